Context: an optimization exercise on an open-source flow, tuned for small area and a short achievable clock period. The choices shown serve that exercise and are no tape-out recipe.
In this exercise RTL edits were held to simulation tests only and were not proved equivalent to the original.
Order is by start time. A run may have started before the one above it ended, and the first run may already hold edits.
Not every run is shown, and edits may drop behaviour that the tests do not exercise.
Power is estimated from default activity; no workload was simulated.

==> flow/design.v <==
module fft16_pt #(
  parameter int DW = 24,
  parameter int TW = 14,
  parameter int IW = 16
) (
  input  logic                 clk,
  input  logic                 rst,
  input  logic signed [IW-1:0] din_r,
  input  logic signed [IW-1:0] din_i,
  output logic signed [DW-1:0] x1_r,
  output logic signed [DW-1:0] x1_c,
  output logic signed [DW-1:0] x2_r,
  output logic signed [DW-1:0] x2_c,
  output logic signed [DW-1:0] y1_r,
  output logic signed [DW-1:0] y1_c,
  output logic signed [DW-1:0] y2_r,
  output logic signed [DW-1:0] y2_c,
  output logic signed [TW-1:0] ra1_r,
  output logic signed [TW-1:0] ra1_c,
  output logic signed [DW-1:0] z1_r,
  output logic signed [DW-1:0] z1_c,
  output logic signed [DW-1:0] z2_r,
  output logic signed [DW-1:0] z2_c
);
  localparam int SW = 21;    
  localparam int OW = 20;    
  localparam int XW = 34;    
  logic [5:0] c;
  always_ff @(posedge clk) begin
    if (rst) c <= 6'd0;
    else if (c != 6'd56) c <= c + 6'd1;
  end
  logic ld, cmp, outp;
  assign ld   = (c < 6'd16);
  assign cmp  = (c >= 6'd16) && (c < 6'd48);
  assign outp = (c >= 6'd48) && (c < 6'd56);
  logic signed [SW-1:0] tr [8], ti [8], lr [8], li [8];
  logic signed [SW-1:0] z1r_v, z1i_v, z2r_v, z2i_v;    
  logic [4:0] b;         
  assign b = 5'(c - 6'd16);
  logic [2:0] n8;        
  assign n8 = c[2:0];
  logic tx7, tx6, tx4;   
  assign tx7 = cmp && (b[4:3] == 2'd1) && !b[0];
  assign tx6 = cmp && (b[4:3] == 2'd2) && !b[1];
  assign tx4 = cmp && (b[4:3] == 2'd3) && !b[2];
  logic ins_l0, ins_t5, ins_l3;
  assign ins_t5 = ld && (n8 == 3'd1 || n8 == 3'd3);
  assign ins_l3 = ld && (n8 == 3'd4 || n8 == 3'd6);
  assign ins_l0 = ld && !(n8 == 3'd1 || n8 == 3'd3 || n8 == 3'd4 || n8 == 3'd6);
  logic signed [SW-1:0] dr, di;
  assign dr = SW'(din_r);
  assign di = SW'(din_i);
  always_ff @(posedge clk) begin
    tr[0] <= ld ? lr[7] : z1r_v;
    ti[0] <= ld ? li[7] : z1i_v;
    tr[1] <= tr[0]; ti[1] <= ti[0];
    tr[2] <= tr[1]; ti[2] <= ti[1];
    tr[3] <= tr[2]; ti[3] <= ti[2];
    tr[4] <= tx4 ? lr[7] : tr[3];
    ti[4] <= tx4 ? li[7] : ti[3];
    tr[5] <= ins_t5 ? dr : tr[4];
    ti[5] <= ins_t5 ? di : ti[4];
    tr[6] <= tx6 ? lr[7] : tr[5];
    ti[6] <= tx6 ? li[7] : ti[5];
    tr[7] <= tx7 ? lr[7] : tr[6];
    ti[7] <= tx7 ? li[7] : ti[6];
    lr[0] <= ins_l0 ? dr : (ld ? tr[7] : z2r_v);
    li[0] <= ins_l0 ? di : (ld ? ti[7] : z2i_v);
    lr[1] <= lr[0]; li[1] <= li[0];
    lr[2] <= lr[1]; li[2] <= li[1];
    lr[3] <= ins_l3 ? dr : lr[2];
    li[3] <= ins_l3 ? di : li[2];
    lr[4] <= lr[3]; li[4] <= li[3];
    lr[5] <= lr[4]; li[5] <= li[4];
    lr[6] <= lr[5]; li[6] <= li[5];
    lr[7] <= lr[6]; li[7] <= li[6];
  end
  logic [4:0] bb;        
  assign bb = 5'(c - 6'd14);
  logic bt;              
  logic [1:0] bsel;
  always_comb begin
    bt = 1'b0;
    case (bb[4:3])
      2'd1: bt = !bb[0];
      2'd2: bt = !bb[1];
      2'd3: bt = !bb[2];
      default: bt = 1'b0;
    endcase
  end
  logic signed [OW-1:0] bsr, bsi;
  always_comb begin
    if (!bt) begin
      bsr = OW'(lr[5]); bsi = OW'(li[5]);
    end else begin
      case (bb[4:3])
        2'd1: begin bsr = OW'(tr[4]); bsi = OW'(ti[4]); end
        2'd2: begin bsr = OW'(tr[3]); bsi = OW'(ti[3]); end
        default: begin bsr = OW'(tr[1]); bsi = OW'(ti[1]); end
      endcase
    end
  end
  function automatic logic [2:0] tw_m(input logic [4:0] bi);
    case (bi[4:3])
      2'd0: tw_m = 3'd0;
      2'd1: tw_m = {bi[0], 2'b00};
      2'd2: tw_m = {bi[1:0], 1'b0};
      default: tw_m = bi[2:0];
    endcase
  endfunction
  logic [2:0] mr;
  assign mr = tw_m(bb);
  logic rp_v, rp_n, rq_v, rq_n, ip_v, ip_n, iq_v, iq_n;
  always_comb begin
    case (mr)
      3'd0: begin rp_v=0; rp_n=0; rq_v=1; rq_n=0; ip_v=1; ip_n=0; iq_v=0; iq_n=0; end
      3'd1: begin rp_v=0; rp_n=0; rq_v=1; rq_n=0; ip_v=1; ip_n=0; iq_v=0; iq_n=1; end
      3'd2: begin rp_v=0; rp_n=0; rq_v=1; rq_n=0; ip_v=1; ip_n=0; iq_v=0; iq_n=1; end
      3'd3: begin rp_v=1; rp_n=0; rq_v=0; rq_n=0; ip_v=0; ip_n=1; iq_v=1; iq_n=0; end
      3'd4: begin rp_v=1; rp_n=0; rq_v=0; rq_n=0; ip_v=0; ip_n=1; iq_v=1; iq_n=0; end
      3'd5: begin rp_v=1; rp_n=0; rq_v=0; rq_n=1; ip_v=0; ip_n=1; iq_v=1; iq_n=1; end
      3'd6: begin rp_v=1; rp_n=0; rq_v=0; rq_n=1; ip_v=0; ip_n=1; iq_v=1; iq_n=1; end
      default: begin rp_v=0; rp_n=1; rq_v=1; rq_n=0; ip_v=1; ip_n=1; iq_v=0; iq_n=1; end
    endcase
  end
  logic m_odd, m_sq2;
  assign m_odd = mr[0];
  assign m_sq2 = (mr == 3'd2) || (mr == 3'd6);
  function automatic logic [OW:0] sel_p(input logic [OW-1:0] u, input logic [OW-1:0] v,
      input logic p_v, input logic p_n, input logic q_v, input logic q_n, input logic sq2);
    logic signed [OW-1:0] pt, qt;
    pt = (p_v ? v : u) ^ {OW{p_n}};
    qt = (q_v ? v : u) ^ {OW{q_n}};
    sel_p = sq2 ? ((OW+1)'(pt) + (OW+1)'(qt) + (OW+1)'(p_n) + (OW+1)'(q_n))
                : (OW+1)'(pt);
  endfunction
  logic [OW:0]   pop_r, pop_i;
  logic [OW-1:0] qop_r, qop_i;
  logic k_odd, k_sq2, k_rpn, k_rqn, k_ipn, k_iqn;
  always_ff @(posedge clk) begin
    pop_r <= sel_p(bsr, bsi, rp_v, rp_n, rq_v, rq_n, m_sq2);
    pop_i <= sel_p(bsr, bsi, ip_v, ip_n, iq_v, iq_n, m_sq2);
    qop_r <= ((rq_v ? bsi : bsr) ^ {OW{rq_n}});
    qop_i <= ((iq_v ? bsi : bsr) ^ {OW{iq_n}});
    k_odd <= m_odd;
    k_sq2 <= m_sq2;
    k_rpn <= rp_n; k_rqn <= rq_n; k_ipn <= ip_n; k_iqn <= iq_n;
  end
  logic [OW-1:0] xr, xi;
  fft16_pt_rot u_rot_r (.p(pop_r), .q(qop_r), .odd(k_odd), .sq2(k_sq2), .pn(k_rpn), .qn(k_rqn), .prod(xr));
  fft16_pt_rot u_rot_i (.p(pop_i), .q(qop_i), .odd(k_odd), .sq2(k_sq2), .pn(k_ipn), .qn(k_iqn), .prod(xi));
  logic signed [OW-1:0] pq_r, pq_i;
  always_ff @(posedge clk) begin
    pq_r <= xr;
    pq_i <= xi;
  end
  logic bt2;
  always_comb begin
    case (b[4:3])
      2'd1: bt2 = !b[0];
      2'd2: bt2 = !b[1];
      2'd3: bt2 = !b[2];
      default: bt2 = 1'b0;
    endcase
  end
  logic signed [OW-1:0] bxr, bxi;
  always_comb begin
    if (!bt2) begin
      bxr = OW'(lr[7]); bxi = OW'(li[7]);
    end else begin
      case (b[4:3])
        2'd1: begin bxr = OW'(tr[6]); bxi = OW'(ti[6]); end
        2'd2: begin bxr = OW'(tr[5]); bxi = OW'(ti[5]); end
        default: begin bxr = OW'(tr[3]); bxi = OW'(ti[3]); end
      endcase
    end
  end
  logic signed [OW-1:0] ar, ai;
  assign ar = OW'(tr[7]);
  assign ai = OW'(ti[7]);
  assign z1r_v = SW'(ar) + SW'(pq_r);
  assign z1i_v = SW'(ai) + SW'(pq_i);
  assign z2r_v = SW'(ar) - SW'(pq_r);
  assign z2i_v = SW'(ai) - SW'(pq_i);
  logic [2:0] mb;
  assign mb = tw_m(b);
  logic signed [TW-1:0] wr, wi;
  always_comb begin
    case (mb)
      3'd0: begin wr =  14'sd4096; wi =  14'sd0;    end
      3'd1: begin wr =  14'sd3784; wi = -14'sd1567; end
      3'd2: begin wr =  14'sd2896; wi = -14'sd2896; end
      3'd3: begin wr =  14'sd1567; wi = -14'sd3784; end
      3'd4: begin wr =  14'sd0;    wi = -14'sd4096; end
      3'd5: begin wr = -14'sd1567; wi = -14'sd3784; end
      3'd6: begin wr = -14'sd2896; wi = -14'sd2896; end
      default: begin wr = -14'sd3784; wi = -14'sd1567; end
    endcase
  end
  logic signed [OW-1:0] x1r_q, x1i_q, x2r_q, x2i_q, y1r_q, y1i_q, y2r_q, y2i_q;
  logic signed [SW-1:0] z1r_q, z1i_q, z2r_q, z2i_q;
  logic signed [TW-1:0] war_q, wai_q;
  always_ff @(posedge clk) begin
    if (rst || !cmp) begin
      x1r_q <= '0; x1i_q <= '0; x2r_q <= '0; x2i_q <= '0;
      y1r_q <= '0; y1i_q <= '0; y2r_q <= '0; y2i_q <= '0;
      war_q <= '0; wai_q <= '0;
    end else begin
      x1r_q <= ar; x1i_q <= ai; x2r_q <= bxr; x2i_q <= bxi;
      y1r_q <= pq_r; y1i_q <= pq_i; y2r_q <= -pq_r; y2i_q <= -pq_i;
      war_q <= wr; wai_q <= wi;
    end
  end
  always_ff @(posedge clk) begin
    if (rst || ld) begin
      z1r_q <= '0; z1i_q <= '0; z2r_q <= '0; z2i_q <= '0;
    end else if (cmp) begin
      z1r_q <= z1r_v; z1i_q <= z1i_v; z2r_q <= z2r_v; z2i_q <= z2i_v;
    end else if (outp) begin
      z1r_q <= tr[7]; z1i_q <= ti[7]; z2r_q <= lr[7]; z2i_q <= li[7];
    end
  end
  assign x1_r = DW'(x1r_q); assign x1_c = DW'(x1i_q);
  assign x2_r = DW'(x2r_q); assign x2_c = DW'(x2i_q);
  assign y1_r = DW'(y1r_q); assign y1_c = DW'(y1i_q);
  assign y2_r = DW'(y2r_q); assign y2_c = DW'(y2i_q);
  assign ra1_r = war_q; assign ra1_c = wai_q;
  assign z1_r = DW'(z1r_q); assign z1_c = DW'(z1i_q);
  assign z2_r = DW'(z2r_q); assign z2_c = DW'(z2i_q);
endmodule
module fft16_pt_rot (
  input  logic [20:0] p,
  input  logic [19:0] q,
  input  logic        odd,
  input  logic        sq2,
  input  logic        pn,
  input  logic        qn,
  output logic [19:0] prod
);
  logic any;
  assign any = odd | sq2;
  logic [31:0] sa, sb, s;
  wire w1 = (odd & ~q[0]);
  wire w2 = ((odd & ~sq2 & ~pn & ~qn) | (odd & ~sq2 & pn & ~qn));
  wire w3 = (odd & ~q[1]);
  wire w4 = (odd & ~q[2]);
  wire w5 = (odd & p[0]);
  wire w6 = (odd & ~q[3]);
  wire w7 = ((odd & ~sq2 & pn & ~qn) | (odd & ~sq2 & pn & qn));
  wire w8 = (odd & p[1]);
  wire w9 = (sq2 & p[0]);
  wire w10 = (odd & ~q[4]);
  wire w11 = (odd & p[2]);
  wire w12 = (sq2 & p[1]);
  wire w13 = (odd & q[0]);
  wire w14 = (odd & ~q[5]);
  wire w15 = ((odd & ~sq2 & ~pn & qn) | (odd & ~sq2 & pn & qn));
  wire w16 = (odd & ~p[0]);
  wire w17 = ((odd & p[3]) | (sq2 & p[0]));
  wire w18 = (sq2 & p[2]);
  wire w19 = (odd & q[1]);
  wire w20 = (odd & ~q[6]);
  wire w21 = ((odd & ~sq2 & ~pn & ~qn) | (odd & ~sq2 & ~pn & qn));
  wire w22 = (odd & ~p[1]);
  wire w23 = ((odd & p[4]) | (sq2 & p[1]));
  wire w24 = (sq2 & p[3]);
  wire w25 = (odd & q[2]);
  wire w26 = (odd & ~q[7]);
  wire w27 = (any & ~p[0]);
  wire w28 = (odd & ~p[2]);
  wire w29 = ((odd & p[5]) | (sq2 & p[2]));
  wire w30 = (sq2 & p[4]);
  wire w31 = (odd & q[3]);
  wire w32 = (odd & ~q[8]);
  wire w33 = ((~odd & sq2 & ~pn & ~qn) | (~odd & sq2 & ~pn & qn) | (~odd & sq2 & pn & ~qn) | (~odd & sq2 & pn & qn) | (odd & ~sq2 & ~pn & ~qn) | (odd & ~sq2 & ~pn & qn));
  wire w34 = (any & ~p[1]);
  wire w35 = (odd & ~p[3]);
  wire w36 = ((odd & p[6]) | (sq2 & p[3]));
  wire w37 = (sq2 & p[5]);
  wire w38 = (odd & ~q[0]);
  wire w39 = (odd & q[4]);
  wire w40 = (odd & ~q[9]);
  wire w41 = ((odd & ~sq2 & ~pn & ~qn) | (odd & ~sq2 & pn & ~qn));
  wire w42 = (any & ~p[2]);
  wire w43 = ((odd & ~p[4]) | (sq2 & ~p[0]));
  wire w44 = ((odd & p[7]) | (sq2 & p[4]));
  wire w45 = (sq2 & p[6]);
  wire w46 = (odd & ~q[1]);
  wire w47 = (odd & q[5]);
  wire w48 = (odd & ~q[10]);
  wire w49 = ((~odd & sq2 & ~pn & ~qn) | (~odd & sq2 & ~pn & qn) | (~odd & sq2 & pn & ~qn) | (~odd & sq2 & pn & qn));
  wire w50 = (any & ~p[3]);
  wire w51 = ((odd & ~p[5]) | (sq2 & ~p[1]));
  wire w52 = ((odd & p[8]) | (sq2 & p[5]));
  wire w53 = ((odd & q[0]) | (sq2 & p[7]));
  wire w54 = (odd & ~q[2]);
  wire w55 = (odd & q[6]);
  wire w56 = (odd & ~q[11]);
  wire w57 = ((odd & ~sq2 & ~pn & qn) | (odd & ~sq2 & pn & qn));
  wire w58 = p[0];
  wire w59 = (any & ~p[4]);
  wire w60 = ((odd & ~p[6]) | (sq2 & ~p[2]));
  wire w61 = ((odd & p[9]) | (sq2 & p[6]));
  wire w62 = ((odd & q[1]) | (sq2 & p[8]));
  wire w63 = (odd & ~q[3]);
  wire w64 = (odd & q[7]);
  wire w65 = (odd & ~q[12]);
  wire w66 = ((~odd & ~sq2 & pn & ~qn) | (~odd & ~sq2 & pn & qn) | (odd & ~sq2 & pn & ~qn) | (odd & ~sq2 & pn & qn));
  wire w67 = p[1];
  wire w68 = (any & ~p[5]);
  wire w69 = ((odd & ~p[7]) | (sq2 & ~p[3]));
  wire w70 = ((odd & p[10]) | (sq2 & p[7]));
  wire w71 = ((odd & q[2]) | (sq2 & p[9]));
  wire w72 = (odd & ~q[4]);
  wire w73 = (odd & q[8]);
  wire w74 = (odd & ~q[13]);
  wire w75 = p[2];
  wire w76 = (any & ~p[6]);
  wire w77 = ((odd & ~p[8]) | (sq2 & ~p[4]));
  wire w78 = ((odd & p[11]) | (sq2 & p[8]));
  wire w79 = ((odd & q[3]) | (sq2 & p[10]));
  wire w80 = (odd & ~q[5]);
  wire w81 = (odd & q[9]);
  wire w82 = (odd & ~q[14]);
  wire w83 = p[3];
  wire w84 = (any & ~p[7]);
  wire w85 = ((odd & ~p[9]) | (sq2 & ~p[5]));
  wire w86 = ((odd & p[12]) | (sq2 & p[9]));
  wire w87 = ((odd & q[4]) | (sq2 & p[11]));
  wire w88 = (odd & ~q[6]);
  wire w89 = (odd & q[10]);
  wire w90 = (odd & ~q[15]);
  wire w91 = p[4];
  wire w92 = (any & ~p[8]);
  wire w93 = ((odd & ~p[10]) | (sq2 & ~p[6]));
  wire w94 = ((odd & p[13]) | (sq2 & p[10]));
  wire w95 = ((odd & q[5]) | (sq2 & p[12]));
  wire w96 = (odd & ~q[7]);
  wire w97 = (odd & q[11]);
  wire w98 = (odd & ~q[16]);
  wire w99 = p[5];
  wire w100 = (any & ~p[9]);
  wire w101 = ((odd & ~p[11]) | (sq2 & ~p[7]));
  wire w102 = ((odd & p[14]) | (sq2 & p[11]));
  wire w103 = ((odd & q[6]) | (sq2 & p[13]));
  wire w104 = (odd & ~q[8]);
  wire w105 = (odd & q[12]);
  wire w106 = (odd & ~q[17]);
  wire w107 = p[6];
  wire w108 = (any & ~p[10]);
  wire w109 = ((odd & ~p[12]) | (sq2 & ~p[8]));
  wire w110 = ((odd & p[15]) | (sq2 & p[12]));
  wire w111 = ((odd & q[7]) | (sq2 & p[14]));
  wire w112 = (odd & ~q[9]);
  wire w113 = (odd & q[13]);
  wire w114 = (odd & ~q[18]);
  wire w115 = p[7];
  wire w116 = (any & ~p[11]);
  wire w117 = ((odd & ~p[13]) | (sq2 & ~p[9]));
  wire w118 = ((odd & p[16]) | (sq2 & p[13]));
  wire w119 = ((odd & q[8]) | (sq2 & p[15]));
  wire w120 = (odd & ~q[10]);
  wire w121 = (odd & q[14]);
  wire w122 = (odd & q[19]);
  wire w123 = ((odd & ~sq2 & ~pn & ~qn) | (odd & ~sq2 & ~pn & qn) | (odd & ~sq2 & pn & ~qn) | (odd & ~sq2 & pn & qn));
  wire w124 = p[8];
  wire w125 = (any & ~p[12]);
  wire w126 = ((odd & ~p[14]) | (sq2 & ~p[10]));
  wire w127 = ((odd & p[17]) | (sq2 & p[14]));
  wire w128 = ((odd & q[9]) | (sq2 & p[16]));
  wire w129 = (odd & ~q[11]);
  wire w130 = (odd & q[15]);
  wire w131 = ((odd & ~sq2 & ~pn & ~qn) | (odd & ~sq2 & ~pn & qn) | (odd & ~sq2 & pn & ~qn) | (odd & ~sq2 & pn & qn));
  wire w132 = p[9];
  wire w133 = (any & ~p[13]);
  wire w134 = ((odd & ~p[15]) | (sq2 & ~p[11]));
  wire w135 = ((odd & p[18]) | (sq2 & p[15]));
  wire w136 = ((odd & q[10]) | (sq2 & p[17]));
  wire w137 = (odd & ~q[12]);
  wire w138 = (odd & q[16]);
  wire w139 = ((odd & ~sq2 & ~pn & ~qn) | (odd & ~sq2 & ~pn & qn) | (odd & ~sq2 & pn & ~qn) | (odd & ~sq2 & pn & qn));
  wire w140 = p[10];
  wire w141 = (any & ~p[14]);
  wire w142 = ((odd & ~p[16]) | (sq2 & ~p[12]));
  wire w143 = ((odd & p[19]) | (sq2 & p[16]));
  wire w144 = ((odd & q[11]) | (sq2 & p[18]));
  wire w145 = (odd & ~q[13]);
  wire w146 = (odd & q[17]);
  wire w147 = ((odd & ~sq2 & ~pn & ~qn) | (odd & ~sq2 & ~pn & qn) | (odd & ~sq2 & pn & ~qn) | (odd & ~sq2 & pn & qn));
  wire w148 = p[11];
  wire w149 = (any & ~p[15]);
  wire w150 = ((odd & ~p[17]) | (sq2 & ~p[13]));
  wire w151 = ((odd & ~p[20]) | (sq2 & p[17]));
  wire w152 = ((odd & q[12]) | (sq2 & p[19]));
  wire w153 = (odd & ~q[14]);
  wire w154 = (odd & q[18]);
  wire w155 = p[12];
  wire w156 = (any & ~p[16]);
  wire w157 = ((odd & ~p[18]) | (sq2 & ~p[14]));
  wire w158 = (sq2 & p[18]);
  wire w159 = ((odd & q[13]) | (sq2 & ~p[20]));
  wire w160 = (odd & ~q[15]);
  wire w161 = (odd & ~q[19]);
  wire w162 = ((~odd & sq2 & ~pn & ~qn) | (~odd & sq2 & ~pn & qn) | (~odd & sq2 & pn & ~qn) | (~odd & sq2 & pn & qn));
  wire w163 = p[13];
  wire w164 = (any & ~p[17]);
  wire w165 = ((odd & ~p[19]) | (sq2 & ~p[15]));
  wire w166 = (sq2 & p[19]);
  wire w167 = (odd & q[14]);
  wire w168 = (odd & ~q[16]);
  wire w169 = ((~odd & sq2 & ~pn & ~qn) | (~odd & sq2 & ~pn & qn) | (~odd & sq2 & pn & ~qn) | (~odd & sq2 & pn & qn) | (odd & ~sq2 & ~pn & ~qn) | (odd & ~sq2 & ~pn & qn) | (odd & ~sq2 & pn & ~qn) | (odd & ~sq2 & pn & qn));
  wire w170 = p[14];
  wire w171 = (any & ~p[18]);
  wire w172 = ((odd & p[20]) | (sq2 & ~p[16]));
  wire w173 = (sq2 & ~p[20]);
  wire w174 = (odd & q[15]);
  wire w175 = (odd & ~q[17]);
  wire w176 = p[15];
  wire w177 = (any & ~p[19]);
  wire w178 = (sq2 & ~p[17]);
  wire w179 = (odd & q[16]);
  wire w180 = (odd & ~q[18]);
  wire w181 = ((~odd & sq2 & ~pn & ~qn) | (~odd & sq2 & ~pn & qn) | (~odd & sq2 & pn & ~qn) | (~odd & sq2 & pn & qn) | (odd & ~sq2 & ~pn & ~qn) | (odd & ~sq2 & ~pn & qn) | (odd & ~sq2 & pn & ~qn) | (odd & ~sq2 & pn & qn));
  wire w182 = p[16];
  wire w183 = (any & p[20]);
  wire w184 = (sq2 & ~p[18]);
  wire w185 = (odd & q[17]);
  wire w186 = (odd & q[19]);
  wire w187 = ((odd & ~sq2 & ~pn & ~qn) | (odd & ~sq2 & ~pn & qn) | (odd & ~sq2 & pn & ~qn) | (odd & ~sq2 & pn & qn));
  wire w188 = p[17];
  wire w189 = (sq2 & ~p[19]);
  wire w190 = (odd & q[18]);
  wire w191 = ((~odd & sq2 & ~pn & ~qn) | (~odd & sq2 & ~pn & qn) | (~odd & sq2 & pn & ~qn) | (~odd & sq2 & pn & qn));
  wire w192 = p[18];
  wire w193 = (sq2 & p[20]);
  wire w194 = (odd & ~q[19]);
  wire w195 = p[19];
  wire w196 = ((~odd & sq2 & ~pn & ~qn) | (~odd & sq2 & ~pn & qn) | (~odd & sq2 & pn & ~qn) | (~odd & sq2 & pn & qn) | (odd & ~sq2 & ~pn & ~qn) | (odd & ~sq2 & ~pn & qn) | (odd & ~sq2 & pn & ~qn) | (odd & ~sq2 & pn & qn));
  wire w197 = w27 ^ w28;
  wire w198 = w27 & w28;
  wire w199 = w34 ^ w35 ^ w36;
  wire w200 = (w34 & w35) | (w34 & w36) | (w35 & w36);
  wire w201 = w37 ^ w38;
  wire w202 = w37 & w38;
  wire w203 = w42 ^ w43 ^ w44;
  wire w204 = (w42 & w43) | (w42 & w44) | (w43 & w44);
  wire w205 = w45 ^ w46 ^ w47;
  wire w206 = (w45 & w46) | (w45 & w47) | (w46 & w47);
  wire w207 = w50 ^ w51 ^ w52;
  wire w208 = (w50 & w51) | (w50 & w52) | (w51 & w52);
  wire w209 = w53 ^ w54 ^ w55;
  wire w210 = (w53 & w54) | (w53 & w55) | (w54 & w55);
  wire w211 = w58 ^ w59 ^ w60;
  wire w212 = (w58 & w59) | (w58 & w60) | (w59 & w60);
  wire w213 = w61 ^ w62 ^ w63;
  wire w214 = (w61 & w62) | (w61 & w63) | (w62 & w63);
  wire w215 = w64 ^ w65;
  wire w216 = w64 & w65;
  wire w217 = w67 ^ w68 ^ w69;
  wire w218 = (w67 & w68) | (w67 & w69) | (w68 & w69);
  wire w219 = w70 ^ w71 ^ w72;
  wire w220 = (w70 & w71) | (w70 & w72) | (w71 & w72);
  wire w221 = w73 ^ w74;
  wire w222 = w73 & w74;
  wire w223 = w75 ^ w76 ^ w77;
  wire w224 = (w75 & w76) | (w75 & w77) | (w76 & w77);
  wire w225 = w78 ^ w79 ^ w80;
  wire w226 = (w78 & w79) | (w78 & w80) | (w79 & w80);
  wire w227 = w81 ^ w82;
  wire w228 = w81 & w82;
  wire w229 = w83 ^ w84 ^ w85;
  wire w230 = (w83 & w84) | (w83 & w85) | (w84 & w85);
  wire w231 = w86 ^ w87 ^ w88;
  wire w232 = (w86 & w87) | (w86 & w88) | (w87 & w88);
  wire w233 = w89 ^ w90;
  wire w234 = w89 & w90;
  wire w235 = w91 ^ w92 ^ w93;
  wire w236 = (w91 & w92) | (w91 & w93) | (w92 & w93);
  wire w237 = w94 ^ w95 ^ w96;
  wire w238 = (w94 & w95) | (w94 & w96) | (w95 & w96);
  wire w239 = w97 ^ w98;
  wire w240 = w97 & w98;
  wire w241 = w99 ^ w100 ^ w101;
  wire w242 = (w99 & w100) | (w99 & w101) | (w100 & w101);
  wire w243 = w102 ^ w103 ^ w104;
  wire w244 = (w102 & w103) | (w102 & w104) | (w103 & w104);
  wire w245 = w105 ^ w106;
  wire w246 = w105 & w106;
  wire w247 = w107 ^ w108 ^ w109;
  wire w248 = (w107 & w108) | (w107 & w109) | (w108 & w109);
  wire w249 = w110 ^ w111 ^ w112;
  wire w250 = (w110 & w111) | (w110 & w112) | (w111 & w112);
  wire w251 = w113 ^ w114;
  wire w252 = w113 & w114;
  wire w253 = w115 ^ w116 ^ w117;
  wire w254 = (w115 & w116) | (w115 & w117) | (w116 & w117);
  wire w255 = w118 ^ w119 ^ w120;
  wire w256 = (w118 & w119) | (w118 & w120) | (w119 & w120);
  wire w257 = w121 ^ w122 ^ w123;
  wire w258 = (w121 & w122) | (w121 & w123) | (w122 & w123);
  wire w259 = w124 ^ w125 ^ w126;
  wire w260 = (w124 & w125) | (w124 & w126) | (w125 & w126);
  wire w261 = w127 ^ w128 ^ w129;
  wire w262 = (w127 & w128) | (w127 & w129) | (w128 & w129);
  wire w263 = w130 ^ w131;
  wire w264 = w130 & w131;
  wire w265 = w132 ^ w133 ^ w134;
  wire w266 = (w132 & w133) | (w132 & w134) | (w133 & w134);
  wire w267 = w135 ^ w136 ^ w137;
  wire w268 = (w135 & w136) | (w135 & w137) | (w136 & w137);
  wire w269 = w138 ^ w139;
  wire w270 = w138 & w139;
  wire w271 = w140 ^ w141 ^ w142;
  wire w272 = (w140 & w141) | (w140 & w142) | (w141 & w142);
  wire w273 = w143 ^ w144 ^ w145;
  wire w274 = (w143 & w144) | (w143 & w145) | (w144 & w145);
  wire w275 = w146 ^ w147;
  wire w276 = w146 & w147;
  wire w277 = w148 ^ w149 ^ w150;
  wire w278 = (w148 & w149) | (w148 & w150) | (w149 & w150);
  wire w279 = w151 ^ w152 ^ w153;
  wire w280 = (w151 & w152) | (w151 & w153) | (w152 & w153);
  wire w281 = w155 ^ w156 ^ w157;
  wire w282 = (w155 & w156) | (w155 & w157) | (w156 & w157);
  wire w283 = w158 ^ w159 ^ w160;
  wire w284 = (w158 & w159) | (w158 & w160) | (w159 & w160);
  wire w285 = w163 ^ w164 ^ w165;
  wire w286 = (w163 & w164) | (w163 & w165) | (w164 & w165);
  wire w287 = w166 ^ w167;
  wire w288 = w166 & w167;
  wire w289 = w170 ^ w171 ^ w172;
  wire w290 = (w170 & w171) | (w170 & w172) | (w171 & w172);
  wire w291 = w176 ^ w177;
  wire w292 = w176 & w177;
  wire w293 = w182 ^ w183;
  wire w294 = w182 & w183;
  wire w295 = w11 ^ w12;
  wire w296 = w11 & w12;
  wire w297 = w16 ^ w17 ^ w18;
  wire w298 = (w16 & w17) | (w16 & w18) | (w17 & w18);
  wire w299 = w19 ^ w20;
  wire w300 = w19 & w20;
  wire w301 = w22 ^ w23 ^ w24;
  wire w302 = (w22 & w23) | (w22 & w24) | (w23 & w24);
  wire w303 = w25 ^ w26;
  wire w304 = w25 & w26;
  wire w305 = w29 ^ w30 ^ w31;
  wire w306 = (w29 & w30) | (w29 & w31) | (w30 & w31);
  wire w307 = w32 ^ w33 ^ w197;
  wire w308 = (w32 & w33) | (w32 & w197) | (w33 & w197);
  wire w309 = w39 ^ w40 ^ w41;
  wire w310 = (w39 & w40) | (w39 & w41) | (w40 & w41);
  wire w311 = w199 ^ w201 ^ w198;
  wire w312 = (w199 & w201) | (w199 & w198) | (w201 & w198);
  wire w313 = w48 ^ w49 ^ w203;
  wire w314 = (w48 & w49) | (w48 & w203) | (w49 & w203);
  wire w315 = w205 ^ w200 ^ w202;
  wire w316 = (w205 & w200) | (w205 & w202) | (w200 & w202);
  wire w317 = w56 ^ w57 ^ w207;
  wire w318 = (w56 & w57) | (w56 & w207) | (w57 & w207);
  wire w319 = w209 ^ w204 ^ w206;
  wire w320 = (w209 & w204) | (w209 & w206) | (w204 & w206);
  wire w321 = w66 ^ w211 ^ w213;
  wire w322 = (w66 & w211) | (w66 & w213) | (w211 & w213);
  wire w323 = w215 ^ w208 ^ w210;
  wire w324 = (w215 & w208) | (w215 & w210) | (w208 & w210);
  wire w325 = w217 ^ w219 ^ w221;
  wire w326 = (w217 & w219) | (w217 & w221) | (w219 & w221);
  wire w327 = w212 ^ w214 ^ w216;
  wire w328 = (w212 & w214) | (w212 & w216) | (w214 & w216);
  wire w329 = w223 ^ w225 ^ w227;
  wire w330 = (w223 & w225) | (w223 & w227) | (w225 & w227);
  wire w331 = w218 ^ w220 ^ w222;
  wire w332 = (w218 & w220) | (w218 & w222) | (w220 & w222);
  wire w333 = w229 ^ w231 ^ w233;
  wire w334 = (w229 & w231) | (w229 & w233) | (w231 & w233);
  wire w335 = w224 ^ w226 ^ w228;
  wire w336 = (w224 & w226) | (w224 & w228) | (w226 & w228);
  wire w337 = w235 ^ w237 ^ w239;
  wire w338 = (w235 & w237) | (w235 & w239) | (w237 & w239);
  wire w339 = w230 ^ w232 ^ w234;
  wire w340 = (w230 & w232) | (w230 & w234) | (w232 & w234);
  wire w341 = w241 ^ w243 ^ w245;
  wire w342 = (w241 & w243) | (w241 & w245) | (w243 & w245);
  wire w343 = w236 ^ w238 ^ w240;
  wire w344 = (w236 & w238) | (w236 & w240) | (w238 & w240);
  wire w345 = w247 ^ w249 ^ w251;
  wire w346 = (w247 & w249) | (w247 & w251) | (w249 & w251);
  wire w347 = w242 ^ w244 ^ w246;
  wire w348 = (w242 & w244) | (w242 & w246) | (w244 & w246);
  wire w349 = w253 ^ w255 ^ w257;
  wire w350 = (w253 & w255) | (w253 & w257) | (w255 & w257);
  wire w351 = w248 ^ w250 ^ w252;
  wire w352 = (w248 & w250) | (w248 & w252) | (w250 & w252);
  wire w353 = w259 ^ w261 ^ w263;
  wire w354 = (w259 & w261) | (w259 & w263) | (w261 & w263);
  wire w355 = w254 ^ w256 ^ w258;
  wire w356 = (w254 & w256) | (w254 & w258) | (w256 & w258);
  wire w357 = w265 ^ w267 ^ w269;
  wire w358 = (w265 & w267) | (w265 & w269) | (w267 & w269);
  wire w359 = w260 ^ w262 ^ w264;
  wire w360 = (w260 & w262) | (w260 & w264) | (w262 & w264);
  wire w361 = w271 ^ w273 ^ w275;
  wire w362 = (w271 & w273) | (w271 & w275) | (w273 & w275);
  wire w363 = w266 ^ w268 ^ w270;
  wire w364 = (w266 & w268) | (w266 & w270) | (w268 & w270);
  wire w365 = w154 ^ w277 ^ w279;
  wire w366 = (w154 & w277) | (w154 & w279) | (w277 & w279);
  wire w367 = w272 ^ w274 ^ w276;
  wire w368 = (w272 & w274) | (w272 & w276) | (w274 & w276);
  wire w369 = w161 ^ w162 ^ w281;
  wire w370 = (w161 & w162) | (w161 & w281) | (w162 & w281);
  wire w371 = w283 ^ w278 ^ w280;
  wire w372 = (w283 & w278) | (w283 & w280) | (w278 & w280);
  wire w373 = w168 ^ w169 ^ w285;
  wire w374 = (w168 & w169) | (w168 & w285) | (w169 & w285);
  wire w375 = w287 ^ w282 ^ w284;
  wire w376 = (w287 & w282) | (w287 & w284) | (w282 & w284);
  wire w377 = w173 ^ w174 ^ w175;
  wire w378 = (w173 & w174) | (w173 & w175) | (w174 & w175);
  wire w379 = w289 ^ w286 ^ w288;
  wire w380 = (w289 & w286) | (w289 & w288) | (w286 & w288);
  wire w381 = w178 ^ w179 ^ w180;
  wire w382 = (w178 & w179) | (w178 & w180) | (w179 & w180);
  wire w383 = w181 ^ w291 ^ w290;
  wire w384 = (w181 & w291) | (w181 & w290) | (w291 & w290);
  wire w385 = w184 ^ w185 ^ w186;
  wire w386 = (w184 & w185) | (w184 & w186) | (w185 & w186);
  wire w387 = w187 ^ w293 ^ w292;
  wire w388 = (w187 & w293) | (w187 & w292) | (w293 & w292);
  wire w389 = w188 ^ w189 ^ w190;
  wire w390 = (w188 & w189) | (w188 & w190) | (w189 & w190);
  wire w391 = w191 ^ w294;
  wire w392 = w191 & w294;
  wire w393 = w192 ^ w193;
  wire w394 = w192 & w193;
  wire w395 = w13 ^ w14;
  wire w396 = w13 & w14;
  wire w397 = w21 ^ w297 ^ w299;
  wire w398 = (w21 & w297) | (w21 & w299) | (w297 & w299);
  wire w399 = w301 ^ w303 ^ w298;
  wire w400 = (w301 & w303) | (w301 & w298) | (w303 & w298);
  wire w401 = w305 ^ w307 ^ w302;
  wire w402 = (w305 & w307) | (w305 & w302) | (w307 & w302);
  wire w403 = w309 ^ w311 ^ w306;
  wire w404 = (w309 & w311) | (w309 & w306) | (w311 & w306);
  wire w405 = w313 ^ w315 ^ w310;
  wire w406 = (w313 & w315) | (w313 & w310) | (w315 & w310);
  wire w407 = w317 ^ w319 ^ w314;
  wire w408 = (w317 & w319) | (w317 & w314) | (w319 & w314);
  wire w409 = w321 ^ w323 ^ w318;
  wire w410 = (w321 & w323) | (w321 & w318) | (w323 & w318);
  wire w411 = w325 ^ w327 ^ w322;
  wire w412 = (w325 & w327) | (w325 & w322) | (w327 & w322);
  wire w413 = w329 ^ w331 ^ w326;
  wire w414 = (w329 & w331) | (w329 & w326) | (w331 & w326);
  wire w415 = w333 ^ w335 ^ w330;
  wire w416 = (w333 & w335) | (w333 & w330) | (w335 & w330);
  wire w417 = w337 ^ w339 ^ w334;
  wire w418 = (w337 & w339) | (w337 & w334) | (w339 & w334);
  wire w419 = w341 ^ w343 ^ w338;
  wire w420 = (w341 & w343) | (w341 & w338) | (w343 & w338);
  wire w421 = w345 ^ w347 ^ w342;
  wire w422 = (w345 & w347) | (w345 & w342) | (w347 & w342);
  wire w423 = w349 ^ w351 ^ w346;
  wire w424 = (w349 & w351) | (w349 & w346) | (w351 & w346);
  wire w425 = w353 ^ w355 ^ w350;
  wire w426 = (w353 & w355) | (w353 & w350) | (w355 & w350);
  wire w427 = w357 ^ w359 ^ w354;
  wire w428 = (w357 & w359) | (w357 & w354) | (w359 & w354);
  wire w429 = w361 ^ w363 ^ w358;
  wire w430 = (w361 & w363) | (w361 & w358) | (w363 & w358);
  wire w431 = w365 ^ w367 ^ w362;
  wire w432 = (w365 & w367) | (w365 & w362) | (w367 & w362);
  wire w433 = w369 ^ w371 ^ w366;
  wire w434 = (w369 & w371) | (w369 & w366) | (w371 & w366);
  wire w435 = w373 ^ w375 ^ w370;
  wire w436 = (w373 & w375) | (w373 & w370) | (w375 & w370);
  wire w437 = w377 ^ w379 ^ w374;
  wire w438 = (w377 & w379) | (w377 & w374) | (w379 & w374);
  wire w439 = w381 ^ w383 ^ w378;
  wire w440 = (w381 & w383) | (w381 & w378) | (w383 & w378);
  wire w441 = w385 ^ w387 ^ w382;
  wire w442 = (w385 & w387) | (w385 & w382) | (w387 & w382);
  wire w443 = w389 ^ w391 ^ w386;
  wire w444 = (w389 & w391) | (w389 & w386) | (w391 & w386);
  wire w445 = w194 ^ w393 ^ w390;
  wire w446 = (w194 & w393) | (w194 & w390) | (w393 & w390);
  wire w447 = w195 ^ w196;
  wire w448 = w195 & w196;
  wire w449 = w5 ^ w6;
  wire w450 = w5 & w6;
  wire w451 = w8 ^ w9 ^ w10;
  wire w452 = (w8 & w9) | (w8 & w10) | (w9 & w10);
  wire w453 = w15 ^ w295 ^ w395;
  wire w454 = (w15 & w295) | (w15 & w395) | (w295 & w395);
  wire w455 = w296 ^ w397 ^ w396;
  wire w456 = (w296 & w397) | (w296 & w396) | (w397 & w396);
  wire w457 = w300 ^ w399 ^ w398;
  wire w458 = (w300 & w399) | (w300 & w398) | (w399 & w398);
  wire w459 = w304 ^ w401 ^ w400;
  wire w460 = (w304 & w401) | (w304 & w400) | (w401 & w400);
  wire w461 = w308 ^ w403 ^ w402;
  wire w462 = (w308 & w403) | (w308 & w402) | (w403 & w402);
  wire w463 = w312 ^ w405 ^ w404;
  wire w464 = (w312 & w405) | (w312 & w404) | (w405 & w404);
  wire w465 = w316 ^ w407 ^ w406;
  wire w466 = (w316 & w407) | (w316 & w406) | (w407 & w406);
  wire w467 = w320 ^ w409 ^ w408;
  wire w468 = (w320 & w409) | (w320 & w408) | (w409 & w408);
  wire w469 = w324 ^ w411 ^ w410;
  wire w470 = (w324 & w411) | (w324 & w410) | (w411 & w410);
  wire w471 = w328 ^ w413 ^ w412;
  wire w472 = (w328 & w413) | (w328 & w412) | (w413 & w412);
  wire w473 = w332 ^ w415 ^ w414;
  wire w474 = (w332 & w415) | (w332 & w414) | (w415 & w414);
  wire w475 = w336 ^ w417 ^ w416;
  wire w476 = (w336 & w417) | (w336 & w416) | (w417 & w416);
  wire w477 = w340 ^ w419 ^ w418;
  wire w478 = (w340 & w419) | (w340 & w418) | (w419 & w418);
  wire w479 = w344 ^ w421 ^ w420;
  wire w480 = (w344 & w421) | (w344 & w420) | (w421 & w420);
  wire w481 = w348 ^ w423 ^ w422;
  wire w482 = (w348 & w423) | (w348 & w422) | (w423 & w422);
  wire w483 = w352 ^ w425 ^ w424;
  wire w484 = (w352 & w425) | (w352 & w424) | (w425 & w424);
  wire w485 = w356 ^ w427 ^ w426;
  wire w486 = (w356 & w427) | (w356 & w426) | (w427 & w426);
  wire w487 = w360 ^ w429 ^ w428;
  wire w488 = (w360 & w429) | (w360 & w428) | (w429 & w428);
  wire w489 = w364 ^ w431 ^ w430;
  wire w490 = (w364 & w431) | (w364 & w430) | (w431 & w430);
  wire w491 = w368 ^ w433 ^ w432;
  wire w492 = (w368 & w433) | (w368 & w432) | (w433 & w432);
  wire w493 = w372 ^ w435 ^ w434;
  wire w494 = (w372 & w435) | (w372 & w434) | (w435 & w434);
  wire w495 = w376 ^ w437 ^ w436;
  wire w496 = (w376 & w437) | (w376 & w436) | (w437 & w436);
  wire w497 = w380 ^ w439 ^ w438;
  wire w498 = (w380 & w439) | (w380 & w438) | (w439 & w438);
  wire w499 = w384 ^ w441 ^ w440;
  wire w500 = (w384 & w441) | (w384 & w440) | (w441 & w440);
  wire w501 = w388 ^ w443 ^ w442;
  wire w502 = (w388 & w443) | (w388 & w442) | (w443 & w442);
  wire w503 = w392 ^ w445 ^ w444;
  wire w504 = (w392 & w445) | (w392 & w444) | (w445 & w444);
  wire w505 = w394 ^ w447 ^ w446;
  wire w506 = (w394 & w447) | (w394 & w446) | (w447 & w446);
  assign sa = {w505, w503, w501, w499, w497, w495, w493, w491, w489, w487, w485, w483, w481, w479, w477, w475, w473, w471, w469, w467, w465, w463, w461, w459, w457, w455, w453, w451, w7, w4, w3, w1};
  assign sb = {w504, w502, w500, w498, w496, w494, w492, w490, w488, w486, w484, w482, w480, w478, w476, w474, w472, w470, w468, w466, w464, w462, w460, w458, w456, w454, w452, w450, w449, 1'b0, 1'b0, w2};
  assign s = sa + sb;
  assign prod = s[31:12];
endmodule
==> flow/run.sh <==
#!/bin/bash
# synth_recipe.tcl (not shown) runs the flow's synth.tcl, then flattens the netlist and writes it again
# the make line also repeats each setting of config.mk as NAME=value (left out here)
make -C /OpenROAD-flow-scripts/flow DESIGN_CONFIG=/design/flow/config.mk WORK_HOME=/design/flow/orfs CLKGATE_MAP_FILE= SYNTH_SCRIPT=/design/flow/synth_recipe.tcl finish
==> flow/config.mk <==
export PLATFORM = sky130hd
export DESIGN_NAME = fft16_pt
export DESIGN_NICKNAME = fft16_pt
export VERILOG_FILES = /design/flow/design.v
export SDC_FILE = /design/flow/constraint.sdc
export NUM_CORES = 4
export LEC_CHECK = 0
export CAP_MARGIN = 20
export CORE_MARGIN = 2
export CORE_UTILIZATION = 40
export SLEW_MARGIN = 20
==> flow/constraint.sdc <==
create_clock -name core_clock -period 15.0 [get_ports {clk}]
set_input_delay 3.0000 -clock core_clock [delete_from_list [all_inputs] [get_ports {clk}]]
set_output_delay 3.0000 -clock core_clock [all_outputs]
set_load 0.01 [all_outputs]
==> results of run 1 <==
==> critical path: stages, from the launching register on <==
cell and delay [ns]:
sky130_fd_sc_hd__dfxtp_2 0.31, sky130_fd_sc_hd__buf_4 0.42, sky130_fd_sc_hd__buf_4 0.55, sky130_fd_sc_hd__clkinv_1 0.18, sky130_fd_sc_hd__buf_4 0.39, sky130_fd_sc_hd__ha_1 0.54, sky130_fd_sc_hd__inv_1 0.56, sky130_fd_sc_hd__fa_1 0.52
sky130_fd_sc_hd__inv_1 0.08, sky130_fd_sc_hd__fa_1 0.43, sky130_fd_sc_hd__fa_1 0.47, sky130_fd_sc_hd__ha_1 0.33, sky130_fd_sc_hd__a21oi_1 0.14, sky130_fd_sc_hd__o21ai_0 0.09, sky130_fd_sc_hd__a32oi_1 0.38, sky130_fd_sc_hd__a211oi_1 0.23
sky130_fd_sc_hd__o21a_1 0.26, sky130_fd_sc_hd__o21a_1 0.25, sky130_fd_sc_hd__a31o_1 0.24, sky130_fd_sc_hd__a21oi_1 0.17, sky130_fd_sc_hd__xnor2_1 0.13
==> routing by layer <==
layer,share of wire,global-route usage
met5,0.00017,0
met4,0.023,0.0667
met3,0.064,0.0398
met2,0.44,0.383
met1,0.47,0.359
==> kinds of logic after synthesis <==
group	after synthesis	share of synthesized area
xor+xnor	236	0.0408
compound gates	1079	0.133
simple gates	1103	0.0987
mux	318	0.0693
other cells	1	0.0000740
buf+inv	773	0.0616
flops	1067	0.421
fa+ha+maj	549	0.175
==> power by group <==
part	switching (W)	internal, W	leakage, nW
Sequential	0.000500	0.00340	8.90
Combinational	0.00371	0.00253	14.7
Clock	0.00119	0.00167	1.87
==> stage by stage <==
step                total power (W)  hold slack [ns]  cell area [um2]
CTS                          0.0130            0.299            59200
floorplan                   0.00834            0.310            50700
global route                 0.0140            0.314            59200
global placement             0.0100            0.310            55300
finish                       0.0130            0.304            59200
detailed placement           0.0101            0.312            55300
==> synthesized netlist by cell type (10+ instances only) <==
cell	instances	area share
sky130_fd_sc_hd__o211ai_1	10	0.0015
sky130_fd_sc_hd__clkbuf_1	220	0.016
sky130_fd_sc_hd__nor2_1	387	0.029
sky130_fd_sc_hd__fa_1	268	0.11
sky130_fd_sc_hd__a22oi_1	119	0.018
sky130_fd_sc_hd__o21bai_1	17	0.0025
sky130_fd_sc_hd__and3_1	11	0.0014
sky130_fd_sc_hd__buf_4	55	0.0081
sky130_fd_sc_hd__nand2b_1	40	0.0049
sky130_fd_sc_hd__a21oi_1	309	0.031
sky130_fd_sc_hd__nor3_1	40	0.0040
sky130_fd_sc_hd__mux2_2	257	0.057
sky130_fd_sc_hd__mux2i_1	59	0.012
sky130_fd_sc_hd__o21a_1	25	0.0037
sky130_fd_sc_hd__nand4_1	17	0.0021
sky130_fd_sc_hd__nand3_1	32	0.0032
sky130_fd_sc_hd__and2_1	80	0.0099
sky130_fd_sc_hd__o21ai_0	251	0.025
sky130_fd_sc_hd__nor4_1	18	0.0022
sky130_fd_sc_hd__nand2_1	357	0.026
sky130_fd_sc_hd__buf_1	34	0.0025
sky130_fd_sc_hd__xnor2_1	188	0.032
sky130_fd_sc_hd__xor2_1	48	0.0083
sky130_fd_sc_hd__o22ai_1	26	0.0032
sky130_fd_sc_hd__a31oi_1	20	0.0025
sky130_fd_sc_hd__inv_1	454	0.034
sky130_fd_sc_hd__ha_1	281	0.069
sky130_fd_sc_hd__nor2b_1	56	0.0069
sky130_fd_sc_hd__dfxtp_1	1067	0.42
sky130_fd_sc_hd__a211oi_1	112	0.017
sky130_fd_sc_hd__or2_2	38	0.0047
sky130_fd_sc_hd__a21o_1	101	0.015
==> state kept, by name, summed over array words and instances, names as in the netlist, 21 cells and up <==
signal,count
pop_i,21
tr,168
pop_r,21
z1i_q,21
ti,168
z1r_q,21
li,168
z2r_q,21
lr,168
z2i_q,21
==> cell type report <==
type / count / area [um2]
well taps: 1650 / 2060
fillers: 11700 / 66500
flip-flops and latches: 1067 / 21400
repair buffers: 398 / 3880
clock inverters: 50 / 741
clock buffers: 150 / 3080
inverters: 458 / 1720
multi-input cells: 3288 / 26300
diodes: 2 / 5.00
==> how the worst max path moves through the flow <==
stage | from | to | slack (ns) | depth (start not counted)
floorplan | k_odd | pq_r[17] | 9.28 | 24
global placement | k_odd | pq_i[17] | 8.24 | 20
detailed placement | k_odd | pq_i[17] | 8.19 | 20
CTS | k_odd | pq_i[13] | 8.20 | 20
global route | k_odd | pq_r[17] | 7.73 | 20
finish | k_odd | pq_i[13] | 8.16 | 20
==> flow_metrics.tcl, run 1 <==
set metrics [dict create \
    run_status "complete, no violations" \
    io-pin-count 350 \
    grt_pass1_wl_mm 243 \
    dieArea_um2 130000 \
    grt_pass1_vias 37700 \
    leakagePower_nw 25.4 \
    grt_use_total 0.248 \
    placed_cells 6859 \
    vias_per_cell 5.33 \
    ys_async_sr_fraction 0 \
    mostFrequentLayoutCells "sky130_fd_sc_hd__dfxtp_1, sky130_fd_sc_hd__inv_1, sky130_fd_sc_hd__nor2_1" \
    worstHoldPathCells 0 \
    clk_root_buffer_cell "sky130_fd_sc_hd__clkbuf_16" \
    clk-insertion-delay-late_ns 0.75 \
    most_common_cell_after_layout_fill_and_taps_aside "sky130_fd_sc_hd__dfxtp_1" \
    worstHoldEndpoint "li[1][2]" \
    regToRegStartpoint "k_odd" \
    crit_fanout 65 \
    synth.cell_area_um2 50700 \
    synth.yosys.seq_area_share 0.421 \
    pwr_density_cell_nw_per_um2 220 \
    critPathLaunchType "flop" \
    vdd_ir_drop_max_mv 0.174 \
    finClkSkew_ns 0.0347 \
    worstSetupPathType "flop to flop" \
    htree_levels 3 \
    ys_seq_elements 1067 \
    finalNetCount 5904 \
    worstSetupEndpointType "flop" \
    r2r-end "pq_i[13]" \
    globalRoute.totalOverflow 0 \
    core_region_area_um2 126000 \
    hold_start "li[0][2]" \
    reg2reg_slack_ns 8.16 \
    syn-instance-count 5126 \
    final_layout_size_suffix_gt1_frac 0.105 \
    drc 0 \
    worst_hold_path_type "flop to flop" \
    clock_path_buffers 3 \
    numPortBuffers 346 \
    max_slew.worst_pin.slew_ns 1.17 \
    area_delta_synth_final_pct 16.8 \
    cts.repair_timing.setup_buffer_count 0 \
    setup-tns-final_ns 0 \
    die_width_um 360 \
    rsz0062_at_grt "no" \
    dr.pass1.iters 5 \
    final_cell_count_no_fill 7063 \
    synth_edf_count 0 \
    number_of_antenna_violations_at_the_first_check_in_global_routing 6 \
    hold_viol_final 0 \
    critPathRequiredTime_ns 15.65 \
    tritoncts "built" \
    antenna_left 0 \
    dr_total_vias 37600 \
    numCtsBuffers 108 \
    dr.first_iter.drc_count 2846 \
    data_arrival_time_of_the_critical_path_ns 7.49 \
    syn-mean-instance-area_um2 9.89 \
    dpl_worst_slack_ns 8.19 \
    routability_congestion_estimate 0.929 \
    dominantRegCellSynth "sky130_fd_sc_hd__dfxtp_1" \
    ys_types 79 \
    clock.fmax_ghz 0.146 \
    detail_route.wl_per_cell_um 23.0 \
    timing_max_transition_violations_final 0 \
    routed_wl_mm 163 \
    final.setup.worst_slack_ns 8.16 \
    final-setup-viol-count 0 \
    place.detailed.hpwl_mm 118 \
    cap_violations 0 \
    cts_num_sinks 1067 \
    cts_hold_buffers 0 \
    worst_r2r_path_depth 20 \
    fin_crit_ns 6.84 \
    post-route-util 0.471 \
    placementRows 130 \
    yosysWarnings 5 \
    ctsResizeCount 0 \
    floorplan.initialDensity 0.403 \
    die_y_um 360 \
    layout_worst_path_cycle_share 0.456 \
    slew_headroom 0.214 \
    grt_max_degree 74 \
    cts.reportedPaths.clkPinSlew_ns 0.07 \
]
==> run 2, diff against run 1 <==
==> flow/design.v (replaced) <==
module fft16_pt #(
  parameter int DW = 24,
  parameter int TW = 14,
  parameter int IW = 16
) (
  input  logic                 clk,
  input  logic                 rst,
  input  logic signed [IW-1:0] din_r,
  input  logic signed [IW-1:0] din_i,
  output logic signed [DW-1:0] x1_r,
  output logic signed [DW-1:0] x1_c,
  output logic signed [DW-1:0] x2_r,
  output logic signed [DW-1:0] x2_c,
  output logic signed [DW-1:0] y1_r,
  output logic signed [DW-1:0] y1_c,
  output logic signed [DW-1:0] y2_r,
  output logic signed [DW-1:0] y2_c,
  output logic signed [TW-1:0] ra1_r,
  output logic signed [TW-1:0] ra1_c,
  output logic signed [DW-1:0] z1_r,
  output logic signed [DW-1:0] z1_c,
  output logic signed [DW-1:0] z2_r,
  output logic signed [DW-1:0] z2_c
);
  localparam int SW = 21;    
  localparam int OW = 20;    
  localparam int PW = 23;    
  logic [5:0] c;
  always_ff @(posedge clk) begin
    if (rst) c <= 6'd0;
    else if (c != 6'd56) c <= c + 6'd1;
  end
  logic ld, cmp, outp;
  assign ld   = (c < 6'd16);
  assign cmp  = (c >= 6'd16) && (c < 6'd48);
  assign outp = (c >= 6'd48) && (c < 6'd56);
  logic signed [SW-1:0] tr [8], ti [8], lr [8], li [8];
  logic signed [SW-1:0] z1r_v, z1i_v, z2r_v, z2i_v;    
  logic [4:0] b;         
  assign b = 5'(c - 6'd16);
  logic [2:0] n8;        
  assign n8 = c[2:0];
  logic tx7, tx6, tx4;   
  assign tx7 = cmp && (b[4:3] == 2'd1) && !b[0];
  assign tx6 = cmp && (b[4:3] == 2'd2) && !b[1];
  assign tx4 = cmp && (b[4:3] == 2'd3) && !b[2];
  logic ins_l0, ins_t5, ins_l3;
  assign ins_t5 = ld && (n8 == 3'd1 || n8 == 3'd3);
  assign ins_l3 = ld && (n8 == 3'd4 || n8 == 3'd6);
  assign ins_l0 = ld && !(n8 == 3'd1 || n8 == 3'd3 || n8 == 3'd4 || n8 == 3'd6);
  logic signed [SW-1:0] dr, di;
  assign dr = SW'(din_r);
  assign di = SW'(din_i);
  always_ff @(posedge clk) begin
    tr[0] <= ld ? lr[7] : z1r_v;
    ti[0] <= ld ? li[7] : z1i_v;
    tr[1] <= tr[0]; ti[1] <= ti[0];
    tr[2] <= tr[1]; ti[2] <= ti[1];
    tr[3] <= tr[2]; ti[3] <= ti[2];
    tr[4] <= tx4 ? lr[7] : tr[3];
    ti[4] <= tx4 ? li[7] : ti[3];
    tr[5] <= ins_t5 ? dr : tr[4];
    ti[5] <= ins_t5 ? di : ti[4];
    tr[6] <= tx6 ? lr[7] : tr[5];
    ti[6] <= tx6 ? li[7] : ti[5];
    tr[7] <= tx7 ? lr[7] : tr[6];
    ti[7] <= tx7 ? li[7] : ti[6];
    lr[0] <= ins_l0 ? dr : (ld ? tr[7] : z2r_v);
    li[0] <= ins_l0 ? di : (ld ? ti[7] : z2i_v);
    lr[1] <= lr[0]; li[1] <= li[0];
    lr[2] <= lr[1]; li[2] <= li[1];
    lr[3] <= ins_l3 ? dr : lr[2];
    li[3] <= ins_l3 ? di : li[2];
    lr[4] <= lr[3]; li[4] <= li[3];
    lr[5] <= lr[4]; li[5] <= li[4];
    lr[6] <= lr[5]; li[6] <= li[5];
    lr[7] <= lr[6]; li[7] <= li[6];
  end
  function automatic logic [2:0] tw_m(input logic [4:0] bi);
    case (bi[4:3])
      2'd0: tw_m = 3'd0;
      2'd1: tw_m = {bi[0], 2'b00};
      2'd2: tw_m = {bi[1:0], 1'b0};
      default: tw_m = bi[2:0];
    endcase
  endfunction
  logic [5:0] c_nx;
  assign c_nx = (c == 6'd56) ? c : c + 6'd1;
  logic [4:0] bb_nx;     
  assign bb_nx = 5'(c_nx - 6'd14);
  logic [2:0] mr_nx;
  assign mr_nx = tw_m(bb_nx);
  logic [7:0] sl_nx;     
  always_comb begin
    case (mr_nx)
      3'd0: sl_nx = 8'b0010_1000;
      3'd1: sl_nx = 8'b0010_1001;
      3'd2: sl_nx = 8'b0010_1001;
      3'd3: sl_nx = 8'b1000_0110;
      3'd4: sl_nx = 8'b1000_0110;
      3'd5: sl_nx = 8'b1001_0111;
      3'd6: sl_nx = 8'b1001_0111;
      default: sl_nx = 8'b0110_1101;
    endcase
  end
  logic bt_nx;           
  always_comb begin
    case (bb_nx[4:3])
      2'd1: bt_nx = !bb_nx[0];
      2'd2: bt_nx = !bb_nx[1];
      2'd3: bt_nx = !bb_nx[2];
      default: bt_nx = 1'b0;
    endcase
  end
  logic rd_bt, rd_s1, rd_s2, rd_odd, rd_sq2;
  logic rp_v, rp_n, rq_v, rq_n, ip_v, ip_n, iq_v, iq_n;
  always_ff @(posedge clk) begin
    rd_bt  <= bt_nx;
    rd_s1  <= (bb_nx[4:3] == 2'd1);
    rd_s2  <= (bb_nx[4:3] == 2'd2);
    rd_odd <= mr_nx[0];
    rd_sq2 <= (mr_nx == 3'd2) || (mr_nx == 3'd6);
    {rp_v, rp_n, rq_v, rq_n, ip_v, ip_n, iq_v, iq_n} <= sl_nx;
  end
  logic m_odd, m_sq2;
  assign m_odd = rd_odd;
  assign m_sq2 = rd_sq2;
  logic signed [OW-1:0] bsr, bsi;
  always_comb begin
    if (!rd_bt) begin
      bsr = OW'(lr[5]); bsi = OW'(li[5]);
    end else if (rd_s1) begin
      bsr = OW'(tr[4]); bsi = OW'(ti[4]);
    end else if (rd_s2) begin
      bsr = OW'(tr[3]); bsi = OW'(ti[3]);
    end else begin
      bsr = OW'(tr[1]); bsi = OW'(ti[1]);
    end
  end
  function automatic logic [PW-1:0] sel_p(input logic [OW-1:0] u, input logic [OW-1:0] v,
      input logic p_v, input logic p_n, input logic q_v, input logic q_n,
      input logic odd, input logic sq2);
    logic signed [OW-1:0] pt, qt;
    logic signed [PW-1:0] a, c;
    pt = (p_v ? v : u) ^ {OW{p_n}};
    qt = (q_v ? v : u) ^ {OW{q_n}};
    a  = odd ? {pt, 3'b000} : {{3{pt[OW-1]}}, pt};
    c  = odd ? ~{{3{qt[OW-1]}}, qt} : (sq2 ? {{3{qt[OW-1]}}, qt} : {PW{1'b0}});
    sel_p = a + c + {{(PW-1){1'b0}}, odd};
  endfunction
  logic [PW-1:0] pop_r, pop_i;
  logic [OW-1:0] qop_r, qop_i;
  logic k_odd, k_sq2, k_rpn, k_rqn, k_ipn, k_iqn;
  always_ff @(posedge clk) begin
    pop_r <= sel_p(bsr, bsi, rp_v, rp_n, rq_v, rq_n, m_odd, m_sq2);
    pop_i <= sel_p(bsr, bsi, ip_v, ip_n, iq_v, iq_n, m_odd, m_sq2);
    qop_r <= ((rq_v ? bsi : bsr) ^ {OW{rq_n}});
    qop_i <= ((iq_v ? bsi : bsr) ^ {OW{iq_n}});
    k_odd <= m_odd;
    k_sq2 <= m_sq2;
    k_rpn <= rp_n; k_rqn <= rq_n; k_ipn <= ip_n; k_iqn <= iq_n;
  end
  logic [OW-1:0] xsr, xcr, xsi, xci;
  logic          xcir, xcii;
  fft16_pt_rot u_rot_r (.p(pop_r), .q(qop_r), .odd(k_odd), .sq2(k_sq2), .pn(k_rpn), .qn(k_rqn),
                        .ps(xsr), .pc(xcr), .pci(xcir));
  fft16_pt_rot u_rot_i (.p(pop_i), .q(qop_i), .odd(k_odd), .sq2(k_sq2), .pn(k_ipn), .qn(k_iqn),
                        .ps(xsi), .pc(xci), .pci(xcii));
  logic [OW-1:0] pqs_r, pqc_r, pqs_i, pqc_i;
  logic          pqci_r, pqci_i;
  always_ff @(posedge clk) begin
    pqs_r <= xsr; pqc_r <= xcr; pqci_r <= xcir;
    pqs_i <= xsi; pqc_i <= xci; pqci_i <= xcii;
  end
  logic signed [OW-1:0] pq_r, pq_i;
  assign pq_r = pqs_r + pqc_r + OW'(pqci_r);
  assign pq_i = pqs_i + pqc_i + OW'(pqci_i);
  logic bt2;
  always_comb begin
    case (b[4:3])
      2'd1: bt2 = !b[0];
      2'd2: bt2 = !b[1];
      2'd3: bt2 = !b[2];
      default: bt2 = 1'b0;
    endcase
  end
  logic signed [OW-1:0] bxr, bxi;
  always_comb begin
    if (!bt2) begin
      bxr = OW'(lr[7]); bxi = OW'(li[7]);
    end else begin
      case (b[4:3])
        2'd1: begin bxr = OW'(tr[6]); bxi = OW'(ti[6]); end
        2'd2: begin bxr = OW'(tr[5]); bxi = OW'(ti[5]); end
        default: begin bxr = OW'(tr[3]); bxi = OW'(ti[3]); end
      endcase
    end
  end
  logic signed [OW-1:0] ar, ai;
  assign ar = OW'(tr[7]);
  assign ai = OW'(ti[7]);
  assign z1r_v = SW'(ar) + SW'(pq_r);
  assign z1i_v = SW'(ai) + SW'(pq_i);
  assign z2r_v = SW'(ar) - SW'(pq_r);
  assign z2i_v = SW'(ai) - SW'(pq_i);
  logic [2:0] mb;
  assign mb = tw_m(b);
  logic signed [TW-1:0] wr, wi;
  always_comb begin
    case (mb)
      3'd0: begin wr =  14'sd4096; wi =  14'sd0;    end
      3'd1: begin wr =  14'sd3784; wi = -14'sd1567; end
      3'd2: begin wr =  14'sd2896; wi = -14'sd2896; end
      3'd3: begin wr =  14'sd1567; wi = -14'sd3784; end
      3'd4: begin wr =  14'sd0;    wi = -14'sd4096; end
      3'd5: begin wr = -14'sd1567; wi = -14'sd3784; end
      3'd6: begin wr = -14'sd2896; wi = -14'sd2896; end
      default: begin wr = -14'sd3784; wi = -14'sd1567; end
    endcase
  end
  logic signed [OW-1:0] x1r_q, x1i_q, x2r_q, x2i_q, y1r_q, y1i_q, y2r_q, y2i_q;
  logic signed [SW-1:0] z1r_q, z1i_q, z2r_q, z2i_q;
  logic signed [TW-1:0] war_q, wai_q;
  always_ff @(posedge clk) begin
    if (rst || !cmp) begin
      x1r_q <= '0; x1i_q <= '0; x2r_q <= '0; x2i_q <= '0;
      y1r_q <= '0; y1i_q <= '0; y2r_q <= '0; y2i_q <= '0;
      war_q <= '0; wai_q <= '0;
    end else begin
      x1r_q <= ar; x1i_q <= ai; x2r_q <= bxr; x2i_q <= bxi;
      y1r_q <= pq_r; y1i_q <= pq_i; y2r_q <= -pq_r; y2i_q <= -pq_i;
      war_q <= wr; wai_q <= wi;
    end
  end
  always_ff @(posedge clk) begin
    if (rst || ld) begin
      z1r_q <= '0; z1i_q <= '0; z2r_q <= '0; z2i_q <= '0;
    end else if (cmp) begin
      z1r_q <= z1r_v; z1i_q <= z1i_v; z2r_q <= z2r_v; z2i_q <= z2i_v;
    end else if (outp) begin
      z1r_q <= tr[7]; z1i_q <= ti[7]; z2r_q <= lr[7]; z2i_q <= li[7];
    end
  end
  assign x1_r = DW'(x1r_q); assign x1_c = DW'(x1i_q);
  assign x2_r = DW'(x2r_q); assign x2_c = DW'(x2i_q);
  assign y1_r = DW'(y1r_q); assign y1_c = DW'(y1i_q);
  assign y2_r = DW'(y2r_q); assign y2_c = DW'(y2i_q);
  assign ra1_r = war_q; assign ra1_c = wai_q;
  assign z1_r = DW'(z1r_q); assign z1_c = DW'(z1i_q);
  assign z2_r = DW'(z2r_q); assign z2_c = DW'(z2i_q);
endmodule
module fft16_pt_rot (
  input  logic [22:0] p,
  input  logic [19:0] q,
  input  logic        odd,
  input  logic        sq2,
  input  logic        pn,
  input  logic        qn,
  output logic [19:0] ps,
  output logic [19:0] pc,
  output logic        pci
);
  logic [31:0] sa, sb;
  wire w1 = (odd & p[0]);
  wire w2 = ((odd & ~sq2 & ~pn & qn) | (odd & ~sq2 & pn & qn));
  wire w3 = (odd & p[1]);
  wire w4 = ((odd & ~sq2 & ~pn & qn) | (odd & ~sq2 & pn & qn));
  wire w5 = (odd & p[2]);
  wire w6 = ((odd & ~sq2 & ~pn & qn) | (odd & ~sq2 & pn & qn));
  wire w7 = (odd & ~p[0]);
  wire w8 = (odd & p[3]);
  wire w9 = (odd & ~q[0]);
  wire w10 = ((odd & ~sq2 & ~pn & qn) | (odd & ~sq2 & pn & ~qn));
  wire w11 = (odd & ~p[1]);
  wire w12 = (odd & p[4]);
  wire w13 = (sq2 & p[0]);
  wire w14 = (odd & ~q[1]);
  wire w15 = ((~odd & sq2 & ~pn & qn) | (~odd & sq2 & pn & ~qn) | (odd & ~sq2 & ~pn & ~qn) | (odd & ~sq2 & pn & ~qn) | (odd & ~sq2 & pn & qn));
  wire w16 = (odd & ~p[0]);
  wire w17 = (odd & ~p[2]);
  wire w18 = (odd & p[5]);
  wire w19 = (sq2 & p[1]);
  wire w20 = (odd & ~q[2]);
  wire w21 = ((~odd & sq2 & pn & qn) | (odd & ~sq2 & ~pn & ~qn) | (odd & ~sq2 & pn & ~qn));
  wire w22 = (odd & ~p[1]);
  wire w23 = (odd & ~p[3]);
  wire w24 = ((odd & p[6]) | (sq2 & p[0]));
  wire w25 = (sq2 & p[2]);
  wire w26 = (odd & ~q[3]);
  wire w27 = ((~odd & sq2 & ~pn & qn) | (~odd & sq2 & pn & ~qn) | (odd & ~sq2 & ~pn & qn) | (odd & ~sq2 & pn & ~qn));
  wire w28 = (odd & ~p[2]);
  wire w29 = (odd & ~p[4]);
  wire w30 = ((odd & p[7]) | (sq2 & p[1]));
  wire w31 = (sq2 & p[3]);
  wire w32 = (odd & ~q[4]);
  wire w33 = ((~odd & sq2 & pn & qn) | (odd & ~sq2 & pn & ~qn));
  wire w34 = (odd & ~p[3]);
  wire w35 = ((odd & ~p[5]) | (sq2 & ~p[0]));
  wire w36 = ((odd & p[8]) | (sq2 & p[2]));
  wire w37 = (sq2 & p[4]);
  wire w38 = (odd & ~q[5]);
  wire w39 = ((~odd & sq2 & ~pn & ~qn) | (~odd & sq2 & pn & qn) | (odd & ~sq2 & pn & qn));
  wire w40 = (odd & p[0]);
  wire w41 = (odd & ~p[4]);
  wire w42 = ((odd & ~p[6]) | (sq2 & ~p[1]));
  wire w43 = ((odd & p[9]) | (sq2 & p[3]));
  wire w44 = (sq2 & p[5]);
  wire w45 = (odd & ~q[6]);
  wire w46 = ((~odd & sq2 & pn & qn) | (odd & ~sq2 & ~pn & qn) | (odd & ~sq2 & pn & ~qn));
  wire w47 = (odd & p[1]);
  wire w48 = ((odd & ~p[5]) | (sq2 & ~p[0]));
  wire w49 = ((odd & ~p[7]) | (sq2 & ~p[2]));
  wire w50 = ((odd & p[10]) | (sq2 & p[4]));
  wire w51 = (sq2 & p[6]);
  wire w52 = (odd & ~q[7]);
  wire w53 = ((~odd & sq2 & ~pn & ~qn) | (odd & ~sq2 & ~pn & qn) | (odd & ~sq2 & pn & ~qn) | (odd & ~sq2 & pn & qn));
  wire w54 = (odd & p[2]);
  wire w55 = ((odd & ~p[6]) | (sq2 & ~p[1]));
  wire w56 = ((odd & ~p[8]) | (sq2 & ~p[3]));
  wire w57 = ((odd & p[11]) | (sq2 & p[5]));
  wire w58 = ((odd & q[0]) | (sq2 & p[7]));
  wire w59 = (odd & ~q[8]);
  wire w60 = ((~odd & sq2 & pn & qn) | (odd & ~sq2 & pn & ~qn));
  wire w61 = ((odd & p[3]) | (~odd & p[0]));
  wire w62 = ((odd & ~p[7]) | (sq2 & ~p[2]));
  wire w63 = ((odd & ~p[9]) | (sq2 & ~p[4]));
  wire w64 = ((odd & p[12]) | (sq2 & p[6]));
  wire w65 = ((odd & q[1]) | (sq2 & p[8]));
  wire w66 = (odd & ~q[9]);
  wire w67 = ((~odd & ~sq2 & pn & ~qn) | (~odd & ~sq2 & pn & qn) | (~odd & sq2 & ~pn & qn) | (~odd & sq2 & pn & ~qn) | (~odd & sq2 & pn & qn) | (odd & ~sq2 & pn & qn));
  wire w68 = ((odd & p[4]) | (~odd & p[1]));
  wire w69 = ((odd & ~p[8]) | (sq2 & ~p[3]));
  wire w70 = ((odd & ~p[10]) | (sq2 & ~p[5]));
  wire w71 = ((odd & p[13]) | (sq2 & p[7]));
  wire w72 = ((odd & q[2]) | (sq2 & p[9]));
  wire w73 = (odd & ~q[10]);
  wire w74 = ((odd & p[5]) | (~odd & p[2]));
  wire w75 = ((odd & ~p[9]) | (sq2 & ~p[4]));
  wire w76 = ((odd & ~p[11]) | (sq2 & ~p[6]));
  wire w77 = ((odd & p[14]) | (sq2 & p[8]));
  wire w78 = ((odd & q[3]) | (sq2 & p[10]));
  wire w79 = (odd & ~q[11]);
  wire w80 = ((odd & p[6]) | (~odd & p[3]));
  wire w81 = ((odd & ~p[10]) | (sq2 & ~p[5]));
  wire w82 = ((odd & ~p[12]) | (sq2 & ~p[7]));
  wire w83 = ((odd & p[15]) | (sq2 & p[9]));
  wire w84 = ((odd & q[4]) | (sq2 & p[11]));
  wire w85 = (odd & ~q[12]);
  wire w86 = ((odd & p[7]) | (~odd & p[4]));
  wire w87 = ((odd & ~p[11]) | (sq2 & ~p[6]));
  wire w88 = ((odd & ~p[13]) | (sq2 & ~p[8]));
  wire w89 = ((odd & p[16]) | (sq2 & p[10]));
  wire w90 = ((odd & q[5]) | (sq2 & p[12]));
  wire w91 = (odd & ~q[13]);
  wire w92 = ((odd & p[8]) | (~odd & p[5]));
  wire w93 = ((odd & ~p[12]) | (sq2 & ~p[7]));
  wire w94 = ((odd & ~p[14]) | (sq2 & ~p[9]));
  wire w95 = ((odd & p[17]) | (sq2 & p[11]));
  wire w96 = ((odd & q[6]) | (sq2 & p[13]));
  wire w97 = (odd & ~q[14]);
  wire w98 = ((odd & p[9]) | (~odd & p[6]));
  wire w99 = ((odd & ~p[13]) | (sq2 & ~p[8]));
  wire w100 = ((odd & ~p[15]) | (sq2 & ~p[10]));
  wire w101 = ((odd & p[18]) | (sq2 & p[12]));
  wire w102 = ((odd & q[7]) | (sq2 & p[14]));
  wire w103 = (odd & ~q[15]);
  wire w104 = ((odd & p[10]) | (~odd & p[7]));
  wire w105 = ((odd & ~p[14]) | (sq2 & ~p[9]));
  wire w106 = ((odd & ~p[16]) | (sq2 & ~p[11]));
  wire w107 = ((odd & p[19]) | (sq2 & p[13]));
  wire w108 = ((odd & q[8]) | (sq2 & p[15]));
  wire w109 = (odd & ~q[16]);
  wire w110 = ((odd & p[11]) | (~odd & p[8]));
  wire w111 = ((odd & ~p[15]) | (sq2 & ~p[10]));
  wire w112 = ((odd & ~p[17]) | (sq2 & ~p[12]));
  wire w113 = ((odd & p[20]) | (sq2 & p[14]));
  wire w114 = ((odd & q[9]) | (sq2 & p[16]));
  wire w115 = (odd & ~q[17]);
  wire w116 = ((odd & p[12]) | (~odd & p[9]));
  wire w117 = ((odd & ~p[16]) | (sq2 & ~p[11]));
  wire w118 = ((odd & ~p[18]) | (sq2 & ~p[13]));
  wire w119 = ((odd & p[21]) | (sq2 & p[15]));
  wire w120 = ((odd & q[10]) | (sq2 & p[17]));
  wire w121 = (odd & ~q[18]);
  wire w122 = ((odd & p[13]) | (~odd & p[10]));
  wire w123 = ((odd & ~p[17]) | (sq2 & ~p[12]));
  wire w124 = ((odd & ~p[19]) | (sq2 & ~p[14]));
  wire w125 = ((odd & ~p[22]) | (sq2 & p[16]));
  wire w126 = ((odd & q[11]) | (sq2 & p[18]));
  wire w127 = (odd & q[19]);
  wire w128 = ((odd & p[14]) | (~odd & p[11]));
  wire w129 = ((odd & ~p[18]) | (sq2 & ~p[13]));
  wire w130 = ((odd & ~p[20]) | (sq2 & ~p[15]));
  wire w131 = (sq2 & p[17]);
  wire w132 = ((odd & q[12]) | (sq2 & p[19]));
  wire w133 = ((odd & ~sq2 & ~pn & ~qn) | (odd & ~sq2 & ~pn & qn) | (odd & ~sq2 & pn & ~qn) | (odd & ~sq2 & pn & qn));
  wire w134 = ((odd & p[15]) | (~odd & p[12]));
  wire w135 = ((odd & ~p[19]) | (sq2 & ~p[14]));
  wire w136 = ((odd & ~p[21]) | (sq2 & ~p[16]));
  wire w137 = (sq2 & p[18]);
  wire w138 = ((odd & q[13]) | (sq2 & p[20]));
  wire w139 = ((odd & ~sq2 & ~pn & ~qn) | (odd & ~sq2 & ~pn & qn) | (odd & ~sq2 & pn & ~qn) | (odd & ~sq2 & pn & qn));
  wire w140 = ((odd & p[16]) | (~odd & p[13]));
  wire w141 = ((odd & ~p[20]) | (sq2 & ~p[15]));
  wire w142 = ((odd & p[22]) | (sq2 & ~p[17]));
  wire w143 = (sq2 & p[19]);
  wire w144 = ((odd & q[14]) | (sq2 & p[21]));
  wire w145 = ((odd & p[17]) | (~odd & p[14]));
  wire w146 = ((odd & ~p[21]) | (sq2 & ~p[16]));
  wire w147 = (sq2 & ~p[18]);
  wire w148 = (sq2 & p[20]);
  wire w149 = ((odd & q[15]) | (sq2 & ~p[22]));
  wire w150 = ((~odd & sq2 & ~pn & ~qn) | (~odd & sq2 & ~pn & qn) | (~odd & sq2 & pn & ~qn) | (~odd & sq2 & pn & qn) | (odd & ~sq2 & ~pn & ~qn) | (odd & ~sq2 & ~pn & qn) | (odd & ~sq2 & pn & ~qn) | (odd & ~sq2 & pn & qn));
  wire w151 = ((odd & p[18]) | (~odd & p[15]));
  wire w152 = ((odd & p[22]) | (sq2 & ~p[17]));
  wire w153 = (sq2 & ~p[19]);
  wire w154 = (sq2 & p[21]);
  wire w155 = (odd & q[16]);
  wire w156 = ((~odd & sq2 & ~pn & ~qn) | (~odd & sq2 & ~pn & qn) | (~odd & sq2 & pn & ~qn) | (~odd & sq2 & pn & qn));
  wire w157 = ((odd & p[19]) | (~odd & p[16]));
  wire w158 = (sq2 & ~p[18]);
  wire w159 = (sq2 & ~p[20]);
  wire w160 = (sq2 & ~p[22]);
  wire w161 = (odd & q[17]);
  wire w162 = ((odd & ~sq2 & ~pn & ~qn) | (odd & ~sq2 & ~pn & qn) | (odd & ~sq2 & pn & ~qn) | (odd & ~sq2 & pn & qn));
  wire w163 = ((odd & p[20]) | (~odd & p[17]));
  wire w164 = (sq2 & ~p[19]);
  wire w165 = (sq2 & ~p[21]);
  wire w166 = (odd & q[18]);
  wire w167 = ((~odd & sq2 & ~pn & ~qn) | (~odd & sq2 & ~pn & qn) | (~odd & sq2 & pn & ~qn) | (~odd & sq2 & pn & qn) | (odd & ~sq2 & ~pn & ~qn) | (odd & ~sq2 & ~pn & qn) | (odd & ~sq2 & pn & ~qn) | (odd & ~sq2 & pn & qn));
  wire w168 = ((odd & p[21]) | (~odd & p[18]));
  wire w169 = (sq2 & ~p[20]);
  wire w170 = (sq2 & p[22]);
  wire w171 = (odd & ~q[19]);
  wire w172 = ((odd & ~p[22]) | (~odd & p[19]));
  wire w173 = (sq2 & ~p[21]);
  wire w174 = ((~odd & sq2 & ~pn & ~qn) | (~odd & sq2 & ~pn & qn) | (~odd & sq2 & pn & ~qn) | (~odd & sq2 & pn & qn));
  wire w175 = w40 ^ w41;
  wire w176 = w40 & w41;
  wire w177 = w47 ^ w48 ^ w49;
  wire w178 = (w47 & w48) | (w47 & w49) | (w48 & w49);
  wire w179 = w54 ^ w55 ^ w56;
  wire w180 = (w54 & w55) | (w54 & w56) | (w55 & w56);
  wire w181 = w61 ^ w62 ^ w63;
  wire w182 = (w61 & w62) | (w61 & w63) | (w62 & w63);
  wire w183 = w68 ^ w69;
  wire w184 = w68 & w69;
  wire w185 = w74 ^ w75;
  wire w186 = w74 & w75;
  wire w187 = w80 ^ w81;
  wire w188 = w80 & w81;
  wire w189 = w86 ^ w87;
  wire w190 = w86 & w87;
  wire w191 = w92 ^ w93;
  wire w192 = w92 & w93;
  wire w193 = w98 ^ w99;
  wire w194 = w98 & w99;
  wire w195 = w104 ^ w105;
  wire w196 = w104 & w105;
  wire w197 = w110 ^ w111;
  wire w198 = w110 & w111;
  wire w199 = w116 ^ w117;
  wire w200 = w116 & w117;
  wire w201 = w122 ^ w123;
  wire w202 = w122 & w123;
  wire w203 = w128 ^ w129;
  wire w204 = w128 & w129;
  wire w205 = w134 ^ w135;
  wire w206 = w134 & w135;
  wire w207 = w11 ^ w12;
  wire w208 = w11 & w12;
  wire w209 = w16 ^ w17 ^ w18;
  wire w210 = (w16 & w17) | (w16 & w18) | (w17 & w18);
  wire w211 = w19 ^ w20;
  wire w212 = w19 & w20;
  wire w213 = w22 ^ w23 ^ w24;
  wire w214 = (w22 & w23) | (w22 & w24) | (w23 & w24);
  wire w215 = w25 ^ w26 ^ w27;
  wire w216 = (w25 & w26) | (w25 & w27) | (w26 & w27);
  wire w217 = w28 ^ w29 ^ w30;
  wire w218 = (w28 & w29) | (w28 & w30) | (w29 & w30);
  wire w219 = w31 ^ w32 ^ w33;
  wire w220 = (w31 & w32) | (w31 & w33) | (w32 & w33);
  wire w221 = w34 ^ w35 ^ w36;
  wire w222 = (w34 & w35) | (w34 & w36) | (w35 & w36);
  wire w223 = w37 ^ w38 ^ w39;
  wire w224 = (w37 & w38) | (w37 & w39) | (w38 & w39);
  wire w225 = w42 ^ w43 ^ w44;
  wire w226 = (w42 & w43) | (w42 & w44) | (w43 & w44);
  wire w227 = w45 ^ w46 ^ w175;
  wire w228 = (w45 & w46) | (w45 & w175) | (w46 & w175);
  wire w229 = w50 ^ w51 ^ w52;
  wire w230 = (w50 & w51) | (w50 & w52) | (w51 & w52);
  wire w231 = w53 ^ w177 ^ w176;
  wire w232 = (w53 & w177) | (w53 & w176) | (w177 & w176);
  wire w233 = w57 ^ w58 ^ w59;
  wire w234 = (w57 & w58) | (w57 & w59) | (w58 & w59);
  wire w235 = w60 ^ w179 ^ w178;
  wire w236 = (w60 & w179) | (w60 & w178) | (w179 & w178);
  wire w237 = w64 ^ w65 ^ w66;
  wire w238 = (w64 & w65) | (w64 & w66) | (w65 & w66);
  wire w239 = w67 ^ w181 ^ w180;
  wire w240 = (w67 & w181) | (w67 & w180) | (w181 & w180);
  wire w241 = w70 ^ w71 ^ w72;
  wire w242 = (w70 & w71) | (w70 & w72) | (w71 & w72);
  wire w243 = w73 ^ w183 ^ w182;
  wire w244 = (w73 & w183) | (w73 & w182) | (w183 & w182);
  wire w245 = w76 ^ w77 ^ w78;
  wire w246 = (w76 & w77) | (w76 & w78) | (w77 & w78);
  wire w247 = w79 ^ w185 ^ w184;
  wire w248 = (w79 & w185) | (w79 & w184) | (w185 & w184);
  wire w249 = w82 ^ w83 ^ w84;
  wire w250 = (w82 & w83) | (w82 & w84) | (w83 & w84);
  wire w251 = w85 ^ w187 ^ w186;
  wire w252 = (w85 & w187) | (w85 & w186) | (w187 & w186);
  wire w253 = w88 ^ w89 ^ w90;
  wire w254 = (w88 & w89) | (w88 & w90) | (w89 & w90);
  wire w255 = w91 ^ w189 ^ w188;
  wire w256 = (w91 & w189) | (w91 & w188) | (w189 & w188);
  wire w257 = w94 ^ w95 ^ w96;
  wire w258 = (w94 & w95) | (w94 & w96) | (w95 & w96);
  wire w259 = w97 ^ w191 ^ w190;
  wire w260 = (w97 & w191) | (w97 & w190) | (w191 & w190);
  wire w261 = w100 ^ w101 ^ w102;
  wire w262 = (w100 & w101) | (w100 & w102) | (w101 & w102);
  wire w263 = w103 ^ w193 ^ w192;
  wire w264 = (w103 & w193) | (w103 & w192) | (w193 & w192);
  wire w265 = w106 ^ w107 ^ w108;
  wire w266 = (w106 & w107) | (w106 & w108) | (w107 & w108);
  wire w267 = w109 ^ w195 ^ w194;
  wire w268 = (w109 & w195) | (w109 & w194) | (w195 & w194);
  wire w269 = w112 ^ w113 ^ w114;
  wire w270 = (w112 & w113) | (w112 & w114) | (w113 & w114);
  wire w271 = w115 ^ w197 ^ w196;
  wire w272 = (w115 & w197) | (w115 & w196) | (w197 & w196);
  wire w273 = w118 ^ w119 ^ w120;
  wire w274 = (w118 & w119) | (w118 & w120) | (w119 & w120);
  wire w275 = w121 ^ w199 ^ w198;
  wire w276 = (w121 & w199) | (w121 & w198) | (w199 & w198);
  wire w277 = w124 ^ w125 ^ w126;
  wire w278 = (w124 & w125) | (w124 & w126) | (w125 & w126);
  wire w279 = w127 ^ w201 ^ w200;
  wire w280 = (w127 & w201) | (w127 & w200) | (w201 & w200);
  wire w281 = w130 ^ w131 ^ w132;
  wire w282 = (w130 & w131) | (w130 & w132) | (w131 & w132);
  wire w283 = w133 ^ w203 ^ w202;
  wire w284 = (w133 & w203) | (w133 & w202) | (w203 & w202);
  wire w285 = w136 ^ w137 ^ w138;
  wire w286 = (w136 & w137) | (w136 & w138) | (w137 & w138);
  wire w287 = w139 ^ w205 ^ w204;
  wire w288 = (w139 & w205) | (w139 & w204) | (w205 & w204);
  wire w289 = w140 ^ w141 ^ w142;
  wire w290 = (w140 & w141) | (w140 & w142) | (w141 & w142);
  wire w291 = w143 ^ w144 ^ w206;
  wire w292 = (w143 & w144) | (w143 & w206) | (w144 & w206);
  wire w293 = w145 ^ w146 ^ w147;
  wire w294 = (w145 & w146) | (w145 & w147) | (w146 & w147);
  wire w295 = w148 ^ w149 ^ w150;
  wire w296 = (w148 & w149) | (w148 & w150) | (w149 & w150);
  wire w297 = w151 ^ w152 ^ w153;
  wire w298 = (w151 & w152) | (w151 & w153) | (w152 & w153);
  wire w299 = w154 ^ w155 ^ w156;
  wire w300 = (w154 & w155) | (w154 & w156) | (w155 & w156);
  wire w301 = w157 ^ w158 ^ w159;
  wire w302 = (w157 & w158) | (w157 & w159) | (w158 & w159);
  wire w303 = w160 ^ w161 ^ w162;
  wire w304 = (w160 & w161) | (w160 & w162) | (w161 & w162);
  wire w305 = w163 ^ w164 ^ w165;
  wire w306 = (w163 & w164) | (w163 & w165) | (w164 & w165);
  wire w307 = w166 ^ w167;
  wire w308 = w166 & w167;
  wire w309 = w168 ^ w169 ^ w170;
  wire w310 = (w168 & w169) | (w168 & w170) | (w169 & w170);
  wire w311 = w7 ^ w8;
  wire w312 = w7 & w8;
  wire w313 = w13 ^ w14 ^ w15;
  wire w314 = (w13 & w14) | (w13 & w15) | (w14 & w15);
  wire w315 = w21 ^ w209 ^ w211;
  wire w316 = (w21 & w209) | (w21 & w211) | (w209 & w211);
  wire w317 = w213 ^ w215 ^ w210;
  wire w318 = (w213 & w215) | (w213 & w210) | (w215 & w210);
  wire w319 = w217 ^ w219 ^ w214;
  wire w320 = (w217 & w219) | (w217 & w214) | (w219 & w214);
  wire w321 = w221 ^ w223 ^ w218;
  wire w322 = (w221 & w223) | (w221 & w218) | (w223 & w218);
  wire w323 = w225 ^ w227 ^ w222;
  wire w324 = (w225 & w227) | (w225 & w222) | (w227 & w222);
  wire w325 = w229 ^ w231 ^ w226;
  wire w326 = (w229 & w231) | (w229 & w226) | (w231 & w226);
  wire w327 = w233 ^ w235 ^ w230;
  wire w328 = (w233 & w235) | (w233 & w230) | (w235 & w230);
  wire w329 = w237 ^ w239 ^ w234;
  wire w330 = (w237 & w239) | (w237 & w234) | (w239 & w234);
  wire w331 = w241 ^ w243 ^ w238;
  wire w332 = (w241 & w243) | (w241 & w238) | (w243 & w238);
  wire w333 = w245 ^ w247 ^ w242;
  wire w334 = (w245 & w247) | (w245 & w242) | (w247 & w242);
  wire w335 = w249 ^ w251 ^ w246;
  wire w336 = (w249 & w251) | (w249 & w246) | (w251 & w246);
  wire w337 = w253 ^ w255 ^ w250;
  wire w338 = (w253 & w255) | (w253 & w250) | (w255 & w250);
  wire w339 = w257 ^ w259 ^ w254;
  wire w340 = (w257 & w259) | (w257 & w254) | (w259 & w254);
  wire w341 = w261 ^ w263 ^ w258;
  wire w342 = (w261 & w263) | (w261 & w258) | (w263 & w258);
  wire w343 = w265 ^ w267 ^ w262;
  wire w344 = (w265 & w267) | (w265 & w262) | (w267 & w262);
  wire w345 = w269 ^ w271 ^ w266;
  wire w346 = (w269 & w271) | (w269 & w266) | (w271 & w266);
  wire w347 = w273 ^ w275 ^ w270;
  wire w348 = (w273 & w275) | (w273 & w270) | (w275 & w270);
  wire w349 = w277 ^ w279 ^ w274;
  wire w350 = (w277 & w279) | (w277 & w274) | (w279 & w274);
  wire w351 = w281 ^ w283 ^ w278;
  wire w352 = (w281 & w283) | (w281 & w278) | (w283 & w278);
  wire w353 = w285 ^ w287 ^ w282;
  wire w354 = (w285 & w287) | (w285 & w282) | (w287 & w282);
  wire w355 = w289 ^ w291 ^ w286;
  wire w356 = (w289 & w291) | (w289 & w286) | (w291 & w286);
  wire w357 = w293 ^ w295 ^ w290;
  wire w358 = (w293 & w295) | (w293 & w290) | (w295 & w290);
  wire w359 = w297 ^ w299 ^ w294;
  wire w360 = (w297 & w299) | (w297 & w294) | (w299 & w294);
  wire w361 = w301 ^ w303 ^ w298;
  wire w362 = (w301 & w303) | (w301 & w298) | (w303 & w298);
  wire w363 = w305 ^ w307 ^ w302;
  wire w364 = (w305 & w307) | (w305 & w302) | (w307 & w302);
  wire w365 = w171 ^ w309 ^ w306;
  wire w366 = (w171 & w309) | (w171 & w306) | (w309 & w306);
  wire w367 = w172 ^ w173 ^ w174;
  wire w368 = (w172 & w173) | (w172 & w174) | (w173 & w174);
  wire w369 = w9 ^ w10;
  wire w370 = w9 & w10;
  wire w371 = w207 ^ w313 ^ w312;
  wire w372 = (w207 & w313) | (w207 & w312) | (w313 & w312);
  wire w373 = w208 ^ w315 ^ w314;
  wire w374 = (w208 & w315) | (w208 & w314) | (w315 & w314);
  wire w375 = w212 ^ w317 ^ w316;
  wire w376 = (w212 & w317) | (w212 & w316) | (w317 & w316);
  wire w377 = w216 ^ w319 ^ w318;
  wire w378 = (w216 & w319) | (w216 & w318) | (w319 & w318);
  wire w379 = w220 ^ w321 ^ w320;
  wire w380 = (w220 & w321) | (w220 & w320) | (w321 & w320);
  wire w381 = w224 ^ w323 ^ w322;
  wire w382 = (w224 & w323) | (w224 & w322) | (w323 & w322);
  wire w383 = w228 ^ w325 ^ w324;
  wire w384 = (w228 & w325) | (w228 & w324) | (w325 & w324);
  wire w385 = w232 ^ w327 ^ w326;
  wire w386 = (w232 & w327) | (w232 & w326) | (w327 & w326);
  wire w387 = w236 ^ w329 ^ w328;
  wire w388 = (w236 & w329) | (w236 & w328) | (w329 & w328);
  wire w389 = w240 ^ w331 ^ w330;
  wire w390 = (w240 & w331) | (w240 & w330) | (w331 & w330);
  wire w391 = w244 ^ w333 ^ w332;
  wire w392 = (w244 & w333) | (w244 & w332) | (w333 & w332);
  wire w393 = w248 ^ w335 ^ w334;
  wire w394 = (w248 & w335) | (w248 & w334) | (w335 & w334);
  wire w395 = w252 ^ w337 ^ w336;
  wire w396 = (w252 & w337) | (w252 & w336) | (w337 & w336);
  wire w397 = w256 ^ w339 ^ w338;
  wire w398 = (w256 & w339) | (w256 & w338) | (w339 & w338);
  wire w399 = w260 ^ w341 ^ w340;
  wire w400 = (w260 & w341) | (w260 & w340) | (w341 & w340);
  wire w401 = w264 ^ w343 ^ w342;
  wire w402 = (w264 & w343) | (w264 & w342) | (w343 & w342);
  wire w403 = w268 ^ w345 ^ w344;
  wire w404 = (w268 & w345) | (w268 & w344) | (w345 & w344);
  wire w405 = w272 ^ w347 ^ w346;
  wire w406 = (w272 & w347) | (w272 & w346) | (w347 & w346);
  wire w407 = w276 ^ w349 ^ w348;
  wire w408 = (w276 & w349) | (w276 & w348) | (w349 & w348);
  wire w409 = w280 ^ w351 ^ w350;
  wire w410 = (w280 & w351) | (w280 & w350) | (w351 & w350);
  wire w411 = w284 ^ w353 ^ w352;
  wire w412 = (w284 & w353) | (w284 & w352) | (w353 & w352);
  wire w413 = w288 ^ w355 ^ w354;
  wire w414 = (w288 & w355) | (w288 & w354) | (w355 & w354);
  wire w415 = w292 ^ w357 ^ w356;
  wire w416 = (w292 & w357) | (w292 & w356) | (w357 & w356);
  wire w417 = w296 ^ w359 ^ w358;
  wire w418 = (w296 & w359) | (w296 & w358) | (w359 & w358);
  wire w419 = w300 ^ w361 ^ w360;
  wire w420 = (w300 & w361) | (w300 & w360) | (w361 & w360);
  wire w421 = w304 ^ w363 ^ w362;
  wire w422 = (w304 & w363) | (w304 & w362) | (w363 & w362);
  wire w423 = w308 ^ w365 ^ w364;
  wire w424 = (w308 & w365) | (w308 & w364) | (w365 & w364);
  wire w425 = w310 ^ w367 ^ w366;
  wire w426 = (w310 & w367) | (w310 & w366) | (w367 & w366);
  assign sa = {w425, w423, w421, w419, w417, w415, w413, w411, w409, w407, w405, w403, w401, w399, w397, w395, w393, w391, w389, w387, w385, w383, w381, w379, w377, w375, w373, w371, w311, w5, w3, w1};
  assign sb = {w424, w422, w420, w418, w416, w414, w412, w410, w408, w406, w404, w402, w400, w398, w396, w394, w392, w390, w388, w386, w384, w382, w380, w378, w376, w374, w372, w370, w369, w6, w4, w2};
  logic [12:0] lo;
  assign lo  = {1'b0, sa[11:0]} + {1'b0, sb[11:0]};
  assign ps  = sa[31:12];
  assign pc  = sb[31:12];
  assign pci = lo[12];
endmodule
==> flow/flow/run.sh (new file) <==
#!/bin/bash
set -euo pipefail
bash standard.sh synth > synth.log 2>&1
bash standard.sh SETUP_SLACK_MARGIN=10.5 finish > layout.log 2>&1
==> flow/standard.sh (new file) <==
#!/bin/bash
# synth_recipe.tcl (not shown) runs the flow's synth.tcl, then flattens the netlist and writes it again
# the make line also repeats each setting of config.mk as NAME=value (left out here)
make -C /OpenROAD-flow-scripts/flow DESIGN_CONFIG=/design/flow/config.mk WORK_HOME=/design/flow/orfs CLKGATE_MAP_FILE= SYNTH_SCRIPT=/design/flow/synth_recipe.tcl "${@:-finish}"
--- a/flow/config.mk
+++ b/flow/config.mk
@@ -7,5 +7,5 @@
 export LEC_CHECK = 0
 export CAP_MARGIN = 20
 export CORE_MARGIN = 2
-export CORE_UTILIZATION = 40
+export CORE_UTILIZATION = 60
 export SLEW_MARGIN = 20
removed: flow/run.sh
==> run 2 against run 1 <==
  * Largest cell class unchanged
  * Highest routed layer is now met4
  * Hold slack gained 0.017 ns
  * Still clean
  * Count of clock-buffer cells in the layout is the same
  * Maximum frequency grew 49%
  * Critical endpoint is now z1r_q[19]
==> flow_metrics.tcl, run 2 <==
set metrics [dict create \
    clk_root_buffer_cell "sky130_fd_sc_hd__clkbuf_16" \
    mostFrequentLayoutCells "sky130_fd_sc_hd__dfxtp_1, sky130_fd_sc_hd__inv_1, sky130_fd_sc_hd__nand2_1" \
    final_layout_size_suffix_gt1_frac 0.162 \
    synth_top_cell_by_area "sky130_fd_sc_hd__dfxtp_1" \
    ys_types 102 \
    dr.first_iter.drc_count 3204 \
    clk-insertion-delay-late_ns 0.72 \
    globalRoute.totalOverflow 0 \
    grt_pass1_vias 37300 \
    tritoncts "built" \
    cts_num_sinks 1124 \
    clock.fmax_ghz 0.217 \
    detail_route.wl_per_cell_um 24.5 \
    synth.yosys.seq_area_share 0.439 \
    synth.most_common_cell "sky130_fd_sc_hd__dfxtp_1" \
    syn-instance-count 5042 \
    die_width_um 296 \
    dr_total_vias 38400 \
    number_of_antenna_violations_at_the_first_check_in_global_routing 2 \
    yosys.area.top_type_share 0.439 \
    ys_seq_elements 1124 \
    synth_top_cells_by_area "sky130_fd_sc_hd__dfxtp_1, sky130_fd_sc_hd__fa_1, sky130_fd_sc_hd__ha_1, sky130_fd_sc_hd__mux2_2, sky130_fd_sc_hd__mux2i_1" \
    critPathRequiredTime_ns 15.56 \
    area_delta_synth_final_pct 19.2 \
    io-pin-count 350 \
    place.detailed.hpwl_mm 114 \
    most_frequent_cells_after_synthesis "sky130_fd_sc_hd__dfxtp_1, sky130_fd_sc_hd__inv_1, sky130_fd_sc_hd__nand2_1" \
    dieArea_um2 87700 \
    worstSetupEndpointType "flop" \
    placement.cell_area_um2 55200 \
    cap_violations 0 \
    vias_per_cell 5.85 \
    drc 0 \
    numPortBuffers 346 \
    final-setup-viol-count 0 \
    post-route-util 0.719 \
    critPathLaunchType "flop" \
    crit_fanout 4 \
    routability_congestion_estimate 0.920 \
    grt_max_degree 77 \
    htree_levels 3 \
    worst_hold_path_type "flop to flop" \
    core_region_area_um2 84900 \
    max_slew.worst_pin.slew_ns 1.03 \
    fin_crit_ns 4.61 \
    rsz0062_at_grt "yes" \
    synth_edf_count 0 \
    grt_pass1_wl_mm 236 \
    cts.reportedPaths.clkPinSlew_ns 0.07 \
    antenna_left 0 \
    placementRows 107 \
    yosysWarnings 5 \
    ys_async_sr_fraction 0 \
    finClkSkew_ns 0.0787 \
    layout_worst_path_cycle_share 0.307 \
    most_common_cell_after_layout_fill_and_taps_aside "sky130_fd_sc_hd__dfxtp_1" \
    run_status "complete, no violations" \
    synth.cell_area_um2 51200 \
    finalNetCount 5815 \
    syn-mean-instance-area_um2 10.2 \
    die_y_um 296 \
    setup-tns-final_ns 0 \
    routed_wl_mm 161 \
    dr.pass1.iters 5 \
    hold_viol_final 0 \
    numCtsBuffers 109 \
    timing_max_transition_violations_final 0 \
    worstSetupPathType "flop to flop" \
    grt_use_total 0.361 \
    holdWs_ns 0.320 \
    clock_path_buffers 3 \
    dominantRegCellSynth "sky130_fd_sc_hd__dfxtp_1" \
    floorplan.initialDensity 0.603 \
    data_arrival_time_of_the_critical_path_ns 5.17 \
    finish.instance_area_um2 61000 \
    slew_headroom 0.294 \
]
## run 2: changes by cell type in the layout (fill, tap and decap cells not counted), moves of 37 or more
cell	before	now
sky130_fd_sc_hd__mux2i_1	59	181
sky130_fd_sc_hd__clkdlybuf4s50_1	346	32
sky130_fd_sc_hd__fa_1	268	218
sky130_fd_sc_hd__ha_1	273	205
sky130_fd_sc_hd__a21oi_1	308	206
sky130_fd_sc_hd__nor2_1	385	292
sky130_fd_sc_hd__inv_1	452	409
sky130_fd_sc_hd__dlygate4sd2_1	0	312
sky130_fd_sc_hd__buf_4	49	109
sky130_fd_sc_hd__a22oi_1	118	79
sky130_fd_sc_hd__dfxtp_2	2	39
## run 2: critical path, cell delays in order (launching register included)
cell and delay [ns]:
sky130_fd_sc_hd__dfxtp_2 0.32, sky130_fd_sc_hd__fa_2 0.40, sky130_fd_sc_hd__buf_4 0.16, sky130_fd_sc_hd__a211oi_4 0.31
sky130_fd_sc_hd__o21bai_2 0.12, sky130_fd_sc_hd__a21oi_1 0.19, sky130_fd_sc_hd__xor2_1 0.23, sky130_fd_sc_hd__buf_4 0.24
sky130_fd_sc_hd__clkinvlp_4 0.12, sky130_fd_sc_hd__ha_1 0.23, sky130_fd_sc_hd__or3_1 0.31, sky130_fd_sc_hd__or3b_4 0.41
sky130_fd_sc_hd__a2111o_1 0.43, sky130_fd_sc_hd__a41o_1 0.30, sky130_fd_sc_hd__a211oi_2 0.25, sky130_fd_sc_hd__nor2_2 0.08
sky130_fd_sc_hd__buf_4 0.15, sky130_fd_sc_hd__mux2i_1 0.17, sky130_fd_sc_hd__a211oi_1 0.09
## run 2: final timing paths
kind | endpoint | from | slack [ns] | depth (start not counted)
worst min-delay path | ti[3][1] | ti[2][1] | 0.32 | 0
worst min register to register | ti[3][1] | ti[2][1] | 0.32 | 0
worst max-delay path | z1r_q[19] | pqci_r | 10.39 | 18
worst max register to register | z1r_q[19] | pqci_r | 10.39 | 18
## run 2: logic make-up after synthesis
kind of cell	share of synthesized area
flip-flops	0.439
AND/OR/NAND/NOR	0.0955
AO/OA/AOI/OAI	0.121
buffers and inverters	0.0579
multiplexers	0.100
adder cells (fa/ha/maj)	0.144
XOR/XNOR	0.0423
other	0.0000732
## run 2: what timing repair did
action / 4_1_cts / 5_1_grt
hold buffers: 0 / 0
pin swaps: 21 / 54
gates resized for setup: 491 / 157
setup buffers: 41 / 51
setup endpoints to repair: 513 / 97
gates cloned: 4 / 0
## run 2: area by class of cell
class,count,area (um2)
flip-flops and latches,1124,22600
fillers,6484,23800
multi-input cells,3190,27100
clock inverters,57,792
clock buffers,150,3200
inverters,422,1600
well taps,1144,1430
diodes,2,5.00
repair buffers,480,4350
## run 2: metal layers
metal,global-route usage,share of wire
met5,0,0
met4,0.113,0.031
met3,0.0697,0.086
met2,0.579,0.46
met1,0.493,0.42
## run 2: through the flow
step	setup WS, ns	instances
after CTS	10.45	6516
final	10.39	6569
after detailed placement	9.19	6264
after floorplan	10.48	5044
after global routing	10.22	6567
after global placement	9.27	6264
Power of run 2 is not shown: the default activity estimate is doubtful for this run.
==> run 3, diff against run 2 <==
==> flow/run.sh (new file) <==
#!/bin/bash
# synth_recipe.tcl (not shown) runs the flow's synth.tcl, then flattens the netlist and writes it again
# the make line also repeats each setting of config.mk as NAME=value (left out here)
make -C /OpenROAD-flow-scripts/flow DESIGN_CONFIG=/design/flow/config.mk WORK_HOME=/design/flow/orfs CLKGATE_MAP_FILE= SYNTH_SCRIPT=/design/flow/synth_recipe.tcl finish
removed: flow/flow/run.sh
removed: flow/standard.sh
==> run 3 against run 2 <==
  * Cell count down 1.5%
  * Hold slack got worse by 0.0021 ns
  * Die area stayed put
  * Via count shrank 2.5%
  * First-iteration DRC count shrank 6.4%
  * Synthesized area is the same
  * Register-to-register slack worse by 1.5 ns
  * Sequential cell count unchanged
  * Clock skew down 0.0085 ns
  * Cell area is 3.4% lower
  * Critical path type unchanged
  * Critical endpoint is now pop_r[22]
==> flow_metrics.tcl, run 3 <==
set metrics [dict create \
    n_fill_cell 6662 \
    tritoncts "built" \
    htree_levels 3 \
    synth_edf_count 0 \
    worstSetupStartpoint "rd_s2" \
    critPathLaunchType "flop" \
    dominantRegCellSynth "sky130_fd_sc_hd__dfxtp_1" \
    critical_path_destination "pop_r[22]" \
    placementRows 107 \
    reg2reg_slack_ns 8.87 \
    clk_root_buffer_cell "sky130_fd_sc_hd__clkbuf_16" \
    floorplan.initialDensity 0.603 \
    grt_pass1_vias 36700 \
    met2_length_mm 71.5 \
    wl_met3_mm 10.3 \
    vias_per_cell 5.79 \
    io-pin-count 350 \
    cts_hold_buffers 0 \
    routability_congestion_estimate 0.948 \
    rsz0062_at_grt "no" \
    clk-insertion-delay-late_ns 0.72 \
    data_arrival_time_of_the_critical_path_ns 6.69 \
    cts.repair_timing.setup_buffer_count 0 \
    met1Wirelength_mm 66.7 \
    critPathRequiredTime_ns 15.55 \
    ys_seq_elements 1124 \
    place.detailed.hpwl_mm 112 \
    most_frequent_cells_after_synthesis "sky130_fd_sc_hd__dfxtp_1, sky130_fd_sc_hd__inv_1, sky130_fd_sc_hd__nand2_1" \
    grt_max_degree 80 \
    multiInputGateArea_um2 25800 \
    synth.yosys.seq_area_share 0.439 \
    core_region_area_um2 84900 \
    die_width_um 296 \
    finClkSkew_ns 0.0702 \
    cap_violations 0 \
    worst_r2r_path_depth 19 \
    routed_wl_mm 153 \
    die_y_um 296 \
    synth.most_common_cell "sky130_fd_sc_hd__dfxtp_1" \
    run_status "complete, no violations" \
    ys_types 102 \
    cts_num_sinks 1124 \
    synth_top_cells_by_area "sky130_fd_sc_hd__dfxtp_1, sky130_fd_sc_hd__fa_1, sky130_fd_sc_hd__ha_1, sky130_fd_sc_hd__mux2_2, sky130_fd_sc_hd__mux2i_1" \
    dr.first_iter.drc_count 2998 \
    detail_route.wl_per_cell_um 23.7 \
    dr_total_vias 37400 \
    regToRegStartpoint "rd_s2" \
    worstHoldPathCells 0 \
    number_of_antenna_violations_at_the_first_check_in_global_routing 5 \
    drc 0 \
    fin_crit_ns 6.13 \
    worst_hold_path_type "flop to flop" \
    syn-instance-count 5042 \
    setup-tns-final_ns 0 \
    grt_use_total 0.345 \
    ff_latch_area_um2 22500 \
    yosysWarnings 5 \
    crit_fanout 31 \
    synth.cell_area_um2 51200 \
    placed_cells 6270 \
    slew_headroom 0.201 \
    r2r-end "pop_r[22]" \
    finalNetCount 5727 \
    area_delta_synth_final_pct 15.1 \
    hold_viol_final 0 \
    post-route-util 0.694 \
    worstSetupPathType "flop to flop" \
    clock.fmax_ghz 0.163 \
    most_common_cell_after_layout_fill_and_taps_aside "sky130_fd_sc_hd__dfxtp_1" \
    worstSetupEndpointType "flop" \
    mostFrequentLayoutCells "sky130_fd_sc_hd__dfxtp_1, sky130_fd_sc_hd__inv_1, sky130_fd_sc_hd__nand2_1" \
    timing_max_transition_violations_final 0 \
    syn-mean-instance-area_um2 10.2 \
    ys_async_sr_fraction 0 \
    final_layout_size_suffix_gt1_frac 0.101 \
    layout_worst_path_cycle_share 0.409 \
    antenna_left 0 \
    yosys.area.top_type_share 0.439 \
    max_slew.worst_pin.slew_ns 1.16 \
    synth_top_cell_by_area "sky130_fd_sc_hd__dfxtp_1" \
    globalRoute.totalOverflow 0 \
    final_cell_count_no_fill 6469 \
    dr.pass1.iters 6 \
    cts.reportedPaths.clkPinSlew_ns 0.06 \
    clock_path_buffers 3 \
    dieArea_um2 87700 \
    ctsResizeCount 0 \
    numCtsBuffers 111 \
    numPortBuffers 346 \
    final-setup-viol-count 0 \
    routed.top_layer "met4" \
    grt_pass1_wl_mm 227 \
]
==> run 3: cell counts after synthesis <==
Identical to the previous run, type by type.
==> run 3: kinds of logic (layout without fill, tap and decap cells) <==
family / after synthesis / after routing / synth area share
other: 1 / 4 / 0.0000732
muxes: 480 / 480 / 0.100
and+or+nand+nor: 1043 / 1043 / 0.0955
buffers and inverters: 731 / 1011 / 0.0579
DFF: 1124 / 1124 / 0.439
AOI/OAI and AO/OA: 964 / 964 / 0.121
adders and majority gates: 454 / 454 / 0.144
xor gates and xnor gates: 245 / 245 / 0.0423
==> run 3: critical path, stage by stage, from the launching register on <==
cell	delay (ns)
sky130_fd_sc_hd__dfxtp_2	0.55
sky130_fd_sc_hd__buf_4	0.64
sky130_fd_sc_hd__mux2i_1	0.25
sky130_fd_sc_hd__o21ai_0	0.09
sky130_fd_sc_hd__mux2i_1	0.73
sky130_fd_sc_hd__mux2i_1	0.29
sky130_fd_sc_hd__xor2_1	0.24
sky130_fd_sc_hd__mux2_2	0.37
sky130_fd_sc_hd__fa_1	0.44
sky130_fd_sc_hd__inv_1	0.10
sky130_fd_sc_hd__fa_1	0.22
sky130_fd_sc_hd__nor2b_1	0.06
sky130_fd_sc_hd__o21a_1	0.17
sky130_fd_sc_hd__o21ai_0	0.34
sky130_fd_sc_hd__a21o_1	0.21
sky130_fd_sc_hd__a21oi_1	0.18
sky130_fd_sc_hd__a211o_1	0.33
sky130_fd_sc_hd__a31o_2	0.23
sky130_fd_sc_hd__a21oi_1	0.17
sky130_fd_sc_hd__xnor3_1	0.32
==> run 3: worst min path at each step <==
stage | from | slack [ns] | to
after CTS | li[6][18] | 0.32 | li[7][18]
after global placement | lr[0][13] | 0.31 | lr[1][13]
after global routing | lr[6][8] | 0.32 | lr[7][8]
after detailed placement | li[3][8] | 0.31 | li[4][8]
after floorplan | li[0][0] | 0.31 | li[1][0]
final | lr[6][10] | 0.32 | lr[7][10]
==> run 3: layout make-up <==
cell class / count / share of cell area
flip-flops and latches: 1124 / 0.382
multi-input cells: 3189 / 0.438
inverters: 422 / 0.0269
clock inverters: 42 / 0.0108
clock buffers: 156 / 0.0530
diodes: 1 / 0.0000425
well taps: 1144 / 0.0243
repair buffers: 391 / 0.0645
==> run 3: metal layers <==
layer | vias up | global-route usage
met5 | - | 0
met1 | 18600 | 0.470
li1 | 17300 | -
met4 | 0 | 0.111
met3 | 266 | 0.0592
met2 | 1305 | 0.560
==> run 3: stage by stage <==
stage / setup WS, ns / cell area (um2) / hold WS, ns
2_1_floorplan: 10.21 / 51200 / 0.310
4_1_cts: 9.03 / 58900 / 0.317
6_report: 8.87 / 58900 / 0.318
3_5_place_dp: 8.56 / 55200 / 0.312
5_1_grt: 8.64 / 58900 / 0.324
3_3_place_gp: 8.64 / 55200 / 0.310
Power of run 3 is not shown: the default activity estimate is doubtful for this run.
==> run 4, diff against run 3 <==
==> flow/flow/run.sh (new file) <==
#!/bin/bash
set -euo pipefail
bash standard.sh synth > synth.log 2>&1
bash standard.sh SETUP_SLACK_MARGIN=10.8 "BUFFER_PORTS_ARGS=-buffer_cell sky130_fd_sc_hd__buf_2" finish > layout.log 2>&1
==> flow/standard.sh (new file) <==
#!/bin/bash
# synth_recipe.tcl (not shown) runs the flow's synth.tcl, then flattens the netlist and writes it again
# the make line also repeats each setting of config.mk as NAME=value (left out here)
make -C /OpenROAD-flow-scripts/flow DESIGN_CONFIG=/design/flow/config.mk WORK_HOME=/design/flow/orfs CLKGATE_MAP_FILE= SYNTH_SCRIPT=/design/flow/synth_recipe.tcl "${@:-finish}"
--- a/flow/config.mk
+++ b/flow/config.mk
@@ -7,5 +7,6 @@
 export LEC_CHECK = 0
 export CAP_MARGIN = 20
 export CORE_MARGIN = 2
-export CORE_UTILIZATION = 60
+export CORE_UTILIZATION = 65
+export CTS_BUF_LIST = sky130_fd_sc_hd__clkbuf_8
 export SLEW_MARGIN = 20
removed: flow/run.sh
==> run 4 against run 3 <==
  * Still clean on timing, DRC and antenna
  * Cell area up 7.2%
  * Register-to-register slack gained 1.6 ns
  * Worst setup slack gained 1.6 ns
  * Via count is 9.8% higher
  * Routed wire length rose by 12%
  * Critical path depth is 4 lower
  * Largest cell class unchanged
==> flow_metrics.tcl, run 4 <==
set metrics [dict create \
    grt_pass1_vias 40200 \
    clock.fmax_ghz 0.219 \
    data_arrival_time_of_the_critical_path_ns 5.32 \
    ys_seq_elements 1124 \
    die_width_um 285 \
    max_slew.worst_pin.slew_ns 1.18 \
    grt_pass1_wl_mm 246 \
    yosys.area.top_type_share 0.439 \
    numCtsBuffers 170 \
    hold_viol_final 0 \
    synth.yosys.seq_area_share 0.439 \
    ys_async_sr_fraction 0 \
    placementRows 102 \
    critPathRequiredTime_ns 15.74 \
    core_region_area_um2 77700 \
    htree_levels 4 \
    numPortBuffers 346 \
    cell_type_of_the_slowest_stage_on_the_worst_timing_path "sky130_fd_sc_hd__or3b_4" \
    detail_route.wl_per_cell_um 25.8 \
    slew_headroom 0.210 \
    tritoncts "built" \
    antenna_left 0 \
    worstSetupPathType "flop to flop" \
    placed_cells 6160 \
    dpl_worst_slack_ns 9.52 \
    final.setup.worst_slack_ns 10.42 \
    finish.instance_area_um2 63200 \
    ys_types 102 \
    worstSetupEndpointType "flop" \
    crit_fanout 4 \
    run_status "complete, no violations" \
    syn-instance-count 5042 \
    syn-mean-instance-area_um2 10.2 \
    finClkSkew_ns 0.0539 \
    grt_use_total 0.402 \
    synth_top_cell_by_area "sky130_fd_sc_hd__dfxtp_1" \
    dieArea_um2 81000 \
    worst_hold_path_type "flop to flop" \
    io-pin-count 350 \
    area_delta_synth_final_pct 23.5 \
    dr.first_iter.drc_count 4601 \
    most_frequent_cells_after_synthesis "sky130_fd_sc_hd__dfxtp_1, sky130_fd_sc_hd__inv_1, sky130_fd_sc_hd__nand2_1" \
    finalNetCount 5977 \
    final-setup-viol-count 0 \
    dr.pass1.iters 6 \
    cap_violations 0 \
    crit_path_cell_trace "fa_2 -> fa_2 -> a21o_1 -> a221oi_4 -> buf_6 -> xnor2_4 -> ha_4 -> or3_1 -> or3b_4 -> a2111o_1 -> a41o_1 -> a211oi_2 -> nor2_2 -> or4_1 -> nand3_2" \
    routed_wl_mm 172 \
    rsz0062_at_grt "yes" \
    vias_per_cell 6.17 \
    place.detailed.hpwl_mm 112 \
    mostFrequentLayoutCells "sky130_fd_sc_hd__dfxtp_1, sky130_fd_sc_hd__inv_1, sky130_fd_sc_hd__nand2_1" \
    critical_path.max_stage_delay_ns 0.45 \
    number_of_antenna_violations_at_the_first_check_in_global_routing 10 \
    fin_crit_ns 4.58 \
    drc 0 \
    cpMostUsedCell "sky130_fd_sc_hd__fa_2" \
    cts.reportedPaths.clkPinSlew_ns 0.07 \
    most_common_cell_after_layout_fill_and_taps_aside "sky130_fd_sc_hd__dfxtp_1" \
    final_layout_size_suffix_gt1_frac 0.304 \
    floorplan.initialDensity 0.659 \
    dominantRegCellSynth "sky130_fd_sc_hd__dfxtp_1" \
    clock_path_buffers 3 \
    timing_max_transition_violations_final 0 \
    final_cell_count_no_fill 6661 \
    placement.cell_area_um2 53300 \
    synth.most_common_cell "sky130_fd_sc_hd__dfxtp_1" \
    globalRoute.totalOverflow 0 \
    die_y_um 285 \
    critPathLaunchType "flop" \
    synth_top_cells_by_area "sky130_fd_sc_hd__dfxtp_1, sky130_fd_sc_hd__fa_1, sky130_fd_sc_hd__ha_1, sky130_fd_sc_hd__mux2_2, sky130_fd_sc_hd__mux2i_1" \
    routability_congestion_estimate 1.00 \
    clk_root_buffer_cell "sky130_fd_sc_hd__clkbuf_8" \
    layout_worst_path_cycle_share 0.305 \
    clk-insertion-delay-late_ns 0.84 \
    setup-tns-final_ns 0 \
    cts_num_sinks 1124 \
    dr_total_vias 41100 \
    grt_max_degree 91 \
    synth_edf_count 0 \
    cts_hold_buffers 0 \
    yosysWarnings 5 \
    synth.cell_area_um2 51200 \
]
-- run 4: cell counts after synthesis --
No cell type changed its count.
-- run 4: worst paths after layout --
| kind | startpoint | to | slack (ns) | cells past startpoint |
|---|---|---|---|---|
| worst max-delay path | pqs_r[0] | tr[0][19] | 10.42 | 15 |
| worst min-delay path | li[1][3] | li[2][3] | 0.30 | 0 |
| worst max register to register | pqs_r[0] | tr[0][19] | 10.42 | 15 |
| worst min register to register | li[1][3] | li[2][3] | 0.30 | 0 |
-- run 4: cell families after synthesis --
| family | Yosys count | synth area share |
|---|---|---|
| AND/OR/NAND/NOR | 1043 | 0.0955 |
| buffers and inverters | 731 | 0.0579 |
| flip-flops | 1124 | 0.439 |
| XOR/XNOR | 245 | 0.0423 |
| multiplexers | 480 | 0.100 |
| AO/OA/AOI/OAI | 964 | 0.121 |
| other | 1 | 0.0000732 |
| adder cells (fa/ha/maj) | 454 | 0.144 |
-- run 4: worst max-delay path, delay by kind of cell, from the launching register on --
kind	cells	cell delay, ns
compound gates	5	1.42
xor+xnor	1	0.16
fa+ha+maj	3	1.02
buf+inv	1	0.16
flops	1	0.32
simple gates	5	1.39
-- run 4: routing by layer --
metal  GRT usage  share of wire  wire length, um
met4       0.183          0.052             8870
met1       0.528           0.39            67000
met2       0.615           0.45            77100
met3       0.114           0.11            19100
met5           0        0.00041               70
-- run 4: final cells by class --
type,instances,area [um2]
multi-input combinational,3190,28300
sequential,1124,22900
fill,4688,14500
timing repair buffer,581,5500
clock buffer,216,2970
inverter,422,1620
tap,1040,1300
clock inverter,85,682
antenna,3,7.51
-- run 4: repair_timing --
| action | in CTS | in global routing |
|---|---|---|
| pin swaps | 97 | 92 |
| gates resized for setup | 744 | 294 |
| cloned | 3 | 3 |
| setup buffers | 143 | 48 |
| endpoints found under the hold margin | 0 | 0 |
| endpoints found under the setup margin | 504 | 422 |
-- run 4: metrics by stage --
step	utilization	hold slack (ns)
after global placement	0.686	0.310
after global routing	0.813	0.302
final	0.813	0.299
after CTS	0.791	0.294
after detailed placement	0.686	0.312
after floorplan	-	0.310
Power of run 4 is not shown: the default activity estimate is doubtful for this run.
==> run 5, diff against run 4 <==
==> flow/flow/run.sh (replaced) <==
#!/bin/bash
set -euo pipefail
bash standard.sh synth > synth.log 2>&1
bash standard.sh SETUP_SLACK_MARGIN=10.8 "BUFFER_PORTS_ARGS=-buffer_cell sky130_fd_sc_hd__buf_1" finish > layout.log 2>&1
--- a/flow/config.mk
+++ b/flow/config.mk
@@ -8,5 +8,5 @@
 export CAP_MARGIN = 20
 export CORE_MARGIN = 2
 export CORE_UTILIZATION = 65
-export CTS_BUF_LIST = sky130_fd_sc_hd__clkbuf_8
+export CTS_BUF_LIST = sky130_fd_sc_hd__clkbuf_4 sky130_fd_sc_hd__clkbuf_8
 export SLEW_MARGIN = 20
==> run 5 against run 4 <==
  * Register-to-register slack gained 0.04 ns
  * Still clean on timing, DRC and antenna
  * Sequential cell count is the same
  * Global-route usage up 0.22 points
  * Routed wire length grew 2.2%
  * Maximum frequency increased by 0.81%
  * First-iteration DRC count rose by 5.1%
  * Utilization is 0.53 points higher
  * Via count is 0.41% higher
  * Non-clock buffer count increased by 13
  * Highest routed layer is now met4
  * Sequential share of layout area down 0.23 points
==> flow_metrics.tcl, run 5 <==
set metrics [dict create \
    worst_hold_path_type "flop to flop" \
    worstSetupStartpoint "pqci_r" \
    place.detailed.hpwl_mm 111 \
    detail_route.wl_per_cell_um 26.3 \
    ys_seq_elements 1124 \
    placed_cells 6163 \
    regToRegStartpoint "pqci_r" \
    synth.most_common_cell "sky130_fd_sc_hd__dfxtp_1" \
    worstSetupPathType "flop to flop" \
    cap_violations 0 \
    clk_root_buffer_cell "sky130_fd_sc_hd__clkbuf_8" \
    critPathRequiredTime_ns 15.78 \
    final-setup-viol-count 0 \
    cts_hold_buffers 0 \
    numPortBuffers 346 \
    placementRows 102 \
    synth_mux_area_frac 0.100 \
    most_common_cell_after_layout_fill_and_taps_aside "sky130_fd_sc_hd__dfxtp_1" \
    final_cell_count_no_fill 6678 \
    timing_max_transition_violations_final 0 \
    globalRoute.totalOverflow 0 \
    mostFrequentLayoutCells "sky130_fd_sc_hd__dfxtp_1, sky130_fd_sc_hd__inv_1, sky130_fd_sc_hd__nand2_1" \
    routed_wl_mm 176 \
    finalNetCount 5990 \
    die_width_um 285 \
    synth_top_cells_by_area "sky130_fd_sc_hd__dfxtp_1, sky130_fd_sc_hd__fa_1, sky130_fd_sc_hd__ha_1, sky130_fd_sc_hd__mux2_2, sky130_fd_sc_hd__mux2i_1" \
    numCtsBuffers 170 \
    slew_headroom 0.183 \
    reg2reg_slack_ns 10.46 \
    synth_edf_count 0 \
    worst_r2r_path_depth 19 \
    grt_use_total 0.404 \
    data_arrival_time_of_the_critical_path_ns 5.32 \
    die_y_um 285 \
    clock_path_buffers 3 \
    core_region_area_um2 77700 \
    hold_viol_final 0 \
    yosysWarnings 5 \
    n_fill_cell 4419 \
    syn-mean-instance-area_um2 10.2 \
    most_frequent_cells_after_synthesis "sky130_fd_sc_hd__dfxtp_1, sky130_fd_sc_hd__inv_1, sky130_fd_sc_hd__nand2_1" \
    dr.pass1.iters 7 \
    number_of_antenna_violations_at_the_first_check_in_global_routing 5 \
    dr.first_iter.drc_count 4837 \
    syn-instance-count 5042 \
    grt_max_degree 87 \
    routability_congestion_estimate 0.990 \
    synth.cell_area_um2 51200 \
    ys_async_sr_fraction 0 \
    clk-insertion-delay-late_ns 0.87 \
    critical_path_destination "tr[0][19]" \
    ys_types 102 \
    synthesized_area_fraction_occupied_by_xor_and_xnor_cells 0.0423 \
    clock.fmax_ghz 0.220 \
    max_slew.worst_pin.slew_ns 1.23 \
    synth_comb_area_leader "adder cells" \
    critPathLaunchType "flop" \
    finClkSkew_ns 0.0759 \
    synth_top_cell_by_area "sky130_fd_sc_hd__dfxtp_1" \
    synth_simple_gate_area_share 0.0955 \
    synth.yosys.seq_area_share 0.439 \
    area_delta_synth_final_pct 24.3 \
    htree_levels 4 \
    layout_worst_path_cycle_share 0.303 \
    crit_fanout 3 \
    io-pin-count 350 \
    fin_crit_ns 4.54 \
    r2r-end "tr[0][19]" \
    run_status "complete, no violations" \
    worstSetupEndpointType "flop" \
    floorplan.initialDensity 0.659 \
    cts_num_sinks 1124 \
    drc 0 \
    dr_total_vias 41300 \
    grt_pass1_wl_mm 248 \
    antenna_left 0 \
    grt_pass1_vias 40700 \
    dieArea_um2 81000 \
    cts.reportedPaths.clkPinSlew_ns 0.06 \
    vias_per_cell 6.18 \
    final_layout_size_suffix_gt1_frac 0.309 \
    yosys.area.top_type_share 0.439 \
    rsz0062_at_grt "yes" \
    synth_fa_ha_area_frac 0.144 \
    tritoncts "built" \
    synth_compound_gate_area_share 0.121 \
    setup-tns-final_ns 0 \
    dominantRegCellSynth "sky130_fd_sc_hd__dfxtp_1" \
]
## run 5: cell counts after synthesis
No cell type changed its count.
## run 5: worst min path at each step
stage | endpoint | from | depth (start not counted) | slack [ns]
2_1_floorplan | li[1][0] | li[0][0] | 0 | 0.31
3_3_place_gp | li[4][11] | li[3][11] | 0 | 0.31
3_5_place_dp | li[5][20] | li[4][20] | 0 | 0.31
4_1_cts | li[4][5] | li[3][5] | 0 | 0.29
5_1_grt | li[4][5] | li[3][5] | 0 | 0.31
6_report | li[4][5] | li[3][5] | 0 | 0.30
## run 5: layer usage
| metal | vias up | share of wire | GRT usage |
|---|---|---|---|
| met5 | - | 0 | 0 |
| met4 | 0 | 0.047 | 0.170 |
| met3 | 641 | 0.11 | 0.104 |
| met2 | 2593 | 0.46 | 0.636 |
| met1 | 20200 | 0.38 | 0.528 |
| li1 | 17900 | - | - |
## run 5: worst max-delay path, cell delays in order, from the launching register on
cell and delay, ns:
sky130_fd_sc_hd__dfxtp_2 0.32, sky130_fd_sc_hd__fa_2 0.41, sky130_fd_sc_hd__fa_2 0.37, sky130_fd_sc_hd__buf_4 0.15, sky130_fd_sc_hd__buf_6 0.11, sky130_fd_sc_hd__a211oi_4 0.22
sky130_fd_sc_hd__o21ba_4 0.20, sky130_fd_sc_hd__o31ai_4 0.07, sky130_fd_sc_hd__buf_6 0.16, sky130_fd_sc_hd__xnor2_4 0.26, sky130_fd_sc_hd__ha_4 0.27, sky130_fd_sc_hd__buf_4 0.15
sky130_fd_sc_hd__nand4_1 0.17, sky130_fd_sc_hd__nor2_1 0.09, sky130_fd_sc_hd__a2111o_1 0.46, sky130_fd_sc_hd__a41o_1 0.30, sky130_fd_sc_hd__a211oi_2 0.21, sky130_fd_sc_hd__nor2_2 0.08
sky130_fd_sc_hd__or4_1 0.40, sky130_fd_sc_hd__nand3_1 0.07
## run 5: cells by family after synthesis
logic type / Yosys count
xor+xnor: 245
fa+ha+maj: 454
simple gates: 1043
compound gates: 964
other cells: 1
buf+inv: 731
mux: 480
flops: 1124
## run 5: final cells by class
cell class	count	area, um2	share of cell area
multi-input combinational	3190	28400	0.446
clock buffer	252	3140	0.0494
antenna	3	7.51	0.000118
clock inverter	53	673	0.0106
inverter	422	1630	0.0257
sequential	1124	22900	0.359
timing repair buffer	594	5630	0.0885
tap	1040	1300	0.0205
## run 5: what timing repair did
| action | CTS | global route |
|---|---|---|
| gates cloned | 5 | 5 |
| pin swaps | 115 | 144 |
| endpoints found under the setup margin | 515 | 410 |
| gates resized for setup | 1055 | 318 |
| setup buffers | 108 | 89 |
## run 5: through the flow
stage / setup WS [ns] / util / hold WS (ns) / cell area, um2
CTS: 10.46 / 0.789 / 0.293 / 61300
floorplan: 10.70 / - / 0.310 / 51400
global route: 10.27 / 0.819 / 0.307 / 63600
finish: 10.46 / 0.819 / 0.298 / 63600
detailed placement: 9.38 / 0.681 / 0.312 / 52900
global placement: 9.58 / 0.681 / 0.310 / 52900
Power of run 5 is not shown: the default activity estimate is doubtful for this run.
==> run 6, diff against run 5 <==
==> flow/flow/run.sh (replaced) <==
#!/bin/bash
set -euo pipefail
bash standard.sh synth > synth.log 2>&1
bash standard.sh SETUP_SLACK_MARGIN=10.5 "BUFFER_PORTS_ARGS=-buffer_cell sky130_fd_sc_hd__buf_1" finish > layout.log 2>&1
--- a/flow/config.mk
+++ b/flow/config.mk
@@ -7,6 +7,5 @@
 export LEC_CHECK = 0
 export CAP_MARGIN = 20
 export CORE_MARGIN = 2
-export CORE_UTILIZATION = 65
-export CTS_BUF_LIST = sky130_fd_sc_hd__clkbuf_4 sky130_fd_sc_hd__clkbuf_8
+export CORE_UTILIZATION = 60
 export SLEW_MARGIN = 20
==> run 6 against run 5 <==
  * Still clean on timing, DRC and antenna
  * Non-clock buffer count decreased by 130
  * Synthesized cell count unchanged
  * Worst setup slack got worse by 0.047 ns
  * Via count decreased by 7.2%
  * Die area increased by 8.2%
  * Clock skew increased by 0.0061 ns
  * Critical endpoint is now pop_r[22]
==> flow_metrics.tcl, run 6 <==
set metrics [dict create \
    clock.fmax_ghz 0.218 \
    grt_use_total 0.358 \
    antenna_left 0 \
    numPortBuffers 346 \
    antennaDiodeCount 0 \
    worst_r2r_path_depth 19 \
    finalNetCount 5801 \
    mostFrequentLayoutCells "sky130_fd_sc_hd__dfxtp_1, sky130_fd_sc_hd__inv_1, sky130_fd_sc_hd__nand2_1" \
    holdWs_ns 0.307 \
    setup-tns-final_ns 0 \
    rsz0062_at_grt "yes" \
    synth_edf_count 0 \
    ys_async_sr_fraction 0 \
    synth_compound_gate_area_share 0.121 \
    hold_viol_final 0 \
    drc 0 \
    cap_violations 0 \
    synth_fa_ha_area_frac 0.144 \
    routability_congestion_estimate 0.959 \
    crit_fanout 13 \
    worstHoldPathCells 0 \
    finClkSkew_ns 0.0820 \
    dominantRegCellSynth "sky130_fd_sc_hd__dfxtp_1" \
    clk_root_buffer_cell "sky130_fd_sc_hd__clkbuf_16" \
    worst_hold_path_type "flop to flop" \
    grt_pass1_vias 36900 \
    synthesized_area_fraction_occupied_by_xor_and_xnor_cells 0.0423 \
    grt_max_degree 101 \
    synth.most_common_cell "sky130_fd_sc_hd__dfxtp_1" \
    vias_per_cell 5.85 \
    tritoncts "built" \
    htree_levels 3 \
    data_arrival_time_of_the_critical_path_ns 5.16 \
    worstSetupPathType "flop to flop" \
    ys_seq_elements 1124 \
    floorplan.initialDensity 0.603 \
    synth.yosys.seq_area_share 0.439 \
    regToRegStartpoint "rd_s2" \
    globalRoute.totalOverflow 0 \
    synth_top_cell_by_area "sky130_fd_sc_hd__dfxtp_1" \
    number_of_antenna_violations_at_the_first_check_in_global_routing 3 \
    final_layout_size_suffix_gt1_frac 0.144 \
    numCtsBuffers 110 \
    synth_mux_area_frac 0.100 \
    dr.first_iter.drc_count 3007 \
    worstHoldEndpoint "ti[3][18]" \
    crit_path_cell_trace "buf_12 -> mux2i_1 -> o21ai_2 -> mux2i_4 -> mux2i_4 -> xor2_2 -> mux2_2 -> fa_1 -> inv_2 -> fa_2 -> nor2b_1 -> o21a_1 -> o21ai_2 -> a21o_1 -> a21oi_2 -> a211o_1 -> a31o_2 -> a21oi_1 -> xnor3_1" \
    most_frequent_cells_after_synthesis "sky130_fd_sc_hd__dfxtp_1, sky130_fd_sc_hd__inv_1, sky130_fd_sc_hd__nand2_1" \
    core_region_area_um2 84900 \
    synth_top_cells_by_area "sky130_fd_sc_hd__dfxtp_1, sky130_fd_sc_hd__fa_1, sky130_fd_sc_hd__ha_1, sky130_fd_sc_hd__mux2_2, sky130_fd_sc_hd__mux2i_1" \
    run_status "complete, no violations" \
    syn-mean-instance-area_um2 10.2 \
    place.detailed.hpwl_mm 114 \
    die_width_um 296 \
    yosys.area.top_type_share 0.439 \
    critPathLaunchType "flop" \
    dr.pass1.iters 5 \
    dieArea_um2 87700 \
    timing_max_transition_violations_final 0 \
    detail_route.wl_per_cell_um 24.6 \
    layout_worst_path_cycle_share 0.306 \
    synth.cell_area_um2 51200 \
    worstSetupEndpointType "flop" \
    critPathRequiredTime_ns 15.57 \
    final-setup-viol-count 0 \
    clock_path_buffers 3 \
    cts.reportedPaths.clkPinSlew_ns 0.07 \
    area_delta_synth_final_pct 14.9 \
    synth_simple_gate_area_share 0.0955 \
    hold_start "ti[2][18]" \
    syn-instance-count 5042 \
    placementRows 107 \
    slew_headroom 0.235 \
    cell_type_of_the_slowest_stage_on_the_worst_timing_path "sky130_fd_sc_hd__fa_1" \
    dr_total_vias 38300 \
    fin_crit_ns 4.59 \
    max_slew.worst_pin.slew_ns 1.15 \
    io-pin-count 350 \
    grt_pass1_wl_mm 234 \
    most_common_cell_after_layout_fill_and_taps_aside "sky130_fd_sc_hd__dfxtp_1" \
    routed_wl_mm 161 \
    ys_types 102 \
    synth_comb_area_leader "adder cells" \
    clk-insertion-delay-late_ns 0.72 \
    r2r-end "pop_r[22]" \
    die_y_um 296 \
    critical_path.max_stage_delay_ns 0.46 \
    yosysWarnings 5 \
    cts_num_sinks 1124 \
    reg2reg_slack_ns 10.41 \
]
-- run 6: worst max-delay path, delay by kind of cell, from the launching register on --
family | cells | cell delay (ns)
compound gates | 8 | 1.47
xor+xnor | 2 | 0.49
fa+ha+maj | 2 | 0.68
buf+inv | 2 | 0.28
flops | 1 | 0.41
mux | 4 | 1.04
simple gates | 1 | 0.06
-- run 6: worst max path at each step --
stage                     startpoint        end  cells past startpoint  slack, ns
after detailed placement         rst   war_q[8]                      7       9.10
after global placement           rst   war_q[8]                      7       9.13
final                          rd_s2  pop_r[22]                     19      10.41
after CTS                      rd_bt  pop_r[22]                     18      10.26
after global routing          pqci_r  tr[0][19]                     14      10.30
after floorplan             pqs_r[0]  tr[0][19]                     18      10.48
-- run 6: layout make-up --
type                    instances  area, um2
fillers                      6735      26100
repair buffers                464       2460
clock inverters                43        684
well taps                    1144       1430
flip-flops and latches       1124      22500
inverters                     422       1600
multi-input cells            3191      26900
clock buffers                 156       3180
-- run 6: kinds of logic after synthesis --
| kind of cell | after synthesis |
|---|---|
| other | 1 |
| adder cells (fa/ha/maj) | 454 |
| multiplexers | 480 |
| buffers and inverters | 731 |
| AO/OA/AOI/OAI | 964 |
| flip-flops | 1124 |
| AND/OR/NAND/NOR | 1043 |
| XOR/XNOR | 245 |
-- run 6: stage by stage --
stage	setup WS (ns)	utilization	instances	cell area [um2]
global route	10.30	0.693	6544	58800
floorplan	10.48	-	5044	51300
CTS	10.26	0.681	6498	57800
global placement	9.13	0.624	6262	53000
finish	10.41	0.693	6544	58800
detailed placement	9.10	0.624	6262	53000
-- run 6: repair_timing --
action,CTS,global route
setup buffers,32,45
gates resized for setup,127,120
cloned,5,1
hold buffers,0,0
endpoints found under the setup margin,180,75
pin swaps,28,42
-- run 6: routing by layer --
| layer | up-vias | GRT usage | routed length (um) | part of all wire |
|---|---|---|---|---|
| li1 | 17500 | - | - | - |
| met1 | 19000 | 0.491 | 69000 | 0.43 |
| met4 | 4 | 0.121 | 5640 | 0.035 |
| met5 | - | 0 | 34 | 0.00021 |
| met2 | 1577 | 0.561 | 72800 | 0.45 |
| met3 | 292 | 0.0790 | 13300 | 0.083 |
Power of run 6 is not shown: the default activity estimate is doubtful for this run.
==> run 7, diff against run 6 <==
--- a/flow/config.mk
+++ b/flow/config.mk
@@ -8,4 +8,6 @@
 export CAP_MARGIN = 20
 export CORE_MARGIN = 2
 export CORE_UTILIZATION = 60
+export CTS_CLUSTER_DIAMETER = 100
+export CTS_CLUSTER_SIZE = 30
 export SLEW_MARGIN = 20
==> run 7 against run 6 <==
  * Still clean
  * Die area unchanged
  * Global-route usage is 0.72 points lower
  * Synthesized area did not move
  * Hold slack better by 0.016 ns
  * Cell area shrank 3.9%
  * Cell count shrank 2.1%
  * Non-clock buffer count decreased by 1
  * Sequential cell count stayed put
  * Synthesized cell count unchanged
  * Critical path type unchanged
==> flow_metrics.tcl, run 7 <==
set metrics [dict create \
    run_status "complete, no violations" \
    dr_total_vias 37600 \
    synth_top_cell_by_area "sky130_fd_sc_hd__dfxtp_1" \
    floorplan.initialDensity 0.603 \
    worstSetupStartpoint "rd_s2" \
    vias_per_cell 5.87 \
    final-setup-viol-count 0 \
    routability_congestion_estimate 0.959 \
    dr.pass1.iters 6 \
    data_arrival_time_of_the_critical_path_ns 5.15 \
    numCtsBuffers 46 \
    dieArea_um2 87700 \
    placed_cells 6262 \
    worst_r2r_path_depth 15 \
    worstSetupPathType "flop to flop" \
    timing_max_transition_violations_final 0 \
    synth_edf_count 0 \
    mostFrequentLayoutCells "sky130_fd_sc_hd__dfxtp_1, sky130_fd_sc_hd__inv_1, sky130_fd_sc_hd__nand2_1" \
    synth_top_cells_by_area "sky130_fd_sc_hd__dfxtp_1, sky130_fd_sc_hd__fa_1, sky130_fd_sc_hd__ha_1, sky130_fd_sc_hd__mux2_2, sky130_fd_sc_hd__mux2i_1" \
    final_cell_count_no_fill 6406 \
    number_of_antenna_violations_at_the_first_check_in_global_routing 3 \
    die_y_um 296 \
    grt_use_total 0.351 \
    layout_worst_path_cycle_share 0.308 \
    critPathRequiredTime_ns 15.53 \
    max_slew.worst_pin.slew_ns 1.10 \
    detail_route.wl_per_cell_um 24.7 \
    clock.fmax_ghz 0.217 \
    r2r-end "pop_r[22]" \
    dominantRegCellSynth "sky130_fd_sc_hd__dfxtp_1" \
    crit_fanout 13 \
    setup-tns-final_ns 0 \
    area_delta_synth_final_pct 10.4 \
    grt_pass1_wl_mm 228 \
    critical_path_destination "pop_r[22]" \
    tritoncts "built" \
    most_common_cell_after_layout_fill_and_taps_aside "sky130_fd_sc_hd__dfxtp_1" \
    most_frequent_cells_after_synthesis "sky130_fd_sc_hd__dfxtp_1, sky130_fd_sc_hd__inv_1, sky130_fd_sc_hd__nand2_1" \
    htree_levels 2 \
    final_layout_size_suffix_gt1_frac 0.129 \
    cts.reportedPaths.clkPinSlew_ns 0.11 \
    fin_crit_ns 4.62 \
    regToRegStartpoint "rd_s2" \
    clk_root_buffer_cell "sky130_fd_sc_hd__clkbuf_16" \
    io-pin-count 350 \
    core_region_area_um2 84900 \
    ys_types 102 \
    ys_async_sr_fraction 0 \
    synth.most_common_cell "sky130_fd_sc_hd__dfxtp_1" \
    die_width_um 296 \
    finalNetCount 5736 \
    place.detailed.hpwl_mm 114 \
    routed_wl_mm 158 \
    drc 0 \
    syn-mean-instance-area_um2 10.2 \
    clk-insertion-delay-late_ns 0.67 \
    syn-instance-count 5042 \
    yosys.area.top_type_share 0.439 \
    grt_max_degree 101 \
    cts_num_sinks 1124 \
    globalRoute.totalOverflow 0 \
    worst_hold_path_type "flop to flop" \
    antenna_left 0 \
    worstSetupEndpointType "flop" \
    finClkSkew_ns 0.0424 \
    synth.yosys.seq_area_share 0.439 \
    numPortBuffers 346 \
    synth.cell_area_um2 51200 \
    cap_violations 0 \
    n_fill_cell 7000 \
    reg2reg_slack_ns 10.38 \
    yosysWarnings 5 \
    ys_seq_elements 1124 \
    grt_pass1_vias 35800 \
    slew_headroom 0.264 \
    rsz0062_at_grt "yes" \
    placementRows 107 \
    hold_viol_final 0 \
    dr.first_iter.drc_count 2893 \
    clock_path_buffers 3 \
    critPathLaunchType "flop" \
]
run 7: per-stage QoR:
step	hold slack [ns]	util	area, um2	setup WS, ns
2_1_floorplan	0.310	-	51300	10.48
3_3_place_gp	0.310	0.624	53000	9.13
3_5_place_dp	0.312	0.624	53000	9.10
4_1_cts	0.325	0.653	55400	10.33
5_1_grt	0.338	0.666	56500	10.26
6_report	0.323	0.666	56500	10.38
run 7: final cells by class:
class,instances,area [um2],area share
Multi-Input combinational cell,3191,27100,0.480
Sequential cell,1124,22500,0.399
Timing Repair Buffer,463,2410,0.0427
Inverter,422,1600,0.0283
Tap cell,1144,1430,0.0253
Clock buffer,48,1190,0.0211
Clock inverter,12,246,0.00436
Antenna cell,2,5.00,0.0000886
run 7: worst min path at each step:
stage / start / to / slack, ns / cells past startpoint
after floorplan: li[0][0] / li[1][0] / 0.31 / 0
after global placement: li[6][10] / li[7][10] / 0.31 / 0
after detailed placement: li[0][19] / li[1][19] / 0.31 / 0
after CTS: lr[0][19] / lr[1][19] / 0.32 / 0
after global routing: lr[0][18] / lr[1][18] / 0.34 / 0
final: lr[0][19] / lr[1][19] / 0.32 / 0
run 7: critical path, cell delays in order, from the launching register on:
cell and delay [ns]:
sky130_fd_sc_hd__dfxtp_4 0.43, sky130_fd_sc_hd__bufbuf_16 0.34, sky130_fd_sc_hd__mux2i_1 0.19, sky130_fd_sc_hd__o21ai_0 0.08
sky130_fd_sc_hd__mux2i_1 0.45, sky130_fd_sc_hd__mux2i_1 0.29, sky130_fd_sc_hd__xor2_1 0.31, sky130_fd_sc_hd__mux2_2 0.37
sky130_fd_sc_hd__ha_1 0.34, sky130_fd_sc_hd__o21a_1 0.21, sky130_fd_sc_hd__nor2_1 0.32, sky130_fd_sc_hd__a21oi_2 0.13
sky130_fd_sc_hd__a211o_1 0.31, sky130_fd_sc_hd__a31o_2 0.23, sky130_fd_sc_hd__a21oi_1 0.18, sky130_fd_sc_hd__xnor3_1 0.32
run 7: what timing repair did:
action	4_1_cts	5_1_grt
gates resized for setup	133	143
setup buffers	39	38
cloned	3	2
pin swaps	35	45
hold buffers	0	0
hold endpoints to repair	0	0
setup endpoints to repair	199	74
run 7: per-layer routing:
metal / vias to the layer above / track usage / routed length, um
met5: - / 0.00665 / 27
met4: 4 / 0.135 / 6480
met3: 292 / 0.0923 / 13800
met2: 1495 / 0.541 / 70700
met1: 18500 / 0.473 / 67400
li1: 17300 / - / -
run 7: cells by family after synthesis:
family,Yosys count,synth area share
buffers and inverters,731,0.0579
AOI/OAI and AO/OA,964,0.121
other,1,0.0000732
DFF,1124,0.439
xor gates and xnor gates,245,0.0423
adders and majority gates,454,0.144
and+or+nand+nor,1043,0.0955
muxes,480,0.100
Power of run 7 is not shown: the default activity estimate is doubtful for this run.
==> run 8, diff against run 7 <==
--- a/flow/design.v
+++ b/flow/design.v
@@ -23,6 +23,7 @@
   output logic signed [DW-1:0] z2_c
 );
   localparam int SW = 21;    
+  localparam int LW = 20;    
   localparam int OW = 20;    
   localparam int PW = 23;    
   logic [5:0] c;
@@ -34,7 +35,7 @@
   assign ld   = (c < 6'd16);
   assign cmp  = (c >= 6'd16) && (c < 6'd48);
   assign outp = (c >= 6'd48) && (c < 6'd56);
-  logic signed [SW-1:0] tr [8], ti [8], lr [8], li [8];
+  logic signed [LW-1:0] tr [8], ti [8], lr [8], li [8];
   logic signed [SW-1:0] z1r_v, z1i_v, z2r_v, z2i_v;    
   logic [4:0] b;         
   assign b = 5'(c - 6'd16);
@@ -48,12 +49,14 @@
   assign ins_t5 = ld && (n8 == 3'd1 || n8 == 3'd3);
   assign ins_l3 = ld && (n8 == 3'd4 || n8 == 3'd6);
   assign ins_l0 = ld && !(n8 == 3'd1 || n8 == 3'd3 || n8 == 3'd4 || n8 == 3'd6);
-  logic signed [SW-1:0] dr, di;
-  assign dr = SW'(din_r);
-  assign di = SW'(din_i);
+  logic signed [LW-1:0] dr, di;
+  assign dr = LW'(din_r);
+  assign di = LW'(din_i);
+  logic s3;
+  assign s3 = cmp && (b[4:3] == 2'd3);
   always_ff @(posedge clk) begin
-    tr[0] <= ld ? lr[7] : z1r_v;
-    ti[0] <= ld ? li[7] : z1i_v;
+    tr[0] <= ld ? lr[7] : (s3 ? tr[7] : LW'(z1r_v));
+    ti[0] <= ld ? li[7] : (s3 ? ti[7] : LW'(z1i_v));
     tr[1] <= tr[0]; ti[1] <= ti[0];
     tr[2] <= tr[1]; ti[2] <= ti[1];
     tr[3] <= tr[2]; ti[3] <= ti[2];
@@ -65,8 +68,8 @@
     ti[6] <= tx6 ? li[7] : ti[5];
     tr[7] <= tx7 ? lr[7] : tr[6];
     ti[7] <= tx7 ? li[7] : ti[6];
-    lr[0] <= ins_l0 ? dr : (ld ? tr[7] : z2r_v);
-    li[0] <= ins_l0 ? di : (ld ? ti[7] : z2i_v);
+    lr[0] <= ins_l0 ? dr : (ld ? tr[7] : (s3 ? bxr : LW'(z2r_v)));
+    li[0] <= ins_l0 ? di : (ld ? ti[7] : (s3 ? bxi : LW'(z2i_v)));
     lr[1] <= lr[0]; li[1] <= li[0];
     lr[2] <= lr[1]; li[2] <= li[1];
     lr[3] <= ins_l3 ? dr : lr[2];
@@ -76,18 +79,18 @@
     lr[6] <= lr[5]; li[6] <= li[5];
     lr[7] <= lr[6]; li[7] <= li[6];
   end
-  function automatic logic [2:0] tw_m(input logic [4:0] bi);
-    case (bi[4:3])
-      2'd0: tw_m = 3'd0;
-      2'd1: tw_m = {bi[0], 2'b00};
-      2'd2: tw_m = {bi[1:0], 1'b0};
+  function automatic logic [2:0] tw_m(input logic [5:0] bi);
+    case (bi[5:3])
+      3'd0: tw_m = 3'd0;
+      3'd1: tw_m = {bi[0], 2'b00};
+      3'd2: tw_m = {bi[1:0], 1'b0};
       default: tw_m = bi[2:0];
     endcase
   endfunction
   logic [5:0] c_nx;
   assign c_nx = (c == 6'd56) ? c : c + 6'd1;
-  logic [4:0] bb_nx;     
-  assign bb_nx = 5'(c_nx - 6'd14);
+  logic [5:0] bb_nx;     
+  assign bb_nx = c_nx - 6'd14;
   logic [2:0] mr_nx;
   assign mr_nx = tw_m(bb_nx);
   logic [7:0] sl_nx;     
@@ -105,10 +108,10 @@
   end
   logic bt_nx;           
   always_comb begin
-    case (bb_nx[4:3])
-      2'd1: bt_nx = !bb_nx[0];
-      2'd2: bt_nx = !bb_nx[1];
-      2'd3: bt_nx = !bb_nx[2];
+    case (bb_nx[5:3])
+      3'd1: bt_nx = !bb_nx[0];
+      3'd2: bt_nx = !bb_nx[1];
+      3'd3: bt_nx = !bb_nx[2];
       default: bt_nx = 1'b0;
     endcase
   end
@@ -116,8 +119,8 @@
   logic rp_v, rp_n, rq_v, rq_n, ip_v, ip_n, iq_v, iq_n;
   always_ff @(posedge clk) begin
     rd_bt  <= bt_nx;
-    rd_s1  <= (bb_nx[4:3] == 2'd1);
-    rd_s2  <= (bb_nx[4:3] == 2'd2);
+    rd_s1  <= (bb_nx[5:3] == 3'd1);
+    rd_s2  <= (bb_nx[5:3] == 3'd2);
     rd_odd <= mr_nx[0];
     rd_sq2 <= (mr_nx == 3'd2) || (mr_nx == 3'd6);
     {rp_v, rp_n, rq_v, rq_n, ip_v, ip_n, iq_v, iq_n} <= sl_nx;
@@ -197,14 +200,14 @@
     end
   end
   logic signed [OW-1:0] ar, ai;
-  assign ar = OW'(tr[7]);
-  assign ai = OW'(ti[7]);
+  assign ar = tr[7];
+  assign ai = ti[7];
   assign z1r_v = SW'(ar) + SW'(pq_r);
   assign z1i_v = SW'(ai) + SW'(pq_i);
   assign z2r_v = SW'(ar) - SW'(pq_r);
   assign z2i_v = SW'(ai) - SW'(pq_i);
   logic [2:0] mb;
-  assign mb = tw_m(b);
+  assign mb = tw_m({1'b0, b});
   logic signed [TW-1:0] wr, wi;
   always_comb begin
     case (mb)
@@ -235,10 +238,8 @@
   always_ff @(posedge clk) begin
     if (rst || ld) begin
       z1r_q <= '0; z1i_q <= '0; z2r_q <= '0; z2i_q <= '0;
-    end else if (cmp) begin
+    end else if (cmp || outp) begin
       z1r_q <= z1r_v; z1i_q <= z1i_v; z2r_q <= z2r_v; z2i_q <= z2i_v;
-    end else if (outp) begin
-      z1r_q <= tr[7]; z1i_q <= ti[7]; z2r_q <= lr[7]; z2i_q <= li[7];
     end
   end
   assign x1_r = DW'(x1r_q); assign x1_c = DW'(x1i_q);
--- a/flow/config.mk
+++ b/flow/config.mk
@@ -9,5 +9,5 @@
 export CORE_MARGIN = 2
 export CORE_UTILIZATION = 60
 export CTS_CLUSTER_DIAMETER = 100
-export CTS_CLUSTER_SIZE = 30
+export CTS_CLUSTER_SIZE = 24
 export SLEW_MARGIN = 20
==> run 8 against run 7 <==
  * Still clean
  * Register-to-register slack improved by 0.05 ns
  * Non-clock buffer count increased by 23
  * Cell count increased by 2.6%
  * Clock skew increased by 0.022 ns
  * Hold slack got worse by 0.019 ns
  * Highest routed layer unchanged
==> flow_metrics.tcl, run 8 <==
set metrics [dict create \
    dr.first_iter.drc_count 3895 \
    worstSetupStartpoint "rd_s2" \
    grt_pass1_wl_mm 240 \
    run_status "complete, no violations" \
    io-pin-count 350 \
    slew_headroom 0.176 \
    placementRows 106 \
    critical_path.max_stage_delay_ns 0.45 \
    dominantRegCellSynth "sky130_fd_sc_hd__dfxtp_1" \
    detail_route.wl_per_cell_um 25.4 \
    timing_max_transition_violations_final 0 \
    synth_edf_count 0 \
    place.detailed.hpwl_mm 124 \
    cp.buffers_inverters 4 \
    syn-mean-instance-area_um2 9.56 \
    worst_hold_path_type "flop to flop" \
    die_y_um 293 \
    mostFrequentLayoutCells "sky130_fd_sc_hd__dfxtp_1, sky130_fd_sc_hd__nand2_1, sky130_fd_sc_hd__nor2_1" \
    drc 0 \
    global_route.usage.met2 0.548 \
    tritoncts "built" \
    final_cell_count_no_fill 6575 \
    hold_start "ti[2][16]" \
    die_width_um 293 \
    most_frequent_cells_after_synthesis "sky130_fd_sc_hd__dfxtp_1, sky130_fd_sc_hd__nand2_1, sky130_fd_sc_hd__nor2_1" \
    global_route_layer_with_the_greatest_usage "met2" \
    worstSetupPathType "flop to flop" \
    numCtsBuffers 52 \
    floorplan.initialDensity 0.604 \
    grt_max_degree 97 \
    ys_types 87 \
    clk_root_buffer_cell "sky130_fd_sc_hd__clkbuf_16" \
    syn-instance-count 5260 \
    clock_path_buffers 3 \
    grt_pass1_vias 36100 \
    cell_type_of_the_slowest_stage_on_the_worst_timing_path "sky130_fd_sc_hd__or4_4" \
    area_delta_synth_final_pct 10.9 \
    placed_cells 6431 \
    data_arrival_time_of_the_critical_path_ns 5.15 \
    number_of_antenna_violations_at_the_first_check_in_global_routing 8 \
    clock.fmax_ghz 0.219 \
    final_layout_size_suffix_gt1_frac 0.118 \
    rsz0062_at_grt "yes" \
    placement.cell_area_um2 52100 \
    holdWs_ns 0.304 \
    cts_num_sinks 1090 \
    yosysWarnings 5 \
    antenna_left 0 \
    dieArea_um2 86100 \
    ys_async_sr_fraction 0 \
    finish.instance_area_um2 55800 \
    cpLargestDelayFamily "compound AO/OA/AOI/OAI gates" \
    htree_levels 2 \
    globalRoute.totalOverflow 0 \
    setup-tns-final_ns 0 \
    yosys.area.top_type_share 0.434 \
    synth.cell_area_um2 50300 \
    layout_worst_path_cycle_share 0.305 \
    core_region_area_um2 83300 \
    vias_per_cell 5.89 \
    dr.pass1.iters 6 \
    fin_crit_ns 4.57 \
    dr_total_vias 38800 \
    finClkSkew_ns 0.0647 \
    crit_fanout 4 \
    synth.yosys.seq_area_share 0.434 \
    finalNetCount 5975 \
    clk-insertion-delay-late_ns 0.70 \
    ys_seq_elements 1090 \
    worstSetupEndpointType "flop" \
    max_slew.worst_pin.slew_ns 1.23 \
    synth_top_cell_by_area "sky130_fd_sc_hd__dfxtp_1" \
    cts.reportedPaths.clkPinSlew_ns 0.10 \
    hold_viol_final 0 \
    synth.most_common_cell "sky130_fd_sc_hd__dfxtp_1" \
    final-setup-viol-count 0 \
    groute.layer.met1.usage 0.543 \
    routability_congestion_estimate 0.994 \
    regToRegStartpoint "rd_s2" \
    synth_top_cells_by_area "sky130_fd_sc_hd__dfxtp_1, sky130_fd_sc_hd__fa_1, sky130_fd_sc_hd__ha_1, sky130_fd_sc_hd__nand2_1, sky130_fd_sc_hd__mux2_2" \
    crit_path_cell_trace "buf_12 -> buf_16 -> buf_4 -> mux2i_1 -> o21ai_0 -> mux2i_2 -> mux2i_2 -> xor2_1 -> mux2_2 -> ha_1 -> a21oi_2 -> nor2b_1 -> or4_4 -> a2111oi_4 -> buf_4 -> o311a_4 -> o31ai_2 -> a21o_1 -> a21oi_2 -> xnor2_1" \
    met3_usage 0.0936 \
    critPathLaunchType "flop" \
    grt_use_total 0.378 \
    routed_wl_mm 167 \
    most_common_cell_after_layout_fill_and_taps_aside "sky130_fd_sc_hd__dfxtp_1" \
    cap_violations 0 \
    numPortBuffers 346 \
    critPathRequiredTime_ns 15.58 \
]
run 8: metrics by stage:
stage / setup WS, ns / utilization
finish: 10.43 / 0.670
detailed placement: 9.19 / 0.626
CTS: 10.45 / 0.656
global route: 10.21 / 0.670
global placement: 9.27 / 0.626
floorplan: 10.50 / -
run 8: worst paths after layout:
| path | endpoint | slack [ns] | depth (start not counted) |
|---|---|---|---|
| hold reg to reg | ti[3][16] | 0.30 | 0 |
| setup reg to reg | pop_i[19] | 10.43 | 20 |
| setup / recovery | pop_i[19] | 10.43 | 20 |
| hold / removal | ti[3][16] | 0.30 | 0 |
run 8: cell type report:
type / instances / area, um2
Tap cell: 1080 / 1350
Sequential cell: 1090 / 21800
Timing Repair Buffer: 486 / 2570
Inverter: 413 / 1560
Clock inverter: 8 / 128
Fill cell: 6842 / 27500
Clock buffer: 57 / 1370
Antenna cell: 2 / 5.00
Multi-Input combinational cell: 3439 / 27000
run 8: worst reg2reg max path, delay by kind of cell, from the launching register on:
kind	cells	cell delay, ns
adders and majority gates	1	0.32
muxes	4	0.93
buffers and inverters	4	0.63
AOI/OAI and AO/OA	7	1.35
xor gates and xnor gates	2	0.37
DFF	1	0.36
and+or+nand+nor	2	0.53
run 8: cell families (layout without fill, tap and decap cells):
group	after synthesis	count (layout)	share of synthesized area
AO/OA/AOI/OAI	1006	1006	0.123
XOR/XNOR	264	264	0.0460
adder cells (fa/ha/maj)	459	459	0.148
buffers and inverters	733	964	0.0591
flip-flops	1090	1090	0.434
multiplexers	326	326	0.0693
other	1	5	0.0000746
AND/OR/NAND/NOR	1381	1381	0.121
run 8: routing by layer:
metal	routed length, um	vias up
li1	-	17800
met4	7280	10
met3	17800	307
met1	72400	18700
met5	79	-
met2	69500	1877
run 8: what timing repair did:
| action | in CTS | in global routing |
|---|---|---|
| setup buffers | 37 | 38 |
| hold buffers | 0 | 0 |
| pin swaps | 23 | 53 |
| resized for setup | 141 | 157 |
| cloned | 2 | 0 |
| endpoints found under the setup margin | 130 | 101 |
Power of run 8 is left out: the tool's default activity adds up to more than one toggle a clock period on the data nets, which glitch-free logic cannot reach.
==> run 9, diff against run 8 <==
==> flow/flow/run.sh (replaced) <==
#!/bin/bash
set -euo pipefail
bash standard.sh synth > synth.log 2>&1
bash standard.sh SETUP_SLACK_MARGIN=10.3 "BUFFER_PORTS_ARGS=-buffer_cell sky130_fd_sc_hd__buf_1" finish > layout.log 2>&1
--- a/flow/config.mk
+++ b/flow/config.mk
@@ -9,5 +9,5 @@
 export CORE_MARGIN = 2
 export CORE_UTILIZATION = 60
 export CTS_CLUSTER_DIAMETER = 100
-export CTS_CLUSTER_SIZE = 24
+export CTS_CLUSTER_SIZE = 27
 export SLEW_MARGIN = 20
==> run 9 against run 8 <==
  * Cell area fell by 2.2%
  * Still clean
  * Die area did not move
  * Largest cell class unchanged
  * Synthesized area did not move
  * Sequential share of layout area rose by 0.85 points
  * Global-route usage rose by 0.20 points
  * Register-to-register slack barely moved
  * Count of clock-buffer cells in the layout fell by 9
  * Synthesized cell count did not move
  * Routed wire length fell by 0.10%
==> flow_metrics.tcl, run 9 <==
set metrics [dict create \
    dr.first_iter.drc_count 4052 \
    yosysWarnings 5 \
    placementRows 106 \
    ys_types 87 \
    core_region_area_um2 83300 \
    antenna_left 0 \
    drc 0 \
    syn-mean-instance-area_um2 9.56 \
    htree_levels 2 \
    ys_async_sr_fraction 0 \
    dominantRegCellSynth "sky130_fd_sc_hd__dfxtp_1" \
    routability_congestion_estimate 1.02 \
    cpMostUsedCell "sky130_fd_sc_hd__nor2_1" \
    critical_path.max_stage_delay_ns 0.48 \
    clock_path_buffers 3 \
    synth_top_cells_by_area "sky130_fd_sc_hd__dfxtp_1, sky130_fd_sc_hd__fa_1, sky130_fd_sc_hd__ha_1, sky130_fd_sc_hd__nand2_1, sky130_fd_sc_hd__mux2_2" \
    cts_num_sinks 1090 \
    final_layout_size_suffix_gt1_frac 0.0933 \
    final-setup-viol-count 0 \
    hold_viol_final 0 \
    cap_violations 0 \
    area_delta_synth_final_pct 8.54 \
    synth.cell_area_um2 50300 \
    synth.yosys.seq_area_share 0.434 \
    most_common_cell_after_layout_fill_and_taps_aside "sky130_fd_sc_hd__dfxtp_1" \
    synth_edf_count 0 \
    numPortBuffers 346 \
    run_status "complete, no violations" \
    max_slew.worst_pin.slew_ns 1.05 \
    slew_headroom 0.299 \
    worstSetupEndpointType "flop" \
    dieArea_um2 86100 \
    number_of_antenna_violations_at_the_first_check_in_global_routing 13 \
    dr.pass1.iters 6 \
    setup-tns-final_ns 0 \
    cell_type_of_the_slowest_stage_on_the_worst_timing_path "sky130_fd_sc_hd__xnor2_1" \
    dr_total_vias 38700 \
    grt_pass1_wl_mm 242 \
    mostFrequentLayoutCells "sky130_fd_sc_hd__dfxtp_1, sky130_fd_sc_hd__nand2_1, sky130_fd_sc_hd__nor2_1" \
    detail_route.wl_per_cell_um 25.5 \
    crit_fanout 5 \
    rsz0062_at_grt "yes" \
    io-pin-count 350 \
    clk-insertion-delay-late_ns 0.69 \
    grt_use_total 0.380 \
    syn-instance-count 5260 \
    vias_per_cell 5.92 \
    crit_path_cell_trace "fa_1 -> inv_1 -> fa_2 -> nor2b_4 -> o2111ai_4 -> nand3b_1 -> xor2_2 -> inv_1 -> ha_1 -> nor2_1 -> nor4bb_1 -> nor2_1 -> a21oi_1 -> xnor2_1 -> nand2_1 -> a221oi_1 -> nor2_1" \
    cpLargestDelayFamily "simple AND/OR/NAND/NOR gates" \
    die_y_um 293 \
    cp.buffers_inverters 2 \
    clk_root_buffer_cell "sky130_fd_sc_hd__clkbuf_16" \
    cts_hold_buffers 0 \
    data_arrival_time_of_the_critical_path_ns 5.15 \
    numCtsBuffers 47 \
    antennaDiodeCount 0 \
    routed_wl_mm 167 \
    finClkSkew_ns 0.0479 \
    timing_max_transition_violations_final 0 \
    critPathLaunchType "flop" \
    ys_seq_elements 1090 \
    die_width_um 293 \
    worstSetupPathType "flop to flop" \
    worst_hold_path_type "flop to flop" \
    place.detailed.hpwl_mm 126 \
    grt_max_degree 81 \
    tritoncts "built" \
    synth.most_common_cell "sky130_fd_sc_hd__dfxtp_1" \
    globalRoute.totalOverflow 0 \
    layout_worst_path_cycle_share 0.305 \
    finalNetCount 5938 \
    fin_crit_ns 4.57 \
    clock.fmax_ghz 0.219 \
    cts.reportedPaths.clkPinSlew_ns 0.10 \
    critPathRequiredTime_ns 15.58 \
    synth_top_cell_by_area "sky130_fd_sc_hd__dfxtp_1" \
    most_frequent_cells_after_synthesis "sky130_fd_sc_hd__dfxtp_1, sky130_fd_sc_hd__nand2_1, sky130_fd_sc_hd__nor2_1" \
    floorplan.initialDensity 0.604 \
    yosys.area.top_type_share 0.434 \
    grt_pass1_vias 36200 \
]
-- run 9: metal layers --
metal	global-route usage	vias to the layer above	wire length, um
met4	0.106	12	5350
li1	-	17700	-
met2	0.561	1972	70400
met3	0.100	249	18500
met1	0.549	18700	72500
met5	0	-	83
-- run 9: worst paths after layout --
path	from	to	slack, ns	depth (start not counted)
worst max-delay path	pqci_i	li[0][9]	10.43	17
worst min-delay path	li[6][7]	li[7][7]	0.30	0
worst max register to register	pqci_i	li[0][9]	10.43	17
worst min register to register	li[6][7]	li[7][7]	0.30	0
-- run 9: area by class of cell --
type / count / area, um2
timing repair buffer: 454 / 2200
clock buffer: 48 / 1180
fill: 7033 / 28700
sequential: 1090 / 21800
clock inverter: 9 / 145
multi-input combinational: 3439 / 26300
inverter: 413 / 1550
tap: 1080 / 1350
-- run 9: logic make-up after synthesis --
kind of cell	synth area share
AO/OA/AOI/OAI	0.123
XOR/XNOR	0.0460
adder cells (fa/ha/maj)	0.148
buffers and inverters	0.0591
flip-flops	0.434
multiplexers	0.0693
other	0.0000746
AND/OR/NAND/NOR	0.121
-- run 9: through the flow --
stage	instances	worst slack (ns)	instance area (um2)	hold WS, ns	utilization
finish	6533	10.43	54600	0.301	0.655
global route	6533	10.13	54600	0.308	0.655
CTS	6500	10.21	53800	0.298	0.646
detailed placement	6431	9.63	52100	0.312	0.626
global placement	6431	9.67	52100	0.310	0.626
floorplan	5262	10.31	50300	0.310	-
-- run 9: timing repair --
item                                    CTS  global route
setup buffers                            12            33
pin swaps                                 4            27
endpoints found under the setup margin   81            87
gates resized for setup                  46           109
Power of run 9 is left out for the same reason.
==> run 10, diff against run 9 <==
--- a/flow/design.v
+++ b/flow/design.v
@@ -115,12 +115,9 @@
       default: bt_nx = 1'b0;
     endcase
   end
-  logic rd_bt, rd_s1, rd_s2, rd_odd, rd_sq2;
+  logic rd_odd, rd_sq2;
   logic rp_v, rp_n, rq_v, rq_n, ip_v, ip_n, iq_v, iq_n;
   always_ff @(posedge clk) begin
-    rd_bt  <= bt_nx;
-    rd_s1  <= (bb_nx[5:3] == 3'd1);
-    rd_s2  <= (bb_nx[5:3] == 3'd2);
     rd_odd <= mr_nx[0];
     rd_sq2 <= (mr_nx == 3'd2) || (mr_nx == 3'd6);
     {rp_v, rp_n, rq_v, rq_n, ip_v, ip_n, iq_v, iq_n} <= sl_nx;
@@ -128,18 +125,18 @@
   logic m_odd, m_sq2;
   assign m_odd = rd_odd;
   assign m_sq2 = rd_sq2;
-  logic signed [OW-1:0] bsr, bsi;
-  always_comb begin
-    if (!rd_bt) begin
-      bsr = OW'(lr[5]); bsi = OW'(li[5]);
-    end else if (rd_s1) begin
-      bsr = OW'(tr[4]); bsi = OW'(ti[4]);
-    end else if (rd_s2) begin
-      bsr = OW'(tr[3]); bsi = OW'(ti[3]);
-    end else begin
-      bsr = OW'(tr[1]); bsi = OW'(ti[1]);
-    end
+  logic rs_l5, rs_t4, rs_t3, rs_t1;
+  always_ff @(posedge clk) begin
+    rs_l5 <= !bt_nx;
+    rs_t4 <= bt_nx && (bb_nx[5:3] == 3'd1);
+    rs_t3 <= bt_nx && (bb_nx[5:3] == 3'd2);
+    rs_t1 <= bt_nx && (bb_nx[5:3] == 3'd3);
   end
+  logic signed [OW-1:0] bsr, bsi;
+  assign bsr = ({OW{rs_l5}} & OW'(lr[5])) | ({OW{rs_t4}} & OW'(tr[4]))
+             | ({OW{rs_t3}} & OW'(tr[3])) | ({OW{rs_t1}} & OW'(tr[1]));
+  assign bsi = ({OW{rs_l5}} & OW'(li[5])) | ({OW{rs_t4}} & OW'(ti[4]))
+             | ({OW{rs_t3}} & OW'(ti[3])) | ({OW{rs_t1}} & OW'(ti[1]));
   function automatic logic [PW-1:0] sel_p(input logic [OW-1:0] u, input logic [OW-1:0] v,
       input logic p_v, input logic p_n, input logic q_v, input logic q_n,
       input logic odd, input logic sq2);
@@ -176,8 +173,11 @@
     pqs_i <= xsi; pqc_i <= xci; pqci_i <= xcii;
   end
   logic signed [OW-1:0] pq_r, pq_i;
-  assign pq_r = pqs_r + pqc_r + OW'(pqci_r);
-  assign pq_i = pqs_i + pqc_i + OW'(pqci_i);
+  logic [OW:0] pq_rw, pq_iw;
+  assign pq_rw = {pqs_r, 1'b1} + {pqc_r, pqci_r};
+  assign pq_iw = {pqs_i, 1'b1} + {pqc_i, pqci_i};
+  assign pq_r = pq_rw[OW:1];
+  assign pq_i = pq_iw[OW:1];
   logic bt2;
   always_comb begin
     case (b[4:3])
==> flow/flow/run.sh (replaced) <==
#!/bin/bash
set -euo pipefail
bash standard.sh synth > synth.log 2>&1
bash standard.sh SETUP_SLACK_MARGIN=10.4 "BUFFER_PORTS_ARGS=-buffer_cell sky130_fd_sc_hd__buf_1" finish > layout.log 2>&1
--- a/flow/config.mk
+++ b/flow/config.mk
@@ -9,5 +9,5 @@
 export CORE_MARGIN = 2
 export CORE_UTILIZATION = 60
 export CTS_CLUSTER_DIAMETER = 100
-export CTS_CLUSTER_SIZE = 27
+export CTS_CLUSTER_SIZE = 24
 export SLEW_MARGIN = 20
==> run 10 against run 9 <==
  * Hold slack better by 0.0090 ns
  * First-iteration DRC count down 27%
  * Cell count down 1.6%
  * Synthesized area down 0.86%
  * Non-clock buffer count down 14
  * Critical path depth down 1
  * Still clean
  * Register-to-register slack worse by 0.098 ns
  * Largest cell class unchanged
  * Synthesized cell count down 1.8%
==> flow_metrics.tcl, run 10 <==
set metrics [dict create \
    run_status "complete, no violations" \
    vias_per_cell 5.96 \
    io-pin-count 350 \
    globalRoute.totalOverflow 0 \
    grt_pass1_wl_mm 242 \
    max_slew.worst_pin.slew_ns 1.10 \
    worstSetupEndpointType "flop" \
    numCtsBuffers 53 \
    htree_levels 2 \
    dr.pass1.iters 6 \
    crit_fanout 40 \
    clk_root_buffer_cell "sky130_fd_sc_hd__clkbuf_16" \
    timing_max_transition_violations_final 0 \
    synth.cell_area_um2 49900 \
    dr_total_vias 38300 \
    reg2reg_slack_ns 10.33 \
    fin_crit_ns 4.67 \
    critPathRequiredTime_ns 15.56 \
    ys_async_sr_fraction 0 \
    layout_worst_path_cycle_share 0.311 \
    mostFrequentLayoutCells "sky130_fd_sc_hd__dfxtp_1, sky130_fd_sc_hd__nand2_1, sky130_fd_sc_hd__nor2_1" \
    routed_wl_mm 167 \
    critPathLaunchType "flop" \
    synth_top_cells_by_area "sky130_fd_sc_hd__dfxtp_1, sky130_fd_sc_hd__fa_1, sky130_fd_sc_hd__ha_1, sky130_fd_sc_hd__nand2_1, sky130_fd_sc_hd__mux2_2" \
    placed_cells 6326 \
    holdWs_ns 0.310 \
    hold_start "li[4][17]" \
    synth_fa_ha_area_frac 0.146 \
    cap_violations 0 \
    core_region_area_um2 82100 \
    syn-instance-count 5167 \
    worst_hold_path_type "flop to flop" \
    dominantRegCellSynth "sky130_fd_sc_hd__dfxtp_1" \
    final-setup-viol-count 0 \
    syn-mean-instance-area_um2 9.65 \
    grt_use_total 0.383 \
    clock_path_buffers 3 \
    finClkSkew_ns 0.0525 \
    ys_seq_elements 1091 \
    final_cell_count_no_fill 6431 \
    finalNetCount 5832 \
    most_frequent_cells_after_synthesis "sky130_fd_sc_hd__dfxtp_1, sky130_fd_sc_hd__nand2_1, sky130_fd_sc_hd__nor2_1" \
    tritoncts "built" \
    die_width_um 292 \
    clk-insertion-delay-late_ns 0.70 \
    synth_comb_area_leader "adder cells" \
    cts_hold_buffers 0 \
    synth_top_cell_by_area "sky130_fd_sc_hd__dfxtp_1" \
    detail_route.wl_per_cell_um 26.0 \
    antennaDiodeCount 0 \
    synth_compound_gate_area_share 0.131 \
    final_layout_size_suffix_gt1_frac 0.0927 \
    place.detailed.hpwl_mm 125 \
    antenna_left 0 \
    synth.yosys.seq_area_share 0.438 \
    cts_num_sinks 1091 \
    rsz0062_at_grt "yes" \
    clock.fmax_ghz 0.214 \
    placementRows 105 \
    routability_congestion_estimate 1.05 \
    worstHoldEndpoint "li[5][17]" \
    final.setup.worst_slack_ns 10.33 \
    synthesized_area_fraction_occupied_by_xor_and_xnor_cells 0.0471 \
    dieArea_um2 85400 \
    cts.reportedPaths.clkPinSlew_ns 0.10 \
    synth_mux_area_frac 0.0570 \
    numPortBuffers 346 \
    most_common_cell_after_layout_fill_and_taps_aside "sky130_fd_sc_hd__dfxtp_1" \
    grt_max_degree 102 \
    synth_simple_gate_area_share 0.122 \
    dpl_worst_slack_ns 9.61 \
    yosysWarnings 5 \
    setup-tns-final_ns 0 \
    floorplan.initialDensity 0.607 \
    worstHoldPathCells 0 \
    synth.most_common_cell "sky130_fd_sc_hd__dfxtp_1" \
    die_y_um 292 \
    grt_pass1_vias 37100 \
    synth_edf_count 0 \
    yosys.area.top_type_share 0.438 \
    regToRegStartpoint "rs_t4" \
    drc 0 \
    ys_types 95 \
    worstSetupPathType "flop to flop" \
    area_delta_synth_final_pct 8.95 \
    r2r-end "pop_r[22]" \
    data_arrival_time_of_the_critical_path_ns 5.23 \
    hold_viol_final 0 \
    number_of_antenna_violations_at_the_first_check_in_global_routing 4 \
    dr.first_iter.drc_count 2967 \
    n_fill_cell 6776 \
    worst_r2r_path_depth 16 \
    slew_headroom 0.262 \
]
run 10: cell count changes after synthesis, sizes merged, moves of 12 or more:
cell,change
a22oi,+73
a21o,+12
nand3,+41
a21oi,-65
nor2,-47
nand2,-28
mux2i,-52
o21ai,-15
buf,-15
run 10: logic make-up after synthesis:
group / after synthesis
AND/OR/NAND/NOR: 1358
flip-flops: 1091
other: 1
XOR/XNOR: 263
buffers and inverters: 721
AO/OA/AOI/OAI: 1020
adder cells (fa/ha/maj): 450
multiplexers: 263
run 10: repair_timing:
action	CTS	global route
pin swaps	9	26
gates resized for setup	68	94
setup endpoints to repair	95	69
setup buffers	17	20
run 10: layout make-up:
type                            instances  area, um2  area share
Clock inverter                         11        231     0.00426
Inverter                              405       1530      0.0281
Clock buffer                           57       1340      0.0247
Sequential cell                      1091      21900       0.402
Timing Repair Buffer                  440       2070      0.0381
Tap cell                             1070       1340      0.0246
Multi-Input combinational cell       3357      26000       0.478
run 10: metrics by stage:
stage | utilization | area, um2
floorplan | - | 49900
global placement | 0.629 | 51700
detailed placement | 0.629 | 51700
CTS | 0.654 | 53700
global route | 0.661 | 54300
finish | 0.661 | 54300
run 10: worst max-delay path by stage:
stage               startpoint        end  slack, ns
CTS                      rs_l5  pop_r[22]      10.35
finish                   rs_t4  pop_r[22]      10.33
detailed placement       rs_l5  pop_r[22]       9.61
global route             rs_t4  pop_r[22]      10.21
global placement         k_odd     pqci_i       9.72
floorplan                rs_l5  pop_r[22]      10.46
run 10: routing by layer:
metal / wire length (um) / global-route usage
met1: 65000 / 0.471
met2: 77800 / 0.628
met3: 11500 / 0.0571
met4: 13000 / 0.256
met5: 37 / 0
run 10: worst max-delay path, stage by stage (launching register included):
cell	delay, ns
sky130_fd_sc_hd__dfxtp_1	0.32
sky130_fd_sc_hd__buf_6	0.23
sky130_fd_sc_hd__a22oi_1	0.24
sky130_fd_sc_hd__nand2_1	0.20
sky130_fd_sc_hd__o21ai_0	0.75
sky130_fd_sc_hd__xnor2_1	0.23
sky130_fd_sc_hd__mux2_2	0.37
sky130_fd_sc_hd__ha_1	0.36
sky130_fd_sc_hd__o21ai_0	0.13
sky130_fd_sc_hd__a21oi_1	0.16
sky130_fd_sc_hd__o21ai_2	0.23
sky130_fd_sc_hd__o2111ai_1	0.19
sky130_fd_sc_hd__a31oi_2	0.26
sky130_fd_sc_hd__o21ai_0	0.14
sky130_fd_sc_hd__a2111oi_1	0.40
sky130_fd_sc_hd__nor3_1	0.13
sky130_fd_sc_hd__xor2_1	0.17
Power of run 10 is left out for the same reason.
==> run 11, diff against run 10 <==
==> flow/flow/run.sh (replaced) <==
#!/bin/bash
set -euo pipefail
bash standard.sh synth > synth.log 2>&1
bash standard.sh SETUP_SLACK_MARGIN=10.2 "BUFFER_PORTS_ARGS=-buffer_cell sky130_fd_sc_hd__buf_1" finish > layout.log 2>&1
==> run 11 against run 10 <==
  * Routed wire length shrank 0.52%
  * Critical endpoint unchanged
  * Cell area shrank 0.91%
  * Global-route usage shrank 0.14 points
==> flow_metrics.tcl, run 11 <==
set metrics [dict create \
    area_delta_synth_final_pct 7.96 \
    die_y_um 292 \
    met2_length_mm 78.1 \
    critPathRequiredTime_ns 15.55 \
    worstSetupPathType "flop to flop" \
    finClkSkew_ns 0.0594 \
    routed_wl_mm 167 \
    clock.fmax_ghz 0.206 \
    io-pin-count 350 \
    setup-tns-final_ns 0 \
    grt_pass1_wl_mm 241 \
    most_frequent_cells_after_synthesis "sky130_fd_sc_hd__dfxtp_1, sky130_fd_sc_hd__nand2_1, sky130_fd_sc_hd__nor2_1" \
    detail_route.wl_per_cell_um 26.0 \
    layout_worst_path_cycle_share 0.324 \
    n_fill_cell 6840 \
    critical_path.max_stage_delay_ns 0.78 \
    ff_latch_area_um2 21800 \
    cts_hold_buffers 0 \
    place.detailed.hpwl_mm 125 \
    dr_total_vias 38100 \
    routed.top_layer "met5" \
    cap_violations 0 \
    clk_root_buffer_cell "sky130_fd_sc_hd__clkbuf_16" \
    clk-insertion-delay-late_ns 0.70 \
    syn-mean-instance-area_um2 9.65 \
    hold_viol_final 0 \
    numCtsBuffers 53 \
    ys_seq_elements 1091 \
    critPathLaunchType "flop" \
    floorplan.initialDensity 0.607 \
    clock_path_buffers 3 \
    multiInputGateArea_um2 25600 \
    fin_crit_ns 4.86 \
    synth_top_cells_by_area "sky130_fd_sc_hd__dfxtp_1, sky130_fd_sc_hd__fa_1, sky130_fd_sc_hd__ha_1, sky130_fd_sc_hd__nand2_1, sky130_fd_sc_hd__mux2_2" \
    antennaDiodeCount 0 \
    numPortBuffers 346 \
    routability_congestion_estimate 1.05 \
    post-route-util 0.655 \
    dominantRegCellSynth "sky130_fd_sc_hd__dfxtp_1" \
    grt_use_total 0.382 \
    ys_types 95 \
    worst_hold_path_type "flop to flop" \
    grt_pass1_vias 37000 \
    htree_levels 2 \
    rsz0062_at_grt "yes" \
    crit_path_cell_trace "clkbuf_8 -> a22oi_1 -> nand2_1 -> o21ai_0 -> xnor2_1 -> mux2_2 -> ha_1 -> o21ai_0 -> a21oi_1 -> o21ai_2 -> o2111ai_1 -> a31oi_2 -> o21ai_0 -> a2111oi_1 -> nor3_1 -> xor2_1" \
    yosysWarnings 5 \
    synth.cell_area_um2 49900 \
    tritoncts "built" \
    max_slew.worst_pin.slew_ns 1.16 \
    dr.first_iter.drc_count 2945 \
    synth.yosys.seq_area_share 0.438 \
    finalNetCount 5817 \
    cts.reportedPaths.clkPinSlew_ns 0.10 \
    ys_async_sr_fraction 0 \
    yosys.area.top_type_share 0.438 \
    final_layout_size_suffix_gt1_frac 0.0819 \
    dieArea_um2 85400 \
    drc 0 \
    placed_cells 6326 \
    wl_met3_mm 11.7 \
    synth_edf_count 0 \
    slew_headroom 0.225 \
    timing_max_transition_violations_final 0 \
    worstSetupEndpointType "flop" \
    cpMostUsedCell "sky130_fd_sc_hd__o21ai_0" \
    final_cell_count_no_fill 6416 \
    final-setup-viol-count 0 \
    crit_fanout 40 \
    antenna_left 0 \
    grt_max_degree 102 \
    vias_per_cell 5.94 \
    number_of_antenna_violations_at_the_first_check_in_global_routing 4 \
    met1Wirelength_mm 64.2 \
    most_common_cell_after_layout_fill_and_taps_aside "sky130_fd_sc_hd__dfxtp_1" \
    mostFrequentLayoutCells "sky130_fd_sc_hd__dfxtp_1, sky130_fd_sc_hd__nand2_1, sky130_fd_sc_hd__nor2_1" \
    placementRows 105 \
    dr.pass1.iters 6 \
    die_width_um 292 \
    data_arrival_time_of_the_critical_path_ns 5.41 \
    run_status "complete, no violations" \
    syn-instance-count 5167 \
    cell_type_of_the_slowest_stage_on_the_worst_timing_path "sky130_fd_sc_hd__o21ai_0" \
    cts_num_sinks 1091 \
    synth_top_cell_by_area "sky130_fd_sc_hd__dfxtp_1" \
    globalRoute.totalOverflow 0 \
    synth.most_common_cell "sky130_fd_sc_hd__dfxtp_1" \
    core_region_area_um2 82100 \
]
-- run 11: cell types whose count changed in the layout (fill, tap and decap cells not counted), sizes merged --
cell	change
buf	-16
clkbuf	+1
-- run 11: worst max-delay path, delay by kind of cell, from the launching register on --
family / cells / cell delay, ns
compound gates: 9 / 2.62
fa+ha+maj: 1 / 0.36
simple gates: 2 / 0.34
buf+inv: 1 / 0.28
mux: 1 / 0.37
xor+xnor: 2 / 0.41
flops: 1 / 0.32
-- run 11: what timing repair did --
item | CTS | global route
resized for setup | 31 | 62
pin swaps | 2 | 12
setup buffers | 4 | 18
setup endpoints to repair | 62 | 69
gates cloned | 0 | 0
-- run 11: area by class of cell --
| class | count | area share |
|---|---|---|
| well taps | 1070 | 0.0249 |
| repair buffers | 425 | 0.0359 |
| clock inverters | 11 | 0.00430 |
| inverters | 405 | 0.0284 |
| multi-input cells | 3357 | 0.476 |
| clock buffers | 57 | 0.0249 |
| flip-flops and latches | 1091 | 0.406 |
-- run 11: path summary, 6_finish.rpt --
path,cells past startpoint,endpoint,slack (ns),from
setup reg to reg,16,pop_r[22],10.14,rs_l5
setup / recovery,16,pop_r[22],10.14,rs_l5
hold / removal,0,li[5][17],0.30,li[4][17]
hold reg to reg,0,li[5][17],0.30,li[4][17]
-- run 11: per-layer routing --
metal / global-route usage / vias to the layer above
met3: 0.0549 / 436
met2: 0.630 / 1652
met4: 0.248 / 4
met1: 0.470 / 18500
met5: 0 / -
li1: - / 17500
-- run 11: logic make-up (layout without fill, tap and decap cells) --
| logic type | Yosys count | count (layout) | share of synthesized area |
|---|---|---|---|
| xor gates and xnor gates | 263 | 263 | 0.0471 |
| buffers and inverters | 721 | 898 | 0.0587 |
| AOI/OAI and AO/OA | 1020 | 1020 | 0.131 |
| and+or+nand+nor | 1358 | 1358 | 0.122 |
| other | 1 | 3 | 0.0000752 |
| adders and majority gates | 450 | 450 | 0.146 |
| muxes | 263 | 263 | 0.0570 |
| DFF | 1091 | 1091 | 0.438 |
-- run 11: through the flow --
stage	hold WS, ns	instance area (um2)	worst slack, ns
after global routing	0.320	53800	10.07
after detailed placement	0.312	51700	9.61
after global placement	0.310	51700	9.72
after floorplan	0.310	49900	10.46
after CTS	0.319	53400	9.98
final	0.302	53800	10.14
Power of run 11 is left out for the same reason.
==> run 12, diff against run 11 <==
==> flow/flow/run.sh (replaced) <==
#!/bin/bash
set -euo pipefail
bash standard.sh synth > synth.log 2>&1
bash standard.sh SETUP_SLACK_MARGIN=10.4 "BUFFER_PORTS_ARGS=-buffer_cell sky130_fd_sc_hd__buf_1" finish > layout.log 2>&1
--- a/flow/config.mk
+++ b/flow/config.mk
@@ -7,7 +7,7 @@
 export LEC_CHECK = 0
 export CAP_MARGIN = 20
 export CORE_MARGIN = 2
-export CORE_UTILIZATION = 60
+export CORE_UTILIZATION = 70
 export CTS_CLUSTER_DIAMETER = 100
 export CTS_CLUSTER_SIZE = 24
 export SLEW_MARGIN = 20
==> run 12 against run 11 <==
  * Critical path depth up 2
  * Routed wire length up 1.5%
  * First-iteration DRC count is 68% higher
  * Hold slack improved by 0.0018 ns
  * Critical endpoint unchanged
  * Highest routed layer unchanged
==> flow_metrics.tcl, run 12 <==
set metrics [dict create \
    run_status "complete, no violations" \
    worst_hold_path_type "flop to flop" \
    finalNetCount 5828 \
    critical_path.max_stage_delay_ns 0.48 \
    timing_max_transition_violations_final 0 \
    dominantRegCellSynth "sky130_fd_sc_hd__dfxtp_1" \
    area_delta_synth_final_pct 8.52 \
    hold_viol_final 0 \
    drc 0 \
    cp.buffers_inverters 2 \
    syn-mean-instance-area_um2 9.65 \
    clk-insertion-delay-late_ns 0.70 \
    ys_types 95 \
    htree_levels 2 \
    core_region_area_um2 70300 \
    fin_crit_ns 4.74 \
    most_frequent_cells_after_synthesis "sky130_fd_sc_hd__dfxtp_1, sky130_fd_sc_hd__nand2_1, sky130_fd_sc_hd__nor2_1" \
    ys_seq_elements 1091 \
    yosysWarnings 5 \
    number_of_antenna_violations_at_the_first_check_in_global_routing 9 \
    cap_violations 0 \
    syn-instance-count 5167 \
    die_width_um 271 \
    placementRows 97 \
    yosys.area.top_type_share 0.438 \
    grt_pass1_wl_mm 247 \
    synth_top_cells_by_area "sky130_fd_sc_hd__dfxtp_1, sky130_fd_sc_hd__fa_1, sky130_fd_sc_hd__ha_1, sky130_fd_sc_hd__nand2_1, sky130_fd_sc_hd__mux2_2" \
    dr.pass1.iters 9 \
    routability_congestion_estimate 1.05 \
    dr_total_vias 40100 \
    cts_num_sinks 1091 \
    tritoncts "built" \
    clk_root_buffer_cell "sky130_fd_sc_hd__clkbuf_16" \
    detail_route.wl_per_cell_um 26.8 \
    slew_headroom 0.132 \
    final-setup-viol-count 0 \
    most_common_cell_after_layout_fill_and_taps_aside "sky130_fd_sc_hd__dfxtp_1" \
    rsz0062_at_grt "yes" \
    finClkSkew_ns 0.0686 \
    clock_path_buffers 3 \
    dieArea_um2 73400 \
    die_y_um 271 \
    routed_wl_mm 169 \
    layout_worst_path_cycle_share 0.316 \
    critPathRequiredTime_ns 15.54 \
    synth.yosys.seq_area_share 0.438 \
    clock.fmax_ghz 0.211 \
    antenna_left 0 \
    numPortBuffers 346 \
    final_layout_size_suffix_gt1_frac 0.0943 \
    data_arrival_time_of_the_critical_path_ns 5.28 \
    globalRoute.totalOverflow 0 \
    grt_use_total 0.452 \
    numCtsBuffers 53 \
    mostFrequentLayoutCells "sky130_fd_sc_hd__dfxtp_1, sky130_fd_sc_hd__nand2_1, sky130_fd_sc_hd__nor2_1" \
    cell_type_of_the_slowest_stage_on_the_worst_timing_path "sky130_fd_sc_hd__a2111oi_1" \
    ys_async_sr_fraction 0 \
    synth_top_cell_by_area "sky130_fd_sc_hd__dfxtp_1" \
    vias_per_cell 6.36 \
    worstSetupEndpointType "flop" \
    setup-tns-final_ns 0 \
    synth.most_common_cell "sky130_fd_sc_hd__dfxtp_1" \
    dr.first_iter.drc_count 4934 \
    crit_fanout 40 \
    synth.cell_area_um2 49900 \
    io-pin-count 350 \
    holdWs_ns 0.304 \
    max_slew.worst_pin.slew_ns 1.29 \
    cpLargestDelayFamily "compound AO/OA/AOI/OAI gates" \
    synth_edf_count 0 \
    worstSetupPathType "flop to flop" \
    critPathLaunchType "flop" \
    grt_max_degree 102 \
    place.detailed.hpwl_mm 124 \
    cts_hold_buffers 0 \
    grt_pass1_vias 38600 \
    crit_path_cell_trace "buf_4 -> nand3_1 -> o21ai_4 -> xnor2_1 -> mux2_2 -> fa_1 -> inv_1 -> fa_1 -> nor2b_1 -> o21ai_0 -> a21oi_1 -> o21ai_2 -> o2111ai_1 -> a31oi_2 -> o21ai_0 -> a2111oi_1 -> nor3_1 -> xor2_1" \
    cts.reportedPaths.clkPinSlew_ns 0.10 \
    floorplan.initialDensity 0.709 \
]
==> run 12: cell types whose count changed in the layout (fill, tap and decap cells not counted), moves of 7 or more <==
cell,before,now
sky130_fd_sc_hd__xnor2_1,174,162
sky130_fd_sc_hd__diode_2,0,10
sky130_fd_sc_hd__a21oi_2,1,8
sky130_fd_sc_hd__a21oi_1,292,285
sky130_fd_sc_hd__ha_1,220,213
sky130_fd_sc_hd__xnor2_2,12,23
==> run 12: stage by stage <==
step                      setup WS [ns]  instance area [um2]  utilization  cells
final                             10.26                54100        0.770   6304
after global routing               9.92                54100        0.769   6295
after CTS                         10.21                53300        0.759   6271
after detailed placement           9.53                51400        0.732   6193
after global placement             9.60                51400        0.732   6193
after floorplan                   10.46                49900            -   5169
==> run 12: worst paths after layout <==
kind / startpoint / end / slack [ns] / depth (start not counted)
worst min register to register: ti[0][15] / ti[1][15] / 0.30 / 0
worst max register to register: rq_v / pop_r[22] / 10.26 / 18
worst min-delay path: ti[0][15] / ti[1][15] / 0.30 / 0
worst max-delay path: rq_v / pop_r[22] / 10.26 / 18
==> run 12: timing repair <==
item	in CTS	in global routing
pin swaps	10	25
gates resized for setup	47	130
setup buffers	12	23
setup endpoints to repair	81	76
endpoints found under the hold margin	0	0
gates cloned	1	0
==> run 12: layout make-up <==
class	count	area, um2
Fill cell	4852	16200
Sequential cell	1091	21900
Clock buffer	55	1350
Tap cell	940	1180
Multi-Input combinational cell	3358	26000
Antenna cell	10	25.0
Clock inverter	10	144
Timing Repair Buffer	435	2040
Inverter	405	1530
==> run 12: cell families (layout without fill, tap and decap cells) <==
logic type,Yosys count,count (layout),share of synthesized area
other cells,1,13,0.0000752
mux,263,263,0.0570
compound gates,1020,1020,0.131
fa+ha+maj,450,450,0.146
buf+inv,721,905,0.0587
xor+xnor,263,263,0.0471
flops,1091,1091,0.438
simple gates,1358,1359,0.122
==> run 12: metal layers <==
layer	GRT usage	vias up	wire (um)
met3	0.0990	665	18800
met5	0	-	23
met4	0.330	4	14700
met2	0.678	2711	73500
met1	0.576	19200	61900
li1	-	17500	-
Power of run 12 is left out for the same reason.
==> run 13, diff against run 12 <==
==> flow/flow/run.sh (replaced) <==
#!/bin/bash
set -euo pipefail
bash standard.sh synth > synth.log 2>&1
bash standard.sh SETUP_SLACK_MARGIN=10.3 "BUFFER_PORTS_ARGS=-buffer_cell sky130_fd_sc_hd__buf_1" finish > layout.log 2>&1
--- a/flow/config.mk
+++ b/flow/config.mk
@@ -7,7 +7,7 @@
 export LEC_CHECK = 0
 export CAP_MARGIN = 20
 export CORE_MARGIN = 2
-export CORE_UTILIZATION = 70
+export CORE_UTILIZATION = 60
 export CTS_CLUSTER_DIAMETER = 100
-export CTS_CLUSTER_SIZE = 24
+export CTS_CLUSTER_SIZE = 27
 export SLEW_MARGIN = 20
==> run 13 against run 12 <==
  * Sequential cell count is the same
  * Via count fell by 5.4%
  * Cell count is 1.7% higher
  * Clock skew shrank 0.016 ns
  * Sequential share of layout area increased by 0.15 points
  * Critical path depth down 2
==> flow_metrics.tcl, run 13 <==
set metrics [dict create \
    run_status "complete, no violations" \
    dr_total_vias 37900 \
    worstSetupEndpointType "flop" \
    mostFrequentLayoutCells "sky130_fd_sc_hd__dfxtp_1, sky130_fd_sc_hd__nand2_1, sky130_fd_sc_hd__nor2_1" \
    floorplan.initialDensity 0.607 \
    crit_fanout 40 \
    rsz0062_at_grt "yes" \
    dieArea_um2 85400 \
    cap_violations 0 \
    timing_max_transition_violations_final 0 \
    antennaDiodeCount 0 \
    placed_cells 6326 \
    dr.first_iter.drc_count 2947 \
    slew_headroom 0.146 \
    most_common_cell_after_layout_fill_and_taps_aside "sky130_fd_sc_hd__dfxtp_1" \
    cts_hold_buffers 0 \
    setup-tns-final_ns 0 \
    syn-mean-instance-area_um2 9.65 \
    synth_top_cells_by_area "sky130_fd_sc_hd__dfxtp_1, sky130_fd_sc_hd__fa_1, sky130_fd_sc_hd__ha_1, sky130_fd_sc_hd__nand2_1, sky130_fd_sc_hd__mux2_2" \
    yosysWarnings 5 \
    vias_per_cell 5.91 \
    final.setup.worst_slack_ns 10.35 \
    placementRows 105 \
    critPathRequiredTime_ns 15.55 \
    syn-instance-count 5167 \
    synth.cell_area_um2 49900 \
    hold_start "lr[4][12]" \
    routed_wl_mm 166 \
    ys_seq_elements 1091 \
    max_slew.worst_pin.slew_ns 1.27 \
    hold_viol_final 0 \
    n_fill_cell 6826 \
    synth.most_common_cell "sky130_fd_sc_hd__dfxtp_1" \
    clock.fmax_ghz 0.215 \
    numPortBuffers 346 \
    antenna_left 0 \
    clock_path_buffers 3 \
    dominantRegCellSynth "sky130_fd_sc_hd__dfxtp_1" \
    final_cell_count_no_fill 6414 \
    dr.pass1.iters 6 \
    number_of_antenna_violations_at_the_first_check_in_global_routing 3 \
    cts.reportedPaths.clkPinSlew_ns 0.11 \
    detail_route.wl_per_cell_um 25.9 \
    finalNetCount 5816 \
    most_frequent_cells_after_synthesis "sky130_fd_sc_hd__dfxtp_1, sky130_fd_sc_hd__nand2_1, sky130_fd_sc_hd__nor2_1" \
    numCtsBuffers 49 \
    ys_async_sr_fraction 0 \
    io-pin-count 350 \
    data_arrival_time_of_the_critical_path_ns 5.20 \
    finClkSkew_ns 0.0526 \
    dpl_worst_slack_ns 9.61 \
    drc 0 \
    yosys.area.top_type_share 0.438 \
    synth_top_cell_by_area "sky130_fd_sc_hd__dfxtp_1" \
    regToRegStartpoint "rs_t4" \
    globalRoute.totalOverflow 0 \
    die_width_um 292 \
    worst_hold_path_type "flop to flop" \
    die_y_um 292 \
    grt_max_degree 102 \
    worstSetupPathType "flop to flop" \
    routability_congestion_estimate 1.05 \
    reg2reg_slack_ns 10.35 \
    clk-insertion-delay-late_ns 0.69 \
    ys_types 95 \
    area_delta_synth_final_pct 8.04 \
    synth_edf_count 0 \
    critPathLaunchType "flop" \
    ff_latch_area_um2 21900 \
    worstSetupStartpoint "rs_t4" \
    tritoncts "built" \
    core_region_area_um2 82100 \
    place.detailed.hpwl_mm 125 \
    cts_num_sinks 1091 \
    final_layout_size_suffix_gt1_frac 0.0853 \
    finish.instance_area_um2 53900 \
    synth.yosys.seq_area_share 0.438 \
    grt_use_total 0.382 \
    layout_worst_path_cycle_share 0.310 \
    htree_levels 2 \
    grt_pass1_vias 37000 \
    multiInputGateArea_um2 25700 \
    grt_pass1_wl_mm 241 \
    placement.cell_area_um2 51700 \
    fin_crit_ns 4.65 \
    clk_root_buffer_cell "sky130_fd_sc_hd__clkbuf_16" \
    final-setup-viol-count 0 \
]
## run 13: cells by family after synthesis
kind of cell,share of synthesized area
flip-flops,0.438
XOR/XNOR,0.0471
other,0.0000752
AO/OA/AOI/OAI,0.131
buffers and inverters,0.0587
multiplexers,0.0570
adder cells (fa/ha/maj),0.146
AND/OR/NAND/NOR,0.122
## run 13: cell type report
class                      instances  share of cell area
clock buffer                      51              0.0229
tap                             1070              0.0249
multi-input combinational       3357               0.478
sequential                      1091               0.406
inverter                         405              0.0283
clock inverter                    12             0.00427
timing repair buffer             428              0.0364
## run 13: final timing paths
kind / to / cells past startpoint
worst max register to register: pop_r[22] / 16
worst min-delay path: lr[5][12] / 0
worst min register to register: lr[5][12] / 0
worst max-delay path: pop_r[22] / 16
## run 13: critical path, cell delays in order, from the launching register on
cell,delay (ns)
sky130_fd_sc_hd__dfxtp_1,0.32
sky130_fd_sc_hd__buf_6,0.23
sky130_fd_sc_hd__a22oi_1,0.23
sky130_fd_sc_hd__nand2_1,0.21
sky130_fd_sc_hd__o21ai_0,0.73
sky130_fd_sc_hd__xnor2_1,0.22
sky130_fd_sc_hd__mux2_2,0.37
sky130_fd_sc_hd__ha_1,0.36
sky130_fd_sc_hd__o21ai_0,0.13
sky130_fd_sc_hd__a21oi_1,0.16
sky130_fd_sc_hd__o21ai_2,0.22
sky130_fd_sc_hd__o2111ai_1,0.19
sky130_fd_sc_hd__a31oi_2,0.26
sky130_fd_sc_hd__o21ai_0,0.14
sky130_fd_sc_hd__a2111oi_1,0.40
sky130_fd_sc_hd__nor3_1,0.12
sky130_fd_sc_hd__xor2_1,0.17
## run 13: what timing repair did
| action | CTS | global route |
|---|---|---|
| setup buffers | 5 | 20 |
| cloned | 0 | 0 |
| gates resized for setup | 44 | 77 |
| endpoints found under the setup margin | 83 | 65 |
| pin swaps | 3 | 23 |
## run 13: metrics by stage
step / hold slack [ns] / util
after floorplan: 0.310 / -
after global placement: 0.310 / 0.629
after detailed placement: 0.312 / 0.629
after CTS: 0.314 / 0.650
after global routing: 0.320 / 0.656
final: 0.316 / 0.656
## run 13: metal layers
layer	share of wire	GRT usage	up-vias
met2	0.47	0.631	1554
met5	0.00014	0	-
met3	0.072	0.0557	405
li1	-	-	17500
met1	0.38	0.471	18400
met4	0.074	0.242	4
Power of run 13 is left out for the same reason.
==> run 14, diff against run 13 <==
--- a/flow/config.mk
+++ b/flow/config.mk
@@ -10,4 +10,5 @@
 export CORE_UTILIZATION = 60
 export CTS_CLUSTER_DIAMETER = 100
 export CTS_CLUSTER_SIZE = 27
+export PLACE_DENSITY = 0.68
 export SLEW_MARGIN = 20
==> run 14 against run 13 <==
  * Cell count about the same
  * Critical path type is now input port to flop
  * Utilization rose by 0.15 points
  * First-iteration DRC count rose by 18%
  * Cell area up 0.23%
  * Sequential cell count is the same
  * Hold slack lost 0.032 ns
  * Clock skew is 0.026 ns higher
  * Die area stayed put
  * Routed wire length is 0.44% higher
  * Worst setup slack gained 0.093 ns
  * Global-route usage up 0.098 points
  * Sequential share of layout area decreased by 0.093 points
==> flow_metrics.tcl, run 14 <==
set metrics [dict create \
    cts_hold_buffers 0 \
    synth.yosys.seq_area_share 0.438 \
    critPathRequiredTime_ns 15.58 \
    routability_congestion_estimate 0.972 \
    critPathLaunchType "input port" \
    mostFrequentLayoutCells "sky130_fd_sc_hd__dfxtp_1, sky130_fd_sc_hd__nand2_1, sky130_fd_sc_hd__nor2_1" \
    die_width_um 292 \
    final_layout_size_suffix_gt1_frac 0.0861 \
    core_region_area_um2 82100 \
    critical_path.max_stage_delay_ns 0.62 \
    numCtsBuffers 48 \
    yosysWarnings 5 \
    crit_fanout 84 \
    tritoncts "built" \
    final.setup.worst_slack_ns 10.44 \
    timing_max_transition_violations_final 0 \
    grt_pass1_vias 37600 \
    ys_types 95 \
    clock.fmax_ghz 0.219 \
    yosys.area.top_type_share 0.438 \
    dr.pass1.iters 5 \
    vias_per_cell 5.98 \
    die_y_um 292 \
    detail_route.wl_per_cell_um 26.0 \
    clk_root_buffer_cell "sky130_fd_sc_hd__clkbuf_16" \
    grt_use_total 0.383 \
    antenna_left 0 \
    dpl_worst_slack_ns 9.58 \
    numPortBuffers 346 \
    finalNetCount 5817 \
    floorplan.initialDensity 0.607 \
    synth_edf_count 0 \
    worstSetupEndpointType "flop" \
    ys_seq_elements 1091 \
    number_of_antenna_violations_at_the_first_check_in_global_routing 4 \
    grt_max_degree 100 \
    drc 0 \
    clk-insertion-delay-late_ns 0.69 \
    routed_wl_mm 167 \
    finClkSkew_ns 0.0783 \
    placementRows 105 \
    place.detailed.hpwl_mm 124 \
    layout_worst_path_cycle_share 0.304 \
    cell_type_of_the_slowest_stage_on_the_worst_timing_path "sky130_fd_sc_hd__nand2b_4" \
    globalRoute.totalOverflow 0 \
    clock_path_buffers 3 \
    dr_total_vias 38400 \
    cts.reportedPaths.clkPinSlew_ns 0.11 \
    synth.cell_area_um2 49900 \
    setup-tns-final_ns 0 \
    synth_top_cells_by_area "sky130_fd_sc_hd__dfxtp_1, sky130_fd_sc_hd__fa_1, sky130_fd_sc_hd__ha_1, sky130_fd_sc_hd__nand2_1, sky130_fd_sc_hd__mux2_2" \
    crit_path_cell_trace "buf_1 -> buf_4 -> nand2b_4 -> buf_6 -> nor2_1 -> mux2_1" \
    cts_num_sinks 1091 \
    cap_violations 0 \
    dominantRegCellSynth "sky130_fd_sc_hd__dfxtp_1" \
    dieArea_um2 85400 \
    most_common_cell_after_layout_fill_and_taps_aside "sky130_fd_sc_hd__dfxtp_1" \
    area_delta_synth_final_pct 8.30 \
    rsz0062_at_grt "yes" \
    synth_top_cell_by_area "sky130_fd_sc_hd__dfxtp_1" \
    worst_hold_path_type "flop to flop" \
    data_arrival_time_of_the_critical_path_ns 5.14 \
    holdWs_ns 0.284 \
    slew_headroom 0.300 \
    fin_crit_ns 4.56 \
    run_status "complete, no violations" \
    max_slew.worst_pin.slew_ns 1.04 \
    synth.most_common_cell "sky130_fd_sc_hd__dfxtp_1" \
    post-route-util 0.657 \
    ys_async_sr_fraction 0 \
    syn-instance-count 5167 \
    grt_pass1_wl_mm 242 \
    dr.first_iter.drc_count 3491 \
    syn-mean-instance-area_um2 9.65 \
    worstSetupPathType "input port to flop" \
    io-pin-count 350 \
    most_frequent_cells_after_synthesis "sky130_fd_sc_hd__dfxtp_1, sky130_fd_sc_hd__nand2_1, sky130_fd_sc_hd__nor2_1" \
    final-setup-viol-count 0 \
    htree_levels 2 \
    hold_viol_final 0 \
]
run 14: cell counts after synthesis:
Identical to the previous run, type by type.
run 14: area by class of cell:
type,instances,area [um2]
Antenna cell,3,7.51
Clock buffer,51,1210
Clock inverter,9,180
Fill cell,6833,28100
Inverter,405,1520
Multi-Input combinational cell,3358,25800
Sequential cell,1091,21900
Tap cell,1070,1340
Timing Repair Buffer,429,2040
run 14: final timing paths:
kind                   from         to  slack (ns)  cells after the start
setup / recovery        rst  y2r_q[18]       10.44                      6
hold / removal    li[3][15]  li[4][15]        0.28                      0
setup reg to reg     pqci_i  z1i_q[20]       10.48                     17
hold reg to reg   li[3][15]  li[4][15]        0.28                      0
run 14: worst max-delay path, delay by kind of cell:
family	cells	cell delay, ns
buffers and inverters	3	0.93
and+or+nand+nor	2	0.74
muxes	1	0.32
run 14: logic make-up after synthesis:
logic type / synth area share
compound gates: 0.131
xor+xnor: 0.0471
fa+ha+maj: 0.146
buf+inv: 0.0587
flops: 0.438
mux: 0.0570
other cells: 0.0000752
simple gates: 0.122
run 14: timing repair:
| item | 4_1_cts | 5_1_grt |
|---|---|---|
| setup buffers | 11 | 17 |
| cloned | 0 | 1 |
| resized for setup | 50 | 94 |
| endpoints found under the setup margin | 74 | 69 |
| endpoints found under the hold margin | 0 | 0 |
| pin swaps | 5 | 20 |
run 14: layer usage:
layer,up-vias,wire length [um],GRT usage,share of wire
li1,17500,-,-,-
met1,18700,64300,0.474,0.39
met2,1767,76800,0.623,0.46
met3,446,12300,0.0560,0.074
met4,0,13300,0.258,0.080
met5,-,0,0,0
run 14: through the flow:
step	cell area, um2	std cells
3_5_place_dp	51600	6324
3_3_place_gp	51600	6324
4_1_cts	53400	6395
6_report	54000	6416
2_1_floorplan	49900	5169
5_1_grt	54000	6414
Power of run 14 is left out for the same reason.
==> run 15, diff against run 14 <==
--- a/flow/config.mk
+++ b/flow/config.mk
@@ -10,5 +10,5 @@
 export CORE_UTILIZATION = 60
 export CTS_CLUSTER_DIAMETER = 100
 export CTS_CLUSTER_SIZE = 27
-export PLACE_DENSITY = 0.68
+export PLACE_DENSITY = 0.75
 export SLEW_MARGIN = 20
==> run 15 against run 14 <==
  * Clock skew increased by 0.017 ns
  * Synthesized area unchanged
  * Via count increased by 1.4%
  * Worst setup slack got worse by 0.16 ns
  * Die area unchanged
  * Count of clock-buffer cells in the layout increased by 2
  * Utilization increased by 0.12 points
  * Non-clock buffer count decreased by 3
  * Critical path depth increased by 8
  * Largest cell class unchanged
  * Still clean on timing, DRC and antenna
  * Global-route usage decreased by 0.38 points
==> flow_metrics.tcl, run 15 <==
set metrics [dict create \
    run_status "complete, no violations" \
    core_region_area_um2 82100 \
    most_frequent_cells_after_synthesis "sky130_fd_sc_hd__dfxtp_1, sky130_fd_sc_hd__nand2_1, sky130_fd_sc_hd__nor2_1" \
    numCtsBuffers 49 \
    placement.cell_area_um2 51700 \
    crit_fanout 5 \
    synth_edf_count 0 \
    ys_async_sr_fraction 0 \
    vias_per_cell 6.06 \
    grt_max_degree 96 \
    worstSetupPathType "flop to flop" \
    synth.yosys.seq_area_share 0.438 \
    clk-insertion-delay-late_ns 0.71 \
    dr.first_iter.drc_count 4478 \
    final_layout_size_suffix_gt1_frac 0.0891 \
    routed_wl_mm 166 \
    mostFrequentLayoutCells "sky130_fd_sc_hd__dfxtp_1, sky130_fd_sc_hd__nand2_1, sky130_fd_sc_hd__nor2_1" \
    fin_crit_ns 4.72 \
    worstSetupEndpointType "flop" \
    hold_viol_final 0 \
    grt_pass1_wl_mm 240 \
    number_of_antenna_violations_at_the_first_check_in_global_routing 3 \
    multiInputGateArea_um2 25900 \
    cts.reportedPaths.clkPinSlew_ns 0.10 \
    groute.layer.met1.usage 0.484 \
    max_slew.worst_pin.slew_ns 1.23 \
    finClkSkew_ns 0.0956 \
    global_route.usage.met2 0.589 \
    critPathRequiredTime_ns 15.62 \
    cts_hold_buffers 0 \
    most_common_cell_after_layout_fill_and_taps_aside "sky130_fd_sc_hd__dfxtp_1" \
    global_route_layer_with_the_greatest_usage "met2" \
    setup-tns-final_ns 0 \
    clk_root_buffer_cell "sky130_fd_sc_hd__clkbuf_16" \
    cap_violations 0 \
    finish.instance_area_um2 54100 \
    die_width_um 292 \
    placementRows 105 \
    critical_path.max_stage_delay_ns 0.71 \
    ys_seq_elements 1091 \
    die_y_um 292 \
    numPortBuffers 346 \
    drc 0 \
    dieArea_um2 85400 \
    grt_use_total 0.379 \
    worst_hold_path_type "flop to flop" \
    floorplan.initialDensity 0.607 \
    syn-instance-count 5167 \
    finalNetCount 5816 \
    syn-mean-instance-area_um2 9.65 \
    yosysWarnings 5 \
    area_delta_synth_final_pct 8.49 \
    data_arrival_time_of_the_critical_path_ns 5.34 \
    cts_num_sinks 1091 \
    ff_latch_area_um2 21900 \
    synth.most_common_cell "sky130_fd_sc_hd__dfxtp_1" \
    tritoncts "built" \
    clock.fmax_ghz 0.212 \
    final_cell_count_no_fill 6418 \
    grt_pass1_vias 37700 \
    placed_cells 6327 \
    timing_max_transition_violations_final 0 \
    synth.cell_area_um2 49900 \
    dr.pass1.iters 7 \
    final-setup-viol-count 0 \
    routability_congestion_estimate 1.01 \
    critPathLaunchType "flop" \
    clock_path_buffers 3 \
    yosys.area.top_type_share 0.438 \
    globalRoute.totalOverflow 0 \
    htree_levels 2 \
    rsz0062_at_grt "yes" \
    detail_route.wl_per_cell_um 25.8 \
    io-pin-count 350 \
    synth_top_cell_by_area "sky130_fd_sc_hd__dfxtp_1" \
    slew_headroom 0.173 \
    antenna_left 0 \
    dr_total_vias 38900 \
    met3_usage 0.0621 \
    crit_path_cell_trace "ha_1 -> o21ai_1 -> o21ai_0 -> a21oi_2 -> xnor2_2 -> inv_2 -> ha_1 -> or3_1 -> nand2b_1 -> o2111ai_1 -> a21oi_2 -> nor2_1 -> nand2_1 -> a21oi_1" \
    n_fill_cell 6617 \
    dominantRegCellSynth "sky130_fd_sc_hd__dfxtp_1" \
    place.detailed.hpwl_mm 122 \
    ys_types 95 \
    holdWs_ns 0.280 \
    cell_type_of_the_slowest_stage_on_the_worst_timing_path "sky130_fd_sc_hd__nor2_1" \
    synth_top_cells_by_area "sky130_fd_sc_hd__dfxtp_1, sky130_fd_sc_hd__fa_1, sky130_fd_sc_hd__ha_1, sky130_fd_sc_hd__nand2_1, sky130_fd_sc_hd__mux2_2" \
    layout_worst_path_cycle_share 0.315 \
]
==> run 15: path summary, 6_finish.rpt <==
| path | to | slack (ns) | startpoint | cells after the start |
|---|---|---|---|---|
| max | z2i_q[9] | 10.28 | pqc_i[1] | 14 |
| min | li[7][6] | 0.28 | li[6][6] | 0 |
| min reg2reg | li[7][6] | 0.28 | li[6][6] | 0 |
| max reg2reg | z2i_q[9] | 10.28 | pqc_i[1] | 14 |
==> run 15: metal layers <==
metal,part of all wire,up-vias
li1,-,17500
met3,0.090,500
met2,0.44,2080
met4,0.084,0
met5,0,-
met1,0.38,18800
==> run 15: layout make-up <==
| class | instances | share of cell area |
|---|---|---|
| diodes | 4 | 0.000185 |
| well taps | 1070 | 0.0248 |
| inverters | 405 | 0.0282 |
| repair buffers | 426 | 0.0367 |
| multi-input cells | 3359 | 0.480 |
| clock buffers | 53 | 0.0231 |
| clock inverters | 10 | 0.00345 |
| flip-flops and latches | 1091 | 0.404 |
==> run 15: cell families after synthesis <==
| kind of cell | count (synthesis) | share of synthesized area |
|---|---|---|
| buf+inv | 721 | 0.0587 |
| compound gates | 1020 | 0.131 |
| mux | 263 | 0.0570 |
| xor+xnor | 263 | 0.0471 |
| fa+ha+maj | 450 | 0.146 |
| flops | 1091 | 0.438 |
| simple gates | 1358 | 0.122 |
| other cells | 1 | 0.0000752 |
==> run 15: critical path, delay by kind of cell (launching register included) <==
kind            cells  cell delay [ns]
fa+ha+maj           2             0.67
xor+xnor            1             0.50
simple gates        4             1.59
compound gates      6             1.37
buf+inv             1             0.23
flops               1             0.32
==> run 15: what timing repair did <==
action / CTS / global route
cloned: 2 / 0
resized for setup: 62 / 114
pin swaps: 3 / 21
endpoints found under the setup margin: 81 / 70
setup buffers: 6 / 16
==> run 15: stage by stage <==
step,util,worst slack (ns)
after detailed placement,0.629,9.32
after global placement,0.629,9.36
after CTS,0.651,10.26
after global routing,0.659,10.21
final,0.659,10.28
after floorplan,-,10.46
Power of run 15 is left out for the same reason.
==> run 16, diff against run 15 <==
==> flow/flow/run.sh (replaced) <==
#!/bin/bash
set -euo pipefail
bash standard.sh synth > synth.log 2>&1
bash standard.sh SETUP_SLACK_MARGIN=10.4 "BUFFER_PORTS_ARGS=-buffer_cell sky130_fd_sc_hd__buf_1" finish > layout.log 2>&1
--- a/flow/config.mk
+++ b/flow/config.mk
@@ -10,5 +10,5 @@
 export CORE_UTILIZATION = 60
 export CTS_CLUSTER_DIAMETER = 100
 export CTS_CLUSTER_SIZE = 27
-export PLACE_DENSITY = 0.75
+export PLACE_DENSITY = 0.68
 export SLEW_MARGIN = 20
==> run 16 against run 15 <==
  * Sequential cell count unchanged
  * Synthesized area unchanged
  * Die area unchanged
  * Count of clock-buffer cells in the layout down 2
  * First-iteration DRC count is 20% lower
  * Hold slack improved by 0.010 ns
  * Cell count barely moved
  * Clock skew down 0.015 ns
  * Synthesized cell count did not move
  * Global-route usage increased by 0.44 points
  * Sequential share of layout area decreased by 0.086 points
==> flow_metrics.tcl, run 16 <==
set metrics [dict create \
    dr_total_vias 38500 \
    globalRoute.totalOverflow 0 \
    numPortBuffers 346 \
    cpLargestDelayFamily "buffers and inverters" \
    run_status "complete, no violations" \
    data_arrival_time_of_the_critical_path_ns 5.15 \
    placementRows 105 \
    worstHoldPathCells 0 \
    syn-mean-instance-area_um2 9.65 \
    cell_type_of_the_slowest_stage_on_the_worst_timing_path "sky130_fd_sc_hd__nand2b_4" \
    critical_path.max_stage_delay_ns 0.63 \
    synth_top_cell_by_area "sky130_fd_sc_hd__dfxtp_1" \
    core_region_area_um2 82100 \
    vias_per_cell 5.99 \
    synthesized_area_fraction_occupied_by_xor_and_xnor_cells 0.0471 \
    final_layout_size_suffix_gt1_frac 0.0918 \
    place.detailed.hpwl_mm 124 \
    synth_compound_gate_area_share 0.131 \
    ys_async_sr_fraction 0 \
    worstSetupEndpointType "flop" \
    dr.first_iter.drc_count 3587 \
    n_fill_cell 6816 \
    cap_violations 0 \
    synth_edf_count 0 \
    worst_hold_path_type "flop to flop" \
    most_common_cell_after_layout_fill_and_taps_aside "sky130_fd_sc_hd__dfxtp_1" \
    multiInputGateArea_um2 26000 \
    clk_root_buffer_cell "sky130_fd_sc_hd__clkbuf_16" \
    crit_path_cell_trace "buf_1 -> buf_4 -> nand2b_4 -> buf_6 -> nor2_1 -> mux2_1" \
    worst_r2r_path_depth 20 \
    detail_route.wl_per_cell_um 26.1 \
    mostFrequentLayoutCells "sky130_fd_sc_hd__dfxtp_1, sky130_fd_sc_hd__nand2_1, sky130_fd_sc_hd__nor2_1" \
    global_route.usage.met2 0.624 \
    grt_use_total 0.384 \
    htree_levels 2 \
    most_frequent_cells_after_synthesis "sky130_fd_sc_hd__dfxtp_1, sky130_fd_sc_hd__nand2_1, sky130_fd_sc_hd__nor2_1" \
    max_slew.worst_pin.slew_ns 1.04 \
    ys_types 95 \
    syn-instance-count 5167 \
    grt_max_degree 100 \
    yosysWarnings 5 \
    numCtsBuffers 48 \
    fin_crit_ns 4.57 \
    synth.yosys.seq_area_share 0.438 \
    synth.most_common_cell "sky130_fd_sc_hd__dfxtp_1" \
    synth_fa_ha_area_frac 0.146 \
    timing_max_transition_violations_final 0 \
    finalNetCount 5820 \
    synth_top_cells_by_area "sky130_fd_sc_hd__dfxtp_1, sky130_fd_sc_hd__fa_1, sky130_fd_sc_hd__ha_1, sky130_fd_sc_hd__nand2_1, sky130_fd_sc_hd__mux2_2" \
    grt_pass1_wl_mm 242 \
    hold_viol_final 0 \
    area_delta_synth_final_pct 8.72 \
    slew_headroom 0.299 \
    final-setup-viol-count 0 \
    routability_congestion_estimate 0.972 \
    dominantRegCellSynth "sky130_fd_sc_hd__dfxtp_1" \
    ff_latch_area_um2 21900 \
    critPathLaunchType "input port" \
    cp.buffers_inverters 3 \
    worstSetupPathType "input port to flop" \
    groute.layer.met1.usage 0.474 \
    clock_path_buffers 3 \
    met3_usage 0.0566 \
    dieArea_um2 85400 \
    drc 0 \
    finClkSkew_ns 0.0801 \
    die_width_um 292 \
    ys_seq_elements 1091 \
    die_y_um 292 \
    global_route_layer_with_the_greatest_usage "met2" \
    synth_mux_area_frac 0.0570 \
    antenna_left 0 \
    grt_pass1_vias 37700 \
    crit_fanout 84 \
    yosys.area.top_type_share 0.438 \
    cts_num_sinks 1091 \
    synth_simple_gate_area_share 0.122 \
    cts_hold_buffers 0 \
    floorplan.initialDensity 0.607 \
    number_of_antenna_violations_at_the_first_check_in_global_routing 5 \
    layout_worst_path_cycle_share 0.304 \
    critPathRequiredTime_ns 15.58 \
    clk-insertion-delay-late_ns 0.70 \
    tritoncts "built" \
    rsz0062_at_grt "yes" \
    synth.cell_area_um2 49900 \
    cts.reportedPaths.clkPinSlew_ns 0.11 \
    clock.fmax_ghz 0.219 \
    setup-tns-final_ns 0 \
    routed_wl_mm 167 \
    critical_path_cell_count 6 \
    dr.pass1.iters 5 \
    synth_comb_area_leader "adder cells" \
    io-pin-count 350 \
]
run 16: final cells by class:
type	instances	area share
multi-input cells	3358	0.480
flip-flops and latches	1091	0.403
repair buffers	432	0.0382
inverters	405	0.0281
well taps	1070	0.0247
clock buffers	51	0.0224
clock inverters	9	0.00332
diodes	3	0.000139
run 16: cells by family after synthesis:
kind of cell	count (synthesis)
muxes	263
other	1
buffers and inverters	721
adders and majority gates	450
and+or+nand+nor	1358
DFF	1091
AOI/OAI and AO/OA	1020
xor gates and xnor gates	263
run 16: path summary, 6_finish.rpt:
path | slack, ns | end | from
max | 10.43 | y2r_q[18] | rst
max reg2reg | 10.46 | z2r_q[19] | pqci_r
min | 0.29 | li[4][15] | li[3][15]
min reg2reg | 0.29 | li[4][15] | li[3][15]
run 16: layer usage:
metal,vias to the layer above,wire (um)
met4,2,13500
met2,1820,77100
met5,-,13
met3,461,12400
met1,18700,64300
li1,17500,-
run 16: what timing repair did:
item,4_1_cts,5_1_grt
setup endpoints to repair,87,67
pin swaps,7,25
gates cloned,0,1
setup buffers,16,15
resized for setup,67,128
run 16: per-stage QoR:
stage	hold slack, ns	setup WS (ns)	instances	utilization	cell area (um2)
after detailed placement	0.312	9.58	6324	0.629	51600
after CTS	0.302	10.32	6400	0.652	53500
after global placement	0.310	9.59	6324	0.629	51600
final	0.290	10.43	6419	0.660	54200
after floorplan	0.310	10.46	5169	-	49900
after global routing	0.308	10.27	6417	0.660	54200
Power of run 16 is left out for the same reason.

static timing again, ports no longer ideal:
In the flow no input, the clock included, has a driving cell. The finished layouts below were timed again as built, in two steps.
Step 1 (the two cells are an assumption about what drives the block):
set clk [get_ports {clk}]
set_driving_cell -lib_cell sky130_fd_sc_hd__clkbuf_16 $clk
set_driving_cell -lib_cell sky130_fd_sc_hd__buf_2 [delete_from_list [all_inputs] $clk]
Step 2 also shifts input and output timing later by t, the mid clock arrival at the registers, as if the neighbouring blocks saw the same clock.
a / b / c = ideal ports / drivers / drivers and shift; a / b = the first two.
run	t (ns)	setup WS [ns]	worst hold slack (ns)	clock arrival spread, ns	worst data-port slew with drivers (ns)
run 1	0.805	8.159 / 8.159 / 8.159	0.304 / 0.304 / 0.304	0.035 / 0.035	0.10
run 2	0.752	10.394 / 10.394 / 10.084	0.320 / 0.320 / 0.320	0.079 / 0.079	0.05
run 3	0.766	8.868 / 8.868 / 8.520	0.318 / 0.318 / 0.318	0.073 / 0.072	0.07
run 4	0.881	10.424 / 10.424 / 9.833	0.299 / 0.299 / 0.299	0.054 / 0.054	0.12
run 5	0.901	10.460 / 10.460 / 10.018	0.298 / 0.298 / 0.298	0.077 / 0.077	0.11
run 6	0.751	10.413 / 10.413 / 9.894	0.307 / 0.307 / 0.307	0.083 / 0.082	0.09
run 7	0.720	10.382 / 10.382 / 9.814	0.323 / 0.323 / 0.323	0.047 / 0.046	0.11
run 8	0.743	10.430 / 10.430 / 10.058	0.304 / 0.304 / 0.304	0.066 / 0.066	0.17
run 9	0.742	10.428 / 10.428 / 9.747	0.301 / 0.301 / 0.301	0.053 / 0.053	0.18
run 10	0.744	10.331 / 10.331 / 9.872	0.310 / 0.310 / 0.310	0.052 / 0.053	0.09
run 11	0.742	10.144 / 10.144 / 9.699	0.302 / 0.302 / 0.302	0.059 / 0.059	0.09
run 12	0.746	10.263 / 10.263 / 9.854	0.304 / 0.304 / 0.304	0.070 / 0.070	0.10
run 13	0.736	10.350 / 10.350 / 9.666	0.316 / 0.316 / 0.316	0.056 / 0.055	0.10
run 14	0.726	10.443 / 10.485 / 9.766	0.284 / 0.284 / 0.284	0.080 / 0.080	0.10
run 15	0.740	10.278 / 10.278 / 9.966	0.280 / 0.280 / 0.280	0.097 / 0.097	0.16
run 16	0.729	10.434 / 10.462 / 9.753	0.290 / 0.290 / 0.290	0.080 / 0.080	0.10
After both steps every run listed still meets setup and hold. The setup slack of run 13, which loses most, moves by 0.000 ns with the drivers and by -0.684 ns with both steps.
